Context: an optimization exercise on an open-source flow, tuned for a short achievable clock period and few clock cycles. The choices shown serve that exercise and are no tape-out recipe.
Function was checked by simulation only, so behaviour that the tests miss may differ from the original.
Runs are listed by start time; runs that overlapped did not see each other's results, and the first one shown may already differ from the original design.
The series may have gaps, and a smaller design here may also do less where the tests do not look.
Power is estimated from default activity; no workload was simulated.

==> flow/run.sh <==
#!/bin/bash
# synth_recipe.tcl (not shown) runs the flow's synth.tcl, then flattens the netlist and writes it again
# the make line also repeats each setting of config.mk as NAME=value (left out here)
make -C /OpenROAD-flow-scripts/flow DESIGN_CONFIG=/design/flow/config.mk WORK_HOME=/design/flow/orfs CLKGATE_MAP_FILE= SYNTH_SCRIPT=/design/flow/synth_recipe.tcl finish
==> flow/config.mk <==
export PLATFORM = sky130hd
export DESIGN_NAME = cpu_top
export DESIGN_NICKNAME = cpu_top
export VERILOG_FILES = /design/flow/design.v
export SDC_FILE = /design/flow/constraint.sdc
export NUM_CORES = 4
export LEC_CHECK = 0
export CAP_MARGIN = 20
export CORE_MARGIN = 2
export CORE_UTILIZATION = 40
export SLEW_MARGIN = 20
==> flow/constraint.sdc <==
create_clock -name core_clock -period 10.0 [get_ports {clk}]
set_input_delay 2.0000 -clock core_clock [delete_from_list [all_inputs] [get_ports {clk}]]
set_output_delay 2.0000 -clock core_clock [all_outputs]
set_load 0.01 [all_outputs]
==> flow/design.v <==
`timescale 1ns/10ps
`default_nettype none
package cpu_pkg;
    typedef logic [31:0] word_t;
    typedef logic [15:0] imm16_t;
    typedef logic [7:0]  imm8_t;
    typedef enum logic [3:0] {
        R0, R1, R2, R3, R4, R5, R6, R7,
        R8, R9, R10, R11, SP, LR, STATUS, PC
    } reg_e;
    typedef enum logic [3:0] {
        NONE, EQ, NE, LTU, GTU, LEU, GEU, LTS, GTS, LES, GES
    } cond_e;
    typedef enum logic [7:0] {
        NOP  = 8'h00,
        LD   = 8'h01,
        LDR  = 8'h02,
        LDI  = 8'h03,
        ST   = 8'h04,
        STR  = 8'h05,
        PUSH = 8'h06,
        POP  = 8'h07,
        INT  = 8'h08
    } opcode_e;
    typedef enum logic [3:0] {
        ADD, SUB, AND, OR, XOR, SHL, SHR, PASS
    } alu_op_e;
    typedef enum logic {
        USER,
        SUPERVISOR
    } cpu_mode_e;
    typedef enum logic [1:0] {
        MASK_FULL,
        MASK_16,
        MASK_8
    } mask_e;
    typedef struct packed {
        logic negative;
        logic zero;
        logic carry;
        logic overflow;
    } alu_flags_t;
    typedef struct packed {
        cpu_mode_e  mode;
        logic       imask;
        alu_flags_t flags;
    } status_t;
    typedef struct packed {
        logic immediate;
        logic reverse;
        logic loadn;
        logic set_status;
    } alu_mode_t;
    typedef struct packed {
        reg_e   reg_a;
        imm16_t imm16;
    } imm_params_t;
    typedef struct packed {
        reg_e       reg_a;
        reg_e       reg_b;
        reg_e       reg_c;
        logic [3:0] rsvd;
        alu_mode_t  mode;
    } rr_params_t;
    typedef struct packed {
        reg_e      reg_a;
        reg_e      reg_b;
        imm8_t     imm8;
        alu_mode_t mode;
    } ri_params_t;
    typedef union packed {
        imm_params_t imm;
        rr_params_t  rr;
        ri_params_t  ri;
    } params_t;
    typedef struct packed {
        cond_e   cond;
        opcode_e opcode;
        params_t params;
    } ir_t;
    typedef struct packed {
        logic      oe_alu;
        alu_op_e   alu_op;
        reg_e      sel_a;
        reg_e      sel_b;
        reg_e      sel_in;
        logic      oe_a_reg;
        logic      oe_b_reg;
        logic      ld_reg;
        mask_e     a_mask_sel;
        mask_e     b_mask_sel;
        logic      ld_pc_lr;
        logic      post_inc_sp;
        logic      pre_dec_sp;
        logic      post_inc_pc;
        logic      oe_a_ir;
        logic      oe_b_ir;
        logic      oe_b_consts;
        logic      ld_ir;
        logic      ld_alu_status;
        logic      imask_in;
        logic      ld_imask;
        cpu_mode_e mode_in;
        logic      ld_mode;
    } ctrl_t;
    localparam word_t HWINT_VEC  = 32'd1;
    localparam word_t SWINT_VEC  = 32'd2;
    localparam word_t EXCEPT_VEC = 32'd3;
endpackage
`default_nettype wire
`timescale 1ns/10ps
`default_nettype none
module alu (
    input  cpu_pkg::alu_op_e    op,
    input  cpu_pkg::word_t      a,
    input  cpu_pkg::word_t      b,
    output cpu_pkg::word_t      result,
    output cpu_pkg::alu_flags_t flags
);
    logic [32:0] wide;
    logic [32:0] shr;
    logic        ovf;
    always_comb begin
        wide = '0;
        ovf = 1'b0;
        shr = {a, 1'b0} >> b[4:0];
        case (op)
            cpu_pkg::ADD: begin
                wide = {1'b0, a} + {1'b0, b};
                ovf = (a[31] == b[31]) && (wide[31] != a[31]);
            end
            cpu_pkg::SUB: begin
                wide = {1'b0, a} - {1'b0, b};
                wide[32] = ~wide[32];
                ovf = (a[31] != b[31]) && (wide[31] != a[31]);
            end
            cpu_pkg::AND: wide = {1'b0, a & b};
            cpu_pkg::OR: wide = {1'b0, a | b};
            cpu_pkg::XOR: wide = {1'b0, a ^ b};
            cpu_pkg::SHL: wide = {1'b0, a} << b[4:0];
            cpu_pkg::SHR: wide = {shr[0], shr[32:1]};
            default: wide = {1'b0, b};
        endcase
        result = wide[31:0];
        flags.negative = wide[31];
        flags.zero = (wide[31:0] == '0);
        flags.carry = wide[32];
        flags.overflow = ovf;
    end
endmodule
`default_nettype wire
`timescale 1ns/10ps
`default_nettype none
module datapath #(
    parameter cpu_pkg::word_t STACK_TOP = 32'h100
) (
    input  logic    clk,
    input  logic    rst,
    input  cpu_pkg::ctrl_t   ctrl,
    input  cpu_pkg::word_t   mem_rdata,
    output cpu_pkg::word_t   mem_addr,
    output cpu_pkg::word_t   mem_wdata,
    output cpu_pkg::ir_t     ir,
    output cpu_pkg::status_t status
);
    cpu_pkg::word_t      gpr [12];
    cpu_pkg::word_t      lr;
    cpu_pkg::word_t      sp;
    cpu_pkg::word_t      pc;
    cpu_pkg::status_t    status_q;
    cpu_pkg::ir_t        ir_q;
    cpu_pkg::word_t      a_bus;
    cpu_pkg::word_t      b_bus;
    cpu_pkg::word_t      alu_result;
    cpu_pkg::alu_flags_t alu_flags;
    cpu_pkg::word_t      wb;
    logic       ld_gpr;
    function automatic cpu_pkg::word_t read_reg(input cpu_pkg::reg_e r);
        case (r)
            cpu_pkg::SP: read_reg = ctrl.pre_dec_sp ? sp - 32'd1 : sp;
            cpu_pkg::LR: read_reg = lr;
            cpu_pkg::STATUS: read_reg = {{(32 - $bits(status_q)){1'b0}}, status_q};
            cpu_pkg::PC: read_reg = pc;
            default: read_reg = gpr[r];
        endcase
    endfunction
    function automatic cpu_pkg::word_t ir_operand(input cpu_pkg::mask_e m);
        if (m == cpu_pkg::MASK_8) begin
            ir_operand = {24'b0, ir_q.params.ri.imm8};
        end else begin
            ir_operand = {16'b0, ir_q.params.imm.imm16};
        end
    endfunction
    function automatic cpu_pkg::word_t mask_of(input cpu_pkg::mask_e m);
        case (m)
            cpu_pkg::MASK_16: mask_of = 32'h0000_ffff;
            cpu_pkg::MASK_8: mask_of = 32'h0000_00ff;
            default: mask_of = 32'hffff_ffff;
        endcase
    endfunction
    always_comb begin
        a_bus = '0;
        if (ctrl.oe_a_reg) begin
            a_bus = read_reg(ctrl.sel_a);
        end else if (ctrl.oe_a_ir) begin
            a_bus = ir_operand(ctrl.a_mask_sel);
        end
        a_bus = a_bus & mask_of(ctrl.a_mask_sel);
    end
    always_comb begin
        b_bus = '0;
        if (ctrl.oe_b_reg) begin
            b_bus = read_reg(ctrl.sel_b);
        end else if (ctrl.oe_b_ir) begin
            b_bus = ir_operand(ctrl.b_mask_sel);
        end else if (ctrl.oe_b_consts) begin
            b_bus = {28'b0, ctrl.sel_b};
        end
        b_bus = b_bus & mask_of(ctrl.b_mask_sel);
    end
    alu u_alu (
        .op     (ctrl.alu_op),
        .a      (a_bus),
        .b      (b_bus),
        .result (alu_result),
        .flags  (alu_flags)
    );
    assign wb = ctrl.oe_alu ? alu_result : mem_rdata;
    assign ld_gpr = ctrl.ld_reg && (ctrl.sel_in < cpu_pkg::SP);
    assign mem_addr = b_bus;
    assign mem_wdata = a_bus;
    assign status = status_q;
    assign ir = ctrl.ld_ir ? cpu_pkg::ir_t'(mem_rdata) : ir_q;
    always_ff @(posedge clk) begin
        if (rst) begin
            pc <= '0;
            sp <= STACK_TOP;
            status_q <= {cpu_pkg::SUPERVISOR, 1'b0, 4'b0000};
        end else begin
            if (ctrl.ld_reg && ctrl.sel_in == cpu_pkg::PC) begin
                pc <= wb;
            end else if (ctrl.post_inc_pc) begin
                pc <= pc + 32'd1;
            end
            if (ctrl.ld_reg && ctrl.sel_in == cpu_pkg::SP) begin
                sp <= wb;
            end else if (ctrl.pre_dec_sp) begin
                sp <= sp - 32'd1;
            end else if (ctrl.post_inc_sp) begin
                sp <= sp + 32'd1;
            end
            if (ctrl.ld_reg && ctrl.sel_in == cpu_pkg::STATUS) begin
                status_q <= cpu_pkg::status_t'(wb[$bits(status_q)-1:0]);
            end else begin
                if (ctrl.ld_alu_status) begin
                    status_q.flags <= alu_flags;
                end
                if (ctrl.ld_imask) begin
                    status_q.imask <= ctrl.imask_in;
                end
                if (ctrl.ld_mode) begin
                    status_q.mode <= ctrl.mode_in;
                end
            end
        end
    end
    always_ff @(posedge clk) begin
        if (ctrl.ld_ir) begin
            ir_q <= cpu_pkg::ir_t'(mem_rdata);
        end
        if (ld_gpr) begin
            gpr[ctrl.sel_in] <= wb;
        end
        if (ctrl.ld_pc_lr) begin
            lr <= pc;
        end else if (ctrl.ld_reg && ctrl.sel_in == cpu_pkg::LR) begin
            lr <= wb;
        end
    end
endmodule
`default_nettype wire
`timescale 1ns/10ps
`default_nettype none
module cu (
    input  logic    clk,
    input  logic    rst,
    input  logic    start,
    input  logic    hwint,
    input  cpu_pkg::ir_t     ir,
    input  cpu_pkg::status_t status,
    output cpu_pkg::ctrl_t   ctrl,
    output logic    mem_rd,
    output logic    mem_wr
);
    typedef enum logic [4:0] {
        STOP,
        FETCH,
        NOP_EX,
        LD_EX,
        LDR_EX,
        LDI_EX,
        ST_EX,
        STR_EX,
        PUSH_EX,
        POP_EX,
        ALU_EX,
        HWINT1,
        HWINT2,
        SWINT1,
        SWINT2,
        EXCEPT1,
        EXCEPT2
    } state_e;
    state_e state;
    state_e decode_next;
    cpu_pkg::ir_t    ir_ex;
    logic   priv_fault;
    function automatic logic cond_ok(input cpu_pkg::cond_e c, input cpu_pkg::alu_flags_t f);
        case (c)
            cpu_pkg::EQ: cond_ok = f.zero;
            cpu_pkg::NE: cond_ok = !f.zero;
            cpu_pkg::LTU: cond_ok = !f.carry;
            cpu_pkg::GTU: cond_ok = f.carry && !f.zero;
            cpu_pkg::LEU: cond_ok = !f.carry || f.zero;
            cpu_pkg::GEU: cond_ok = f.carry;
            cpu_pkg::LTS: cond_ok = f.negative != f.overflow;
            cpu_pkg::GTS: cond_ok = !f.zero && (f.negative == f.overflow);
            cpu_pkg::LES: cond_ok = f.zero || (f.negative != f.overflow);
            cpu_pkg::GES: cond_ok = f.negative == f.overflow;
            default: cond_ok = 1'b1;
        endcase
    endfunction
    assign priv_fault = (ir.params.imm.reg_a == cpu_pkg::STATUS) && (status.mode == cpu_pkg::USER);
    always_comb begin
        decode_next = EXCEPT1;
        if (hwint && status.imask) begin
            decode_next = HWINT1;
        end else if (!cond_ok(ir.cond, status.flags)) begin
            decode_next = FETCH;
        end else begin
            casez (ir.opcode)
                cpu_pkg::NOP: decode_next = NOP_EX;
                cpu_pkg::LD: decode_next = priv_fault ? EXCEPT1 : LD_EX;
                cpu_pkg::LDR: decode_next = priv_fault ? EXCEPT1 : LDR_EX;
                cpu_pkg::LDI: decode_next = priv_fault ? EXCEPT1 : LDI_EX;
                cpu_pkg::ST: decode_next = ST_EX;
                cpu_pkg::STR: decode_next = STR_EX;
                cpu_pkg::PUSH: decode_next = PUSH_EX;
                cpu_pkg::POP: decode_next = priv_fault ? EXCEPT1 : POP_EX;
                cpu_pkg::INT: decode_next = SWINT1;
                8'hf?: decode_next = priv_fault ? EXCEPT1 : ALU_EX;
                default: decode_next = EXCEPT1;
            endcase
        end
    end
    always_ff @(posedge clk) begin
        if (rst) begin
            state <= STOP;
        end else begin
            case (state)
                STOP: state <= start ? FETCH : STOP;
                FETCH: state <= decode_next;
                HWINT1: state <= HWINT2;
                SWINT1: state <= SWINT2;
                EXCEPT1: state <= EXCEPT2;
                default: state <= FETCH;
            endcase
        end
    end
    always_ff @(posedge clk) begin
        if (state == FETCH) begin
            ir_ex <= ir;
        end
    end
    always_comb begin
        ctrl = '0;
        mem_rd = 1'b0;
        mem_wr = 1'b0;
        case (state)
            FETCH: begin
                ctrl.sel_b = cpu_pkg::PC;
                ctrl.oe_b_reg = 1'b1;
                ctrl.ld_ir = 1'b1;
                ctrl.post_inc_pc = 1'b1;
                mem_rd = 1'b1;
            end
            LD_EX: begin
                ctrl.oe_b_ir = 1'b1;
                ctrl.b_mask_sel = cpu_pkg::MASK_16;
                ctrl.sel_in = ir_ex.params.imm.reg_a;
                ctrl.ld_reg = 1'b1;
                mem_rd = 1'b1;
            end
            LDR_EX: begin
                ctrl.sel_b = ir_ex.params.rr.reg_b;
                ctrl.oe_b_reg = 1'b1;
                ctrl.sel_in = ir_ex.params.rr.reg_a;
                ctrl.ld_reg = 1'b1;
                mem_rd = 1'b1;
            end
            LDI_EX: begin
                ctrl.oe_b_ir = 1'b1;
                ctrl.b_mask_sel = cpu_pkg::MASK_16;
                ctrl.alu_op = cpu_pkg::PASS;
                ctrl.oe_alu = 1'b1;
                ctrl.sel_in = ir_ex.params.imm.reg_a;
                ctrl.ld_reg = 1'b1;
            end
            ST_EX: begin
                ctrl.sel_a = ir_ex.params.imm.reg_a;
                ctrl.oe_a_reg = 1'b1;
                ctrl.oe_b_ir = 1'b1;
                ctrl.b_mask_sel = cpu_pkg::MASK_16;
                mem_wr = 1'b1;
            end
            STR_EX: begin
                ctrl.sel_a = ir_ex.params.rr.reg_a;
                ctrl.oe_a_reg = 1'b1;
                ctrl.sel_b = ir_ex.params.rr.reg_b;
                ctrl.oe_b_reg = 1'b1;
                mem_wr = 1'b1;
            end
            PUSH_EX: begin
                ctrl.pre_dec_sp = 1'b1;
                ctrl.sel_a = ir_ex.params.rr.reg_a;
                ctrl.oe_a_reg = 1'b1;
                ctrl.sel_b = cpu_pkg::SP;
                ctrl.oe_b_reg = 1'b1;
                mem_wr = 1'b1;
            end
            POP_EX: begin
                ctrl.post_inc_sp = 1'b1;
                ctrl.sel_b = cpu_pkg::SP;
                ctrl.oe_b_reg = 1'b1;
                ctrl.sel_in = ir_ex.params.rr.reg_a;
                ctrl.ld_reg = 1'b1;
                mem_rd = 1'b1;
            end
            ALU_EX: begin
                if (ir_ex.params.ri.mode.immediate) begin
                    if (ir_ex.params.ri.mode.reverse) begin
                        ctrl.oe_a_ir = 1'b1;
                        ctrl.a_mask_sel = cpu_pkg::MASK_8;
                        ctrl.sel_b = ir_ex.params.ri.reg_b;
                        ctrl.oe_b_reg = 1'b1;
                    end else begin
                        ctrl.sel_a = ir_ex.params.ri.reg_b;
                        ctrl.oe_a_reg = 1'b1;
                        ctrl.oe_b_ir = 1'b1;
                        ctrl.b_mask_sel = cpu_pkg::MASK_8;
                    end
                end else begin
                    if (ir_ex.params.rr.mode.reverse) begin
                        ctrl.sel_a = ir_ex.params.rr.reg_c;
                        ctrl.sel_b = ir_ex.params.rr.reg_b;
                    end else begin
                        ctrl.sel_a = ir_ex.params.rr.reg_b;
                        ctrl.sel_b = ir_ex.params.rr.reg_c;
                    end
                    ctrl.oe_a_reg = 1'b1;
                    ctrl.oe_b_reg = 1'b1;
                end
                ctrl.alu_op = cpu_pkg::alu_op_e'(ir_ex.opcode[3:0]);
                ctrl.oe_alu = !ir_ex.params.rr.mode.loadn;
                ctrl.sel_in = ir_ex.params.rr.reg_a;
                ctrl.ld_reg = !ir_ex.params.rr.mode.loadn;
                ctrl.ld_alu_status = ir_ex.params.rr.mode.set_status;
            end
            HWINT1, SWINT1, EXCEPT1: begin
                ctrl.pre_dec_sp = 1'b1;
                ctrl.sel_a = cpu_pkg::PC;
                ctrl.oe_a_reg = 1'b1;
                ctrl.sel_b = cpu_pkg::SP;
                ctrl.oe_b_reg = 1'b1;
                mem_wr = 1'b1;
            end
            HWINT2, SWINT2, EXCEPT2: begin
                if (state == HWINT2) begin
                    ctrl.sel_b = cpu_pkg::reg_e'(cpu_pkg::HWINT_VEC[3:0]);
                end else if (state == SWINT2) begin
                    ctrl.sel_b = cpu_pkg::reg_e'(cpu_pkg::SWINT_VEC[3:0]);
                end else begin
                    ctrl.sel_b = cpu_pkg::reg_e'(cpu_pkg::EXCEPT_VEC[3:0]);
                end
                ctrl.oe_b_consts = 1'b1;
                ctrl.alu_op = cpu_pkg::PASS;
                ctrl.oe_alu = 1'b1;
                ctrl.sel_in = cpu_pkg::PC;
                ctrl.ld_reg = 1'b1;
                ctrl.imask_in = 1'b0;
                ctrl.ld_imask = (state != EXCEPT2);
                ctrl.mode_in = cpu_pkg::SUPERVISOR;
                ctrl.ld_mode = 1'b1;
            end
            default: ;
        endcase
        ctrl.ld_pc_lr = ctrl.ld_reg && (ctrl.sel_in == cpu_pkg::PC) && !ctrl.ld_mode;
    end
endmodule
`default_nettype wire
`timescale 1ns/10ps
`default_nettype none
module cpu_top #(
    parameter cpu_pkg::word_t STACK_TOP = 32'h100
) (
    input  logic  clk,
    input  logic  rst,
    input  logic  start,
    input  logic  hwint,
    input  cpu_pkg::word_t mem_rdata,
    output logic  mem_rd,
    output logic  mem_wr,
    output cpu_pkg::word_t mem_addr,
    output cpu_pkg::word_t mem_wdata
);
    cpu_pkg::ctrl_t   ctrl;
    cpu_pkg::ir_t     ir;
    cpu_pkg::status_t status;
    cu u_cu (
        .clk    (clk),
        .rst    (rst),
        .start  (start),
        .hwint  (hwint),
        .ir     (ir),
        .status (status),
        .ctrl   (ctrl),
        .mem_rd (mem_rd),
        .mem_wr (mem_wr)
    );
    datapath #(
        .STACK_TOP (STACK_TOP)
    ) u_datapath (
        .clk       (clk),
        .rst       (rst),
        .ctrl      (ctrl),
        .mem_rdata (mem_rdata),
        .mem_addr  (mem_addr),
        .mem_wdata (mem_wdata),
        .ir        (ir),
        .status    (status)
    );
endmodule
`default_nettype wire
==> results of run 1 <==
[kinds of logic (layout without fill, tap and decap cells)]
logic type      Yosys count  in the layout  share of synthesized area
fa+ha+maj               110            110                     0.0358
simple gates           1673           1673                      0.200
other cells               0              2                          0
xor+xnor                 99             99                     0.0223
mux                     160            160                     0.0443
flops                   543            543                      0.393
buf+inv                 552            640                     0.0600
compound gates         1346           1346                      0.245
[sequential cells by signal, indices dropped and copies added, names as in the netlist, named ones only]
register             count
u_cu.state               5
u_cu.ir_ex              20
u_datapath.gpr         384
u_datapath.ir_q         28
u_datapath.status_q      6
u_datapath.pc           32
u_datapath.lr           32
u_datapath.sp           32
[timing repair]
action,CTS,global route
setup endpoints to repair,0,12
endpoints found under the hold margin,0,0
resized for setup,0,2
setup buffers,0,0
[worst reg2reg max path: cells and delay by family (launching register included)]
family                     cells  cell delay [ps]
xor gates and xnor gates       1              250
buffers and inverters          3              800
and+or+nand+nor                6             1240
adders and majority gates      1              470
DFF                            1              870
AOI/OAI and AO/OA             12             5370
[synthesized netlist by cell type, drive strengths merged (12+ instances only)]
| cell type | n | area [um2] |
|---|---|---|
| nand2 | 587 | 2200 |
| edfxtp | 440 | 13200 |
| nor2 | 359 | 1370 |
| nand3 | 259 | 1300 |
| a21oi | 257 | 1310 |
| o21ai | 229 | 1150 |
| nor3 | 226 | 1170 |
| clkbuf | 210 | 791 |
| inv | 187 | 702 |
| buf | 154 | 835 |
| mux2i | 136 | 1360 |
| o22ai | 127 | 807 |
| a211oi | 112 | 868 |
| ha | 108 | 1350 |
| dfxtp | 103 | 2060 |
| o211ai | 87 | 682 |
| a31oi | 64 | 400 |
| xnor2 | 61 | 534 |
| a221oi | 40 | 357 |
| xor2 | 38 | 333 |
| a32oi | 36 | 315 |
| o221ai | 36 | 315 |
| o311ai | 35 | 532 |
| o31ai | 34 | 255 |
| o2111ai | 31 | 272 |
| nor4 | 30 | 209 |
| a22oi | 29 | 223 |
| and3 | 29 | 181 |
| nand4 | 27 | 169 |
| nand2b | 25 | 156 |
| or3 | 25 | 156 |
| a21o | 23 | 173 |
| a211o | 19 | 166 |
| o21a | 19 | 143 |
| a311oi | 17 | 155 |
| mux2 | 16 | 180 |
| nor2b | 16 | 100 |
| o21bai | 16 | 120 |
| a2111oi | 14 | 135 |
| a221o | 14 | 140 |
| or2 | 14 | 87.6 |
| or4 | 14 | 105 |
| a2111o | 13 | 146 |
| and2 | 12 | 75.1 |
| o32ai | 12 | 105 |
[worst paths after layout]
| check | startpoint | endpoint | slack (ps) | depth (start not counted) |
|---|---|---|---|---|
| max | u_cu.state[1] | u_datapath.gpr[4][30] | 590 | 23 |
| min | u_datapath.ir_q[26] | u_datapath.ir_q[26] | 460 | 2 |
| max reg2reg | u_cu.state[1] | u_datapath.gpr[4][30] | 590 | 23 |
| min reg2reg | u_datapath.ir_q[26] | u_datapath.ir_q[26] | 460 | 2 |
[final cells by class]
class	instances	area [um2]
Multi-Input combinational cell	3388	21600
Sequential cell	543	15300
Tap cell	1276	1600
Fill cell	9370	52500
Antenna cell	2	5.00
Clock inverter	52	568
Clock buffer	64	1540
Timing Repair Buffer	336	2840
Inverter	188	706
[metrics by stage]
stage,utilization,instance area (um2),setup slack (ps)
floorplan,-,38900,2260
global placement,0.434,41900,687
detailed placement,0.434,42000,600
CTS,0.456,44100,529
global route,0.457,44100,157
finish,0.457,44100,592
[placed cells by master (no fill, tap or decap), types with 61 or more instances in the layout]
master	netlist	final
sky130_fd_sc_hd__clkdlybuf4s50_1	0	100
sky130_fd_sc_hd__nor3_1	220	212
sky130_fd_sc_hd__inv_1	184	183
sky130_fd_sc_hd__ha_1	108	108
sky130_fd_sc_hd__nand3_1	258	255
sky130_fd_sc_hd__a31oi_1	64	64
sky130_fd_sc_hd__edfxtp_1	440	440
sky130_fd_sc_hd__xnor2_1	61	61
sky130_fd_sc_hd__a21oi_1	254	254
sky130_fd_sc_hd__buf_4	13	229
sky130_fd_sc_hd__o21ai_0	211	206
sky130_fd_sc_hd__clkbuf_16	0	61
sky130_fd_sc_hd__dfxtp_1	103	101
sky130_fd_sc_hd__a211oi_1	108	104
sky130_fd_sc_hd__o211ai_1	83	83
sky130_fd_sc_hd__o22ai_1	125	125
sky130_fd_sc_hd__nand2_1	587	586
sky130_fd_sc_hd__mux2i_1	136	135
sky130_fd_sc_hd__nor2_1	357	346
[metal layers]
metal  up-vias  track usage
met5         -            0
met4         8        0.226
met3       592        0.104
met2      3089        0.565
met1     19300        0.505
li1      17000            -
==> flow_results.xml, run 1 <==
<?xml version="1.0" encoding="UTF-8"?>
<metrics>
  <group name="outcome">
    <metric name="status" unit="">finished clean</metric>
  </group>
  <group name="cts">
    <metric name="tritoncts.num_buffers" unit="">61</metric>
    <metric name="hold_buffers" unit="">0</metric>
    <metric name="worstSkewPairLatency" unit="ps">680</metric>
    <metric name="tritoncts" unit="">built</metric>
    <metric name="tritoncts_num_sinks" unit="">543</metric>
    <metric name="clock_tree.root_cell" unit="">sky130_fd_sc_hd__clkbuf_16</metric>
    <metric name="h-tree-depth" unit="">2</metric>
    <metric name="clk_transition_reported_paths" unit="ps">60</metric>
    <metric name="ctsLongestPathBuffers" unit="">3</metric>
  </group>
  <group name="timing">
    <metric name="timing.max_slew.rel_slack" unit="">0.159</metric>
    <metric name="finalMaxSlewViolations" unit="">0</metric>
    <metric name="fin_hold_ws" unit="ps">462</metric>
    <metric name="hold_viol_final" unit="">0</metric>
    <metric name="min_period" unit="ps">9410</metric>
    <metric name="timing.final.crit_share" unit="">0.941</metric>
    <metric name="grt_setup_unrepaired" unit="">false</metric>
    <metric name="clock_skew" unit="ps">31.2</metric>
    <metric name="timing.setup.tns" unit="ps">0</metric>
    <metric name="timing_worst_slew_pin_value" unit="ps">1260</metric>
    <metric name="fmax" unit="MHz">106</metric>
    <metric name="setup_violations" unit="">0</metric>
  </group>
  <group name="routing">
    <metric name="postRouteAntennaNets" unit="">0</metric>
    <metric name="wl_met3" unit="um">25000</metric>
    <metric name="via_count" unit="">40000</metric>
    <metric name="routed.top_layer" unit="">met5</metric>
    <metric name="drc" unit="">0</metric>
    <metric name="initialDrtViolationCount" unit="">6152</metric>
    <metric name="via_per_inst" unit="">6.84</metric>
    <metric name="wl" unit="um">197000</metric>
    <metric name="met2_wirelength" unit="um">83300</metric>
    <metric name="detailedRoute.firstPassIterationCount" unit="">8</metric>
    <metric name="wirelength_met1" unit="um">75100</metric>
    <metric name="avgRoutedWirePerCell" unit="um">33.7</metric>
  </group>
  <group name="grt">
    <metric name="grt_start_max_net_pins" unit="">87</metric>
    <metric name="grt_first_pass_wirelength" unit="um">277000</metric>
    <metric name="global_route.overflow_total" unit="">0</metric>
    <metric name="antenna_found_initial" unit="">8</metric>
    <metric name="via_count_of_the_first_global_routing_pass" unit="">36300</metric>
    <metric name="grt_usage" unit="">0.384</metric>
  </group>
  <group name="setup_path">
    <metric name="critical-path-top-delay-family" unit="">compound AO/OA/AOI/OAI gates</metric>
    <metric name="timing.critical_path.fanout_max" unit="">23</metric>
    <metric name="critical_path_class" unit="">register to register</metric>
    <metric name="worstPathBufferInverterCount" unit="">3</metric>
    <metric name="max_stage_delay" unit="ps">970</metric>
    <metric name="worst-endpoint-required" unit="ps">10240</metric>
    <metric name="critical_path_arrival" unit="ps">9650</metric>
    <metric name="critical_path.cell_chain" unit="">xor2_1 -&gt; o32ai_1 -&gt; a211o_1 -&gt; buf_4 -&gt; nand3_1 -&gt; a31oi_1 -&gt; nand3_1 -&gt; a21oi_1 -&gt; inv_1 -&gt; ha_1 -&gt; a21o_1 -&gt; a21oi_1 -&gt; o211ai_1 -&gt; a2111oi_0 -&gt; buf_4 -&gt; nor3_1 -&gt; o31ai_1 -&gt; o211ai_1 -&gt; and3_1 -&gt; o311ai_0 -&gt; a41oi_1 -&gt; nand2_1 -&gt; nand2_1</metric>
    <metric name="timing.critical_path.from_type" unit="">register</metric>
    <metric name="master_of_the_slowest_instance_on_the_critical_path" unit="">sky130_fd_sc_hd__o32ai_1</metric>
    <metric name="setup.worst_path.end_class" unit="">register</metric>
  </group>
  <group name="synth">
    <metric name="ys_async_sr_fraction" unit="">0</metric>
    <metric name="ys_seq_elements" unit="">543</metric>
    <metric name="syn_area" unit="um2">38900</metric>
    <metric name="synth_seq_area_share" unit="">0.393</metric>
    <metric name="synth.net_count" unit="">4629</metric>
    <metric name="netlist-cell-type-count" unit="">116</metric>
    <metric name="synth_ff_type" unit="">sky130_fd_sc_hd__edfxtp_1</metric>
    <metric name="synth-edff-count" unit="">440</metric>
    <metric name="synth_cells" unit="">4483</metric>
    <metric name="synth-warning-count" unit="">3</metric>
    <metric name="mean_area_per_synthesized_cell" unit="um2">8.67</metric>
  </group>
  <group name="die">
    <metric name="die_height" unit="um">316</metric>
    <metric name="standard_cell_core_area" unit="um2">96600</metric>
    <metric name="fp.dieArea" unit="um2">99700</metric>
    <metric name="initial_utilization" unit="">0.403</metric>
    <metric name="chip_width" unit="um">316</metric>
    <metric name="top_level_ports" unit="">102</metric>
    <metric name="row_count" unit="">114</metric>
  </group>
  <group name="layout">
    <metric name="layoutNonFillerInstCount" unit="">5849</metric>
    <metric name="drive_gt1_frac" unit="">0.109</metric>
    <metric name="finish.net_count" unit="">4664</metric>
    <metric name="area_growth_syn_to_layout" unit="%">13.4</metric>
  </group>
  <group name="placed_design">
    <metric name="placed_cells" unit="">5730</metric>
    <metric name="buffer_ports.inserted" unit="">101</metric>
    <metric name="dp.final_hpwl" unit="um">144000</metric>
    <metric name="finalWeightedCongestion" unit="">1.05</metric>
  </group>
  <group name="run">
    <metric name="cap_viol_max_count" unit="">0</metric>
  </group>
  <group name="worst_hold_path">
    <metric name="hp-class" unit="">register to register</metric>
  </group>
</metrics>
Testbench counts, summed over its fixed seeds: cycles 49,692.
Power of run 1 is not shown: the default activity estimate is doubtful for this run.
==> inputs of run 2 (changes only) <==
==> flow/design.v (replaced) <==
`timescale 1ns/10ps
`default_nettype none
package cpu_pkg;
    typedef logic [31:0] word_t;
    typedef logic [15:0] imm16_t;
    typedef logic [7:0]  imm8_t;
    typedef enum logic [3:0] {
        R0, R1, R2, R3, R4, R5, R6, R7,
        R8, R9, R10, R11, SP, LR, STATUS, PC
    } reg_e;
    typedef enum logic [3:0] {
        NONE, EQ, NE, LTU, GTU, LEU, GEU, LTS, GTS, LES, GES
    } cond_e;
    typedef enum logic [7:0] {
        NOP  = 8'h00,
        LD   = 8'h01,
        LDR  = 8'h02,
        LDI  = 8'h03,
        ST   = 8'h04,
        STR  = 8'h05,
        PUSH = 8'h06,
        POP  = 8'h07,
        INT  = 8'h08
    } opcode_e;
    typedef enum logic [3:0] {
        ADD, SUB, AND, OR, XOR, SHL, SHR, PASS
    } alu_op_e;
    typedef enum logic {
        USER,
        SUPERVISOR
    } cpu_mode_e;
    typedef enum logic [1:0] {
        MASK_FULL,
        MASK_16,
        MASK_8
    } mask_e;
    typedef struct packed {
        logic negative;
        logic zero;
        logic carry;
        logic overflow;
    } alu_flags_t;
    typedef struct packed {
        cpu_mode_e  mode;
        logic       imask;
        alu_flags_t flags;
    } status_t;
    typedef struct packed {
        logic immediate;
        logic reverse;
        logic loadn;
        logic set_status;
    } alu_mode_t;
    typedef struct packed {
        reg_e   reg_a;
        imm16_t imm16;
    } imm_params_t;
    typedef struct packed {
        reg_e       reg_a;
        reg_e       reg_b;
        reg_e       reg_c;
        logic [3:0] rsvd;
        alu_mode_t  mode;
    } rr_params_t;
    typedef struct packed {
        reg_e      reg_a;
        reg_e      reg_b;
        imm8_t     imm8;
        alu_mode_t mode;
    } ri_params_t;
    typedef union packed {
        imm_params_t imm;
        rr_params_t  rr;
        ri_params_t  ri;
    } params_t;
    typedef struct packed {
        cond_e   cond;
        opcode_e opcode;
        params_t params;
    } ir_t;
    typedef struct packed {
        logic      oe_alu;
        alu_op_e   alu_op;
        reg_e      sel_a;
        reg_e      sel_b;
        reg_e      sel_in;
        logic      oe_a_reg;
        logic      oe_b_reg;
        logic      ld_reg;
        mask_e     a_mask_sel;
        mask_e     b_mask_sel;
        logic      ld_pc_lr;
        logic      post_inc_sp;
        logic      pre_dec_sp;
        logic      post_inc_pc;
        logic      oe_a_ir;
        logic      oe_b_ir;
        logic      oe_b_consts;
        logic      ld_ir;
        logic      ld_alu_status;
        logic      imask_in;
        logic      ld_imask;
        cpu_mode_e mode_in;
        logic      ld_mode;
    } ctrl_t;
    localparam word_t HWINT_VEC  = 32'd1;
    localparam word_t SWINT_VEC  = 32'd2;
    localparam word_t EXCEPT_VEC = 32'd3;
endpackage
`default_nettype wire
`timescale 1ns/10ps
`default_nettype none
module alu (
    input  logic [3:0]  op,
    input  logic [31:0] a,
    input  logic [31:0] b,
    output logic [31:0] result,
    output logic [3:0]  flags       
);
    logic [32:0] sum;
    logic [32:0] dif;
    logic [32:0] shl;
    logic [32:0] shr;
    logic [31:0] res;
    logic        c;
    logic        v;
    always_comb begin
        sum = {1'b0, a} + {1'b0, b};
        dif = {1'b0, a} - {1'b0, b};
        shl = {1'b0, a} << b[4:0];
        shr = {a, 1'b0} >> b[4:0];
        c = 1'b0;
        v = 1'b0;
        case (op)
            4'd0: begin
                res = sum[31:0];
                c = sum[32];
                v = (a[31] == b[31]) && (sum[31] != a[31]);
            end
            4'd1: begin
                res = dif[31:0];
                c = ~dif[32];
                v = (a[31] != b[31]) && (dif[31] != a[31]);
            end
            4'd2: res = a & b;
            4'd3: res = a | b;
            4'd4: res = a ^ b;
            4'd5: begin
                res = shl[31:0];
                c = shl[32];
            end
            4'd6: begin
                res = shr[32:1];
                c = shr[0];
            end
            default: res = b;
        endcase
        result = res;
        flags = {res[31], res == 32'd0, c, v};
    end
endmodule
`default_nettype wire
`timescale 1ns/10ps
`default_nettype none
module cpu_top #(
    parameter logic [31:0] STACK_TOP = 32'h100
) (
    input  logic        clk,
    input  logic        rst,
    input  logic        start,
    input  logic        hwint,
    input  logic [31:0] mem_rdata,
    output logic        mem_rd,
    output logic        mem_wr,
    output logic [31:0] mem_addr,
    output logic [31:0] mem_wdata
);
    localparam logic [3:0] RSP = 4'd12;
    localparam logic [3:0] RLR = 4'd13;
    localparam logic [3:0] RST = 4'd14;
    localparam logic [3:0] RPC = 4'd15;
    logic [31:0] rf [12];
    logic [31:0] sp;
    logic [31:0] lr;
    logic        st_mode;       
    logic        st_imask;
    logic [3:0]  st_flags;      
    logic [5:0]  status;
    assign status = {st_mode, st_imask, st_flags};
    logic        run;
    logic        hwint_q;
    logic [31:0] fpc;
    logic        d_valid;
    logic [31:0] d_ir;
    logic [31:0] d_pcn;
    logic        d_pred;
    logic        e_valid;
    logic        e_load;
    logic        e_store;
    logic        e_push;
    logic        e_pop;
    logic        e_trap;
    logic        e_hw;
    logic        e_wr;
    logic        e_setf;
    logic        e_port;
    logic        e_clrim;
    logic        e_pred;
    logic [1:0]  e_vec;
    logic [3:0]  e_cond;
    logic [3:0]  e_op;
    logic [3:0]  e_dest;
    logic [31:0] e_a;
    logic [31:0] e_b;
    logic [31:0] e_pcn;
    function automatic logic cond_ok_f(input logic [3:0] c, input logic [3:0] f);
        logic n, z, cy, v;
        {n, z, cy, v} = f;
        case (c)
            4'd1: cond_ok_f = z;
            4'd2: cond_ok_f = !z;
            4'd3: cond_ok_f = !cy;
            4'd4: cond_ok_f = cy && !z;
            4'd5: cond_ok_f = !cy || z;
            4'd6: cond_ok_f = cy;
            4'd7: cond_ok_f = n != v;
            4'd8: cond_ok_f = !z && (n == v);
            4'd9: cond_ok_f = z || (n != v);
            4'd10: cond_ok_f = n == v;
            default: cond_ok_f = 1'b1;
        endcase
    endfunction
    logic        cond_ok;
    logic        commit;
    logic [31:0] alu_res;
    logic [3:0]  alu_flags;
    logic [31:0] wb;
    logic        wr_main;
    logic        pc_wr;
    logic        wr_status;
    logic        trap;
    logic        redirect;
    logic [31:0] target;
    alu u_alu (
        .op     (e_op),
        .a      (e_a),
        .b      (e_b),
        .result (alu_res),
        .flags  (alu_flags)
    );
    assign cond_ok   = e_hw || cond_ok_f(e_cond, st_flags);
    assign commit    = e_valid && cond_ok;
    assign wb        = e_load ? mem_rdata : alu_res;
    assign wr_main   = commit && e_wr;
    assign pc_wr     = wr_main && (e_dest == RPC);
    assign wr_status = wr_main && (e_dest == RST);
    assign trap      = commit && e_trap;
    assign redirect  = e_valid && (trap || (pc_wr != e_pred));
    assign target    = trap ? {30'd0, e_vec} : (pc_wr ? wb : e_pcn);
    assign mem_wr    = commit && (e_store || e_trap);
    assign mem_rd    = !mem_wr;
    assign mem_addr  = (e_valid && e_port) ? e_b : fpc;
    assign mem_wdata = e_a;
    always_ff @(posedge clk) begin
        for (int i = 0; i < 12; i++) begin
            if (wr_main && e_dest == 4'(i)) begin
                rf[i] <= wb;
            end
        end
        if (pc_wr) begin
            lr <= e_pcn;
        end else if (wr_main && e_dest == RLR) begin
            lr <= wb;
        end
    end
    always_ff @(posedge clk) begin
        if (rst) begin
            sp <= STACK_TOP;
            st_mode <= 1'b1;
            st_imask <= 1'b0;
            st_flags <= 4'd0;
        end else begin
            if (wr_main && e_dest == RSP) begin
                sp <= wb;
            end else if (commit && (e_push || e_trap)) begin
                sp <= e_b;
            end else if (commit && e_pop) begin
                sp <= sp + 32'd1;
            end
            if (wr_status) begin
                {st_mode, st_imask, st_flags} <= wb[5:0];
            end else begin
                if (commit && e_setf) begin
                    st_flags <= alu_flags;
                end
                if (trap) begin
                    st_mode <= 1'b1;
                    if (e_clrim) begin
                        st_imask <= 1'b0;
                    end
                end
            end
        end
    end
    logic [3:0]  d_cond, ra, rb, rc;
    logic [7:0]  opc;
    logic [15:0] imm16;
    logic [7:0]  imm8;
    logic        m_imm, m_rev, m_nld, m_set;
    logic        is_nop, is_ld, is_ldr, is_ldi, is_st, is_str, is_push, is_pop, is_int, is_alu, is_undef;
    logic        faultable, fault, hw_take, d_trap;
    logic [3:0]  sel_a, sel_b;
    logic        a_reg, b_reg;
    logic        reads_status, uses_sp_upd, e_wsp, hw_pend;
    logic        stall, d_adv;
    logic [31:0] sp_view, sp_view_m1, lr_view;
    logic [31:0] rv_a, rv_b;
    logic [31:0] n_a, n_b;
    assign {d_cond, opc, ra, rb, rc} = d_ir[31:8];
    assign imm16 = d_ir[15:0];
    assign imm8  = d_ir[11:4];
    assign {m_imm, m_rev, m_nld, m_set} = d_ir[3:0];
    assign is_nop   = opc == 8'h00;
    assign is_ld    = opc == 8'h01;
    assign is_ldr   = opc == 8'h02;
    assign is_ldi   = opc == 8'h03;
    assign is_st    = opc == 8'h04;
    assign is_str   = opc == 8'h05;
    assign is_push  = opc == 8'h06;
    assign is_pop   = opc == 8'h07;
    assign is_int   = opc == 8'h08;
    assign is_alu   = opc[7:4] == 4'hf;
    assign is_undef = !(is_nop || is_ld || is_ldr || is_ldi || is_st || is_str || is_push
                        || is_pop || is_int || is_alu);
    assign faultable = (is_ld || is_ldr || is_ldi || is_pop || is_alu) && (ra == RST);
    assign hw_pend   = hwint_q && st_imask;
    assign hw_take   = d_valid && hw_pend && !e_valid;
    assign fault     = faultable && !st_mode;
    assign d_trap    = hw_take || is_int || is_undef || fault;
    assign sel_a = (is_alu && !m_imm) ? (m_rev ? rc : rb) : (is_alu ? rb : ra);
    assign a_reg = (is_alu && !(m_imm && m_rev)) || is_st || is_str || is_push;
    assign sel_b = (is_alu && !m_imm && !m_rev) ? rc : (is_pop ? RSP : rb);
    assign b_reg = (is_alu && !(m_imm && !m_rev)) || is_ldr || is_str || is_pop;
    assign reads_status = (a_reg && sel_a == RST) || (b_reg && sel_b == RST);
    assign uses_sp_upd  = is_push || is_pop || is_int || is_undef || faultable;
    assign e_wsp        = e_valid && e_wr && (e_dest == RSP);
    assign stall = d_valid && ((e_valid && (hw_pend || faultable || reads_status))
                               || (uses_sp_upd && e_wsp));
    assign d_adv = d_valid && !stall;
    always_comb begin
        if (commit && (e_push || e_trap)) begin
            sp_view = e_b;
            sp_view_m1 = e_b - 32'd1;
        end else if (commit && e_pop) begin
            sp_view = sp + 32'd1;
            sp_view_m1 = sp;
        end else begin
            sp_view = sp;
            sp_view_m1 = sp - 32'd1;
        end
        lr_view = pc_wr ? e_pcn : lr;
    end
    function automatic logic [31:0] regv(input logic [3:0] r);
        case (r)
            RSP: regv = sp_view;
            RLR: regv = lr_view;
            RST: regv = {26'd0, status};
            RPC: regv = d_pcn;
            default: regv = rf[r];
        endcase
    endfunction
    always_comb begin
        rv_a = (wr_main && e_dest == sel_a && sel_a != RPC) ? wb : regv(sel_a);
        rv_b = (wr_main && e_dest == sel_b && sel_b != RPC) ? wb : regv(sel_b);
        if (d_trap) begin
            n_a = d_pcn;
        end else if (is_alu && m_imm && m_rev) begin
            n_a = {24'd0, imm8};
        end else if (is_push && ra == RSP) begin
            n_a = sp_view_m1;
        end else begin
            n_a = rv_a;
        end
        if (d_trap || is_push) begin
            n_b = sp_view_m1;
        end else if (is_alu && m_imm && !m_rev) begin
            n_b = {24'd0, imm8};
        end else if (is_ldi || is_ld || is_st) begin
            n_b = {16'd0, imm16};
        end else begin
            n_b = rv_b;
        end
    end
    always_ff @(posedge clk) begin
        if (rst) begin
            e_valid <= 1'b0;
        end else begin
            e_valid <= d_adv && !redirect;
        end
        e_load  <= !d_trap && (is_ld || is_ldr || is_pop);
        e_store <= !d_trap && (is_st || is_str || is_push);
        e_push  <= !d_trap && is_push;
        e_pop   <= !d_trap && is_pop;
        e_trap  <= d_trap;
        e_hw    <= hw_take;
        e_wr    <= !d_trap && ((is_alu && !m_nld) || is_ldi || is_ld || is_ldr || is_pop);
        e_setf  <= !d_trap && is_alu && m_set;
        e_port  <= d_trap || is_ld || is_ldr || is_pop || is_st || is_str || is_push;
        e_clrim <= hw_take || is_int;
        e_vec   <= hw_take ? 2'd1 : (is_int ? 2'd2 : 2'd3);
        e_pred  <= !d_trap && d_pred;
        e_cond  <= d_cond;
        e_op    <= is_ldi ? 4'd7 : opc[3:0];
        e_dest  <= ra;
        e_a     <= n_a;
        e_b     <= n_b;
        e_pcn   <= d_pcn;
    end
    logic        fetch;
    logic        f_jmp, f_uncond, f_back, f_pred;
    assign fetch    = run && !(e_valid && e_port) && (!d_valid || d_adv);
    assign f_jmp    = (mem_rdata[27:20] == 8'h03) && (mem_rdata[19:16] == RPC);
    assign f_uncond = (mem_rdata[31:28] == 4'd0) || (mem_rdata[31:28] > 4'd10);
    assign f_back   = (fpc[31:16] != 16'd0) || (mem_rdata[15:0] <= fpc[15:0]);
    assign f_pred   = f_jmp && (f_uncond || f_back);
    always_ff @(posedge clk) begin
        if (rst) begin
            run <= 1'b0;
            hwint_q <= 1'b0;
            fpc <= 32'd0;
            d_valid <= 1'b0;
        end else begin
            hwint_q <= hwint;
            if (start) begin
                run <= 1'b1;
            end
            if (redirect) begin
                fpc <= target;
                d_valid <= 1'b0;
            end else if (fetch) begin
                fpc <= f_pred ? {16'd0, mem_rdata[15:0]} : fpc + 32'd1;
                d_valid <= 1'b1;
            end else if (d_adv) begin
                d_valid <= 1'b0;
            end
        end
        if (fetch) begin
            d_ir <= mem_rdata;
            d_pcn <= fpc + 32'd1;
            d_pred <= f_pred;
        end
    end
endmodule
`default_nettype wire
==> run 2 against run 1 <==
Effect of this change:
- via count grew 16%
- maximum frequency is 50% higher
- worst hold slack lost 130 ps
- count of clock-buffer cells in the layout up 33
- synthesized cell count rose by 10%
- critical path depth decreased by 12
- area after synthesis rose by 16%
- routed wire length rose by 33%
- sequential share of layout area up 1.4 points
- first-iteration DRC count up 25%
- clock skew rose by 5.2 ps
- die area rose by 16%
- critical path type unchanged
- critical endpoint is now rf[9][23]
==> flow_results.xml, run 2 <==
<?xml version="1.0" encoding="UTF-8"?>
<metrics>
  <group name="outcome">
    <metric name="status" unit="">finished clean</metric>
  </group>
  <group name="cts">
    <metric name="cts_resized" unit="">0</metric>
    <metric name="h-tree-depth" unit="">3</metric>
    <metric name="postCtsSetupBuffers" unit="">0</metric>
    <metric name="ctsLongestPathBuffers" unit="">3</metric>
    <metric name="clock_tree.root_cell" unit="">sky130_fd_sc_hd__clkbuf_16</metric>
    <metric name="tritoncts.num_buffers" unit="">77</metric>
    <metric name="tritoncts_num_sinks" unit="">676</metric>
    <metric name="hold_buffers" unit="">0</metric>
    <metric name="tritoncts" unit="">built</metric>
    <metric name="clk_transition_reported_paths" unit="ps">60</metric>
    <metric name="worstSkewPairLatency" unit="ps">670</metric>
  </group>
  <group name="synth">
    <metric name="ys_seq_elements" unit="">676</metric>
    <metric name="yosys-top-cells-area" unit="">sky130_fd_sc_hd__edfxtp_1 32%, sky130_fd_sc_hd__dfxtp_1 8.6%, sky130_fd_sc_hd__nand2_1 4.0%, sky130_fd_sc_hd__a21oi_1 3.8%, sky130_fd_sc_hd__nor2_1 3.6%</metric>
    <metric name="yosys.area.top_type" unit="">sky130_fd_sc_hd__edfxtp_1</metric>
    <metric name="synth.net_count" unit="">5107</metric>
    <metric name="synth_cells" unit="">4943</metric>
    <metric name="synth-edff-count" unit="">481</metric>
    <metric name="synth_most_common_cell" unit="">sky130_fd_sc_hd__nand2_1</metric>
    <metric name="synth_ff_type" unit="">sky130_fd_sc_hd__edfxtp_1</metric>
    <metric name="mean_area_per_synthesized_cell" unit="um2">9.14</metric>
    <metric name="synth-warning-count" unit="">3</metric>
    <metric name="top_post_synthesis_cells_by_count" unit="">482 x sky130_fd_sc_hd__nand2_1, 481 x sky130_fd_sc_hd__edfxtp_1, 433 x sky130_fd_sc_hd__nor2_1</metric>
    <metric name="synth_seq_area_share" unit="">0.406</metric>
    <metric name="post-synth-top-area-fraction" unit="">0.320</metric>
    <metric name="netlist-cell-type-count" unit="">96</metric>
    <metric name="ys_async_sr_fraction" unit="">0</metric>
    <metric name="syn_area" unit="um2">45200</metric>
  </group>
  <group name="power">
    <metric name="report.power.total" unit="mW">8.58</metric>
    <metric name="power_per_unit_of_standard_cell_area" unit="nW/um2">168</metric>
    <metric name="clock_power_share" unit="">0.326</metric>
    <metric name="power_frac_comb" unit="">0.289</metric>
    <metric name="sw_frac_of_total" unit="">0.371</metric>
    <metric name="cellLeakagePower" unit="nW">17.9</metric>
    <metric name="power.net_switching" unit="mW">3.18</metric>
    <metric name="sequentialPowerShare" unit="">0.385</metric>
    <metric name="power.ir.vdd_worst" unit="mV">0.160</metric>
    <metric name="cell_internal_power" unit="mW">5.40</metric>
  </group>
  <group name="die">
    <metric name="standard_cell_core_area" unit="um2">112000</metric>
    <metric name="top_level_ports" unit="">102</metric>
    <metric name="chip_width" unit="um">340</metric>
    <metric name="fp.dieArea" unit="um2">116000</metric>
    <metric name="die_height" unit="um">340</metric>
    <metric name="row_count" unit="">123</metric>
    <metric name="initial_utilization" unit="">0.403</metric>
  </group>
  <group name="routing">
    <metric name="postRouteAntennaNets" unit="">0</metric>
    <metric name="wl" unit="um">263000</metric>
    <metric name="via_count" unit="">46500</metric>
    <metric name="drc" unit="">0</metric>
    <metric name="avgRoutedWirePerCell" unit="um">40.5</metric>
    <metric name="via_per_inst" unit="">7.16</metric>
    <metric name="initialDrtViolationCount" unit="">7662</metric>
    <metric name="detailedRoute.firstPassIterationCount" unit="">12</metric>
  </group>
  <group name="placed_design">
    <metric name="dp.final_hpwl" unit="um">188000</metric>
    <metric name="finalWeightedCongestion" unit="">1.05</metric>
    <metric name="dpl-instance-area" unit="um2">48500</metric>
    <metric name="placed_cells" unit="">6347</metric>
    <metric name="buffer_ports.inserted" unit="">101</metric>
  </group>
  <group name="grt">
    <metric name="via_count_of_the_first_global_routing_pass" unit="">43400</metric>
    <metric name="grt_first_pass_wirelength" unit="um">359000</metric>
    <metric name="grt_usage" unit="">0.440</metric>
    <metric name="global_route.overflow_total" unit="">0</metric>
    <metric name="grt_start_max_net_pins" unit="">68</metric>
    <metric name="antenna_found_initial" unit="">16</metric>
  </group>
  <group name="setup_path">
    <metric name="critical_path_arrival" unit="ps">6560</metric>
    <metric name="timing.critical_path.fanout_max" unit="">15</metric>
    <metric name="timing.critical_path.mode_cell" unit="">sky130_fd_sc_hd__inv_1</metric>
    <metric name="max_stage_delay" unit="ps">990</metric>
    <metric name="worst-endpoint-required" unit="ps">10280</metric>
    <metric name="critical_path.cell_chain" unit="">inv_1 -&gt; ha_1 -&gt; a21oi_1 -&gt; o31ai_1 -&gt; nor2_1 -&gt; a2111oi_1 -&gt; o21ai_0 -&gt; a31o_2 -&gt; o32a_1 -&gt; mux2i_1 -&gt; inv_1</metric>
    <metric name="master_of_the_slowest_instance_on_the_critical_path" unit="">sky130_fd_sc_hd__a2111oi_1</metric>
    <metric name="timing.critical_path.from_type" unit="">register</metric>
    <metric name="critical_path_class" unit="">register to register</metric>
    <metric name="setup.worst_path.end_class" unit="">register</metric>
  </group>
  <group name="timing">
    <metric name="min_period" unit="ps">6290</metric>
    <metric name="timing.final.crit_share" unit="">0.629</metric>
    <metric name="fmax" unit="MHz">159</metric>
    <metric name="timing.setup.tns" unit="ps">0</metric>
    <metric name="setup_violations" unit="">0</metric>
    <metric name="finalMaxSlewViolations" unit="">0</metric>
    <metric name="grt_setup_unrepaired" unit="">false</metric>
    <metric name="clock_skew" unit="ps">36.3</metric>
    <metric name="hold_viol_final" unit="">0</metric>
    <metric name="timing.max_slew.rel_slack" unit="">0.146</metric>
    <metric name="timing_worst_slew_pin_value" unit="ps">1270</metric>
  </group>
  <group name="worst_hold_path">
    <metric name="hp-class" unit="">register to register</metric>
  </group>
  <group name="run">
    <metric name="cap_viol_max_count" unit="">0</metric>
  </group>
  <group name="layout">
    <metric name="layout.cell_area.non_filler" unit="um2">51000</metric>
    <metric name="layout.area.seq" unit="um2">18400</metric>
    <metric name="layoutNonFillerInstCount" unit="">6495</metric>
    <metric name="finish.net_count" unit="">5091</metric>
    <metric name="filler_cell_count" unit="">10800</metric>
    <metric name="area_growth_syn_to_layout" unit="%">12.9</metric>
    <metric name="largest_register_ff_count" unit="">384</metric>
    <metric name="most-common-layout-cells" unit="">481 x sky130_fd_sc_hd__edfxtp_1, 478 x sky130_fd_sc_hd__nand2_1, 424 x sky130_fd_sc_hd__nor2_1, 341 x sky130_fd_sc_hd__a21oi_1, 263 x sky130_fd_sc_hd__o21ai_0</metric>
    <metric name="multiInputGateArea" unit="um2">25100</metric>
    <metric name="final_common_cell" unit="">sky130_fd_sc_hd__edfxtp_1</metric>
    <metric name="drive_gt1_frac" unit="">0.113</metric>
  </group>
</metrics>
## run 2: cell types whose count changed after synthesis, sizes merged, moves of 56 or more
cell	before	now
nand4	27	83
clkbuf	210	294
mux4	8	69
nor2	359	433
dfxtp	103	195
o21ai	229	312
nand3	259	152
nand2	587	482
o22ai	127	49
a21oi	257	346
a22oi	29	172
nor3	226	122
## run 2: metrics by stage
stage	utilization	setup WS (ps)	hold WS [ps]
CTS	0.454	3940	332
detailed placement	0.432	3930	342
floorplan	-	4730	323
global route	0.454	3810	337
finish	0.454	3710	332
global placement	0.432	3900	340
## run 2: worst paths after layout
kind                            startpoint         to  slack, ps  depth (start not counted)
worst min register to register    d_ir[30]  e_cond[2]        330                          0
worst max register to register      e_a[8]  rf[9][23]       3710                         11
worst max-delay path                e_a[8]  rf[9][23]       3710                         11
worst min-delay path              d_ir[30]  e_cond[2]        330                          0
## run 2: per-layer routing
metal,vias up,routed length [um],track usage
met5,-,124,0
met1,22500,93300,0.529
met3,1111,28600,0.0998
met4,18,27000,0.367
met2,3880,114000,0.674
li1,19000,-,-
## run 2: cells by family (layout without fill, tap and decap cells)
group	Yosys count	after routing	share of synthesized area
adder cells (fa/ha/maj)	128	128	0.0358
flip-flops	676	676	0.406
multiplexers	239	239	0.0732
buffers and inverters	571	614	0.0505
AND/OR/NAND/NOR	1584	1584	0.165
other	0	9	0
AO/OA/AOI/OAI	1613	1613	0.243
XOR/XNOR	132	132	0.0256
## run 2: cell type report
class / count / area share
Tap cell: 1500 / 0.0368
Antenna cell: 9 / 0.000442
Clock buffer: 97 / 0.0405
Inverter: 157 / 0.0116
Sequential cell: 676 / 0.360
Multi-Input combinational cell: 3696 / 0.492
Clock inverter: 41 / 0.00673
Timing Repair Buffer: 319 / 0.0518
## run 2: power groups by stage
stage / registers (mW) / clock network [mW] / logic, mW
final: 3.31 / 2.80 / 2.48
after global routing: 3.31 / 2.91 / 2.53
after CTS: 3.30 / 2.80 / 2.35
after detailed placement: 3.35 / 0 / 2.34
after global placement: 3.35 / 0 / 2.36
after floorplan: 3.26 / 0 / 1.33
## run 2: worst max-delay path, delay by kind of cell, from the launching register on
kind | cells | cell delay (ps)
DFF | 1 | 770
buffers and inverters | 2 | 580
and+or+nand+nor | 1 | 210
adders and majority gates | 1 | 620
AOI/OAI and AO/OA | 6 | 2760
muxes | 1 | 920
Testbench counts for the RTL of run 2, summed over its fixed seeds: cycles 32,728.
==> inputs of run 3 (changes only) <==
--- a/flow/design.v
+++ b/flow/design.v
@@ -418,5 +418,20 @@
     end
-    logic        fetch;
-    logic        f_jmp, f_uncond, f_back, f_pred;
-    assign fetch    = run && !(e_valid && e_port) && (!d_valid || d_adv);
+    localparam int IC_BITS = 6;
+    localparam int IC_N = 1 << IC_BITS;
+    logic [IC_N-1:0]       ic_valid;
+    logic [9-IC_BITS:0]    ic_tag [IC_N];
+    logic [31:0]           ic_data [IC_N];
+    logic [IC_N-1:0]       ic_pred;
+    logic [IC_BITS-1:0]    f_idx;
+    logic                  f_hit;
+    logic                  port_free;
+    logic                  fetch;
+    logic                  fill;
+    logic [31:0]           f_word;
+    logic                  f_jmp, f_uncond, f_back, m_pred, f_pred;
+    assign f_idx     = fpc[IC_BITS-1:0];
+    assign f_hit     = ic_valid[f_idx] && (ic_tag[f_idx] == fpc[9:IC_BITS]);
+    assign port_free = !(e_valid && e_port);
+    assign fetch     = run && (f_hit || port_free) && (!d_valid || d_adv);
+    assign fill      = run && !f_hit && port_free;
     assign f_jmp    = (mem_rdata[27:20] == 8'h03) && (mem_rdata[19:16] == RPC);
@@ -424,3 +439,17 @@
     assign f_back   = (fpc[31:16] != 16'd0) || (mem_rdata[15:0] <= fpc[15:0]);
-    assign f_pred   = f_jmp && (f_uncond || f_back);
+    assign m_pred   = f_jmp && (f_uncond || f_back);
+    assign f_word = f_hit ? ic_data[f_idx] : mem_rdata;
+    assign f_pred = f_hit ? ic_pred[f_idx] : m_pred;
+    always_ff @(posedge clk) begin
+        if (rst) begin
+            ic_valid <= '0;
+        end else if (fill) begin
+            ic_valid[f_idx] <= 1'b1;
+        end
+        if (fill) begin
+            ic_tag[f_idx] <= fpc[9:IC_BITS];
+            ic_data[f_idx] <= mem_rdata;
+            ic_pred[f_idx] <= m_pred;
+        end
+    end
     always_ff @(posedge clk) begin
@@ -440,3 +469,3 @@
             end else if (fetch) begin
-                fpc <= f_pred ? {16'd0, mem_rdata[15:0]} : fpc + 32'd1;
+                fpc <= f_pred ? {16'd0, f_word[15:0]} : fpc + 32'd1;
                 d_valid <= 1'b1;
@@ -447,3 +476,3 @@
         if (fetch) begin
-            d_ir <= mem_rdata;
+            d_ir <= f_word;
             d_pcn <= fpc + 32'd1;
--- a/flow/config.mk
+++ b/flow/config.mk
@@ -7,2 +7,3 @@
 export LEC_CHECK = 0
+export ABC_CLOCK_PERIOD_IN_PS = 2500
 export CAP_MARGIN = 20
@@ -10,2 +11,3 @@
 export CORE_UTILIZATION = 40
+export SETUP_SLACK_MARGIN = 5
 export SLEW_MARGIN = 20
==> run 3 against run 2 <==
Effect of this change:
- still clean on timing, DRC and antenna
- maximum frequency rose by 24%
- via count up 100%
- total power grew to 3.8 times the previous value
- utilization is 0.73 points higher
==> flow_results.xml, run 3 <==
<?xml version="1.0" encoding="UTF-8"?>
<metrics>
  <group name="layout">
    <metric name="multiInputGateArea" unit="um2">47500</metric>
    <metric name="layoutNonFillerInstCount" unit="">14300</metric>
    <metric name="filler_cell_count" unit="">29900</metric>
    <metric name="layout.area.seq" unit="um2">90900</metric>
    <metric name="final_common_cell" unit="">sky130_fd_sc_hd__edfxtp_1</metric>
    <metric name="area_growth_syn_to_layout" unit="%">15.0</metric>
    <metric name="most-common-layout-cells" unit="">2849 x sky130_fd_sc_hd__edfxtp_1, 799 x sky130_fd_sc_hd__mux4_2, 575 x sky130_fd_sc_hd__nor2_1, 526 x sky130_fd_sc_hd__nand2_1</metric>
    <metric name="drive_gt1_frac" unit="">0.230</metric>
    <metric name="largest_register_ff_count" unit="">2048</metric>
    <metric name="finish.net_count" unit="">9589</metric>
    <metric name="final_util" unit="">0.462</metric>
  </group>
  <group name="placed_design">
    <metric name="dp.final_hpwl" unit="um">340000</metric>
    <metric name="placed_cells" unit="">13600</metric>
    <metric name="finalWeightedCongestion" unit="">1.01</metric>
    <metric name="buffer_ports.inserted" unit="">101</metric>
  </group>
  <group name="die">
    <metric name="row_count" unit="">217</metric>
    <metric name="fp.dieArea" unit="um2">355000</metric>
    <metric name="die_height" unit="um">596</metric>
    <metric name="top_level_ports" unit="">102</metric>
    <metric name="chip_width" unit="um">596</metric>
    <metric name="initial_utilization" unit="">0.401</metric>
    <metric name="standard_cell_core_area" unit="um2">349000</metric>
  </group>
  <group name="timing">
    <metric name="timing.final.crit_share" unit="">0.508</metric>
    <metric name="setup_violations" unit="">0</metric>
    <metric name="hold_viol_final" unit="">0</metric>
    <metric name="min_period" unit="ps">5080</metric>
    <metric name="timing.max_slew.rel_slack" unit="">0.248</metric>
    <metric name="finalMaxSlewViolations" unit="">0</metric>
    <metric name="grt_setup_unrepaired" unit="">false</metric>
    <metric name="clock_skew" unit="ps">90.3</metric>
    <metric name="fmax" unit="MHz">197</metric>
    <metric name="timing_worst_slew_pin_value" unit="ps">1130</metric>
    <metric name="timing.setup.tns" unit="ps">0</metric>
  </group>
  <group name="synth">
    <metric name="synth-warning-count" unit="">3</metric>
    <metric name="ys_seq_elements" unit="">3114</metric>
    <metric name="post-synth-top-area-fraction" unit="">0.611</metric>
    <metric name="netlist-cell-type-count" unit="">111</metric>
    <metric name="yosys.area.top_type" unit="">sky130_fd_sc_hd__edfxtp_1</metric>
    <metric name="mean_area_per_synthesized_cell" unit="um2">15.4</metric>
    <metric name="top_post_synthesis_cells_by_count" unit="">2849 x sky130_fd_sc_hd__edfxtp_1, 799 x sky130_fd_sc_hd__mux4_2, 648 x sky130_fd_sc_hd__nor2_1</metric>
    <metric name="syn_area" unit="um2">140000</metric>
    <metric name="synth.net_count" unit="">9283</metric>
    <metric name="synth_seq_area_share" unit="">0.649</metric>
    <metric name="ys_async_sr_fraction" unit="">0</metric>
    <metric name="synth_cells" unit="">9115</metric>
    <metric name="synth_most_common_cell" unit="">sky130_fd_sc_hd__edfxtp_1</metric>
    <metric name="synth_ff_type" unit="">sky130_fd_sc_hd__edfxtp_1</metric>
    <metric name="synth-edff-count" unit="">2849</metric>
    <metric name="yosys-top-cells-area" unit="">sky130_fd_sc_hd__edfxtp_1 61%, sky130_fd_sc_hd__mux4_2 13%, sky130_fd_sc_hd__dfxtp_1 3.8%, sky130_fd_sc_hd__nor2_1 1.7%, sky130_fd_sc_hd__mux2i_1 1.6%</metric>
  </group>
  <group name="cts">
    <metric name="tritoncts_num_sinks" unit="">3114</metric>
    <metric name="clk_transition_reported_paths" unit="ps">60</metric>
    <metric name="tritoncts.num_buffers" unit="">324</metric>
    <metric name="tritoncts" unit="">built</metric>
    <metric name="worstSkewPairLatency" unit="ps">970</metric>
    <metric name="ctsLongestPathBuffers" unit="">4</metric>
    <metric name="clock_tree.root_cell" unit="">sky130_fd_sc_hd__clkbuf_16</metric>
    <metric name="h-tree-depth" unit="">5</metric>
  </group>
  <group name="routing">
    <metric name="via_count" unit="">94500</metric>
    <metric name="via_per_inst" unit="">6.61</metric>
    <metric name="initialDrtViolationCount" unit="">15600</metric>
    <metric name="postRouteAntennaNets" unit="">0</metric>
    <metric name="wl" unit="um">532000</metric>
    <metric name="drc" unit="">0</metric>
    <metric name="avgRoutedWirePerCell" unit="um">37.2</metric>
    <metric name="detailedRoute.firstPassIterationCount" unit="">7</metric>
  </group>
  <group name="setup_path">
    <metric name="master_of_the_slowest_instance_on_the_critical_path" unit="">sky130_fd_sc_hd__clkdlybuf4s50_1</metric>
    <metric name="worst-endpoint-required" unit="ps">8000</metric>
    <metric name="setup.worst_path.end_class" unit="">output pin</metric>
    <metric name="timing.critical_path.from_type" unit="">register</metric>
    <metric name="critical_path_class" unit="">register to output pin</metric>
    <metric name="max_stage_delay" unit="ps">660</metric>
    <metric name="critical_path.cell_chain" unit="">nand2_2 -&gt; clkbuf_16 -&gt; o21ai_1 -&gt; clkdlybuf4s50_1</metric>
    <metric name="critical_path_arrival" unit="ps">3080</metric>
    <metric name="timing.critical_path.fanout_max" unit="">33</metric>
  </group>
  <group name="outcome">
    <metric name="status" unit="">finished clean</metric>
  </group>
  <group name="grt">
    <metric name="global_route.overflow_total" unit="">0</metric>
    <metric name="antenna_found_initial" unit="">43</metric>
    <metric name="via_count_of_the_first_global_routing_pass" unit="">89700</metric>
    <metric name="grt_first_pass_wirelength" unit="um">732000</metric>
    <metric name="grt_usage" unit="">0.292</metric>
    <metric name="grt_start_max_net_pins" unit="">94</metric>
  </group>
  <group name="power">
    <metric name="power_frac_comb" unit="">0.170</metric>
    <metric name="cellLeakagePower" unit="nW">51.2</metric>
    <metric name="power_per_unit_of_standard_cell_area" unit="nW/um2">201</metric>
    <metric name="sequentialPowerShare" unit="">0.454</metric>
    <metric name="power.ir.vdd_worst" unit="mV">0.175</metric>
    <metric name="clock_power_share" unit="">0.375</metric>
    <metric name="sw_frac_of_total" unit="">0.281</metric>
    <metric name="power.net_switching" unit="mW">9.09</metric>
    <metric name="cell_internal_power" unit="mW">23.3</metric>
  </group>
  <group name="run">
    <metric name="cap_viol_max_count" unit="">0</metric>
  </group>
  <group name="worst_hold_path">
    <metric name="hp-class" unit="">register to register</metric>
  </group>
</metrics>
## run 3: through the flow
| stage | setup WS, ps | total power, mW | hold slack (ps) | area (um2) |
|---|---|---|---|---|
| 3_3_place_gp | 3330 | 20.1 | 330 | 148000 |
| 3_5_place_dp | 3200 | 20.2 | 332 | 148000 |
| 6_report | 4920 | 32.4 | 347 | 161000 |
| 2_1_floorplan | 4890 | 17.9 | 323 | 140000 |
| 5_1_grt | 4990 | 33.1 | 374 | 161000 |
| 4_1_cts | 4940 | 32.3 | 345 | 160000 |
## run 3: repair_timing
action / CTS / global route
gates cloned: 11 / 3
pin swaps: 36 / 5
resized for setup: 178 / 92
hold buffers: 0 / 0
endpoints found under the setup margin: 2692 / 1406
setup buffers: 89 / 29
## run 3: final cells by class
cell class | instances | area share
Inverter | 167 | 0.00400
Antenna cell | 17 | 0.000264
Multi-Input combinational cell | 5201 | 0.295
Tap cell | 4599 | 0.0357
Clock buffer | 406 | 0.0533
Clock inverter | 183 | 0.0120
Sequential cell | 3114 | 0.564
Timing Repair Buffer | 613 | 0.0351
## run 3: final timing paths
kind,from,slack [ps],cells after the start,to
setup / recovery,e_valid,4920,4,mem_addr[19]
setup reg to reg,e_b[18],4930,12,fpc[18]
hold reg to reg,d_ir[31],350,0,e_cond[3]
hold / removal,d_ir[31],350,0,e_cond[3]
## run 3: worst max-delay path, delay by kind of cell, from the launching register on
kind	cells	cell delay, ps
buffers and inverters	2	970
flip-flops	1	460
AO/OA/AOI/OAI	1	500
AND/OR/NAND/NOR	1	240
## run 3: cell families (layout without fill, tap and decap cells)
group	Yosys count	after routing	synth area share
AO/OA/AOI/OAI	1895	1895	0.0916
XOR/XNOR	141	141	0.00887
adder cells (fa/ha/maj)	132	132	0.0119
buffers and inverters	809	1369	0.0235
flip-flops	3114	3114	0.649
multiplexers	1110	1110	0.152
other	0	17	0
AND/OR/NAND/NOR	1914	1923	0.0637
## run 3: power by group through the flow
stage / combinational [mW] / clock (mW) / sequential [mW]
6_report: 5.52 / 12.2 / 14.7
5_1_grt: 5.67 / 12.8 / 14.7
2_1_floorplan: 2.99 / 0 / 14.9
4_1_cts: 5.31 / 12.3 / 14.7
3_5_place_dp: 5.15 / 0 / 15.0
3_3_place_gp: 5.13 / 0 / 15.0
## run 3: routing by layer
layer / routed length, um / vias up / share of wire / GRT usage
met5: 82 / - / 0.00015 / 0
met4: 30700 / 12 / 0.058 / 0.140
met3: 61000 / 1302 / 0.11 / 0.0616
met2: 238000 / 6828 / 0.45 / 0.445
met1: 202000 / 48900 / 0.38 / 0.398
li1: - / 37500 / - / -
Testbench counts for the RTL of run 3, summed over its fixed seeds: cycles 28,443.
==> inputs of run 4 (changes only) <==
--- a/flow/design.v
+++ b/flow/design.v
@@ -259,5 +259,7 @@
     assign target    = trap ? {30'd0, e_vec} : (pc_wr ? wb : e_pcn);
-    assign mem_wr    = commit && (e_store || e_trap);
-    assign mem_rd    = !mem_wr;
-    assign mem_addr  = (e_valid && e_port) ? e_b : fpc;
+    logic        mem_wr_q;
+    logic [31:0] mem_addr_q;
+    assign mem_wr    = mem_wr_q;
+    assign mem_rd    = !mem_wr_q;
+    assign mem_addr  = mem_addr_q;
     assign mem_wdata = e_a;
@@ -275,2 +277,12 @@
     end
+    logic [3:0] flags_n;
+    always_comb begin
+        if (wr_status) begin
+            flags_n = wb[3:0];
+        end else if (commit && e_setf) begin
+            flags_n = alu_flags;
+        end else begin
+            flags_n = st_flags;
+        end
+    end
     always_ff @(posedge clk) begin
@@ -289,8 +301,6 @@
             end
+            st_flags <= flags_n;
             if (wr_status) begin
-                {st_mode, st_imask, st_flags} <= wb[5:0];
+                {st_mode, st_imask} <= wb[5:4];
             end else begin
-                if (commit && e_setf) begin
-                    st_flags <= alu_flags;
-                end
                 if (trap) begin
@@ -346,2 +356,16 @@
     assign e_wsp        = e_valid && e_wr && (e_dest == RSP);
+    logic        d_jtype, flags_final, d_cond_ok, d_resolve, d_taken, d_redirect;
+    logic [31:0] d_target;
+    assign d_jtype     = (is_ldi || (is_alu && !m_nld && opc[3:0] >= 4'd7)) && (ra == RPC);
+    assign flags_final = !(e_valid && (e_setf || e_trap || (e_wr && e_dest == RST)));
+    assign d_cond_ok   = cond_ok_f(d_cond, st_flags);
+    assign d_resolve   = d_jtype && !d_trap && (flags_final || d_cond == 4'd0 || d_cond > 4'd10);
+    assign d_taken     = d_resolve ? d_cond_ok || d_cond == 4'd0 || d_cond > 4'd10 : d_pred;
+    assign d_redirect  = d_adv && d_resolve && (d_taken != d_pred) && !redirect;
+    assign d_target    = d_taken ? n_b : d_pcn;
+    logic e_valid_n, d_port, d_mwr;
+    assign e_valid_n = !rst && d_adv && !redirect;
+    assign d_port    = d_trap || is_ld || is_ldr || is_pop || is_st || is_str || is_push;
+    assign d_mwr     = e_valid_n && (d_trap || is_st || is_str || is_push)
+                       && (hw_take || cond_ok_f(d_cond, rst ? 4'd0 : flags_n));
     assign stall = d_valid && ((e_valid && (hw_pend || faultable || reads_status))
@@ -394,7 +418,3 @@
     always_ff @(posedge clk) begin
-        if (rst) begin
-            e_valid <= 1'b0;
-        end else begin
-            e_valid <= d_adv && !redirect;
-        end
+        e_valid <= e_valid_n;
         e_load  <= !d_trap && (is_ld || is_ldr || is_pop);
@@ -407,6 +427,6 @@
         e_setf  <= !d_trap && is_alu && m_set;
-        e_port  <= d_trap || is_ld || is_ldr || is_pop || is_st || is_str || is_push;
+        e_port  <= d_port;
         e_clrim <= hw_take || is_int;
         e_vec   <= hw_take ? 2'd1 : (is_int ? 2'd2 : 2'd3);
-        e_pred  <= !d_trap && d_pred;
+        e_pred  <= !d_trap && d_taken;
         e_cond  <= d_cond;
@@ -418,3 +438,3 @@
     end
-    localparam int IC_BITS = 6;
+    localparam int IC_BITS = 5;
     localparam int IC_N = 1 << IC_BITS;
@@ -424,2 +444,6 @@
     logic [IC_N-1:0]       ic_pred;
+    logic                  fl_valid;
+    logic [9:0]            fl_addr;
+    logic [31:0]           fl_data;
+    logic                  fl_pred;
     logic [IC_BITS-1:0]    f_idx;
@@ -428,5 +452,5 @@
     logic                  fetch;
-    logic                  fill;
     logic [31:0]           f_word;
     logic                  f_jmp, f_uncond, f_back, m_pred, f_pred;
+    logic [31:0]           fpc_n;
     assign f_idx     = fpc[IC_BITS-1:0];
@@ -434,4 +458,3 @@
     assign port_free = !(e_valid && e_port);
-    assign fetch     = run && (f_hit || port_free) && (!d_valid || d_adv);
-    assign fill      = run && !f_hit && port_free;
+    assign fetch     = run && (port_free || f_hit) && (!d_valid || d_adv);
     assign f_jmp    = (mem_rdata[27:20] == 8'h03) && (mem_rdata[19:16] == RPC);
@@ -440,14 +463,31 @@
     assign m_pred   = f_jmp && (f_uncond || f_back);
-    assign f_word = f_hit ? ic_data[f_idx] : mem_rdata;
-    assign f_pred = f_hit ? ic_pred[f_idx] : m_pred;
+    assign f_word = port_free ? mem_rdata : ic_data[f_idx];
+    assign f_pred = port_free ? m_pred : ic_pred[f_idx];
+    always_comb begin
+        if (rst) begin
+            fpc_n = 32'd0;
+        end else if (redirect) begin
+            fpc_n = target;
+        end else if (d_redirect) begin
+            fpc_n = d_target;
+        end else if (fetch) begin
+            fpc_n = f_pred ? {16'd0, f_word[15:0]} : fpc + 32'd1;
+        end else begin
+            fpc_n = fpc;
+        end
+    end
     always_ff @(posedge clk) begin
+        fl_valid <= !rst && port_free;
+        fl_addr <= fpc[9:0];
+        fl_data <= mem_rdata;
+        fl_pred <= m_pred;
         if (rst) begin
             ic_valid <= '0;
-        end else if (fill) begin
-            ic_valid[f_idx] <= 1'b1;
+        end else if (fl_valid) begin
+            ic_valid[fl_addr[IC_BITS-1:0]] <= 1'b1;
         end
-        if (fill) begin
-            ic_tag[f_idx] <= fpc[9:IC_BITS];
-            ic_data[f_idx] <= mem_rdata;
-            ic_pred[f_idx] <= m_pred;
+        if (fl_valid) begin
+            ic_tag[fl_addr[IC_BITS-1:0]] <= fl_addr[9:IC_BITS];
+            ic_data[fl_addr[IC_BITS-1:0]] <= fl_data;
+            ic_pred[fl_addr[IC_BITS-1:0]] <= fl_pred;
         end
@@ -455,2 +495,5 @@
     always_ff @(posedge clk) begin
+        fpc <= fpc_n;
+        mem_addr_q <= (e_valid_n && d_port) ? n_b : fpc_n;
+        mem_wr_q <= d_mwr;
         if (rst) begin
@@ -458,3 +501,2 @@
             hwint_q <= 1'b0;
-            fpc <= 32'd0;
             d_valid <= 1'b0;
@@ -465,7 +507,5 @@
             end
-            if (redirect) begin
-                fpc <= target;
+            if (redirect || d_redirect) begin
                 d_valid <= 1'b0;
             end else if (fetch) begin
-                fpc <= f_pred ? {16'd0, f_word[15:0]} : fpc + 32'd1;
                 d_valid <= 1'b1;
==> run 4 against run 3 <==
Effect of this change:
- routed wire length is 22% lower
- setup slack worse by 82 ps
- utilization grew 0.078 points
- worst hold slack improved by 110 ps
- combinational power fell by 31%
- die area decreased by 30%
- first-iteration DRC count fell by 21%
- critical path type is now register to register
- critical endpoint is now mem_addr_q[17]
- clock power down 37%
==> flow_results.xml, run 4 <==
<?xml version="1.0" encoding="UTF-8"?>
<metrics>
  <group name="routing">
    <metric name="avgRoutedWirePerCell" unit="um">37.6</metric>
    <metric name="detailedRoute.firstPassIterationCount" unit="">9</metric>
    <metric name="postRouteAntennaNets" unit="">0</metric>
    <metric name="initialDrtViolationCount" unit="">12300</metric>
    <metric name="via_count" unit="">74100</metric>
    <metric name="drc" unit="">0</metric>
    <metric name="wl" unit="um">413000</metric>
    <metric name="via_per_inst" unit="">6.74</metric>
  </group>
  <group name="synth">
    <metric name="synth_compound_area_frac" unit="">0.129</metric>
    <metric name="synth_seq_area_share" unit="">0.587</metric>
    <metric name="yosys.area.top_type" unit="">sky130_fd_sc_hd__edfxtp_1</metric>
    <metric name="adder_cell_share_of_the_synthesized_area" unit="">0.0173</metric>
    <metric name="post-synth-top-area-fraction" unit="">0.525</metric>
    <metric name="synth_ff_type" unit="">sky130_fd_sc_hd__edfxtp_1</metric>
    <metric name="ys_async_sr_fraction" unit="">0</metric>
    <metric name="synth-edff-count" unit="">1697</metric>
    <metric name="ys_seq_elements" unit="">2000</metric>
    <metric name="post_synth_xor_area_fraction" unit="">0.0142</metric>
    <metric name="muxShareOfSynthArea" unit="">0.128</metric>
    <metric name="synth_most_common_cell" unit="">sky130_fd_sc_hd__edfxtp_1</metric>
    <metric name="top_post_synthesis_cells_by_count" unit="">1697 x sky130_fd_sc_hd__edfxtp_1, 694 x sky130_fd_sc_hd__nand2_1, 587 x sky130_fd_sc_hd__nor2_1</metric>
    <metric name="syn_area" unit="um2">97100</metric>
    <metric name="mean_area_per_synthesized_cell" unit="um2">12.9</metric>
    <metric name="synth_cells" unit="">7506</metric>
    <metric name="netlist-cell-type-count" unit="">121</metric>
    <metric name="synth-warning-count" unit="">3</metric>
    <metric name="yosys.area_share.simple" unit="">0.0950</metric>
    <metric name="synth_comb_area_leader" unit="">compound AO/OA/AOI/OAI gates</metric>
    <metric name="yosys-top-cells-area" unit="">sky130_fd_sc_hd__edfxtp_1 52%, sky130_fd_sc_hd__mux4_2 10%, sky130_fd_sc_hd__dfxtp_1 6.2%, sky130_fd_sc_hd__nand2_1 2.7%, sky130_fd_sc_hd__nor2_1 2.3%</metric>
    <metric name="synth.net_count" unit="">7674</metric>
  </group>
  <group name="setup_path">
    <metric name="timing.critical_path.mode_cell" unit="">sky130_fd_sc_hd__buf_4</metric>
    <metric name="max_stage_delay" unit="ps">600</metric>
    <metric name="timing.critical_path.from_type" unit="">register</metric>
    <metric name="critical_path_arrival" unit="ps">5890</metric>
    <metric name="critical_path.cell_chain" unit="">or4_4 -&gt; or3_4 -&gt; a31o_1 -&gt; buf_4 -&gt; nor2_4 -&gt; nand3_2 -&gt; buf_4 -&gt; o21ai_0 -&gt; a31oi_1 -&gt; nor4_2 -&gt; o22ai_1 -&gt; buf_4 -&gt; o211a_1 -&gt; mux2_2</metric>
    <metric name="critical_path_class" unit="">register to register</metric>
    <metric name="setup.worst_path.end_class" unit="">register</metric>
    <metric name="master_of_the_slowest_instance_on_the_critical_path" unit="">sky130_fd_sc_hd__or4_4</metric>
    <metric name="timing.critical_path.fanout_max" unit="">25</metric>
    <metric name="worst-endpoint-required" unit="ps">10730</metric>
  </group>
  <group name="cts">
    <metric name="worstSkewPairLatency" unit="ps">910</metric>
    <metric name="ctsLongestPathBuffers" unit="">3</metric>
    <metric name="h-tree-depth" unit="">4</metric>
    <metric name="tritoncts.num_buffers" unit="">206</metric>
    <metric name="tritoncts_num_sinks" unit="">2000</metric>
    <metric name="hold_buffers" unit="">0</metric>
    <metric name="clock_tree.root_cell" unit="">sky130_fd_sc_hd__clkbuf_16</metric>
    <metric name="clk_transition_reported_paths" unit="ps">70</metric>
    <metric name="tritoncts" unit="">built</metric>
  </group>
  <group name="power">
    <metric name="power.net_switching" unit="mW">6.22</metric>
    <metric name="sw_frac_of_total" unit="">0.295</metric>
    <metric name="cellLeakagePower" unit="nW">36.6</metric>
    <metric name="power_per_unit_of_standard_cell_area" unit="nW/um2">189</metric>
    <metric name="clock_power_share" unit="">0.366</metric>
    <metric name="power.ir.vdd_worst" unit="mV">0.178</metric>
    <metric name="sequentialPowerShare" unit="">0.454</metric>
    <metric name="report.power.total" unit="mW">21.1</metric>
    <metric name="power_frac_comb" unit="">0.180</metric>
    <metric name="cell_internal_power" unit="mW">14.9</metric>
  </group>
  <group name="layout">
    <metric name="finish.net_count" unit="">7787</metric>
    <metric name="largest_register_ff_count" unit="">1024</metric>
    <metric name="final_util" unit="">0.462</metric>
    <metric name="most-common-layout-cells" unit="">1697 x sky130_fd_sc_hd__edfxtp_1, 685 x sky130_fd_sc_hd__nand2_1, 530 x sky130_fd_sc_hd__nor2_1, 439 x sky130_fd_sc_hd__mux4_2, 407 x sky130_fd_sc_hd__a21oi_1</metric>
    <metric name="multiInputGateArea" unit="um2">38800</metric>
    <metric name="final_common_cell" unit="">sky130_fd_sc_hd__edfxtp_1</metric>
    <metric name="area_growth_syn_to_layout" unit="%">14.7</metric>
    <metric name="drive_gt1_frac" unit="">0.192</metric>
    <metric name="layout.area.seq" unit="um2">57100</metric>
    <metric name="filler_cell_count" unit="">21400</metric>
  </group>
  <group name="placed_design">
    <metric name="finalWeightedCongestion" unit="">1.05</metric>
    <metric name="dp.final_hpwl" unit="um">268000</metric>
    <metric name="buffer_ports.inserted" unit="">101</metric>
  </group>
  <group name="timing">
    <metric name="finalMaxSlewViolations" unit="">0</metric>
    <metric name="timing_worst_slew_pin_value" unit="ps">1190</metric>
    <metric name="setup_violations" unit="">0</metric>
    <metric name="clock_skew" unit="ps">81.3</metric>
    <metric name="timing.max_slew.rel_slack" unit="">0.204</metric>
    <metric name="grt_setup_unrepaired" unit="">true</metric>
    <metric name="min_period" unit="ps">5160</metric>
    <metric name="fmax" unit="MHz">194</metric>
    <metric name="timing.setup.tns" unit="ps">0</metric>
    <metric name="timing.final.crit_share" unit="">0.516</metric>
    <metric name="hold_viol_final" unit="">0</metric>
    <metric name="fin_hold_ws" unit="ps">457</metric>
  </group>
  <group name="grt">
    <metric name="global_route.overflow_total" unit="">0</metric>
    <metric name="grt_first_pass_wirelength" unit="um">565000</metric>
    <metric name="grt.met3_usage" unit="">0.0778</metric>
    <metric name="grtUsageMet1" unit="">0.438</metric>
    <metric name="antenna_found_initial" unit="">39</metric>
    <metric name="globalRouteMet2Util" unit="">0.495</metric>
    <metric name="via_count_of_the_first_global_routing_pass" unit="">69500</metric>
    <metric name="grt-busiest-layer" unit="">met2</metric>
    <metric name="grt_start_max_net_pins" unit="">92</metric>
    <metric name="grt_usage" unit="">0.327</metric>
  </group>
  <group name="die">
    <metric name="die_height" unit="um">497</metric>
    <metric name="standard_cell_core_area" unit="um2">241000</metric>
    <metric name="initial_utilization" unit="">0.403</metric>
    <metric name="chip_width" unit="um">497</metric>
    <metric name="fp.dieArea" unit="um2">247000</metric>
    <metric name="top_level_ports" unit="">102</metric>
    <metric name="row_count" unit="">180</metric>
  </group>
  <group name="outcome">
    <metric name="status" unit="">finished clean</metric>
  </group>
  <group name="worst_hold_path">
    <metric name="hp-class" unit="">register to register</metric>
  </group>
  <group name="run">
    <metric name="cap_viol_max_count" unit="">0</metric>
  </group>
</metrics>
==> run 4: power by group through the flow <==
stage	combinational [mW]	clock (mW)	sequential (mW)
finish	3.80	7.73	9.57
CTS	3.58	7.80	9.56
detailed placement	3.41	0	9.75
floorplan	2.05	0	9.57
global route	3.90	8.13	9.58
global placement	3.42	0	9.74
==> run 4: what timing repair did <==
item | CTS | global route
setup buffers | 37 | 13
setup endpoints to repair | 283 | 89
gates resized for setup | 167 | 117
gates cloned | 5 | 3
pin swaps | 12 | 9
==> run 4: worst max-delay path: cells and delay by family (launching register included) <==
family,cells,cell delay (ps)
AO/OA/AOI/OAI,5,1110
buffers and inverters,3,950
flip-flops,1,410
multiplexers,1,300
AND/OR/NAND/NOR,5,2200
==> run 4: kinds of logic after synthesis <==
family / Yosys count
AOI/OAI and AO/OA: 1824
adders and majority gates: 133
muxes: 687
and+or+nand+nor: 2004
DFF: 2000
buffers and inverters: 701
xor gates and xnor gates: 157
==> run 4: path summary, 6_finish.rpt <==
path / cells after the start / end / slack [ps] / start
min: 0 / fl_addr[9] / 460 / fpc[9]
max: 14 / mem_addr_q[17] / 4840 / d_ir[24]
min reg2reg: 0 / fl_addr[9] / 460 / fpc[9]
max reg2reg: 14 / mem_addr_q[17] / 4840 / d_ir[24]
==> run 4: final cells by class <==
type,count,area share
Multi-Input combinational cell,4806,0.348
Antenna cell,18,0.000404
Clock inverter,109,0.0102
Timing Repair inverter,2,0.000112
Clock buffer,276,0.0508
Tap cell,3185,0.0358
Inverter,168,0.00607
Timing Repair Buffer,435,0.0364
Sequential cell,2000,0.512
==> run 4: routing by layer <==
metal | vias up | part of all wire
met3 | 1150 | 0.12
li1 | 29800 | -
met5 | - | 0.00058
met1 | 37700 | 0.38
met4 | 20 | 0.065
met2 | 5484 | 0.44
==> run 4: stage by stage <==
step | std cells | area (um2) | setup WS, ps
floorplan | 7506 | 97200 | 5020
global placement | 10500 | 103000 | 3560
detailed placement | 10500 | 103000 | 3570
CTS | 11000 | 111000 | 4940
global route | 11000 | 111000 | 4830
finish | 11000 | 111000 | 4840
Testbench counts for the RTL of run 4, summed over its fixed seeds: cycles 27,930.
==> inputs of run 5 (changes only) <==
--- a/flow/design.v
+++ b/flow/design.v
@@ -112,54 +112,2 @@
 `default_nettype none
-module alu (
-    input  logic [3:0]  op,
-    input  logic [31:0] a,
-    input  logic [31:0] b,
-    output logic [31:0] result,
-    output logic [3:0]  flags       
-);
-    logic [32:0] sum;
-    logic [32:0] dif;
-    logic [32:0] shl;
-    logic [32:0] shr;
-    logic [31:0] res;
-    logic        c;
-    logic        v;
-    always_comb begin
-        sum = {1'b0, a} + {1'b0, b};
-        dif = {1'b0, a} - {1'b0, b};
-        shl = {1'b0, a} << b[4:0];
-        shr = {a, 1'b0} >> b[4:0];
-        c = 1'b0;
-        v = 1'b0;
-        case (op)
-            4'd0: begin
-                res = sum[31:0];
-                c = sum[32];
-                v = (a[31] == b[31]) && (sum[31] != a[31]);
-            end
-            4'd1: begin
-                res = dif[31:0];
-                c = ~dif[32];
-                v = (a[31] != b[31]) && (dif[31] != a[31]);
-            end
-            4'd2: res = a & b;
-            4'd3: res = a | b;
-            4'd4: res = a ^ b;
-            4'd5: begin
-                res = shl[31:0];
-                c = shl[32];
-            end
-            4'd6: begin
-                res = shr[32:1];
-                c = shr[0];
-            end
-            default: res = b;
-        endcase
-        result = res;
-        flags = {res[31], res == 32'd0, c, v};
-    end
-endmodule
-`default_nettype wire
-`timescale 1ns/10ps
-`default_nettype none
 module cpu_top #(
@@ -181,2 +129,19 @@
     localparam logic [3:0] RPC = 4'd15;
+    function automatic logic cond_ok_f(input logic [3:0] c, input logic [3:0] f);
+        logic n, z, cy, v;
+        {n, z, cy, v} = f;
+        case (c)
+            4'd1: cond_ok_f = z;
+            4'd2: cond_ok_f = !z;
+            4'd3: cond_ok_f = !cy;
+            4'd4: cond_ok_f = cy && !z;
+            4'd5: cond_ok_f = !cy || z;
+            4'd6: cond_ok_f = cy;
+            4'd7: cond_ok_f = n != v;
+            4'd8: cond_ok_f = !z && (n == v);
+            4'd9: cond_ok_f = z || (n != v);
+            4'd10: cond_ok_f = n == v;
+            default: cond_ok_f = 1'b1;
+        endcase
+    endfunction
     logic [31:0] rf [12];
@@ -194,4 +159,10 @@
     logic [31:0] d_ir;
+    logic [27:0] d_dec;
     logic [31:0] d_pcn;
     logic        d_pred;
+    logic        d_jv;
+    logic [3:0]  d_jcond;
+    logic [31:0] d_jpcn;
+    logic        d_jpol;
+    logic [31:0] d_jalt;
     logic        e_valid;
@@ -208,2 +179,5 @@
     logic        e_pred;
+    logic        e_arith;
+    logic        e_cin;
+    logic        e_pass;
     logic [1:0]  e_vec;
@@ -214,19 +188,52 @@
     logic [31:0] e_b;
+    logic [31:0] e_bx;
     logic [31:0] e_pcn;
-    function automatic logic cond_ok_f(input logic [3:0] c, input logic [3:0] f);
-        logic n, z, cy, v;
-        {n, z, cy, v} = f;
-        case (c)
-            4'd1: cond_ok_f = z;
-            4'd2: cond_ok_f = !z;
-            4'd3: cond_ok_f = !cy;
-            4'd4: cond_ok_f = cy && !z;
-            4'd5: cond_ok_f = !cy || z;
-            4'd6: cond_ok_f = cy;
-            4'd7: cond_ok_f = n != v;
-            4'd8: cond_ok_f = !z && (n == v);
-            4'd9: cond_ok_f = z || (n != v);
-            4'd10: cond_ok_f = n == v;
-            default: cond_ok_f = 1'b1;
-        endcase
+    logic        e_jv;
+    logic [3:0]  e_jcond;
+    logic [31:0] e_jpcn;
+    logic        e_jpol;
+    logic [31:0] e_jalt;
+    logic        slow_q;
+    logic [31:0] wb_q;
+    logic        mem_wr_q;
+    logic [31:0] mem_addr_q;
+    assign mem_wr    = mem_wr_q;
+    assign mem_rd    = !mem_wr_q;
+    assign mem_addr  = mem_addr_q;
+    assign mem_wdata = e_a;
+    function automatic logic [27:0] predecode(input logic [31:0] w);
+        logic [3:0] c, a, b, cc;
+        logic [7:0] o;
+        logic mi, mr, mn;
+        logic nop, ld, ldr, ldi, st, str, push, pop, int_, alu, und, flt, ar, br;
+        logic [3:0] sa, sb;
+        c = w[31:28];
+        o = w[27:20];
+        a = w[19:16];
+        b = w[15:12];
+        cc = w[11:8];
+        {mi, mr, mn} = w[3:1];
+        nop = o == 8'h00;
+        ld = o == 8'h01;
+        ldr = o == 8'h02;
+        ldi = o == 8'h03;
+        st = o == 8'h04;
+        str = o == 8'h05;
+        push = o == 8'h06;
+        pop = o == 8'h07;
+        int_ = o == 8'h08;
+        alu = o[7:4] == 4'hf;
+        und = !(nop || ld || ldr || ldi || st || str || push || pop || int_ || alu);
+        flt = (ld || ldr || ldi || pop || alu) && (a == RST);
+        sa = (alu && !mi) ? (mr ? cc : b) : (alu ? b : a);
+        ar = (alu && !(mi && mr)) || st || str || push;
+        sb = (alu && !mi && !mr) ? cc : (pop ? RSP : b);
+        br = (alu && !(mi && !mr)) || ldr || str || pop;
+        predecode = {nop, ld, ldr, ldi, st, str, push, pop, int_, alu, und,
+                     (c != 4'd0) && (c <= 4'd10), flt, st || str || push || int_ || und,
+                     sa, ar, sb, br,
+                     (ar && sa == RST) || (br && sb == RST),
+                     push || pop || int_ || und || flt,
+                     (ldi || (alu && !mn && o[3:0] >= 4'd7)) && (a == RPC),
+                     ld || ldr || pop || st || str || push || int_ || und || flt};
     endfunction
@@ -234,2 +241,7 @@
     logic        commit;
+    logic [32:0] sum;
+    logic [32:0] shl;
+    logic [32:0] shr;
+    logic [31:0] oth_res;
+    logic        oth_c;
     logic [31:0] alu_res;
@@ -239,2 +251,3 @@
     logic        pc_wr;
+    logic        pc_slow;
     logic        wr_status;
@@ -243,10 +256,31 @@
     logic [31:0] target;
-    alu u_alu (
-        .op     (e_op),
-        .a      (e_a),
-        .b      (e_b),
-        .result (alu_res),
-        .flags  (alu_flags)
-    );
-    assign cond_ok   = e_hw || cond_ok_f(e_cond, st_flags);
+    always_comb begin
+        sum = {1'b0, e_a} + {1'b0, e_bx} + {32'd0, e_cin};
+        shl = {1'b0, e_a} << e_b[4:0];
+        shr = {e_a, 1'b0} >> e_b[4:0];
+        oth_c = 1'b0;
+        case (e_op)
+            4'd2: oth_res = e_a & e_b;
+            4'd3: oth_res = e_a | e_b;
+            4'd4: oth_res = e_a ^ e_b;
+            4'd5: begin
+                oth_res = shl[31:0];
+                oth_c = shl[32];
+            end
+            4'd6: begin
+                oth_res = shr[32:1];
+                oth_c = shr[0];
+            end
+            default: oth_res = e_b;
+        endcase
+        alu_res = e_arith ? sum[31:0] : oth_res;
+        alu_flags = {alu_res[31], alu_res == 32'd0, e_arith ? sum[32] : oth_c,
+                     e_arith && (e_a[31] == e_bx[31]) && (sum[31] != e_a[31])};
+    end
+    logic j_c, j_ok, j_fail, j_lr;
+    assign j_c       = cond_ok_f(e_jcond, st_flags);
+    assign j_ok      = !e_jv || (e_jpol ? j_c : !j_c);
+    assign j_fail    = e_valid && !j_ok;
+    assign j_lr      = e_valid && e_jv && j_c;
+    assign cond_ok   = e_hw || (j_ok && cond_ok_f(e_cond, st_flags));
     assign commit    = e_valid && cond_ok;
@@ -255,12 +289,19 @@
     assign pc_wr     = wr_main && (e_dest == RPC);
+    assign pc_slow   = pc_wr && !e_load && !e_pass;
     assign wr_status = wr_main && (e_dest == RST);
     assign trap      = commit && e_trap;
-    assign redirect  = e_valid && (trap || (pc_wr != e_pred));
-    assign target    = trap ? {30'd0, e_vec} : (pc_wr ? wb : e_pcn);
-    logic        mem_wr_q;
-    logic [31:0] mem_addr_q;
-    assign mem_wr    = mem_wr_q;
-    assign mem_rd    = !mem_wr_q;
-    assign mem_addr  = mem_addr_q;
-    assign mem_wdata = e_a;
+    assign redirect  = e_valid && (j_fail || trap || (pc_wr != e_pred));
+    always_comb begin
+        if (j_fail) begin
+            target = e_jalt;
+        end else if (trap) begin
+            target = {30'd0, e_vec};
+        end else if (!pc_wr) begin
+            target = e_pcn;
+        end else if (e_load) begin
+            target = mem_rdata;
+        end else begin
+            target = e_b;
+        end
+    end
     always_ff @(posedge clk) begin
@@ -275,3 +316,6 @@
             lr <= wb;
+        end else if (j_lr) begin
+            lr <= e_jpcn;
         end
+        wb_q <= wb;
     end
@@ -293,3 +337,5 @@
             st_flags <= 4'd0;
+            slow_q <= 1'b0;
         end else begin
+            slow_q <= pc_slow;
             if (wr_main && e_dest == RSP) begin
@@ -304,8 +350,6 @@
                 {st_mode, st_imask} <= wb[5:4];
-            end else begin
-                if (trap) begin
-                    st_mode <= 1'b1;
-                    if (e_clrim) begin
-                        st_imask <= 1'b0;
-                    end
+            end else if (trap) begin
+                st_mode <= 1'b1;
+                if (e_clrim) begin
+                    st_imask <= 1'b0;
                 end
@@ -320,10 +364,12 @@
     logic        is_nop, is_ld, is_ldr, is_ldi, is_st, is_str, is_push, is_pop, is_int, is_alu, is_undef;
-    logic        faultable, fault, hw_take, d_trap;
+    logic        d_jtype, d_pport;
+    logic        faultable, fault, hw_take, d_trap, d_condx, mw_type;
     logic [3:0]  sel_a, sel_b;
-    logic        a_reg, b_reg;
-    logic        reads_status, uses_sp_upd, e_wsp, hw_pend;
+    logic        a_reg, b_reg, a_src, b_src;
+    logic        reads_status, uses_sp_upd, e_wsp, e_flagw, hw_pend;
     logic        stall, d_adv;
     logic [31:0] sp_view, sp_view_m1, lr_view;
-    logic [31:0] rv_a, rv_b;
-    logic [31:0] n_a, n_b;
+    logic [31:0] na_early, nb_early;
+    logic        byp_a, byp_b;
+    logic [31:0] e_a_n, e_b_n;
     assign {d_cond, opc, ra, rb, rc} = d_ir[31:8];
@@ -332,15 +378,7 @@
     assign {m_imm, m_rev, m_nld, m_set} = d_ir[3:0];
-    assign is_nop   = opc == 8'h00;
-    assign is_ld    = opc == 8'h01;
-    assign is_ldr   = opc == 8'h02;
-    assign is_ldi   = opc == 8'h03;
-    assign is_st    = opc == 8'h04;
-    assign is_str   = opc == 8'h05;
-    assign is_push  = opc == 8'h06;
-    assign is_pop   = opc == 8'h07;
-    assign is_int   = opc == 8'h08;
-    assign is_alu   = opc[7:4] == 4'hf;
-    assign is_undef = !(is_nop || is_ld || is_ldr || is_ldi || is_st || is_str || is_push
-                        || is_pop || is_int || is_alu);
-    assign faultable = (is_ld || is_ldr || is_ldi || is_pop || is_alu) && (ra == RST);
+    assign {is_nop, is_ld, is_ldr, is_ldi, is_st, is_str, is_push, is_pop, is_int, is_alu,
+            is_undef, d_condx, faultable, mw_type, sel_a, a_reg, sel_b, b_reg, reads_status,
+            uses_sp_upd, d_jtype, d_pport} = d_dec;
+    logic d_jcondx;
+    assign d_jcondx  = (d_jcond != 4'd0) && (d_jcond <= 4'd10);
     assign hw_pend   = hwint_q && st_imask;
@@ -349,26 +387,6 @@
     assign d_trap    = hw_take || is_int || is_undef || fault;
-    assign sel_a = (is_alu && !m_imm) ? (m_rev ? rc : rb) : (is_alu ? rb : ra);
-    assign a_reg = (is_alu && !(m_imm && m_rev)) || is_st || is_str || is_push;
-    assign sel_b = (is_alu && !m_imm && !m_rev) ? rc : (is_pop ? RSP : rb);
-    assign b_reg = (is_alu && !(m_imm && !m_rev)) || is_ldr || is_str || is_pop;
-    assign reads_status = (a_reg && sel_a == RST) || (b_reg && sel_b == RST);
-    assign uses_sp_upd  = is_push || is_pop || is_int || is_undef || faultable;
+    assign a_src = !d_trap && a_reg && !(is_push && ra == RSP);
+    assign b_src = !d_trap && b_reg && !is_push;
     assign e_wsp        = e_valid && e_wr && (e_dest == RSP);
-    logic        d_jtype, flags_final, d_cond_ok, d_resolve, d_taken, d_redirect;
-    logic [31:0] d_target;
-    assign d_jtype     = (is_ldi || (is_alu && !m_nld && opc[3:0] >= 4'd7)) && (ra == RPC);
-    assign flags_final = !(e_valid && (e_setf || e_trap || (e_wr && e_dest == RST)));
-    assign d_cond_ok   = cond_ok_f(d_cond, st_flags);
-    assign d_resolve   = d_jtype && !d_trap && (flags_final || d_cond == 4'd0 || d_cond > 4'd10);
-    assign d_taken     = d_resolve ? d_cond_ok || d_cond == 4'd0 || d_cond > 4'd10 : d_pred;
-    assign d_redirect  = d_adv && d_resolve && (d_taken != d_pred) && !redirect;
-    assign d_target    = d_taken ? n_b : d_pcn;
-    logic e_valid_n, d_port, d_mwr;
-    assign e_valid_n = !rst && d_adv && !redirect;
-    assign d_port    = d_trap || is_ld || is_ldr || is_pop || is_st || is_str || is_push;
-    assign d_mwr     = e_valid_n && (d_trap || is_st || is_str || is_push)
-                       && (hw_take || cond_ok_f(d_cond, rst ? 4'd0 : flags_n));
-    assign stall = d_valid && ((e_valid && (hw_pend || faultable || reads_status))
-                               || (uses_sp_upd && e_wsp));
-    assign d_adv = d_valid && !stall;
+    assign e_flagw      = e_valid && (e_setf || (e_wr && e_dest == RST));
     always_comb begin
@@ -384,3 +402,3 @@
         end
-        lr_view = pc_wr ? e_pcn : lr;
+        lr_view = pc_wr ? e_pcn : (j_lr ? e_jpcn : lr);
     end
@@ -389,3 +407,3 @@
             RSP: regv = sp_view;
-            RLR: regv = lr_view;
+            RLR: regv = (d_jv && d_jpol) ? d_jpcn : lr_view;
             RST: regv = {26'd0, status};
@@ -395,24 +413,64 @@
     endfunction
+    assign byp_a = a_src && wr_main && (e_dest == sel_a) && (sel_a != RPC) && !(d_jv && d_jpol && sel_a == RLR);
+    assign byp_b = b_src && wr_main && (e_dest == sel_b) && (sel_b != RPC) && !(d_jv && d_jpol && sel_b == RLR);
     always_comb begin
-        rv_a = (wr_main && e_dest == sel_a && sel_a != RPC) ? wb : regv(sel_a);
-        rv_b = (wr_main && e_dest == sel_b && sel_b != RPC) ? wb : regv(sel_b);
         if (d_trap) begin
-            n_a = d_pcn;
+            na_early = (hw_take && d_jv) ? d_jpcn : d_pcn;
         end else if (is_alu && m_imm && m_rev) begin
-            n_a = {24'd0, imm8};
+            na_early = {24'd0, imm8};
         end else if (is_push && ra == RSP) begin
-            n_a = sp_view_m1;
+            na_early = sp_view_m1;
         end else begin
-            n_a = rv_a;
+            na_early = regv(sel_a);
         end
         if (d_trap || is_push) begin
-            n_b = sp_view_m1;
+            nb_early = sp_view_m1;
         end else if (is_alu && m_imm && !m_rev) begin
-            n_b = {24'd0, imm8};
+            nb_early = {24'd0, imm8};
         end else if (is_ldi || is_ld || is_st) begin
-            n_b = {16'd0, imm16};
+            nb_early = {16'd0, imm16};
+        end else begin
+            nb_early = regv(sel_b);
+        end
+        if (byp_a && !e_load) begin
+            e_a_n = alu_res;
+        end else if (byp_a) begin
+            e_a_n = mem_rdata;
+        end else begin
+            e_a_n = na_early;
+        end
+        if (byp_b && !e_load) begin
+            e_b_n = alu_res;
+        end else if (byp_b) begin
+            e_b_n = mem_rdata;
         end else begin
-            n_b = rv_b;
+            e_b_n = nb_early;
         end
     end
+    logic        d_cond_ok, d_resolve, d_taken, d_redirect;
+    logic [31:0] d_target;
+    assign d_cond_ok  = cond_ok_f(d_cond, st_flags);
+    assign d_resolve  = d_jtype && !d_trap && (!e_flagw || !d_condx) && !(byp_b && !e_load);
+    assign d_taken    = d_resolve ? d_cond_ok : d_pred;
+    assign d_redirect = d_adv && d_resolve && (d_taken != d_pred) && !redirect && !slow_q;
+    always_comb begin
+        if (!d_taken) begin
+            d_target = d_pcn;
+        end else if (byp_b) begin
+            d_target = mem_rdata;
+        end else begin
+            d_target = nb_early;
+        end
+    end
+    logic e_valid_n, d_port, d_mwr, sub_n;
+    assign e_valid_n = !rst && d_adv && !redirect;
+    assign d_port    = d_trap || is_ld || is_ldr || is_pop || is_st || is_str || is_push;
+    assign d_mwr     = e_valid_n && (d_trap || is_st || is_str || is_push)
+                       && (hw_take || (cond_ok_f(d_cond, st_flags)
+                                       && (!d_jv || (d_jpol == cond_ok_f(d_jcond, st_flags)))));
+    assign sub_n     = is_alu && opc[3:0] == 4'd1;
+    assign stall = d_valid && ((e_valid && (hw_pend || faultable || reads_status))
+                               || (uses_sp_upd && e_wsp)
+                               || (mw_type && (d_condx || (d_jv && d_jcondx)) && e_flagw));
+    assign d_adv = d_valid && !stall;
     always_ff @(posedge clk) begin
@@ -431,2 +489,5 @@
         e_pred  <= !d_trap && d_taken;
+        e_arith <= is_alu && opc[3:1] == 3'd0;
+        e_cin   <= sub_n;
+        e_pass  <= is_ldi || (is_alu && opc[3:0] >= 4'd7);
         e_cond  <= d_cond;
@@ -434,5 +495,11 @@
         e_dest  <= ra;
-        e_a     <= n_a;
-        e_b     <= n_b;
+        e_a     <= e_a_n;
+        e_b     <= e_b_n;
+        e_bx    <= sub_n ? ~e_b_n : e_b_n;
         e_pcn   <= d_pcn;
+        e_jv    <= d_jv && !hw_take;
+        e_jcond <= d_jcond;
+        e_jpcn  <= d_jpcn;
+        e_jpol  <= d_jpol;
+        e_jalt  <= d_jalt;
     end
@@ -448,3 +515,2 @@
     logic                  fl_pred;
-    logic [IC_BITS-1:0]    f_idx;
     logic                  f_hit;
@@ -455,6 +521,43 @@
     logic [31:0]           fpc_n;
-    assign f_idx     = fpc[IC_BITS-1:0];
-    assign f_hit     = ic_valid[f_idx] && (ic_tag[f_idx] == fpc[9:IC_BITS]);
-    assign port_free = !(e_valid && e_port);
-    assign fetch     = run && (port_free || f_hit) && (!d_valid || d_adv);
+    logic                  c_hit_q;
+    logic [31:0]           c_word_q;
+    logic                  c_pred_q;
+    logic [9:0]            pl_addr;
+    logic                  pl_ok;
+    assign f_hit     = c_hit_q;
+    logic                  d_psel, psel_q;
+    assign d_psel    = d_valid && (d_pport || hw_pend);
+    assign port_free = !psel_q;
+    localparam int NF = 4;
+    logic [NF-1:0]  ft_valid;
+    logic [9:0]     ft_jaddr [NF];
+    logic [31:0]    ft_word [NF];
+    logic [16:0]    ft_tpcn [NF];
+    logic [3:0]     ft_jcond [NF];
+    logic [NF-1:0]  ft_pol;
+    logic [15:0]    ft_alt [NF];
+    logic           fo_pol;
+    logic [15:0]    fo_alt;
+    logic [NF-1:0]  ft_hit;
+    logic           f_fold;
+    logic [31:0]    fo_word;
+    logic [16:0]    fo_tpcn;
+    logic [3:0]     fo_jcond;
+    always_comb begin
+        fo_word = '0;
+        fo_tpcn = '0;
+        fo_jcond = '0;
+        fo_pol = 1'b0;
+        fo_alt = '0;
+        for (int i = 0; i < NF; i++) begin
+            ft_hit[i] = ft_valid[i] && (ft_jaddr[i] == fpc[9:0]);
+            fo_word = fo_word | ({32{ft_hit[i]}} & ft_word[i]);
+            fo_tpcn = fo_tpcn | ({17{ft_hit[i]}} & ft_tpcn[i]);
+            fo_jcond = fo_jcond | ({4{ft_hit[i]}} & ft_jcond[i]);
+            fo_pol = fo_pol | (ft_hit[i] & ft_pol[i]);
+            fo_alt = fo_alt | ({16{ft_hit[i]}} & ft_alt[i]);
+        end
+    end
+    assign f_fold = |ft_hit;
+    assign fetch     = run && !slow_q && (f_fold || port_free || f_hit) && (!d_valid || d_adv);
     assign f_jmp    = (mem_rdata[27:20] == 8'h03) && (mem_rdata[19:16] == RPC);
@@ -463,4 +566,12 @@
     assign m_pred   = f_jmp && (f_uncond || f_back);
-    assign f_word = port_free ? mem_rdata : ic_data[f_idx];
-    assign f_pred = port_free ? m_pred : ic_pred[f_idx];
+    assign f_word = port_free ? mem_rdata : c_word_q;
+    assign f_pred = port_free ? m_pred : c_pred_q;
+    assign pl_addr = !fetch ? fpc[9:0] : (f_fold ? fo_tpcn[9:0] : fpc[9:0] + 10'd1);
+    assign pl_ok   = !rst && !redirect && !d_redirect && !slow_q && !(fetch && !f_fold && f_pred);
+    always_ff @(posedge clk) begin
+        c_hit_q <= pl_ok && ic_valid[pl_addr[IC_BITS-1:0]]
+                   && (ic_tag[pl_addr[IC_BITS-1:0]] == pl_addr[9:IC_BITS]);
+        c_word_q <= ic_data[pl_addr[IC_BITS-1:0]];
+        c_pred_q <= ic_pred[pl_addr[IC_BITS-1:0]];
+    end
     always_comb begin
@@ -470,4 +581,8 @@
             fpc_n = target;
+        end else if (slow_q) begin
+            fpc_n = wb_q;
         end else if (d_redirect) begin
             fpc_n = d_target;
+        end else if (fetch && f_fold) begin
+            fpc_n = {15'd0, fo_tpcn};
         end else if (fetch) begin
@@ -496,3 +611,4 @@
         fpc <= fpc_n;
-        mem_addr_q <= (e_valid_n && d_port) ? n_b : fpc_n;
+        mem_addr_q <= d_psel ? e_b_n : fpc_n;
+        psel_q <= !rst && d_psel;
         mem_wr_q <= d_mwr;
@@ -516,5 +632,69 @@
         if (fetch) begin
-            d_ir <= f_word;
-            d_pcn <= fpc + 32'd1;
-            d_pred <= f_pred;
+            d_ir <= f_fold ? fo_word : f_word;
+            d_dec <= predecode(f_fold ? fo_word : f_word);
+            d_pcn <= f_fold ? {15'd0, fo_tpcn} : fpc + 32'd1;
+            d_pred <= !f_fold && f_pred;
+            d_jv <= f_fold;
+            d_jcond <= fo_jcond;
+            d_jpcn <= fpc + 32'd1;
+            d_jpol <= fo_pol;
+            d_jalt <= fo_pol ? fpc + 32'd1 : {16'd0, fo_alt};
+        end
+    end
+    logic           pj_valid;
+    logic [9:0]     pj_addr;
+    logic [3:0]     pj_cond;
+    logic           pj_pol;
+    logic [15:0]    pj_alt;
+    logic           fi_pol;
+    logic [15:0]    fi_alt;
+    logic           f_ldipc;
+    assign f_ldipc = (f_word[27:20] == 8'h03) && (f_word[19:16] == RPC);
+    logic           fi_valid;
+    logic [9:0]     fi_jaddr;
+    logic [31:0]    fi_word;
+    logic [16:0]    fi_tpcn;
+    logic [3:0]     fi_jcond;
+    logic [1:0]     ft_ptr;
+    logic           fi_dup;
+    always_comb begin
+        fi_dup = 1'b0;
+        for (int i = 0; i < NF; i++) begin
+            fi_dup = fi_dup || (ft_valid[i] && ft_jaddr[i] == fi_jaddr);
+        end
+    end
+    always_ff @(posedge clk) begin
+        fi_valid <= !rst && fetch && !f_fold && pj_valid && !f_pred && !redirect && !d_redirect
+                    && fpc[31:17] == 15'd0;
+        fi_jaddr <= pj_addr;
+        fi_word <= f_word;
+        fi_tpcn <= fpc[16:0] + 17'd1;
+        fi_jcond <= pj_cond;
+        fi_pol <= pj_pol;
+        fi_alt <= pj_alt;
+        if (rst || redirect || d_redirect) begin
+            pj_valid <= 1'b0;
+        end else if (fetch) begin
+            pj_valid <= !f_fold && (f_pred || f_ldipc);
+        end
+        if (fetch) begin
+            pj_addr <= fpc[9:0];
+            pj_cond <= f_word[31:28];
+            pj_pol <= f_pred;
+            pj_alt <= f_word[15:0];
+        end
+        if (rst) begin
+            ft_valid <= '0;
+            ft_ptr <= '0;
+        end else if (fi_valid && !fi_dup) begin
+            ft_valid[ft_ptr] <= 1'b1;
+            ft_ptr <= ft_ptr + 2'd1;
+        end
+        if (fi_valid && !fi_dup) begin
+            ft_jaddr[ft_ptr] <= fi_jaddr;
+            ft_word[ft_ptr] <= fi_word;
+            ft_tpcn[ft_ptr] <= fi_tpcn;
+            ft_jcond[ft_ptr] <= fi_jcond;
+            ft_pol[ft_ptr] <= fi_pol;
+            ft_alt[ft_ptr] <= fi_alt;
         end
==> flow/flow/run.sh (new file) <==
#!/bin/bash
set -euo pipefail
bash standard.sh finish SETUP_SLACK_MARGIN=7 > standard.log 2>&1
==> flow/standard.sh (new file) <==
#!/bin/bash
# synth_recipe.tcl (not shown) runs the flow's synth.tcl, then flattens the netlist and writes it again
# the make line also repeats each setting of config.mk as NAME=value (left out here)
make -C /OpenROAD-flow-scripts/flow DESIGN_CONFIG=/design/flow/config.mk WORK_HOME=/design/flow/orfs CLKGATE_MAP_FILE= SYNTH_SCRIPT=/design/flow/synth_recipe.tcl "${@:-finish}"
--- a/flow/config.mk
+++ b/flow/config.mk
@@ -11,3 +11,2 @@
 export CORE_UTILIZATION = 40
-export SETUP_SLACK_MARGIN = 5
 export SLEW_MARGIN = 20
removed: flow/run.sh
==> run 5 against run 4 <==
Effect of this change:
- maximum frequency grew 15%
- area after synthesis grew 25%
- combinational power grew about 80%
- via count grew 46%
- count of clock-buffer cells in the layout grew 141
- critical path depth shrank 2
- largest cell class unchanged
- highest routed layer unchanged
==> flow_results.xml, run 5 <==
<?xml version="1.0" encoding="UTF-8"?>
<metrics>
  <group name="outcome">
    <metric name="status" unit="">finished clean</metric>
  </group>
  <group name="timing">
    <metric name="timing_worst_slew_pin_value" unit="ps">1190</metric>
    <metric name="clock_skew" unit="ps">73.5</metric>
    <metric name="timing.final.crit_share" unit="">0.448</metric>
    <metric name="min_period" unit="ps">4480</metric>
    <metric name="setup_violations" unit="">0</metric>
    <metric name="finalMaxSlewViolations" unit="">0</metric>
    <metric name="hold_viol_final" unit="">0</metric>
    <metric name="postLayoutSetupSlackWorst" unit="ps">5520</metric>
    <metric name="fmax" unit="MHz">223</metric>
    <metric name="timing.setup.tns" unit="ps">0</metric>
    <metric name="grt_setup_unrepaired" unit="">true</metric>
    <metric name="timing.max_slew.rel_slack" unit="">0.209</metric>
  </group>
  <group name="cts">
    <metric name="worstSkewPairLatency" unit="ps">900</metric>
    <metric name="h-tree-depth" unit="">5</metric>
    <metric name="clk_transition_reported_paths" unit="ps">60</metric>
    <metric name="tritoncts.num_buffers" unit="">299</metric>
    <metric name="tritoncts" unit="">built</metric>
    <metric name="ctsLongestPathBuffers" unit="">4</metric>
    <metric name="clock_tree.root_cell" unit="">sky130_fd_sc_hd__clkbuf_16</metric>
    <metric name="tritoncts_num_sinks" unit="">2704</metric>
  </group>
  <group name="synth">
    <metric name="synth_seq_area_share" unit="">0.619</metric>
    <metric name="yosys-top-cells-area" unit="">sky130_fd_sc_hd__edfxtp_1 52%, sky130_fd_sc_hd__dfxtp_1 9.8%, sky130_fd_sc_hd__nand2_1 5.3%, sky130_fd_sc_hd__a22oi_1 2.1%, sky130_fd_sc_hd__a311oi_1 1.9%</metric>
    <metric name="mean_area_per_synthesized_cell" unit="um2">11.6</metric>
    <metric name="synth-warning-count" unit="">2</metric>
    <metric name="netlist-cell-type-count" unit="">116</metric>
    <metric name="syn_area" unit="um2">122000</metric>
    <metric name="post-synth-top-area-fraction" unit="">0.521</metric>
    <metric name="synth-edff-count" unit="">2109</metric>
    <metric name="synth.net_count" unit="">10700</metric>
    <metric name="yosys.area.top_type" unit="">sky130_fd_sc_hd__edfxtp_1</metric>
    <metric name="ys_async_sr_fraction" unit="">0</metric>
    <metric name="top_post_synthesis_cells_by_count" unit="">2109 x sky130_fd_sc_hd__edfxtp_1, 1727 x sky130_fd_sc_hd__nand2_1, 595 x sky130_fd_sc_hd__dfxtp_1</metric>
    <metric name="ys_seq_elements" unit="">2704</metric>
    <metric name="synth_ff_type" unit="">sky130_fd_sc_hd__edfxtp_1</metric>
    <metric name="synth_most_common_cell" unit="">sky130_fd_sc_hd__edfxtp_1</metric>
    <metric name="synth_cells" unit="">10500</metric>
  </group>
  <group name="layout">
    <metric name="final_common_cell" unit="">sky130_fd_sc_hd__edfxtp_1</metric>
    <metric name="area_growth_syn_to_layout" unit="%">37.4</metric>
    <metric name="finish.net_count" unit="">12000</metric>
    <metric name="most-common-layout-cells" unit="">2109 x sky130_fd_sc_hd__edfxtp_1, 1639 x sky130_fd_sc_hd__nand2_1, 789 x sky130_fd_sc_hd__buf_4, 483 x sky130_fd_sc_hd__dfxtp_1, 432 x sky130_fd_sc_hd__nor2_1</metric>
    <metric name="filler_cell_count" unit="">24200</metric>
    <metric name="largest_register_ff_count" unit="">1024</metric>
    <metric name="drive_gt1_frac" unit="">0.322</metric>
  </group>
  <group name="routing">
    <metric name="postRouteAntennaNets" unit="">0</metric>
    <metric name="avgRoutedWirePerCell" unit="um">38.5</metric>
    <metric name="wl" unit="um">618000</metric>
    <metric name="drc" unit="">0</metric>
    <metric name="via_per_inst" unit="">6.75</metric>
    <metric name="detailedRoute.firstPassIterationCount" unit="">14</metric>
    <metric name="via_count" unit="">108000</metric>
    <metric name="initialDrtViolationCount" unit="">17400</metric>
  </group>
  <group name="setup_path">
    <metric name="timing.critical_path.from_type" unit="">register</metric>
    <metric name="timing.critical_path.fanout_max" unit="">14</metric>
    <metric name="reg2reg_depth" unit="">12</metric>
    <metric name="critical_path_class" unit="">register to register</metric>
    <metric name="critical_path_arrival" unit="ps">5200</metric>
    <metric name="setup.worst_path.end_class" unit="">register</metric>
    <metric name="worst-endpoint-required" unit="ps">10720</metric>
  </group>
  <group name="die">
    <metric name="fp.dieArea" unit="um2">308000</metric>
    <metric name="chip_width" unit="um">555</metric>
    <metric name="standard_cell_core_area" unit="um2">303000</metric>
    <metric name="die_height" unit="um">555</metric>
    <metric name="top_level_ports" unit="">102</metric>
    <metric name="initial_utilization" unit="">0.402</metric>
    <metric name="row_count" unit="">202</metric>
  </group>
  <group name="grt">
    <metric name="grt_usage" unit="">0.375</metric>
    <metric name="via_count_of_the_first_global_routing_pass" unit="">98800</metric>
    <metric name="antenna_found_initial" unit="">44</metric>
    <metric name="global_route.overflow_total" unit="">0</metric>
    <metric name="grt_start_max_net_pins" unit="">95</metric>
    <metric name="grt_first_pass_wirelength" unit="um">811000</metric>
  </group>
  <group name="placed_design">
    <metric name="place_worst_setup_slack" unit="ps">3140</metric>
    <metric name="finalWeightedCongestion" unit="">1.03</metric>
    <metric name="buffer_ports.inserted" unit="">101</metric>
    <metric name="dp.final_hpwl" unit="um">331000</metric>
  </group>
  <group name="power">
    <metric name="cellLeakagePower" unit="nW">59.4</metric>
    <metric name="power.ir.vdd_worst" unit="mV">0.161</metric>
    <metric name="power_per_unit_of_standard_cell_area" unit="nW/um2">186</metric>
    <metric name="report.power.total" unit="mW">31.1</metric>
  </group>
  <group name="worst_hold_path">
    <metric name="hp-class" unit="">register to register</metric>
    <metric name="holdPathStages" unit="">0</metric>
  </group>
  <group name="run">
    <metric name="cap_viol_max_count" unit="">0</metric>
  </group>
</metrics>
-- run 5: cell types whose count changed in the layout (fill, tap and decap cells not counted), sizes merged, moves of 187 or more --
cell,change
a311oi,+251
and3,+246
buf,+1303
clkbuf,+187
dfxtp,+292
edfxtp,+412
mux4,-362
nand2,+1033
-- run 5: final timing paths --
kind,slack [ps],from,end
max,5520,d_dec[24],mem_addr_q[15]
min,340,pj_alt[14],fi_alt[14]
max reg2reg,5520,d_dec[24],mem_addr_q[15]
min reg2reg,340,pj_alt[14],fi_alt[14]
-- run 5: cells by family after synthesis --
logic type / count (synthesis) / share of synthesized area
AO/OA/AOI/OAI: 2532 / 0.146
adder cells (fa/ha/maj): 127 / 0.0132
AND/OR/NAND/NOR: 3554 / 0.134
flip-flops: 2704 / 0.619
buffers and inverters: 1005 / 0.0327
XOR/XNOR: 261 / 0.0189
multiplexers: 325 / 0.0358
-- run 5: layer usage --
| metal | part of all wire | vias up | GRT usage |
|---|---|---|---|
| li1 | - | 42700 | - |
| met2 | 0.43 | 9435 | 0.559 |
| met5 | 0.00068 | - | 0.000156 |
| met4 | 0.11 | 26 | 0.309 |
| met1 | 0.33 | 53400 | 0.447 |
| met3 | 0.13 | 2874 | 0.114 |
-- run 5: report_power, final --
part	total, mW	switching [mW]	internal (mW)	leakage [nW]
combinational	6.84	4.12	2.72	30.4
sequential	13.1	0.489	12.6	24.2
clock	11.2	4.73	6.46	4.74
-- run 5: worst max-delay path, cell delays in order (launching register included) --
cell and delay [ps]:
sky130_fd_sc_hd__edfxtp_1 800, sky130_fd_sc_hd__or3_1 510, sky130_fd_sc_hd__buf_4 230, sky130_fd_sc_hd__nor2_1 240, sky130_fd_sc_hd__buf_4 350, sky130_fd_sc_hd__nand4_1 190
sky130_fd_sc_hd__o22ai_1 800, sky130_fd_sc_hd__a211o_1 250, sky130_fd_sc_hd__o21ai_4 110, sky130_fd_sc_hd__o211ai_1 280, sky130_fd_sc_hd__a221oi_2 100, sky130_fd_sc_hd__buf_4 180
sky130_fd_sc_hd__mux2_2 270
-- run 5: repair_timing --
item | CTS | global route
hold buffers | 0 | 0
setup buffers | 787 | 311
gates resized for setup | 2339 | 919
endpoints found under the setup margin | 2235 | 1857
pin swaps | 432 | 468
cloned | 158 | 61
-- run 5: metrics by stage --
step	cells	utilization	instance area, um2	hold slack (ps)
after CTS	15700	0.526	159000	340
after detailed placement	14200	0.427	129000	327
after global routing	16000	0.552	167000	342
final	16100	0.552	167000	337
after floorplan	10500	-	124000	323
after global placement	14200	0.427	129000	324
-- run 5: area by class of cell --
class	instances	area (um2)	share of cell area
Antenna cell	42	105	0.000629
Clock buffer	417	8380	0.0502
Clock inverter	128	1370	0.00818
Inverter	227	1050	0.00627
Multi-Input combinational cell	6829	52800	0.316
Sequential cell	2704	75500	0.452
Tap cell	3978	4980	0.0298
Timing Repair Buffer	1738	22700	0.136
Timing Repair inverter	5	68.8	0.000412
Testbench counts for the RTL of run 5, summed over its fixed seeds: cycles 24,004.
==> inputs of run 6 (changes only) <==
--- a/flow/design.v
+++ b/flow/design.v
@@ -131,3 +131,6 @@
         logic n, z, cy, v;
-        {n, z, cy, v} = f;
+        n = f[3];
+        z = f[2];
+        cy = f[1];
+        v = f[0];
         case (c)
@@ -146,2 +149,15 @@
     endfunction
+    function automatic logic [10:0] cvec(input logic [3:0] f);
+        for (int c = 0; c < 11; c++) begin
+            cvec[c] = cond_ok_f(4'(c), f);
+        end
+    endfunction
+    function automatic logic [10:0] coh(input logic [3:0] c);
+        coh = '0;
+        if (c == 4'd0 || c > 4'd10) begin
+            coh[0] = 1'b1;
+        end else begin
+            coh[c] = 1'b1;
+        end
+    endfunction
     logic [31:0] rf [12];
@@ -152,2 +168,3 @@
     logic [3:0]  st_flags;      
+    logic [10:0] st_cv;         
     logic [5:0]  status;
@@ -161,5 +178,8 @@
     logic [31:0] d_pcn;
-    logic        d_pred;
+    logic        d_pred;      
+    logic        d_mpred;     
     logic        d_jv;
     logic [3:0]  d_jcond;
+    logic [10:0] d_coh;
+    logic [10:0] d_jcoh;
     logic [31:0] d_jpcn;
@@ -192,2 +212,4 @@
     logic [3:0]  e_jcond;
+    logic [10:0] e_coh;
+    logic [10:0] e_jcoh;
     logic [31:0] e_jpcn;
@@ -195,2 +217,4 @@
     logic [31:0] e_jalt;
+    logic        e_cok;
+    logic        e_cokv;
     logic        slow_q;
@@ -245,2 +269,3 @@
     logic [31:0] oth_res;
+    logic        sum_zero;
     logic        oth_c;
@@ -276,3 +301,6 @@
         alu_res = e_arith ? sum[31:0] : oth_res;
-        alu_flags = {alu_res[31], alu_res == 32'd0, e_arith ? sum[32] : oth_c,
+        sum_zero = ((e_a[0] ^ e_bx[0]) == e_cin)
+                   && (((e_a[31:1] ^ e_bx[31:1]) ^ (e_a[30:0] | e_bx[30:0])) == 31'd0);
+        alu_flags = {alu_res[31], e_arith ? sum_zero : oth_res == 32'd0,
+                     e_arith ? sum[32] : oth_c,
                      e_arith && (e_a[31] == e_bx[31]) && (sum[31] != e_a[31])};
@@ -280,3 +308,3 @@
     logic j_c, j_ok, j_fail, j_lr;
-    assign j_c       = cond_ok_f(e_jcond, st_flags);
+    assign j_c       = |(e_jcoh & st_cv);
     assign j_ok      = !e_jv || (e_jpol ? j_c : !j_c);
@@ -284,3 +312,3 @@
     assign j_lr      = e_valid && e_jv && j_c;
-    assign cond_ok   = e_hw || (j_ok && cond_ok_f(e_cond, st_flags));
+    assign cond_ok   = e_hw || (j_ok && |(e_coh & st_cv));
     assign commit    = e_valid && cond_ok;
@@ -289,3 +317,3 @@
     assign pc_wr     = wr_main && (e_dest == RPC);
-    assign pc_slow   = pc_wr && !e_load && !e_pass;
+    assign pc_slow   = pc_wr && !e_pass;
     assign wr_status = wr_main && (e_dest == RST);
@@ -300,4 +328,2 @@
             target = e_pcn;
-        end else if (e_load) begin
-            target = mem_rdata;
         end else begin
@@ -337,2 +363,3 @@
             st_flags <= 4'd0;
+            st_cv <= cvec(4'd0);
             slow_q <= 1'b0;
@@ -348,2 +375,3 @@
             st_flags <= flags_n;
+            st_cv <= cvec(flags_n);
             if (wr_status) begin
@@ -391,7 +419,12 @@
     assign e_flagw      = e_valid && (e_setf || (e_wr && e_dest == RST));
+    logic e_sure, e_do, e_unsure, e_jmp_d;
+    assign e_sure   = e_valid && e_cokv;
+    assign e_do     = e_valid && e_cok;
+    assign e_unsure = e_valid && !e_cokv;
+    assign e_jmp_d  = e_wr && (e_dest == RPC);
     always_comb begin
-        if (commit && (e_push || e_trap)) begin
+        if (e_do && (e_push || e_trap)) begin
             sp_view = e_b;
             sp_view_m1 = e_b - 32'd1;
-        end else if (commit && e_pop) begin
+        end else if (e_do && e_pop) begin
             sp_view = sp + 32'd1;
@@ -402,3 +435,3 @@
         end
-        lr_view = pc_wr ? e_pcn : (j_lr ? e_jpcn : lr);
+        lr_view = (e_do && e_jmp_d) ? e_pcn : ((e_valid && e_jv && e_jpol) ? e_jpcn : lr);
     end
@@ -413,4 +446,4 @@
     endfunction
-    assign byp_a = a_src && wr_main && (e_dest == sel_a) && (sel_a != RPC) && !(d_jv && d_jpol && sel_a == RLR);
-    assign byp_b = b_src && wr_main && (e_dest == sel_b) && (sel_b != RPC) && !(d_jv && d_jpol && sel_b == RLR);
+    assign byp_a = a_src && e_do && e_wr && (e_dest == sel_a) && (sel_a != RPC) && !(d_jv && d_jpol && sel_a == RLR);
+    assign byp_b = b_src && e_do && e_wr && (e_dest == sel_b) && (sel_b != RPC) && !(d_jv && d_jpol && sel_b == RLR);
     always_comb begin
@@ -451,6 +484,6 @@
     logic [31:0] d_target;
-    assign d_cond_ok  = cond_ok_f(d_cond, st_flags);
+    assign d_cond_ok  = |(d_coh & st_cv);
     assign d_resolve  = d_jtype && !d_trap && (!e_flagw || !d_condx) && !(byp_b && !e_load);
-    assign d_taken    = d_resolve ? d_cond_ok : d_pred;
-    assign d_redirect = d_adv && d_resolve && (d_taken != d_pred) && !redirect && !slow_q;
+    assign d_taken    = !d_trap && (d_resolve ? d_cond_ok : (d_pred || d_mpred));
+    assign d_redirect = d_adv && !d_trap && (d_taken != d_pred) && !redirect && !slow_q;
     always_comb begin
@@ -468,8 +501,14 @@
     assign d_mwr     = e_valid_n && (d_trap || is_st || is_str || is_push)
-                       && (hw_take || (cond_ok_f(d_cond, st_flags)
-                                       && (!d_jv || (d_jpol == cond_ok_f(d_jcond, st_flags)))));
+                       && (hw_take || (d_cond_ok && (!d_jv || (d_jpol == |(d_jcoh & st_cv)))));
     assign sub_n     = is_alu && opc[3:0] == 4'd1;
+    logic stall_c, rd_sp, rd_lr;
+    assign rd_sp   = (a_src && sel_a == RSP) || (b_src && sel_b == RSP) || uses_sp_upd;
+    assign rd_lr   = (a_src && sel_a == RLR) || (b_src && sel_b == RLR);
+    assign stall_c = e_unsure && ((e_wr && ((a_src && e_dest == sel_a) || (b_src && e_dest == sel_b)))
+                                  || ((e_push || e_pop || e_trap) && rd_sp)
+                                  || (e_jmp_d && rd_lr));
     assign stall = d_valid && ((e_valid && (hw_pend || faultable || reads_status))
                                || (uses_sp_upd && e_wsp)
-                               || (mw_type && (d_condx || (d_jv && d_jcondx)) && e_flagw));
+                               || (mw_type && (d_condx || (d_jv && d_jcondx)) && e_flagw)
+                               || stall_c);
     assign d_adv = d_valid && !stall;
@@ -501,4 +540,8 @@
         e_jcond <= d_jcond;
+        e_coh   <= d_coh;
+        e_jcoh  <= d_jcoh;
         e_jpcn  <= d_jpcn;
         e_jpol  <= d_jpol;
+        e_cok   <= hw_take || d_cond_ok;
+        e_cokv  <= hw_take || !e_flagw || !d_condx;
         e_jalt  <= d_jalt;
@@ -521,8 +564,9 @@
     logic [31:0]           fpc_n;
-    logic                  c_hit_q;
-    logic [31:0]           c_word_q;
-    logic                  c_pred_q;
-    logic [9:0]            pl_addr;
-    logic                  pl_ok;
-    assign f_hit     = c_hit_q;
+    logic                  c_hit0_q, c_hit1_q, c_sel1_q, c_ok_q;
+    logic [31:0]           c_word0_q, c_word1_q, c_word;
+    logic                  c_pred0_q, c_pred1_q, c_pred;
+    logic [9:0]            pl_a1;
+    assign f_hit     = c_ok_q && (c_sel1_q ? c_hit1_q : c_hit0_q);
+    assign c_word    = c_sel1_q ? c_word1_q : c_word0_q;
+    assign c_pred    = c_sel1_q ? c_pred1_q : c_pred0_q;
     logic                  d_psel, psel_q;
@@ -566,11 +610,14 @@
     assign m_pred   = f_jmp && (f_uncond || f_back);
-    assign f_word = port_free ? mem_rdata : c_word_q;
-    assign f_pred = port_free ? m_pred : c_pred_q;
-    assign pl_addr = !fetch ? fpc[9:0] : (f_fold ? fo_tpcn[9:0] : fpc[9:0] + 10'd1);
-    assign pl_ok   = !rst && !redirect && !d_redirect && !slow_q && !(fetch && !f_fold && f_pred);
+    assign f_word = port_free ? mem_rdata : c_word;
+    assign f_pred = f_hit && c_pred;
+    assign pl_a1  = fpc[9:0] + 10'd1;
     always_ff @(posedge clk) begin
-        c_hit_q <= pl_ok && ic_valid[pl_addr[IC_BITS-1:0]]
-                   && (ic_tag[pl_addr[IC_BITS-1:0]] == pl_addr[9:IC_BITS]);
-        c_word_q <= ic_data[pl_addr[IC_BITS-1:0]];
-        c_pred_q <= ic_pred[pl_addr[IC_BITS-1:0]];
+        c_ok_q <= !rst && !redirect && !d_redirect && !slow_q && !(fetch && (f_fold || f_pred));
+        c_sel1_q <= fetch;
+        c_hit0_q <= ic_valid[fpc[IC_BITS-1:0]] && (ic_tag[fpc[IC_BITS-1:0]] == fpc[9:IC_BITS]);
+        c_word0_q <= ic_data[fpc[IC_BITS-1:0]];
+        c_pred0_q <= ic_pred[fpc[IC_BITS-1:0]];
+        c_hit1_q <= ic_valid[pl_a1[IC_BITS-1:0]] && (ic_tag[pl_a1[IC_BITS-1:0]] == pl_a1[9:IC_BITS]);
+        c_word1_q <= ic_data[pl_a1[IC_BITS-1:0]];
+        c_pred1_q <= ic_pred[pl_a1[IC_BITS-1:0]];
     end
@@ -636,4 +683,7 @@
             d_pred <= !f_fold && f_pred;
+            d_mpred <= !f_fold && !f_hit && m_pred;
             d_jv <= f_fold;
             d_jcond <= fo_jcond;
+            d_coh <= coh(f_fold ? fo_word[31:28] : f_word[31:28]);
+            d_jcoh <= coh(fo_jcond);
             d_jpcn <= fpc + 32'd1;
@@ -674,8 +724,13 @@
         fi_alt <= pj_alt;
-        if (rst || redirect || d_redirect) begin
+        if (rst || redirect) begin
             pj_valid <= 1'b0;
+        end else if (d_redirect) begin
+            pj_valid <= d_taken && is_ldi;
+            pj_pol <= 1'b1;
+            pj_addr <= d_pcn[9:0] - 10'd1;
+            pj_cond <= d_cond;
         end else if (fetch) begin
-            pj_valid <= !f_fold && (f_pred || f_ldipc);
+            pj_valid <= !f_fold && (f_pred || (f_ldipc && !(!f_hit && m_pred)));
         end
-        if (fetch) begin
+        if (fetch && !redirect && !d_redirect) begin
             pj_addr <= fpc[9:0];
==> run 6 against run 5 <==
Effect of this change:
- setup slack improved by 620 ps
- largest cell class unchanged
- routed wire length is 15% higher
- worst hold slack worse by 37 ps
- sequential power about the same
- sequential share of layout area shrank 2.4 points
- non-clock buffer count is 90 higher
- still clean
- critical endpoint is now mem_addr_q[10]
- clock skew shrank 7.3 ps
- combinational power is 2% lower
- clock power increased by 5%
- global-route usage rose by 1.9 points
- die area rose by 11%
==> flow_results.xml, run 6 <==
<?xml version="1.0" encoding="UTF-8"?>
<metrics>
  <group name="synth">
    <metric name="post-synth-top-area-fraction" unit="">0.481</metric>
    <metric name="synth-warning-count" unit="">2</metric>
    <metric name="synth.net_count" unit="">10500</metric>
    <metric name="ys_seq_elements" unit="">2787</metric>
    <metric name="yosys.area.top_type" unit="">sky130_fd_sc_hd__edfxtp_1</metric>
    <metric name="synth_cells" unit="">10300</metric>
    <metric name="top_post_synthesis_cells_by_count" unit="">2164 x sky130_fd_sc_hd__edfxtp_1, 679 x sky130_fd_sc_hd__nand2_1, 653 x sky130_fd_sc_hd__nor2_1</metric>
    <metric name="synth_most_common_cell" unit="">sky130_fd_sc_hd__edfxtp_1</metric>
    <metric name="netlist-cell-type-count" unit="">109</metric>
    <metric name="syn_area" unit="um2">135000</metric>
    <metric name="mean_area_per_synthesized_cell" unit="um2">13.1</metric>
    <metric name="synth_ff_type" unit="">sky130_fd_sc_hd__edfxtp_1</metric>
    <metric name="synth-edff-count" unit="">2164</metric>
    <metric name="synth_seq_area_share" unit="">0.573</metric>
    <metric name="yosys-top-cells-area" unit="">sky130_fd_sc_hd__edfxtp_1 48%, sky130_fd_sc_hd__mux4_2 11%, sky130_fd_sc_hd__dfxtp_1 9.2%, sky130_fd_sc_hd__mux2i_1 3.9%, sky130_fd_sc_hd__a21oi_1 1.9%</metric>
    <metric name="ys_async_sr_fraction" unit="">0</metric>
  </group>
  <group name="timing">
    <metric name="hold_viol_final" unit="">0</metric>
    <metric name="timing_worst_slew_pin_value" unit="ps">1280</metric>
    <metric name="postLayoutSetupSlackWorst" unit="ps">6140</metric>
    <metric name="finalMaxSlewViolations" unit="">0</metric>
    <metric name="min_period" unit="ps">3860</metric>
    <metric name="grt_setup_unrepaired" unit="">true</metric>
    <metric name="timing.max_slew.rel_slack" unit="">0.144</metric>
    <metric name="clock_skew" unit="ps">66.2</metric>
    <metric name="setup_violations" unit="">0</metric>
    <metric name="fmax" unit="MHz">259</metric>
    <metric name="timing.final.crit_share" unit="">0.386</metric>
    <metric name="timing.setup.tns" unit="ps">0</metric>
  </group>
  <group name="cts">
    <metric name="hold_buffers" unit="">0</metric>
    <metric name="clk_transition_reported_paths" unit="ps">60</metric>
    <metric name="clock_tree.root_cell" unit="">sky130_fd_sc_hd__clkbuf_16</metric>
    <metric name="ctsLongestPathBuffers" unit="">4</metric>
    <metric name="tritoncts_num_sinks" unit="">2787</metric>
    <metric name="tritoncts" unit="">built</metric>
    <metric name="h-tree-depth" unit="">5</metric>
    <metric name="tritoncts.num_buffers" unit="">305</metric>
    <metric name="worstSkewPairLatency" unit="ps">970</metric>
  </group>
  <group name="setup_path">
    <metric name="timing.rr.end" unit="">mem_addr_q[10]</metric>
    <metric name="r2r_startpoint" unit="">d_dec[7]</metric>
    <metric name="worst-endpoint-required" unit="ps">10840</metric>
    <metric name="master_of_the_slowest_instance_on_the_critical_path" unit="">sky130_fd_sc_hd__a21oi_2</metric>
    <metric name="setup.worst_path.end_class" unit="">register</metric>
    <metric name="max_stage_delay" unit="ps">670</metric>
    <metric name="critical_path_class" unit="">register to register</metric>
    <metric name="critical_path_arrival" unit="ps">4700</metric>
    <metric name="regToRegSetupSlack" unit="ps">6140</metric>
    <metric name="critical_path.cell_chain" unit="">buf_12 -&gt; buf_12 -&gt; buf_16 -&gt; buf_12 -&gt; nor2b_4 -&gt; buf_6 -&gt; buf_4 -&gt; a221oi_1 -&gt; o21ai_0 -&gt; o41ai_2 -&gt; a21oi_2 -&gt; a211oi_2 -&gt; o221ai_4 -&gt; a22o_1 -&gt; a211oi_2 -&gt; o2bb2ai_1</metric>
    <metric name="reg2reg_depth" unit="">16</metric>
    <metric name="timing.critical_path.from_type" unit="">register</metric>
    <metric name="timing.critical_path.mode_cell" unit="">sky130_fd_sc_hd__buf_12</metric>
    <metric name="timing.critical_path.fanout_max" unit="">14</metric>
  </group>
  <group name="grt">
    <metric name="grt_first_pass_wirelength" unit="um">925000</metric>
    <metric name="global_route.overflow_total" unit="">0</metric>
    <metric name="grt_usage" unit="">0.394</metric>
    <metric name="antenna_found_initial" unit="">63</metric>
    <metric name="grt_start_max_net_pins" unit="">78</metric>
    <metric name="via_count_of_the_first_global_routing_pass" unit="">107000</metric>
  </group>
  <group name="routing">
    <metric name="postRouteAntennaNets" unit="">0</metric>
    <metric name="initialDrtViolationCount" unit="">19900</metric>
    <metric name="via_per_inst" unit="">7.02</metric>
    <metric name="drc" unit="">0</metric>
    <metric name="via_count" unit="">116000</metric>
    <metric name="wl" unit="um">713000</metric>
    <metric name="detailedRoute.firstPassIterationCount" unit="">9</metric>
    <metric name="avgRoutedWirePerCell" unit="um">43.1</metric>
  </group>
  <group name="power">
    <metric name="clock_power_share" unit="">0.371</metric>
    <metric name="power.ir.vdd_worst" unit="mV">0.173</metric>
    <metric name="report.power.total" unit="mW">31.8</metric>
    <metric name="cell_internal_power" unit="mW">22.4</metric>
    <metric name="power_frac_comb" unit="">0.211</metric>
    <metric name="cellLeakagePower" unit="nW">62.9</metric>
    <metric name="power.net_switching" unit="mW">9.32</metric>
    <metric name="sw_frac_of_total" unit="">0.294</metric>
    <metric name="power_per_unit_of_standard_cell_area" unit="nW/um2">175</metric>
    <metric name="sequentialPowerShare" unit="">0.419</metric>
  </group>
  <group name="worst_hold_path">
    <metric name="holdPathStages" unit="">0</metric>
    <metric name="hp-class" unit="">register to register</metric>
    <metric name="timing.hold.worst_endpoint" unit="">e_jalt[28]</metric>
    <metric name="hold_path_startpoint" unit="">d_jalt[28]</metric>
  </group>
  <group name="layout">
    <metric name="area_growth_syn_to_layout" unit="%">34.6</metric>
    <metric name="most-common-layout-cells" unit="">2164 x sky130_fd_sc_hd__edfxtp_1, 918 x sky130_fd_sc_hd__buf_4, 632 x sky130_fd_sc_hd__mux4_2, 586 x sky130_fd_sc_hd__nand2_1, 492 x sky130_fd_sc_hd__nor2_1</metric>
    <metric name="filler_cell_count" unit="">27200</metric>
    <metric name="final_common_cell" unit="">sky130_fd_sc_hd__edfxtp_1</metric>
    <metric name="largest_register_ff_count" unit="">1024</metric>
    <metric name="finish.net_count" unit="">11900</metric>
    <metric name="drive_gt1_frac" unit="">0.383</metric>
  </group>
  <group name="placed_design">
    <metric name="place_worst_setup_slack" unit="ps">3900</metric>
    <metric name="dp.final_hpwl" unit="um">407000</metric>
    <metric name="finalWeightedCongestion" unit="">1.04</metric>
    <metric name="buffer_ports.inserted" unit="">101</metric>
  </group>
  <group name="die">
    <metric name="standard_cell_core_area" unit="um2">336000</metric>
    <metric name="die_height" unit="um">585</metric>
    <metric name="fp.dieArea" unit="um2">342000</metric>
    <metric name="initial_utilization" unit="">0.402</metric>
    <metric name="row_count" unit="">213</metric>
    <metric name="top_level_ports" unit="">102</metric>
    <metric name="chip_width" unit="um">585</metric>
  </group>
  <group name="outcome">
    <metric name="status" unit="">finished clean</metric>
  </group>
  <group name="run">
    <metric name="cap_viol_max_count" unit="">0</metric>
  </group>
</metrics>
[run 6: how the worst max path moves through the flow]
stage | cells past startpoint | to | start | slack [ps]
global placement | 16 | mem_addr_q[11] | fpc[2] | 3930
floorplan | 11 | pj_valid | mem_rdata[1] | 6330
detailed placement | 16 | mem_addr_q[12] | fpc[2] | 3900
global route | 14 | st_cv[9] | e_b[24] | 6030
CTS | 17 | rf[1][30] | e_a[7] | 6290
finish | 16 | mem_addr_q[10] | d_dec[7] | 6140
[run 6: power groups by stage]
stage,Combinational [mW],Sequential [mW],Clock (mW)
3_5_place_dp,4.35,13.6,0
5_1_grt,6.72,13.3,12.2
2_1_floorplan,2.68,13.3,0
3_3_place_gp,4.34,13.6,0
6_report,6.69,13.3,11.8
4_1_cts,5.88,13.3,11.8
[run 6: cell type report]
class | count | area, um2 | share of cell area
Antenna cell | 41 | 103 | 0.000564
Clock buffer | 396 | 8310 | 0.0457
Clock inverter | 166 | 1910 | 0.0105
Inverter | 275 | 1340 | 0.00738
Multi-Input combinational cell | 6488 | 63600 | 0.350
Sequential cell | 2787 | 77800 | 0.428
Tap cell | 4515 | 5650 | 0.0311
Timing Repair Buffer | 1828 | 22800 | 0.125
Timing Repair inverter | 21 | 302 | 0.00166
[run 6: cells by family after synthesis]
group                    synth area share
buffers and inverters              0.0311
flip-flops                          0.573
AND/OR/NAND/NOR                    0.0809
multiplexers                        0.152
AO/OA/AOI/OAI                       0.128
adder cells (fa/ha/maj)            0.0154
XOR/XNOR                           0.0189
[run 6: critical path, delay by kind of cell (launching register included)]
family                 cells  cell delay (ps)
DFF                        1              410
and+or+nand+nor            1              130
AOI/OAI and AO/OA          9             2220
buffers and inverters      6              940
[run 6: stage by stage]
stage           util  hold WS (ps)  instances  area, um2
2_1_floorplan      -           323      10300     137000
5_1_grt        0.541           321      16500     182000
4_1_cts        0.518           307      16100     174000
3_5_place_dp   0.427           327      14600     144000
6_report       0.541           300      16500     182000
3_3_place_gp   0.427           324      14600     143000
[run 6: per-layer routing]
metal  vias to the layer above  track usage  share of wire
met5                         -            0        0.00051
met4                        38        0.306           0.10
met3                      3104        0.129           0.14
met2                     10500        0.573           0.42
met1                     58400        0.485           0.34
li1                      43900            -              -
[run 6: repair_timing]
action                                  in CTS  in global routing
cloned                                     115                 48
gates resized for setup                   2562                813
setup buffers                              843                352
endpoints found under the setup margin    2743               1506
pin swaps                                  349                376
Testbench counts for the RTL of run 6, summed over its fixed seeds: cycles 24,128.
==> inputs of run 7 (changes only) <==
--- a/flow/design.v
+++ b/flow/design.v
@@ -204,3 +204,3 @@
     logic [3:0]  e_cond;
-    logic [3:0]  e_op;
+    logic [5:0]  e_osel;
     logic [3:0]  e_dest;
@@ -226,3 +226,4 @@
     assign mem_addr  = mem_addr_q;
-    assign mem_wdata = e_a;
+    logic [31:0] mem_wdata_q;
+    assign mem_wdata = mem_wdata_q;
     function automatic logic [27:0] predecode(input logic [31:0] w);
@@ -285,17 +286,9 @@
         shr = {e_a, 1'b0} >> e_b[4:0];
-        oth_c = 1'b0;
-        case (e_op)
-            4'd2: oth_res = e_a & e_b;
-            4'd3: oth_res = e_a | e_b;
-            4'd4: oth_res = e_a ^ e_b;
-            4'd5: begin
-                oth_res = shl[31:0];
-                oth_c = shl[32];
-            end
-            4'd6: begin
-                oth_res = shr[32:1];
-                oth_c = shr[0];
-            end
-            default: oth_res = e_b;
-        endcase
+        oth_res = ({32{e_osel[0]}} & (e_a & e_b))
+                | ({32{e_osel[1]}} & (e_a | e_b))
+                | ({32{e_osel[2]}} & (e_a ^ e_b))
+                | ({32{e_osel[3]}} & shl[31:0])
+                | ({32{e_osel[4]}} & shr[32:1])
+                | ({32{e_osel[5]}} & e_b);
+        oth_c = (e_osel[3] && shl[32]) || (e_osel[4] && shr[0]);
         alu_res = e_arith ? sum[31:0] : oth_res;
@@ -348,2 +341,18 @@
     logic [3:0] flags_n;
+    logic [10:0] cv_n, cv_alu;
+    logic        a_z, a_c, a_lt;
+    always_comb begin
+        a_z = alu_flags[2];
+        a_c = alu_flags[1];
+        a_lt = e_arith ? ((e_a[31] == e_bx[31]) ? e_a[31] : sum[31]) : oth_res[31];
+        cv_alu = {!a_lt, a_z || a_lt, !a_z && !a_lt, a_lt, a_c, !a_c || a_z, a_c && !a_z, !a_c,
+                  !a_z, a_z, 1'b1};
+        if (wr_status) begin
+            cv_n = cvec(wb[3:0]);
+        end else if (commit && e_setf) begin
+            cv_n = cv_alu;
+        end else begin
+            cv_n = st_cv;
+        end
+    end
     always_comb begin
@@ -375,3 +384,3 @@
             st_flags <= flags_n;
-            st_cv <= cvec(flags_n);
+            st_cv <= cv_n;
             if (wr_status) begin
@@ -532,3 +541,5 @@
         e_cond  <= d_cond;
-        e_op    <= is_ldi ? 4'd7 : opc[3:0];
+        e_osel  <= is_ldi ? 6'b100000
+                 : {opc[3:0] >= 4'd7, opc[3:0] == 4'd6, opc[3:0] == 4'd5,
+                    opc[3:0] == 4'd4, opc[3:0] == 4'd3, opc[3:0] == 4'd2};
         e_dest  <= ra;
@@ -661,2 +672,5 @@
         mem_wr_q <= d_mwr;
+        if (d_psel) begin
+            mem_wdata_q <= e_a_n;
+        end
         if (rst) begin
==> flow/flow/run.sh (replaced) <==
#!/bin/bash
set -euo pipefail
bash standard.sh finish SETUP_SLACK_MARGIN=8 > standard.log 2>&1
--- a/flow/config.mk
+++ b/flow/config.mk
@@ -7,3 +7,3 @@
 export LEC_CHECK = 0
-export ABC_CLOCK_PERIOD_IN_PS = 2500
+export ABC_CLOCK_PERIOD_IN_PS = 2000
 export CAP_MARGIN = 20
==> run 7 against run 6 <==
Effect of this change:
- combinational power increased by 11%
- setup slack lost 110 ps
- routed wire length rose by 7.3%
- clock power barely moved
- global-route usage rose by 2.6 points
- count of clock-buffer cells in the layout is 5 higher
- critical path depth decreased by 3
- die area is 0.28% lower
- final cell count increased by 3.8%
- clock skew is 2.5 ps lower
==> flow_results.xml, run 7 <==
<?xml version="1.0" encoding="UTF-8"?>
<metrics>
  <group name="synth">
    <metric name="synth.net_count" unit="">10500</metric>
    <metric name="synth_most_common_cell" unit="">sky130_fd_sc_hd__edfxtp_1</metric>
    <metric name="synth-warning-count" unit="">2</metric>
    <metric name="ys_seq_elements" unit="">2821</metric>
    <metric name="yosys-top-cells-area" unit="">sky130_fd_sc_hd__edfxtp_1 49%, sky130_fd_sc_hd__mux4_2 11%, sky130_fd_sc_hd__dfxtp_1 9.3%, sky130_fd_sc_hd__mux2i_1 3.5%, sky130_fd_sc_hd__nand2_1 2.4%</metric>
    <metric name="synth-edff-count" unit="">2196</metric>
    <metric name="synth_seq_area_share" unit="">0.582</metric>
    <metric name="syn_area" unit="um2">135000</metric>
    <metric name="post-synth-top-area-fraction" unit="">0.489</metric>
    <metric name="yosys.area.top_type" unit="">sky130_fd_sc_hd__edfxtp_1</metric>
    <metric name="netlist-cell-type-count" unit="">96</metric>
    <metric name="mean_area_per_synthesized_cell" unit="um2">13.1</metric>
    <metric name="top_post_synthesis_cells_by_count" unit="">2196 x sky130_fd_sc_hd__edfxtp_1, 852 x sky130_fd_sc_hd__nand2_1, 645 x sky130_fd_sc_hd__mux4_2</metric>
    <metric name="ys_async_sr_fraction" unit="">0</metric>
    <metric name="synth_ff_type" unit="">sky130_fd_sc_hd__edfxtp_1</metric>
    <metric name="synth_cells" unit="">10300</metric>
  </group>
  <group name="die">
    <metric name="standard_cell_core_area" unit="um2">336000</metric>
    <metric name="fp.dieArea" unit="um2">341000</metric>
    <metric name="top_level_ports" unit="">102</metric>
    <metric name="chip_width" unit="um">584</metric>
    <metric name="die_height" unit="um">584</metric>
    <metric name="row_count" unit="">213</metric>
    <metric name="initial_utilization" unit="">0.401</metric>
  </group>
  <group name="layout">
    <metric name="largest_register_ff_count" unit="">1024</metric>
    <metric name="drive_gt1_frac" unit="">0.461</metric>
    <metric name="most-common-layout-cells" unit="">2196 x sky130_fd_sc_hd__edfxtp_1, 937 x sky130_fd_sc_hd__buf_4, 701 x sky130_fd_sc_hd__nand2_1, 645 x sky130_fd_sc_hd__mux4_2, 550 x sky130_fd_sc_hd__buf_6</metric>
    <metric name="area_growth_syn_to_layout" unit="%">47.0</metric>
    <metric name="finish.net_count" unit="">12500</metric>
    <metric name="final_common_cell" unit="">sky130_fd_sc_hd__edfxtp_1</metric>
    <metric name="filler_cell_count" unit="">24600</metric>
  </group>
  <group name="routing">
    <metric name="avgRoutedWirePerCell" unit="um">44.6</metric>
    <metric name="postRouteAntennaNets" unit="">0</metric>
    <metric name="wl" unit="um">765000</metric>
    <metric name="initialDrtViolationCount" unit="">22900</metric>
    <metric name="via_count" unit="">123000</metric>
    <metric name="drc" unit="">0</metric>
    <metric name="via_per_inst" unit="">7.15</metric>
    <metric name="detailedRoute.firstPassIterationCount" unit="">17</metric>
  </group>
  <group name="setup_path">
    <metric name="master_of_the_slowest_instance_on_the_critical_path" unit="">sky130_fd_sc_hd__o211ai_1</metric>
    <metric name="critical_path_class" unit="">register to register</metric>
    <metric name="max_stage_delay" unit="ps">940</metric>
    <metric name="regToRegSetupSlack" unit="ps">6030</metric>
    <metric name="setup.worst_path.end_class" unit="">register</metric>
    <metric name="worst-endpoint-required" unit="ps">10890</metric>
    <metric name="timing.critical_path.from_type" unit="">register</metric>
    <metric name="critical-path-top-delay-family" unit="">compound AO/OA/AOI/OAI gates</metric>
    <metric name="worstPathBufferInverterCount" unit="">4</metric>
    <metric name="critical_path.cell_chain" unit="">buf_12 -&gt; buf_16 -&gt; nor2b_4 -&gt; buf_6 -&gt; buf_6 -&gt; a32oi_1 -&gt; o211ai_1 -&gt; o311a_4 -&gt; nor4b_4 -&gt; o31ai_2 -&gt; o221ai_2 -&gt; a21oi_2 -&gt; mux2_4</metric>
    <metric name="critical_path_arrival" unit="ps">4870</metric>
    <metric name="timing.critical_path.fanout_max" unit="">8</metric>
    <metric name="timing.critical_path.mode_cell" unit="">sky130_fd_sc_hd__buf_6</metric>
  </group>
  <group name="grt">
    <metric name="global_route.overflow_total" unit="">0</metric>
    <metric name="grt_start_max_net_pins" unit="">80</metric>
    <metric name="antenna_found_initial" unit="">57</metric>
    <metric name="grt_usage" unit="">0.421</metric>
    <metric name="via_count_of_the_first_global_routing_pass" unit="">113000</metric>
    <metric name="grt_first_pass_wirelength" unit="um">983000</metric>
  </group>
  <group name="timing">
    <metric name="finalMaxSlewViolations" unit="">0</metric>
    <metric name="hold_viol_final" unit="">0</metric>
    <metric name="timing_worst_slew_pin_value" unit="ps">1190</metric>
    <metric name="timing.final.crit_share" unit="">0.397</metric>
    <metric name="fmax" unit="MHz">252</metric>
    <metric name="timing.setup.tns" unit="ps">0</metric>
    <metric name="clock_skew" unit="ps">63.7</metric>
    <metric name="setup_violations" unit="">0</metric>
    <metric name="timing.max_slew.rel_slack" unit="">0.201</metric>
    <metric name="fin_hold_ws" unit="ps">336</metric>
    <metric name="grt_setup_unrepaired" unit="">true</metric>
    <metric name="min_period" unit="ps">3970</metric>
  </group>
  <group name="cts">
    <metric name="worstSkewPairLatency" unit="ps">1000</metric>
    <metric name="tritoncts.num_buffers" unit="">311</metric>
    <metric name="tritoncts_num_sinks" unit="">2821</metric>
    <metric name="clock_tree.root_cell" unit="">sky130_fd_sc_hd__clkbuf_16</metric>
    <metric name="clk_transition_reported_paths" unit="ps">70</metric>
    <metric name="hold_buffers" unit="">0</metric>
    <metric name="tritoncts" unit="">built</metric>
    <metric name="ctsLongestPathBuffers" unit="">4</metric>
    <metric name="h-tree-depth" unit="">5</metric>
  </group>
  <group name="run">
    <metric name="cap_viol_max_count" unit="">0</metric>
  </group>
  <group name="placed_design">
    <metric name="buffer_ports.inserted" unit="">101</metric>
    <metric name="finalWeightedCongestion" unit="">1.05</metric>
    <metric name="dp.final_hpwl" unit="um">382000</metric>
  </group>
  <group name="power">
    <metric name="power.ir.vdd_worst" unit="mV">0.149</metric>
    <metric name="power_per_unit_of_standard_cell_area" unit="nW/um2">166</metric>
    <metric name="cellLeakagePower" unit="nW">69.3</metric>
  </group>
  <group name="worst_hold_path">
    <metric name="hp-class" unit="">register to register</metric>
  </group>
  <group name="outcome">
    <metric name="status" unit="">finished clean</metric>
  </group>
</metrics>
==> run 7: cell count changes after synthesis, moves of 30 or more <==
| cell | delta |
|---|---|
| sky130_fd_sc_hd__nand2_1 | +173 |
| sky130_fd_sc_hd__nor2_1 | -38 |
| sky130_fd_sc_hd__o21ai_0 | +30 |
| sky130_fd_sc_hd__buf_2 | -56 |
| sky130_fd_sc_hd__a31oi_1 | -33 |
| sky130_fd_sc_hd__a21oi_1 | +67 |
| sky130_fd_sc_hd__edfxtp_1 | +32 |
| sky130_fd_sc_hd__mux2i_1 | -43 |
==> run 7: logic make-up (layout without fill, tap and decap cells) <==
| logic type | Yosys count | in the layout | share of synthesized area |
|---|---|---|---|
| compound gates | 2460 | 2461 | 0.124 |
| xor+xnor | 298 | 298 | 0.0194 |
| fa+ha+maj | 168 | 168 | 0.0157 |
| buf+inv | 1041 | 3307 | 0.0296 |
| flops | 2821 | 2821 | 0.582 |
| mux | 1212 | 1212 | 0.151 |
| other cells | 0 | 52 | 0 |
| simple gates | 2297 | 2318 | 0.0780 |
==> run 7: cell type report <==
class	count	area (um2)	share of cell area
clock inverters	173	1870	0.00942
well taps	4515	5650	0.0285
repair inverters	14	238	0.00120
inverters	259	1540	0.00776
flip-flops and latches	2821	78900	0.399
repair buffers	2460	34700	0.175
multi-input cells	6457	66600	0.336
diodes	52	130	0.000657
clock buffers	401	8480	0.0428
==> run 7: layer usage <==
layer / wire length (um) / part of all wire / track usage
met3: 116000 / 0.15 / 0.166
met2: 312000 / 0.41 / 0.603
met1: 240000 / 0.31 / 0.484
met4: 94800 / 0.12 / 0.381
met5: 971 / 0.0013 / 0.00350
==> run 7: report_power, final <==
part	internal, mW	switching, mW	leakage [nW]
Sequential	13.0	0.459	25.3
Clock	6.82	5.20	5.03
Combinational	3.25	4.18	39.0
Total	23.1	9.84	69.3
==> run 7: timing repair <==
| item | 4_1_cts | 5_1_grt |
|---|---|---|
| resized for setup | 3617 | 1043 |
| hold endpoints to repair | 0 | 0 |
| endpoints found under the setup margin | 3315 | 2958 |
| setup buffers | 1252 | 461 |
| gates cloned | 313 | 55 |
| pin swaps | 536 | 526 |
==> run 7: final timing paths <==
kind | start | endpoint | depth (start not counted)
worst max-delay path | d_dec[8] | mem_addr_q[19] | 13
worst min-delay path | d_jalt[18] | e_jalt[18] | 0
worst max register to register | d_dec[8] | mem_addr_q[19] | 13
worst min register to register | d_jalt[18] | e_jalt[18] | 0
==> run 7: metrics by stage <==
stage                     setup slack [ps]  std cells  total power, mW  utilization  cell area, um2
after floorplan                       6300      10300             16.2            -          140000
after global placement                3900      14400             17.8        0.429          144000
after detailed placement              3870      14400             17.9        0.429          144000
after CTS                             6260      16600             31.7        0.560          188000
after global routing                  6000      17100             33.3        0.589          198000
final                                 6030      17200             32.9        0.589          198000
Testbench counts for the RTL of run 7, summed over its fixed seeds: cycles 24,128.
==> inputs of run 8 (changes only) <==
--- a/flow/design.v
+++ b/flow/design.v
@@ -177,2 +177,4 @@
     logic [27:0] d_dec;
+    logic [15:0] d_saoh;      
+    logic [15:0] d_sboh;
     logic [31:0] d_pcn;
@@ -446,10 +448,10 @@
     end
-    function automatic logic [31:0] regv(input logic [3:0] r);
-        case (r)
-            RSP: regv = sp_view;
-            RLR: regv = (d_jv && d_jpol) ? d_jpcn : lr_view;
-            RST: regv = {26'd0, status};
-            RPC: regv = d_pcn;
-            default: regv = rf[r];
-        endcase
+    function automatic logic [31:0] regv(input logic [15:0] oh);
+        regv = ({32{oh[RSP]}} & sp_view)
+             | ({32{oh[RLR]}} & ((d_jv && d_jpol) ? d_jpcn : lr_view))
+             | ({32{oh[RST]}} & {26'd0, status})
+             | ({32{oh[RPC]}} & d_pcn);
+        for (int i = 0; i < 12; i++) begin
+            regv = regv | ({32{oh[i]}} & rf[i]);
+        end
     endfunction
@@ -465,3 +467,3 @@
         end else begin
-            na_early = regv(sel_a);
+            na_early = regv(d_saoh);
         end
@@ -474,3 +476,3 @@
         end else begin
-            nb_early = regv(sel_b);
+            nb_early = regv(d_sboh);
         end
@@ -575,2 +577,4 @@
     logic [31:0]           fpc_n;
+    logic [27:0]           f_dec;
+    assign f_dec = predecode(f_fold ? fo_word : f_word);
     logic                  c_hit0_q, c_hit1_q, c_sel1_q, c_ok_q;
@@ -616,3 +620,3 @@
     assign f_fold = |ft_hit;
-    assign fetch     = run && !slow_q && (f_fold || port_free || f_hit) && (!d_valid || d_adv);
+    assign fetch     = (run || (start && !rst)) && !slow_q && (f_fold || port_free || f_hit) && (!d_valid || d_adv);
     assign f_jmp    = (mem_rdata[27:20] == 8'h03) && (mem_rdata[19:16] == RPC);
@@ -694,3 +698,5 @@
             d_ir <= f_fold ? fo_word : f_word;
-            d_dec <= predecode(f_fold ? fo_word : f_word);
+            d_dec <= f_dec;
+            d_saoh <= 16'd1 << f_dec[13:10];
+            d_sboh <= 16'd1 << f_dec[8:5];
             d_pcn <= f_fold ? {15'd0, fo_tpcn} : fpc + 32'd1;
@@ -712,2 +718,5 @@
     logic [15:0]    pj_alt;
+    logic           pj_from_d;
+    logic [9:0]     pjd_addr;
+    logic [3:0]     pjd_cond;
     logic           fi_pol;
@@ -732,8 +741,10 @@
                     && fpc[31:17] == 15'd0;
-        fi_jaddr <= pj_addr;
+        fi_jaddr <= pj_from_d ? pjd_addr : pj_addr;
         fi_word <= f_word;
         fi_tpcn <= fpc[16:0] + 17'd1;
-        fi_jcond <= pj_cond;
-        fi_pol <= pj_pol;
+        fi_jcond <= pj_from_d ? pjd_cond : pj_cond;
+        fi_pol <= pj_from_d || pj_pol;
         fi_alt <= pj_alt;
+        pjd_addr <= d_pcn[9:0] - 10'd1;
+        pjd_cond <= d_cond;
         if (rst || redirect) begin
@@ -742,9 +753,10 @@
             pj_valid <= d_taken && is_ldi;
-            pj_pol <= 1'b1;
-            pj_addr <= d_pcn[9:0] - 10'd1;
-            pj_cond <= d_cond;
+            pj_from_d <= 1'b1;
         end else if (fetch) begin
             pj_valid <= !f_fold && (f_pred || (f_ldipc && !(!f_hit && m_pred)));
+            pj_from_d <= 1'b0;
+        end else if (pj_from_d) begin
+            pj_valid <= 1'b0;
         end
-        if (fetch && !redirect && !d_redirect) begin
+        if (fetch) begin
             pj_addr <= fpc[9:0];
==> flow/flow/run.sh (replaced) <==
#!/bin/bash
set -euo pipefail
bash standard.sh finish SETUP_SLACK_MARGIN=7 > standard.log 2>&1
--- a/flow/config.mk
+++ b/flow/config.mk
@@ -7,3 +7,3 @@
 export LEC_CHECK = 0
-export ABC_CLOCK_PERIOD_IN_PS = 2000
+export ABC_CLOCK_PERIOD_IN_PS = 2500
 export CAP_MARGIN = 20
==> run 8 against run 7 <==
Effect of this change:
- still clean on timing, DRC and antenna
- synthesized cell count up 0.84%
- register-to-register slack improved by 30 ps
- critical path depth up 1
- worst hold slack better by 1.1 ps
- total power grew 5.1%
- cell area is 9.6% lower
- critical path type unchanged
- largest cell class unchanged
- highest routed layer unchanged
==> flow_results.xml, run 8 <==
<?xml version="1.0" encoding="UTF-8"?>
<metrics>
  <group name="outcome">
    <metric name="status" unit="">finished clean</metric>
  </group>
  <group name="placed_design">
    <metric name="buffer_ports.inserted" unit="">101</metric>
    <metric name="dp.final_hpwl" unit="um">389000</metric>
    <metric name="dpl-instance-area" unit="um2">143000</metric>
    <metric name="finalWeightedCongestion" unit="">1.06</metric>
    <metric name="place_worst_setup_slack" unit="ps">3670</metric>
  </group>
  <group name="synth">
    <metric name="ys_seq_elements" unit="">2868</metric>
    <metric name="yosys-top-cells-area" unit="">sky130_fd_sc_hd__edfxtp_1 49%, sky130_fd_sc_hd__dfxtp_1 9.5%, sky130_fd_sc_hd__mux4_2 9.2%, sky130_fd_sc_hd__mux2i_1 3.5%, sky130_fd_sc_hd__a22oi_1 2.6%</metric>
    <metric name="top_post_synthesis_cells_by_count" unit="">2229 x sky130_fd_sc_hd__edfxtp_1, 917 x sky130_fd_sc_hd__nand2_1, 639 x sky130_fd_sc_hd__dfxtp_1</metric>
    <metric name="mean_area_per_synthesized_cell" unit="um2">13.0</metric>
    <metric name="synth_ff_type" unit="">sky130_fd_sc_hd__edfxtp_1</metric>
    <metric name="synth-warning-count" unit="">2</metric>
    <metric name="post-synth-top-area-fraction" unit="">0.495</metric>
    <metric name="synth-edff-count" unit="">2229</metric>
    <metric name="synth.net_count" unit="">10600</metric>
    <metric name="syn_area" unit="um2">135000</metric>
    <metric name="synth_cells" unit="">10400</metric>
    <metric name="ys_async_sr_fraction" unit="">0</metric>
    <metric name="netlist-cell-type-count" unit="">105</metric>
    <metric name="synth_most_common_cell" unit="">sky130_fd_sc_hd__edfxtp_1</metric>
    <metric name="synth_seq_area_share" unit="">0.589</metric>
    <metric name="yosys.area.top_type" unit="">sky130_fd_sc_hd__edfxtp_1</metric>
  </group>
  <group name="grt">
    <metric name="antenna_found_initial" unit="">60</metric>
    <metric name="grt_start_max_net_pins" unit="">65</metric>
    <metric name="global_route.overflow_total" unit="">0</metric>
    <metric name="grt_first_pass_wirelength" unit="um">883000</metric>
    <metric name="grt_usage" unit="">0.375</metric>
    <metric name="via_count_of_the_first_global_routing_pass" unit="">105000</metric>
  </group>
  <group name="layout">
    <metric name="finish.net_count" unit="">11800</metric>
    <metric name="layout.cell_area.non_filler" unit="um2">179000</metric>
    <metric name="area_growth_syn_to_layout" unit="%">32.3</metric>
    <metric name="final_common_cell" unit="">sky130_fd_sc_hd__edfxtp_1</metric>
    <metric name="drive_gt1_frac" unit="">0.349</metric>
    <metric name="largest_register_ff_count" unit="">1024</metric>
    <metric name="most-common-layout-cells" unit="">2229 x sky130_fd_sc_hd__edfxtp_1, 846 x sky130_fd_sc_hd__nand2_1, 757 x sky130_fd_sc_hd__buf_4, 552 x sky130_fd_sc_hd__mux4_2, 509 x sky130_fd_sc_hd__dfxtp_1</metric>
    <metric name="layout.area.seq" unit="um2">80100</metric>
    <metric name="multiInputGateArea" unit="um2">60600</metric>
    <metric name="filler_cell_count" unit="">27500</metric>
  </group>
  <group name="power">
    <metric name="power_per_unit_of_standard_cell_area" unit="nW/um2">193</metric>
    <metric name="power.ir.vdd_worst" unit="mV">0.154</metric>
    <metric name="cellLeakagePower" unit="nW">62.0</metric>
  </group>
  <group name="timing">
    <metric name="fmax" unit="MHz">254</metric>
    <metric name="setup_violations" unit="">0</metric>
    <metric name="min_period" unit="ps">3940</metric>
    <metric name="hold_viol_final" unit="">0</metric>
    <metric name="timing.setup.tns" unit="ps">0</metric>
    <metric name="postLayoutSetupSlackWorst" unit="ps">6060</metric>
    <metric name="timing.final.crit_share" unit="">0.394</metric>
    <metric name="clock_skew" unit="ps">93.1</metric>
    <metric name="grt_setup_unrepaired" unit="">true</metric>
    <metric name="timing_worst_slew_pin_value" unit="ps">1310</metric>
    <metric name="timing.max_slew.rel_slack" unit="">0.124</metric>
    <metric name="finalMaxSlewViolations" unit="">0</metric>
  </group>
  <group name="die">
    <metric name="fp.dieArea" unit="um2">343000</metric>
    <metric name="row_count" unit="">213</metric>
    <metric name="chip_width" unit="um">586</metric>
    <metric name="initial_utilization" unit="">0.402</metric>
    <metric name="die_height" unit="um">586</metric>
    <metric name="top_level_ports" unit="">102</metric>
    <metric name="standard_cell_core_area" unit="um2">337000</metric>
  </group>
  <group name="cts">
    <metric name="h-tree-depth" unit="">5</metric>
    <metric name="hold_buffers" unit="">0</metric>
    <metric name="clock_tree.root_cell" unit="">sky130_fd_sc_hd__clkbuf_16</metric>
    <metric name="tritoncts" unit="">built</metric>
    <metric name="ctsLongestPathBuffers" unit="">4</metric>
    <metric name="tritoncts.num_buffers" unit="">312</metric>
    <metric name="tritoncts_num_sinks" unit="">2868</metric>
    <metric name="clk_transition_reported_paths" unit="ps">60</metric>
    <metric name="worstSkewPairLatency" unit="ps">980</metric>
  </group>
  <group name="setup_path">
    <metric name="timing.critical_path.fanout_max" unit="">5</metric>
    <metric name="critical_path_class" unit="">register to register</metric>
    <metric name="timing.critical_path.from_type" unit="">register</metric>
    <metric name="r2r_startpoint" unit="">e_b[0]</metric>
    <metric name="crit_start" unit="">e_b[0]</metric>
    <metric name="setup.worst_path.end_class" unit="">register</metric>
    <metric name="critical_path_arrival" unit="ps">4720</metric>
    <metric name="worst-endpoint-required" unit="ps">10780</metric>
  </group>
  <group name="routing">
    <metric name="wirelength_met1" unit="um">228000</metric>
    <metric name="routed.top_layer" unit="">met5</metric>
    <metric name="initialDrtViolationCount" unit="">17200</metric>
    <metric name="detailedRoute.firstPassIterationCount" unit="">8</metric>
    <metric name="via_per_inst" unit="">6.80</metric>
    <metric name="wl" unit="um">669000</metric>
    <metric name="wl_met3" unit="um">87800</metric>
    <metric name="via_count" unit="">112000</metric>
    <metric name="met2_wirelength" unit="um">285000</metric>
    <metric name="postRouteAntennaNets" unit="">0</metric>
    <metric name="drc" unit="">0</metric>
    <metric name="avgRoutedWirePerCell" unit="um">40.7</metric>
  </group>
  <group name="run">
    <metric name="cap_viol_max_count" unit="">0</metric>
  </group>
  <group name="worst_hold_path">
    <metric name="hp-class" unit="">register to register</metric>
    <metric name="hold_path_startpoint" unit="">pj_alt[0]</metric>
  </group>
</metrics>
-- run 8: changes by cell type after synthesis, sizes merged, moves of 51 or more --
cell	delta
o21ai	-70
clkbuf	-51
a22oi	+136
a21oi	-130
nand2	+65
mux4	-93
nor2	-92
nand3	+215
-- run 8: cell families (layout without fill, tap and decap cells) --
| logic type | count (synthesis) | in the layout | share of synthesized area |
|---|---|---|---|
| DFF | 2868 | 2868 | 0.589 |
| and+or+nand+nor | 2448 | 2460 | 0.0840 |
| buffers and inverters | 1049 | 2514 | 0.0304 |
| adders and majority gates | 167 | 167 | 0.0155 |
| AOI/OAI and AO/OA | 2420 | 2422 | 0.125 |
| other | 0 | 57 | 0 |
| xor gates and xnor gates | 288 | 288 | 0.0186 |
| muxes | 1143 | 1143 | 0.137 |
-- run 8: per-layer routing --
metal | global-route usage | up-vias
met1 | 0.449 | 56300
li1 | - | 43500
met5 | 0.000280 | -
met2 | 0.549 | 9200
met3 | 0.128 | 2654
met4 | 0.299 | 34
-- run 8: timing repair --
action | CTS | global route
setup buffers | 740 | 271
setup endpoints to repair | 2351 | 1905
gates cloned | 135 | 33
gates resized for setup | 2478 | 594
pin swaps | 362 | 332
-- run 8: worst max-delay path, stage by stage (launching register included) --
cell and delay (ps):
sky130_fd_sc_hd__dfxtp_4 420, sky130_fd_sc_hd__buf_12 170, sky130_fd_sc_hd__buf_12 130, sky130_fd_sc_hd__buf_16 120
sky130_fd_sc_hd__mux4_2 530, sky130_fd_sc_hd__mux4_2 530, sky130_fd_sc_hd__nand2_1 90, sky130_fd_sc_hd__o211ai_1 270
sky130_fd_sc_hd__a222oi_1 380, sky130_fd_sc_hd__buf_4 320, sky130_fd_sc_hd__inv_12 80, sky130_fd_sc_hd__xnor2_4 140
sky130_fd_sc_hd__o21ai_1 140, sky130_fd_sc_hd__o21ba_4 180, sky130_fd_sc_hd__a211o_1 210
-- run 8: through the flow --
stage	utilization	total power [mW]	hold slack [ps]	cells
CTS	0.514	33.6	329	16100
global placement	0.426	20.0	324	14600
detailed placement	0.426	20.0	327	14600
finish	0.532	34.6	337	16400
floorplan	-	17.5	323	10400
global route	0.532	35.2	340	16400
-- run 8: path summary, 6_finish.rpt --
| kind | depth (start not counted) | slack, ps | to |
|---|---|---|---|
| setup reg to reg | 14 | 6060 | st_cv[10] |
| hold / removal | 0 | 340 | fi_alt[0] |
| setup / recovery | 14 | 6060 | st_cv[10] |
| hold reg to reg | 0 | 340 | fi_alt[0] |
-- run 8: final cells by class --
cell class	count	share of cell area
sequential	2868	0.447
multi-input combinational	6480	0.338
timing repair buffer	1615	0.112
clock buffer	420	0.0485
tap	4515	0.0316
clock inverter	152	0.00972
inverter	285	0.00778
timing repair inverter	42	0.00398
antenna	57	0.000797
-- run 8: power breakdown --
group	switching (mW)	total, mW	internal [mW]
clock network	5.06	12.0	6.96
logic	4.91	8.48	3.56
registers	0.631	14.1	13.5
Testbench counts for the RTL of run 8, summed over its fixed seeds: cycles 24,096.
==> inputs of run 9 (changes only) <==
==> flow/flow/run.sh (replaced) <==
#!/bin/bash
set -euo pipefail
bash standard.sh finish SETUP_SLACK_MARGIN=8 > standard.log 2>&1
--- a/flow/config.mk
+++ b/flow/config.mk
@@ -7,3 +7,3 @@
 export LEC_CHECK = 0
-export ABC_CLOCK_PERIOD_IN_PS = 2500
+export ABC_CLOCK_PERIOD_IN_PS = 2000
 export CAP_MARGIN = 20
==> run 9 against run 8 <==
Effect of this change:
- combinational power increased by about 20%
- area after synthesis did not move
- clock skew is 5.6 ps lower
- die area unchanged
- first-iteration DRC count increased by 26%
- flip-flop and latch count unchanged
- setup slack worse by 150 ps
- count of clock-buffer cells in the layout unchanged
==> flow_results.xml, run 9 <==
<?xml version="1.0" encoding="UTF-8"?>
<metrics>
  <group name="synth">
    <metric name="synth-warning-count" unit="">2</metric>
    <metric name="synth.net_count" unit="">10600</metric>
    <metric name="netlist-cell-type-count" unit="">105</metric>
    <metric name="ys_seq_elements" unit="">2868</metric>
    <metric name="mean_area_per_synthesized_cell" unit="um2">13.0</metric>
    <metric name="synth_ff_type" unit="">sky130_fd_sc_hd__edfxtp_1</metric>
    <metric name="post-synth-top-area-fraction" unit="">0.495</metric>
    <metric name="syn_area" unit="um2">135000</metric>
    <metric name="synth_seq_area_share" unit="">0.589</metric>
    <metric name="yosys-top-cells-area" unit="">sky130_fd_sc_hd__edfxtp_1 49%, sky130_fd_sc_hd__dfxtp_1 9.5%, sky130_fd_sc_hd__mux4_2 9.2%, sky130_fd_sc_hd__mux2i_1 3.5%, sky130_fd_sc_hd__a22oi_1 2.6%</metric>
    <metric name="synth_most_common_cell" unit="">sky130_fd_sc_hd__edfxtp_1</metric>
    <metric name="ys_async_sr_fraction" unit="">0</metric>
    <metric name="yosys.area.top_type" unit="">sky130_fd_sc_hd__edfxtp_1</metric>
    <metric name="synth_cells" unit="">10400</metric>
    <metric name="top_post_synthesis_cells_by_count" unit="">2229 x sky130_fd_sc_hd__edfxtp_1, 917 x sky130_fd_sc_hd__nand2_1, 639 x sky130_fd_sc_hd__dfxtp_1</metric>
    <metric name="synth-edff-count" unit="">2229</metric>
  </group>
  <group name="worst_hold_path">
    <metric name="hp-class" unit="">register to register</metric>
  </group>
  <group name="setup_path">
    <metric name="timing.critical_path.from_type" unit="">register</metric>
    <metric name="worst-endpoint-required" unit="ps">10710</metric>
    <metric name="setup.worst_path.end_class" unit="">register</metric>
    <metric name="timing.critical_path.fanout_max" unit="">6</metric>
    <metric name="critical_path_class" unit="">register to register</metric>
    <metric name="critical_path_arrival" unit="ps">4810</metric>
  </group>
  <group name="timing">
    <metric name="finalMaxSlewViolations" unit="">0</metric>
    <metric name="min_period" unit="ps">4090</metric>
    <metric name="timing_worst_slew_pin_value" unit="ps">1250</metric>
    <metric name="timing.final.crit_share" unit="">0.409</metric>
    <metric name="grt_setup_unrepaired" unit="">true</metric>
    <metric name="timing.max_slew.rel_slack" unit="">0.164</metric>
    <metric name="timing.setup.tns" unit="ps">0</metric>
    <metric name="clock_skew" unit="ps">87.5</metric>
    <metric name="hold_viol_final" unit="">0</metric>
    <metric name="setup_violations" unit="">0</metric>
    <metric name="fmax" unit="MHz">244</metric>
  </group>
  <group name="grt">
    <metric name="antenna_found_initial" unit="">64</metric>
    <metric name="global_route.overflow_total" unit="">0</metric>
    <metric name="grt_start_max_net_pins" unit="">87</metric>
    <metric name="grt_usage" unit="">0.418</metric>
    <metric name="via_count_of_the_first_global_routing_pass" unit="">111000</metric>
    <metric name="grt_first_pass_wirelength" unit="um">976000</metric>
  </group>
  <group name="placed_design">
    <metric name="finalWeightedCongestion" unit="">1.06</metric>
    <metric name="placed_cells" unit="">14600</metric>
    <metric name="buffer_ports.inserted" unit="">101</metric>
    <metric name="dpl-instance-area" unit="um2">145000</metric>
    <metric name="dp.final_hpwl" unit="um">394000</metric>
  </group>
  <group name="routing">
    <metric name="via_count" unit="">121000</metric>
    <metric name="drc" unit="">0</metric>
    <metric name="postRouteAntennaNets" unit="">0</metric>
    <metric name="initialDrtViolationCount" unit="">21700</metric>
    <metric name="wl" unit="um">765000</metric>
    <metric name="via_per_inst" unit="">7.10</metric>
    <metric name="detailedRoute.firstPassIterationCount" unit="">9</metric>
    <metric name="avgRoutedWirePerCell" unit="um">44.8</metric>
  </group>
  <group name="layout">
    <metric name="most-common-layout-cells" unit="">2229 x sky130_fd_sc_hd__edfxtp_1, 884 x sky130_fd_sc_hd__buf_4, 721 x sky130_fd_sc_hd__nand2_1, 552 x sky130_fd_sc_hd__mux4_2, 503 x sky130_fd_sc_hd__buf_6</metric>
    <metric name="drive_gt1_frac" unit="">0.448</metric>
    <metric name="finish.net_count" unit="">12500</metric>
    <metric name="largest_register_ff_count" unit="">1024</metric>
    <metric name="area_growth_syn_to_layout" unit="%">45.7</metric>
    <metric name="final_common_cell" unit="">sky130_fd_sc_hd__edfxtp_1</metric>
    <metric name="layoutNonFillerInstCount" unit="">17100</metric>
    <metric name="layout.cell_area.non_filler" unit="um2">197000</metric>
    <metric name="filler_cell_count" unit="">24800</metric>
  </group>
  <group name="run">
    <metric name="cap_viol_max_count" unit="">0</metric>
  </group>
  <group name="outcome">
    <metric name="status" unit="">finished clean</metric>
  </group>
  <group name="die">
    <metric name="die_height" unit="um">586</metric>
    <metric name="top_level_ports" unit="">102</metric>
    <metric name="standard_cell_core_area" unit="um2">337000</metric>
    <metric name="fp.dieArea" unit="um2">343000</metric>
    <metric name="initial_utilization" unit="">0.402</metric>
    <metric name="chip_width" unit="um">586</metric>
    <metric name="row_count" unit="">213</metric>
  </group>
  <group name="power">
    <metric name="report.power.total" unit="mW">36.4</metric>
    <metric name="power.ir.vdd_worst" unit="mV">0.195</metric>
    <metric name="power_per_unit_of_standard_cell_area" unit="nW/um2">185</metric>
    <metric name="cellLeakagePower" unit="nW">68.9</metric>
  </group>
  <group name="cts">
    <metric name="h-tree-depth" unit="">5</metric>
    <metric name="hold_buffers" unit="">0</metric>
    <metric name="ctsLongestPathBuffers" unit="">4</metric>
    <metric name="tritoncts_num_sinks" unit="">2868</metric>
    <metric name="clk_transition_reported_paths" unit="ps">60</metric>
    <metric name="worstSkewPairLatency" unit="ps">990</metric>
    <metric name="tritoncts" unit="">built</metric>
    <metric name="clock_tree.root_cell" unit="">sky130_fd_sc_hd__clkbuf_16</metric>
    <metric name="tritoncts.num_buffers" unit="">314</metric>
  </group>
</metrics>
[run 9: layout make-up]
cell class,instances,area [um2],area share
timing repair buffer,2259,31300,0.159
multi-input combinational,6483,66900,0.340
tap,4515,5650,0.0287
sequential,2868,80100,0.407
antenna,62,155,0.000787
clock inverter,157,1720,0.00872
timing repair inverter,45,886,0.00450
clock buffer,420,8630,0.0438
inverter,285,1630,0.00827
[run 9: repair_timing]
action	4_1_cts	5_1_grt
setup buffers	1121	419
gates cloned	296	35
endpoints found under the setup margin	3336	2623
resized for setup	3544	1142
pin swaps	614	532
[run 9: path summary, 6_finish.rpt]
kind,start,endpoint,slack [ps],cells after the start
setup / recovery,fpc[0],d_dec[3],5910,18
hold / removal,d_jalt[4],e_jalt[4],330,0
setup reg to reg,fpc[0],d_dec[3],5910,18
hold reg to reg,d_jalt[4],e_jalt[4],330,0
[run 9: cells by family (layout without fill, tap and decap cells)]
kind of cell             Yosys count  after routing  share of synthesized area
AO/OA/AOI/OAI                   2420           2421                      0.125
XOR/XNOR                         288            288                     0.0186
adder cells (fa/ha/maj)          167            167                     0.0155
buffers and inverters           1049           3166                     0.0304
flip-flops                      2868           2868                      0.589
multiplexers                    1143           1143                      0.137
other                              0             62                          0
AND/OR/NAND/NOR                 2448           2464                     0.0840
[run 9: worst max-delay path, cell delays in order (launching register included)]
cell,delay (ps)
sky130_fd_sc_hd__dfxtp_4,400
sky130_fd_sc_hd__buf_12,160
sky130_fd_sc_hd__buf_16,130
sky130_fd_sc_hd__xnor2_4,130
sky130_fd_sc_hd__nand4_1,140
sky130_fd_sc_hd__buf_4,150
sky130_fd_sc_hd__nor3_4,40
sky130_fd_sc_hd__buf_6,120
sky130_fd_sc_hd__nor4_4,250
sky130_fd_sc_hd__buf_12,170
sky130_fd_sc_hd__buf_12,120
sky130_fd_sc_hd__inv_16,40
sky130_fd_sc_hd__buf_16,150
sky130_fd_sc_hd__o211ai_4,510
sky130_fd_sc_hd__o2111ai_4,290
sky130_fd_sc_hd__o31a_1,390
sky130_fd_sc_hd__and3b_1,200
sky130_fd_sc_hd__o21ba_4,210
sky130_fd_sc_hd__a32o_1,200
[run 9: through the flow]
step	utilization	hold slack, ps	worst slack, ps
6_report	0.585	335	5910
5_1_grt	0.585	314	5910
4_1_cts	0.556	306	6230
3_5_place_dp	0.430	327	4100
3_3_place_gp	0.430	324	4160
2_1_floorplan	-	323	5640
[run 9: per-layer routing]
layer,share of wire,global-route usage,wire length (um)
met1,0.32,0.498,247000
met2,0.41,0.606,316000
met3,0.15,0.139,112000
met4,0.12,0.366,90500
met5,0.00066,0.00448,505
[run 9: where the power goes]
| part | internal, mW | switching (mW) | leakage [nW] |
|---|---|---|---|
| clock | 6.89 | 5.20 | 5.06 |
| combinational | 4.38 | 5.77 | 37.9 |
| sequential | 13.5 | 0.716 | 25.9 |
| total | 24.8 | 11.7 | 68.9 |
==> inputs of run 10 (changes only) <==
==> flow/flow/run.sh (replaced) <==
#!/bin/bash
set -euo pipefail
bash standard.sh finish SETUP_SLACK_MARGIN=7 > standard.log 2>&1
--- a/flow/config.mk
+++ b/flow/config.mk
@@ -7,6 +7,6 @@
 export LEC_CHECK = 0
-export ABC_CLOCK_PERIOD_IN_PS = 2000
+export ABC_CLOCK_PERIOD_IN_PS = 2500
 export CAP_MARGIN = 20
 export CORE_MARGIN = 2
-export CORE_UTILIZATION = 40
+export CORE_UTILIZATION = 50
 export SLEW_MARGIN = 20
==> run 10 against run 9 <==
Effect of this change:
- total power fell by 5.1%
- combinational power shrank 16%
- cell area shrank 9.9%
- final cell count shrank 9.4%
- synthesized cell count stayed put
- routed wire length shrank 11%
- die area decreased by 20%
- via count decreased by 5.8%
- critical path type unchanged
- largest cell class unchanged
==> flow_results.xml, run 10 <==
<?xml version="1.0" encoding="UTF-8"?>
<metrics>
  <group name="routing">
    <metric name="avgRoutedWirePerCell" unit="um">44.2</metric>
    <metric name="drc" unit="">0</metric>
    <metric name="via_per_inst" unit="">7.38</metric>
    <metric name="initialDrtViolationCount" unit="">19400</metric>
    <metric name="postRouteAntennaNets" unit="">0</metric>
    <metric name="wl" unit="um">684000</metric>
    <metric name="detailedRoute.firstPassIterationCount" unit="">9</metric>
    <metric name="via_count" unit="">114000</metric>
  </group>
  <group name="cts">
    <metric name="h-tree-depth" unit="">5</metric>
    <metric name="hold_buffers" unit="">0</metric>
    <metric name="tritoncts_num_sinks" unit="">2868</metric>
    <metric name="tritoncts" unit="">built</metric>
    <metric name="clk_transition_reported_paths" unit="ps">60</metric>
    <metric name="clock_tree.root_cell" unit="">sky130_fd_sc_hd__clkbuf_16</metric>
    <metric name="ctsLongestPathBuffers" unit="">4</metric>
    <metric name="tritoncts.num_buffers" unit="">308</metric>
    <metric name="worstSkewPairLatency" unit="ps">960</metric>
  </group>
  <group name="timing">
    <metric name="timing_worst_slew_pin_value" unit="ps">1180</metric>
    <metric name="fmax" unit="MHz">245</metric>
    <metric name="fin_hold_ws" unit="ps">301</metric>
    <metric name="finalMaxSlewViolations" unit="">0</metric>
    <metric name="setup_violations" unit="">0</metric>
    <metric name="clock_skew" unit="ps">80.2</metric>
    <metric name="hold_viol_final" unit="">0</metric>
    <metric name="timing.setup.tns" unit="ps">0</metric>
    <metric name="min_period" unit="ps">4090</metric>
    <metric name="grt_setup_unrepaired" unit="">true</metric>
    <metric name="timing.max_slew.rel_slack" unit="">0.216</metric>
    <metric name="timing.final.crit_share" unit="">0.409</metric>
  </group>
  <group name="synth">
    <metric name="mean_area_per_synthesized_cell" unit="um2">13.0</metric>
    <metric name="synth_seq_area_share" unit="">0.589</metric>
    <metric name="top_post_synthesis_cells_by_count" unit="">2229 x sky130_fd_sc_hd__edfxtp_1, 917 x sky130_fd_sc_hd__nand2_1, 639 x sky130_fd_sc_hd__dfxtp_1</metric>
    <metric name="yosys.area.top_type" unit="">sky130_fd_sc_hd__edfxtp_1</metric>
    <metric name="yosys-top-cells-area" unit="">sky130_fd_sc_hd__edfxtp_1 49%, sky130_fd_sc_hd__dfxtp_1 9.5%, sky130_fd_sc_hd__mux4_2 9.2%, sky130_fd_sc_hd__mux2i_1 3.5%, sky130_fd_sc_hd__a22oi_1 2.6%</metric>
    <metric name="netlist-cell-type-count" unit="">105</metric>
    <metric name="synth_most_common_cell" unit="">sky130_fd_sc_hd__edfxtp_1</metric>
    <metric name="yosys.area_share.simple" unit="">0.0840</metric>
    <metric name="adder_cell_share_of_the_synthesized_area" unit="">0.0155</metric>
    <metric name="synth-warning-count" unit="">2</metric>
    <metric name="synth_ff_type" unit="">sky130_fd_sc_hd__edfxtp_1</metric>
    <metric name="post_synth_xor_area_fraction" unit="">0.0186</metric>
    <metric name="syn_area" unit="um2">135000</metric>
    <metric name="ys_async_sr_fraction" unit="">0</metric>
    <metric name="synth-edff-count" unit="">2229</metric>
    <metric name="synth.net_count" unit="">10600</metric>
    <metric name="ys_seq_elements" unit="">2868</metric>
    <metric name="synth_cells" unit="">10400</metric>
    <metric name="post-synth-top-area-fraction" unit="">0.495</metric>
    <metric name="muxShareOfSynthArea" unit="">0.137</metric>
    <metric name="synth_compound_area_frac" unit="">0.125</metric>
    <metric name="synth_comb_area_leader" unit="">multiplexers</metric>
  </group>
  <group name="setup_path">
    <metric name="timing.critical_path.fanout_max" unit="">9</metric>
    <metric name="critical_path_arrival" unit="ps">4770</metric>
    <metric name="critical_path.cell_chain" unit="">buf_6 -&gt; xnor2_1 -&gt; nand3_2 -&gt; nor4_4 -&gt; buf_4 -&gt; buf_12 -&gt; buf_8 -&gt; buf_12 -&gt; buf_16 -&gt; a22oi_2 -&gt; a211oi_4 -&gt; o22ai_4 -&gt; or3_4 -&gt; buf_12 -&gt; mux2i_4 -&gt; nand2b_4 -&gt; nor2_2</metric>
    <metric name="timing.critical_path.mode_cell" unit="">sky130_fd_sc_hd__buf_12</metric>
    <metric name="max_stage_delay" unit="ps">540</metric>
    <metric name="setup.worst_path.end_class" unit="">register</metric>
    <metric name="master_of_the_slowest_instance_on_the_critical_path" unit="">sky130_fd_sc_hd__a211oi_4</metric>
    <metric name="critical_path_class" unit="">register to register</metric>
    <metric name="timing.critical_path.from_type" unit="">register</metric>
    <metric name="worst-endpoint-required" unit="ps">10680</metric>
  </group>
  <group name="grt">
    <metric name="grt_start_max_net_pins" unit="">68</metric>
    <metric name="antenna_found_initial" unit="">67</metric>
    <metric name="via_count_of_the_first_global_routing_pass" unit="">106000</metric>
    <metric name="global_route.overflow_total" unit="">0</metric>
    <metric name="grt_first_pass_wirelength" unit="um">898000</metric>
    <metric name="grt_usage" unit="">0.479</metric>
  </group>
  <group name="placed_design">
    <metric name="finalWeightedCongestion" unit="">1.06</metric>
    <metric name="buffer_ports.inserted" unit="">101</metric>
    <metric name="dp.final_hpwl" unit="um">399000</metric>
  </group>
  <group name="layout">
    <metric name="drive_gt1_frac" unit="">0.353</metric>
    <metric name="final_util" unit="">0.661</metric>
    <metric name="finish.net_count" unit="">11800</metric>
    <metric name="most-common-layout-cells" unit="">2229 x sky130_fd_sc_hd__edfxtp_1, 840 x sky130_fd_sc_hd__nand2_1, 800 x sky130_fd_sc_hd__buf_4, 552 x sky130_fd_sc_hd__mux4_2, 510 x sky130_fd_sc_hd__dfxtp_1</metric>
    <metric name="largest_register_ff_count" unit="">1024</metric>
    <metric name="final_common_cell" unit="">sky130_fd_sc_hd__edfxtp_1</metric>
    <metric name="area_growth_syn_to_layout" unit="%">31.3</metric>
  </group>
  <group name="die">
    <metric name="top_level_ports" unit="">102</metric>
    <metric name="initial_utilization" unit="">0.504</metric>
    <metric name="chip_width" unit="um">524</metric>
    <metric name="standard_cell_core_area" unit="um2">269000</metric>
    <metric name="die_height" unit="um">524</metric>
    <metric name="row_count" unit="">190</metric>
    <metric name="fp.dieArea" unit="um2">275000</metric>
  </group>
  <group name="power">
    <metric name="power_per_unit_of_standard_cell_area" unit="nW/um2">195</metric>
    <metric name="power.ir.vdd_worst" unit="mV">0.189</metric>
    <metric name="cellLeakagePower" unit="nW">61.9</metric>
    <metric name="report.power.total" unit="mW">34.6</metric>
  </group>
  <group name="run">
    <metric name="cap_viol_max_count" unit="">0</metric>
  </group>
  <group name="worst_hold_path">
    <metric name="hp-class" unit="">register to register</metric>
  </group>
  <group name="outcome">
    <metric name="status" unit="">finished clean</metric>
  </group>
</metrics>
[run 10: timing repair]
| item | in CTS | in global routing |
|---|---|---|
| gates resized for setup | 2454 | 650 |
| pin swaps | 408 | 347 |
| gates cloned | 96 | 35 |
| setup buffers | 762 | 288 |
| setup endpoints to repair | 2365 | 1880 |
[run 10: kinds of logic (layout without fill, tap and decap cells)]
| kind of cell | count (synthesis) | count (layout) |
|---|---|---|
| AND/OR/NAND/NOR | 2448 | 2456 |
| XOR/XNOR | 288 | 288 |
| flip-flops | 2868 | 2868 |
| adder cells (fa/ha/maj) | 167 | 167 |
| buffers and inverters | 1049 | 2529 |
| other | 0 | 58 |
| AO/OA/AOI/OAI | 2420 | 2420 |
| multiplexers | 1143 | 1143 |
[run 10: final timing paths]
| path | start | endpoint | slack, ps | cells after the start |
|---|---|---|---|---|
| setup / recovery | fpc[5] | d_sboh[8] | 5910 | 17 |
| hold / removal | d_jalt[30] | e_jalt[30] | 300 | 0 |
| hold reg to reg | d_jalt[30] | e_jalt[30] | 300 | 0 |
| setup reg to reg | fpc[5] | d_sboh[8] | 5910 | 17 |
[run 10: report_power, final]
| group | internal, mW | total [mW] | switching, mW |
|---|---|---|---|
| Sequential | 13.5 | 14.1 | 0.649 |
| Combinational | 3.61 | 8.61 | 5.00 |
| Clock | 6.80 | 11.8 | 5.04 |
[run 10: routing by layer]
metal	global-route usage	wire length, um	vias to the layer above
li1	-	-	43500
met1	0.583	225000	56800
met2	0.702	290000	10900
met3	0.153	95300	3070
met4	0.386	73400	36
met5	0	330	-
[run 10: worst max-delay path, delay by kind of cell, from the launching register on]
family	cells	cell delay, ps
simple gates	5	1210
buf+inv	7	1010
compound gates	3	840
flops	1	330
mux	1	270
xor+xnor	1	160
[run 10: cell type report]
type | count | area [um2]
antenna | 58 | 145
clock buffer | 405 | 8550
clock inverter | 165 | 1750
fill | 18900 | 91100
inverter | 285 | 1420
multi-input combinational | 6474 | 60800
sequential | 2868 | 80100
tap | 3552 | 4440
timing repair buffer | 1647 | 19900
timing repair inverter | 27 | 505
[run 10: per-stage QoR]
step,cell area [um2],setup slack (ps),cells
floorplan,137000,5640,10400
global placement,142000,3690,13700
detailed placement,142000,3880,13700
CTS,171000,6170,15100
global route,177000,5890,15400
finish,178000,5910,15500

what the ideal ports hide:
No port has a modelled driver above. Below, the same layouts with a new extraction and two added sets of constraints. Step 1, drivers: a clkbuf_16 drives clk and a buf_2 each remaining input, both assumed. Step 2, shift: input delay + t, output delay - t, t = (earliest + latest rising clock arrival at the registers) / 2. This alone moves slack from input paths to output paths. Three values: ideal, step 1, step 2; two values: the first two.
run | t, ns | slack for setup (ns) | worst hold slack (ns) | worst setup path after step 2 | slew at the worst register clock pin (ns)
run 1 | 0.728 | 0.592 / 0.592 / 0.592 | 0.462 / 0.462 / 0.462 | register to register | 0.07 / 0.07
run 2 | 0.722 | 3.715 / 3.715 / 3.715 | 0.332 / 0.332 / 0.332 | register to register | 0.07 / 0.07
run 3 | 1.024 | 4.920 / 4.819 / 4.170 | 0.347 / 0.347 / 0.347 | input to register | 0.07 / 0.07
run 4 | 0.961 | 4.838 / 4.838 / 4.097 | 0.457 / 0.457 / 0.457 | input to register | 0.07 / 0.07
run 5 | 0.975 | 5.517 / 5.492 / 4.516 | 0.337 / 0.337 / 0.337 | input to register | 0.08 / 0.08
run 6 | 1.042 | 6.139 / 6.139 / 5.470 | 0.300 / 0.300 / 0.300 | input to register | 0.07 / 0.07
run 7 | 1.077 | 6.028 / 6.028 / 5.558 | 0.336 / 0.336 / 0.336 | input to register | 0.07 / 0.07
run 8 | 1.042 | 6.062 / 6.062 / 5.281 | 0.337 / 0.337 / 0.337 | input to register | 0.08 / 0.08
run 9 | 1.061 | 5.910 / 5.910 / 5.050 | 0.335 / 0.335 / 0.335 | input to register | 0.08 / 0.08
run 10 | 1.016 | 5.911 / 5.911 / 5.266 | 0.301 / 0.301 / 0.301 | input to register | 0.07 / 0.07
After both steps setup and hold are still met in every run listed. The setup slack of run 5, which loses most, moves by -0.025 ns with the drivers and by -1.001 ns with both steps.
